Context: an optimization exercise on an open-source flow, tuned for small area. The choices shown serve that exercise and are no tape-out recipe. At most, simulation tests tie the RTL to the original design; equivalence was not proved. Order is by start time. A run may have started before the one above it ended, and the first run may already hold edits. Some runs may be left out. An edit can pass the tests and still lose a function that they never use. For runs 2 to 5 and 18, only the layout was checked, not whether the RTL still works. Power figures rest on the tool's default switching activity, not on a simulated workload. No driver is modelled on the clock port, so clocking that relies on it looks cheaper here than on a real chip.

[flow/run.sh]
#!/bin/bash
# synth_recipe.tcl (not shown) runs the flow's synth.tcl, then flattens the netlist and writes it again
# the make line also repeats each setting of config.mk as NAME=value (left out here)
make -C /OpenROAD-flow-scripts/flow DESIGN_CONFIG=/design/flow/config.mk WORK_HOME=/design/flow/orfs CLKGATE_MAP_FILE= SYNTH_SCRIPT=/design/flow/synth_recipe.tcl finish
[flow/constraint.sdc]
create_clock -name core_clock -period 7.0 [get_ports {clk}]
set_input_delay 1.4000 -clock core_clock [delete_from_list [all_inputs] [get_ports {clk}]]
set_output_delay 1.4000 -clock core_clock [all_outputs]
set_load 0.01 [all_outputs]
[flow/config.mk]
export PLATFORM = sky130hd
export DESIGN_NAME = data_mem_responder
export DESIGN_NICKNAME = data_mem_responder
export VERILOG_FILES = /design/flow/design.v
export SDC_FILE = /design/flow/constraint.sdc
export NUM_CORES = 4
export LEC_CHECK = 0
export CAP_MARGIN = 20
export CORE_MARGIN = 2
export CORE_UTILIZATION = 30
export SLEW_MARGIN = 20
[flow/design.v]
module data_mem_responder #(
  parameter int DEPTH       = 64,
  parameter int WAIT_CYCLES = 2
) (
  input  logic        clk,
  input  logic        reset,
  input  logic        mem_read,
  input  logic        mem_write,
  input  logic [31:0] addr,
  input  logic [31:0] wdata,
  output logic [31:0] rdata,
  output logic        ready,
  output logic        busy,
  output logic        err
);
  localparam int NPT = DEPTH / 4;   
  logic [DEPTH-1:0][31:0] ring;
  logic [5:0]  phase;
  logic        swept;
  logic [1:0]  cnt;
  logic [5:0]  capIdx;
  logic [31:0] capWdata;
  logic        capRead;
  logic        capWrite;
  logic        capFault;
  logic        fault;
  logic [5:0]  useIdx;
  logic [31:0] useWdata;
  logic        useRead;
  logic        useWrite;
  logic [5:0]  pos;
  logic        sweep;
  logic [NPT-1:0] wsel;
  logic [NPT-1:0] rsel;
  logic [NPT-1:0] ptSel;
  assign fault    = (addr[1:0] != 2'b00) || (addr[31:8] != 24'd0) || (mem_read && mem_write);
  assign busy     = (cnt != 2'd0);
  assign err      = ready && capFault;
  assign useIdx   = busy ? capIdx   : addr[7:2];
  assign useWdata = busy ? capWdata : wdata;
  assign useRead  = busy ? capRead  : (mem_read && !fault);
  assign useWrite = busy ? capWrite : (mem_write && !fault);
  assign pos      = useIdx + phase;
  assign sweep    = !swept;
  always_comb begin
    for (int k = 0; k < NPT; k++) begin
      ptSel[k] = (pos[1:0] == 2'b11) && (pos[5:2] == 4'(k));
      wsel[k]  = useWrite && ptSel[k];
      rsel[k]  = useRead && ptSel[k];
    end
  end
  always_ff @(posedge clk or negedge reset) begin
    if (!reset) begin
      phase <= 6'd0;
      swept <= 1'b0;
      cnt   <= 2'd0;
      ready <= 1'b0;
    end else begin
      phase <= phase + 6'd1;
      if (phase[1:0] == 2'b11) swept <= 1'b1;
      ready <= (cnt == 2'd3);
      if (busy) cnt <= cnt + 2'd1;
      else if (mem_read || mem_write) cnt <= 2'd1;
    end
  end
  always_ff @(posedge clk) begin
    if (!busy) begin
      capIdx   <= addr[7:2];
      capWdata <= wdata;
      capRead  <= mem_read && !fault;
      capWrite <= mem_write && !fault;
      capFault <= fault;
    end
  end
  always_ff @(posedge clk) begin
    if (|rsel) begin
      for (int k = 0; k < NPT; k++)
        if (rsel[k]) rdata <= sweep ? 32'd0 : ring[4*k+3];
    end
  end
  always_ff @(posedge clk) begin
    for (int i = 0; i < DEPTH; i++) begin
      if (i % 4 == 0) begin
        if (wsel[(i/4+NPT-1)%NPT])  ring[i] <= useWdata;
        else if (sweep)             ring[i] <= 32'd0;
        else                        ring[i] <= ring[(i+DEPTH-1)%DEPTH];
      end else begin
        ring[i] <= ring[i-1];
      end
    end
  end
endmodule
==> results of run 1 <==
-- routing by layer --
layer | GRT usage | up-vias
li1 | - | 15475
met1 | 0.1908 | 16142
met2 | 0.2504 | 1105
met3 | 0.02699 | 320
met4 | 0.06512 | 2
met5 | 0 | -
-- registers in the layout, summed over array words and instances (netlist names) --
register	count
capWrite	1
capRead	1
capIdx	6
ready	1
capWdata	32
swept	1
cnt	2
rdata	32
ring	2048
capFault	1
phase	6
-- path summary, 6_finish.rpt --
check	from	to	slack, ps	cells past startpoint
setup / recovery	addr[2]	rdata[23]	1750	15
hold / removal	ring[799]	ring[831]	290	0
setup reg to reg	cnt[0]	rdata[27]	1950	17
hold reg to reg	ring[799]	ring[831]	290	0
max in group asynchronous	reset	swept	5750	1
min in group asynchronous	reset	cnt[0]	900	1
-- metrics by stage --
stage | util | setup WS [ps] | cells
6_report | 0.3610 | 1746 | 7163
3_3_place_gp | 0.3240 | 1147 | 6811
3_5_place_dp | 0.3241 | 995.4 | 6811
2_1_floorplan | - | 2181 | 4422
5_1_grt | 0.3610 | 1585 | 7161
4_1_cts | 0.3608 | 1865 | 7160
-- Yosys cell counts, types with 4 or more instances --
master	number
sky130_fd_sc_hd__dfrtp_1	10
sky130_fd_sc_hd__a22o_1	7
sky130_fd_sc_hd__nand2_1	289
sky130_fd_sc_hd__edfxtp_1	33
sky130_fd_sc_hd__nor2_4	4
sky130_fd_sc_hd__a222oi_1	42
sky130_fd_sc_hd__a31oi_1	8
sky130_fd_sc_hd__buf_2	28
sky130_fd_sc_hd__a211oi_1	23
sky130_fd_sc_hd__clkbuf_1	194
sky130_fd_sc_hd__a21oi_1	133
sky130_fd_sc_hd__mux2_2	14
sky130_fd_sc_hd__mux2i_1	42
sky130_fd_sc_hd__xnor2_1	9
sky130_fd_sc_hd__buf_4	4
sky130_fd_sc_hd__nor2_1	26
sky130_fd_sc_hd__nor4_1	11
sky130_fd_sc_hd__ha_1	9
sky130_fd_sc_hd__o22ai_1	50
sky130_fd_sc_hd__a31o_1	5
sky130_fd_sc_hd__buf_1	44
sky130_fd_sc_hd__o211ai_1	4
sky130_fd_sc_hd__o221ai_1	5
sky130_fd_sc_hd__o31ai_1	20
sky130_fd_sc_hd__o21ai_0	534
sky130_fd_sc_hd__or3_1	27
sky130_fd_sc_hd__a22oi_1	44
sky130_fd_sc_hd__o21ai_1	10
sky130_fd_sc_hd__a2111o_1	5
sky130_fd_sc_hd__nand3_1	561
sky130_fd_sc_hd__inv_1	44
sky130_fd_sc_hd__dfxtp_1	2088
sky130_fd_sc_hd__nor3_1	26
-- kinds of logic (layout without fill, tap and decap cells) --
| logic type | after synthesis | after routing |
|---|---|---|
| compound gates | 924 | 924 |
| simple gates | 970 | 970 |
| mux | 58 | 58 |
| flops | 2131 | 2131 |
| fa+ha+maj | 10 | 10 |
| xor+xnor | 11 | 11 |
| buf+inv | 318 | 593 |
| other cells | 0 | 2 |
-- cell type report --
cell class,instances,area share
sequential,2131,0.6520
multi-input combinational,1973,0.1677
clock buffer,278,0.08489
tap,2464,0.04670
timing repair buffer,199,0.02926
clock inverter,71,0.01683
inverter,45,0.002577
antenna,2,0.00007581
-- power breakdown --
part           total, mW  internal (mW)  switching [mW]  leakage (nW)
logic               1.82          0.483            1.34          4.39
registers           12.3           12.3          0.0356          17.3
clock network       10.9           6.38            4.53          3.30
==> results.sh, run 1 <==
export IMPL_run_status="no timing/DRC/antenna violations"
export IMPL_synth_area_leader="sky130_fd_sc_hd__dfxtp_1"
export IMPL_cts_hold_buffers=0
export IMPL_syn_cell_area_sq_um=55150
export IMPL_vias_per_cell=4.613
export IMPL_gr_total_overflow=0
export IMPL_yosys_area_share_adder=0.002405
export IMPL_initial_utilization=0.3015
export IMPL_worst_path_buf_inv=3
export IMPL_final_setup_tns_ps=0
export IMPL_clock_latency_ps=820
export IMPL_grt_antenna_before_repair=1
export IMPL_arrival_ps=5920
export IMPL_htreeDepth=4
export IMPL_global_route_wire_length_before_repair_um=211300
export IMPL_design_die_area_sq_um=187300
export IMPL_clock_sinks=2131
export IMPL_count_of_buffers_inserted_at_the_top_level_ports=102
export IMPL_worst_setup_end_kind="register"
export IMPL_timing_worst_slew_pin_value_ps=1220
export IMPL_wl_met3_um=8037
export IMPL_grt_max_degree=135
export IMPL_numCtsBuffers=188
export IMPL_total_number_of_nets_in_the_final_design=4616
export IMPL_synth_top_area_frac=0.7580
export IMPL_p_leak_nw=24.95
export IMPL_syn_area_per_cell_sq_um=12.47
export IMPL_number_of_flops_mapped_to_enable_cells_by_yosys=33
export IMPL_design_core_area_sq_um=182900
export IMPL_syn2layout_area_growth_pct=19.72
export IMPL_critPathTopFamily="simple AND/OR/NAND/NOR gates"
export IMPL_power_density_cell_area_nw_per_um2=379.3
export IMPL_ctsRootBufferMaster="sky130_fd_sc_hd__clkbuf_16"
export IMPL_max_cap_violations=0
export IMPL_final_setup_viol_count=0
export IMPL_detailroute_wirelength_met2_um=67780
export IMPL_syn_nets=4500
export IMPL_yosysSeqAreaShare=0.7805
export IMPL_crit_path_cell_trace="clkdlybuf4s50_1 -> mux2_2 -> ha_1 -> inv_1 -> fa_1 -> xor2_1 -> nand2_1 -> o21bai_1 -> nand2_1 -> nor3_2 -> buf_4 -> nand3_1 -> a21oi_1 -> a21oi_1 -> o21ai_1"
export IMPL_post_cts_repair_setup_buffers=0
export IMPL_timing_slew_headroom=0.1846
export IMPL_floorplan_io_pins=103
export IMPL_yosysUniqueCellTypes=74
export IMPL_synth_simple_area_share=0.08363
export IMPL_die_width_um=432.7
export IMPL_postCtsResizedCells=0
export IMPL_dieHeight_um=432.7
export IMPL_layout_min_cycle_time_ps=5254
export IMPL_synth_compound_area_share=0.09784
export IMPL_totalPowerFinal_mw=25.04
export IMPL_maxSlewViolCount=0
export IMPL_cp_start_kind="input port"
export IMPL_mostFrequentLayoutCell="sky130_fd_sc_hd__dfxtp_1"
export IMPL_synthTopCellsByArea="sky130_fd_sc_hd__dfxtp_1 76%, sky130_fd_sc_hd__nand3_1 5.1%, sky130_fd_sc_hd__o21ai_0 4.8%, sky130_fd_sc_hd__nand2_1 2.0%, sky130_fd_sc_hd__edfxtp_1 1.8%"
export IMPL_multi_input_gate_area_in_the_final_layout_sq_um=11070
export IMPL_worst_hold_slack_ps=295.0
export IMPL_top_layer_used="met5"
export IMPL_slowest_delay_ps=760
export IMPL_postRouteAntennaNets=0
export IMPL_remaining_drc_errors=0
export IMPL_drt_total_wl_um=143100
export IMPL_post_dp_hpwl_um=84960
export IMPL_cts_max_path_buffers=3
export IMPL_worst_setup_path_type="input port to register"
export IMPL_wl_met1_um=61740
export IMPL_grt_util_all_layers=0.1505
export IMPL_synthXorXnorAreaFrac=0.001747
export IMPL_primary_flip_flop_cell_chosen_by_synthesis_mapping="sky130_fd_sc_hd__dfxtp_1"
export IMPL_dr_total_vias=33044
export IMPL_routed_wire_length_per_instance_um=19.97
export IMPL_grt_pass1_vias=32817
export IMPL_worst_setup_hold_path_clk_slew_ps=70
export IMPL_num_rows=157
export IMPL_synth_comb_area_leader="compound AO/OA/AOI/OAI gates"
export IMPL_synth_seq_cells=2131
export IMPL_fillCellCount=17502
export IMPL_timing_final_hold_violations=0
export IMPL_share_of_post_route_cells_with_drive_strength_above_1=0.1016
export IMPL_post_synth_mux_area_share=0.01089
export IMPL_seqCellArea_sq_um=43050
export IMPL_synthArstFlopShare=0.004693
export IMPL_iteration_0_drc_markers=3024
export IMPL_timing_final_crit_share=0.7505
export IMPL_drt_pre_antenna_iters=6
export IMPL_fmax_mhz=190.3
export IMPL_peakVddDrop_v=0.0002461
export IMPL_synthCells=4422
export IMPL_critical_path_required_ps=7660
export IMPL_setup_repair_after_global_routing_missed_its_margin="no"
export IMPL_gpl_final_weighted_congestion=0.8184
export IMPL_maximum_fanout_encountered_on_the_critical_timing_path=9
export IMPL_layout_cells_most_common_list="2088 x sky130_fd_sc_hd__dfxtp_1, 559 x sky130_fd_sc_hd__nand3_1, 534 x sky130_fd_sc_hd__o21ai_0, 273 x sky130_fd_sc_hd__nand2_1, 197 x sky130_fd_sc_hd__clkbuf_16"
export IMPL_finish_instance_area_sq_um=66020
export IMPL_yosys_warnings=1
export IMPL_clock_tree_from_tritoncts="done"
export IMPL_dpl_instance_area_sq_um=59270
export IMPL_fin_worst_skew_ps=37.55
export IMPL_critical_path_slowest_cell="sky130_fd_sc_hd__nor3_2"
export IMPL_min_delay_path_class="register to register"
==> run 2, diff against run 1 <==
==> flow/design.v (replaced) <==
module dmr_ins_inv (
  input  logic        wsel,
  input  logic        keep,
  input  logic [31:0] w,
  input  logic [31:0] prev,
  output logic [31:0] d
);
  assign d = ~(({32{wsel}} & w) | ({32{keep}} & prev));
endmodule
module dmr_ins_true (
  input  logic        wseln,
  input  logic        keepn,
  input  logic [31:0] wn,
  input  logic [31:0] prevn,
  output logic [31:0] d
);
  assign d = ~(({32{wseln}} | wn) & ({32{keepn}} | prevn));
endmodule
module dmr_aoi3 (
  input  logic [2:0]       sel,
  input  logic [2:0][31:0] din,
  output logic [31:0]      doutn
);
  assign doutn = ~(({32{sel[0]}} & din[0]) | ({32{sel[1]}} & din[1]) | ({32{sel[2]}} & din[2]));
endmodule
module dmr_aoi2 (
  input  logic [1:0]       sel,
  input  logic [1:0][31:0] din,
  output logic [31:0]      doutn
);
  assign doutn = ~(({32{sel[0]}} & din[0]) | ({32{sel[1]}} & din[1]));
endmodule
module dmr_nand6 (
  input  logic [5:0][31:0] dinn,
  output logic [31:0]      dout
);
  assign dout = ~(dinn[0] & dinn[1] & dinn[2] & dinn[3] & dinn[4] & dinn[5]);
endmodule
module data_mem_responder #(
  parameter int DEPTH       = 64,
  parameter int WAIT_CYCLES = 2
) (
  input  logic        clk,
  input  logic        reset,
  input  logic        mem_read,
  input  logic        mem_write,
  input  logic [31:0] addr,
  input  logic [31:0] wdata,
  output logic [31:0] rdata,
  output logic        ready,
  output logic        busy,
  output logic        err
);
  localparam int NPT = DEPTH / 4;   
  logic [DEPTH-1:0][31:0] ring;
  logic [5:0]  phase;
  logic        swept;
  logic [1:0]  cnt;
  logic [5:0]  capIdx;
  logic [31:0] capWdata;
  logic        capRead;
  logic        capWrite;
  logic        capFault;
  logic        fault;
  logic [5:0]  useIdx;
  logic [31:0] useWdata;
  logic [31:0] useWdataN;
  logic        useRead;
  logic        useWrite;
  logic [5:0]  pos;
  logic        sweep;
  logic [NPT-1:0] ptSel;
  logic [NPT-1:0] wsel;      
  logic [NPT-1:0] keep;      
  logic [16:0]   rsel;      
  logic [16:0][31:0] rsrc;
  logic [5:0][31:0]  rpart;
  logic [31:0] rnext;
  logic [DEPTH-1:0][31:0] ringNext;
  logic [NPT-1:0][31:0]   insD;
  assign fault     = (addr[1:0] != 2'b00) || (addr[31:8] != 24'd0) || (mem_read && mem_write);
  assign busy      = (cnt != 2'd0);
  assign err       = ready && capFault;
  assign useIdx    = busy ? capIdx   : addr[7:2];
  assign useWdata  = busy ? capWdata : wdata;
  assign useWdataN = ~useWdata;
  assign useRead   = busy ? capRead  : (mem_read && !fault);
  assign useWrite  = busy ? capWrite : (mem_write && !fault);
  assign pos       = useIdx + phase;
  assign sweep     = !swept;
  always_comb begin
    for (int k = 0; k < NPT; k++) begin
      ptSel[k] = (pos[1:0] == 2'b11) && (pos[5:2] == 4'(k));
      wsel[k]  = useWrite && ptSel[k];
      rsel[k]  = useRead && ptSel[k] && !sweep;
      keep[k]  = !wsel[(k+NPT-1)%NPT] && !sweep;
      rsrc[k]  = k[0] ? insD[(k+1)%NPT] : ring[4*k+3];
    end
    rsel[NPT]   = !(useRead && (pos[1:0] == 2'b11));
    rsrc[NPT]   = rdata;
  end
  for (genvar g = 0; g < 5; g++) begin : g_rd
    dmr_aoi3 u_aoi (.sel(rsel[3*g+2:3*g]), .din(rsrc[3*g+2:3*g]), .doutn(rpart[g]));
  end
  dmr_aoi2 u_aoi2 (.sel(rsel[16:15]), .din(rsrc[16:15]), .doutn(rpart[5]));
  dmr_nand6 u_rd (.dinn(rpart), .dout(rnext));
  for (genvar m = 0; m < NPT; m++) begin : g_pt
    if (m % 2 == 1) begin : g_inv
      dmr_ins_inv u_ins (
        .wsel(wsel[(m+NPT-1)%NPT]), .keep(keep[m]), .w(useWdata),
        .prev(ring[(4*m+DEPTH-1)%DEPTH]), .d(insD[m])
      );
    end else begin : g_true
      dmr_ins_true u_ins (
        .wseln(!wsel[(m+NPT-1)%NPT]), .keepn(!keep[m]), .wn(useWdataN),
        .prevn(ring[(4*m+DEPTH-1)%DEPTH]), .d(insD[m])
      );
    end
  end
  always_comb begin
    for (int i = 0; i < DEPTH; i++)
      ringNext[i] = (i % 4 == 0) ? insD[i/4] : ring[(i+DEPTH-1)%DEPTH];
  end
  always_ff @(posedge clk or negedge reset) begin
    if (!reset) begin
      phase <= 6'd0;
      swept <= 1'b0;
      cnt   <= 2'd0;
      ready <= 1'b0;
    end else begin
      phase <= phase + 6'd1;
      if (phase[1:0] == 2'b11) swept <= 1'b1;
      ready <= (cnt == 2'd3);
      if (busy) cnt <= cnt + 2'd1;
      else if (mem_read || mem_write) cnt <= 2'd1;
    end
  end
  always_ff @(posedge clk) begin
    if (!busy) begin
      capIdx   <= addr[7:2];
      capWdata <= wdata;
      capRead  <= mem_read && !fault;
      capWrite <= mem_write && !fault;
      capFault <= fault;
    end
  end
  always_ff @(posedge clk) begin
    rdata <= rnext;
    ring  <= ringNext;
  end
endmodule
--- a/flow/config.mk
+++ b/flow/config.mk
@@ -7,5 +7,9 @@
 export LEC_CHECK = 0
 export CAP_MARGIN = 20
 export CORE_MARGIN = 2
-export CORE_UTILIZATION = 30
+export CORE_UTILIZATION = 60
+export CTS_BUF_LIST = sky130_fd_sc_hd__clkbuf_8
+export CTS_CLUSTER_DIAMETER = 40
+export CTS_CLUSTER_SIZE = 20
 export SLEW_MARGIN = 20
+export SYNTH_HIERARCHICAL = 1
==> run 2 against run 1 <==
- still clean on timing, DRC and antenna
- die area shrank 53%
- worst setup slack got worse by 210 ps
- via count fell by 16%
- clock skew rose by 15 ps
- global-route usage increased by 15 points
- first-iteration DRC count grew 17%
- sequential power is 5% higher
- cell area is 13% lower
- routed wire length decreased by 7.4%
- fmax down 3.9%
- synthesized area down 7.0%
- critical endpoint is now rdata[13]
- largest power group unchanged
==> results.sh, run 2 <==
export IMPL_run_status="no timing/DRC/antenna violations"
export IMPL_combPwrFrac=0.082
export IMPL_worst_setup_end_kind="register"
export IMPL_post_dp_hpwl_um=75220
export IMPL_initial_utilization=0.6042
export IMPL_final_setup_tns_ps=0
export IMPL_syn2layout_area_growth_pct=12.10
export IMPL_drt_pre_antenna_iters=9
export IMPL_slowest_delay_ps=820
export IMPL_synth_area_leader="sky130_fd_sc_hd__dfxtp_1"
export IMPL_cts_max_path_buffers=3
export IMPL_critical_path_slowest_cell="sky130_fd_sc_hd__or3_2"
export IMPL_syn_area_per_cell_sq_um=15.75
export IMPL_cts_hold_buffers=0
export IMPL_dp_slack_ps=1073
export IMPL_layout_cells_most_common_list="2120 x sky130_fd_sc_hd__dfxtp_1, 288 x sky130_fd_sc_hd__a22oi_1, 256 x sky130_fd_sc_hd__o22ai_1, 189 x sky130_fd_sc_hd__clkbuf_8, 160 x sky130_fd_sc_hd__a222oi_1"
export IMPL_yosys_warnings=7
export IMPL_dieHeight_um=296.4
export IMPL_crit_path_cell_trace="inv_1 -> ha_4 -> mux2_2 -> ha_1 -> a21oi_1 -> nand2_1 -> a31oi_1 -> xor2_2 -> or3_2 -> buf_4 -> o22ai_1 -> a222oi_1 -> and4_1 -> nand3_1"
export IMPL_post_cts_repair_setup_buffers=0
export IMPL_clock_sinks=2131
export IMPL_ctsRootBufferMaster="sky130_fd_sc_hd__clkbuf_8"
export IMPL_power_internal_mw=16.35
export IMPL_share_of_post_route_cells_with_drive_strength_above_1=0.1297
export IMPL_yosysSeqAreaShare=0.8331
export IMPL_timing_slew_headroom=0.2564
export IMPL_die_width_um=296.4
export IMPL_critical_path_required_ps=7690
export IMPL_min_delay_path_class="register to register"
export IMPL_grt_util_all_layers=0.2997
export IMPL_fmax_mhz=183.0
export IMPL_max_cap_violations=0
export IMPL_p_leak_nw=22.00
export IMPL_timing_worst_slew_pin_value_ps=1084
export IMPL_clock_latency_ps=860
export IMPL_gr_total_overflow=0
export IMPL_fin_worst_skew_ps=52.40
export IMPL_grt_pass1_vias=27532
export IMPL_synth_top_area_frac=0.8276
export IMPL_mostFrequentLayoutCell="sky130_fd_sc_hd__dfxtp_1"
export IMPL_clock_power_share=0.334
export IMPL_post_synth_top_count_cell="sky130_fd_sc_hd__dfxtp_1"
export IMPL_postCtsResizedCells=0
export IMPL_maxSlewViolCount=0
export IMPL_grt_antenna_before_repair=2
export IMPL_vias_per_cell=5.823
export IMPL_layout_min_cycle_time_ps=5464
export IMPL_total_number_of_nets_in_the_final_design=3536
export IMPL_synthCells=3255
export IMPL_floorplan_io_pins=103
export IMPL_iteration_0_drc_markers=3533
export IMPL_setup_repair_after_global_routing_missed_its_margin="no"
export IMPL_timing_final_crit_share=0.7806
export IMPL_synthTopCellsByArea="sky130_fd_sc_hd__dfxtp_1 83%, sky130_fd_sc_hd__a22oi_1 4.2%, sky130_fd_sc_hd__a222oi_1 3.1%, sky130_fd_sc_hd__o22ai_1 3.1%, sky130_fd_sc_hd__buf_6 1.8%"
export IMPL_drt_total_wl_um=132500
export IMPL_primary_flip_flop_cell_chosen_by_synthesis_mapping="sky130_fd_sc_hd__dfxtp_1"
export IMPL_cp_start_kind="register"
export IMPL_final_setup_viol_count=0
export IMPL_timing_final_hold_violations=0
export IMPL_largest_register_ffs=2048
export IMPL_gpl_final_weighted_congestion=0.8228
export IMPL_worst_setup_hold_path_clk_slew_ps=100
export IMPL_dr_total_vias=27649
export IMPL_power_density_cell_area_nw_per_um2=386.0
export IMPL_global_route_wire_length_before_repair_um=187500
export IMPL_share_seq_of_total_power=0.584
export IMPL_clock_tree_from_tritoncts="done"
export IMPL_power_switching_fraction=0.2629
export IMPL_grt_max_degree=33
export IMPL_synthArstFlopShare=0.004693
export IMPL_syn_cell_area_sq_um=51280
export IMPL_peakVddDrop_v=0.0003448
export IMPL_number_of_flops_mapped_to_enable_cells_by_yosys=1
export IMPL_yosysUniqueCellTypes=46
export IMPL_design_core_area_sq_um=84880
export IMPL_registers_top_by_ff_count="ring"
export IMPL_postLayoutSetupSlackWorst_ps=1536
export IMPL_design_die_area_sq_um=87820
export IMPL_arrival_ps=6150
export IMPL_switchingPower_mw=5.833
export IMPL_remaining_drc_errors=0
export IMPL_largestRegisters="ring: 2048 flops, capWdata: 32 flops, rdata: 32 flops"
export IMPL_num_rows=107
export IMPL_postRouteAntennaNets=0
export IMPL_synth_cells_most_frequent="2120 x sky130_fd_sc_hd__dfxtp_1, 288 x sky130_fd_sc_hd__a22oi_1, 256 x sky130_fd_sc_hd__o22ai_1"
export IMPL_numCtsBuffers=168
export IMPL_worst_setup_path_type="register to register"
export IMPL_syn_nets=3333
export IMPL_htreeDepth=4
export IMPL_routed_wire_length_per_instance_um=27.91
export IMPL_synth_seq_cells=2131
export IMPL_count_of_buffers_inserted_at_the_top_level_ports=102
export IMPL_maximum_fanout_encountered_on_the_critical_timing_path=25
-- run 2: worst paths after layout --
kind,from,cells past startpoint,slack [ps],endpoint
setup reg to reg,cnt[0],14,1540,rdata[13]
min in group asynchronous,reset,1,910,phase[1]
hold / removal,ring[932],0,290,ring[964]
hold reg to reg,ring[932],0,290,ring[964]
setup / recovery,cnt[0],14,1540,rdata[13]
max in group asynchronous,reset,1,5740,swept
-- run 2: layer usage --
layer / track usage / vias to the layer above / wire length, um
met5: 0 / - / 0
met4: 0.1186 / 0 / 4511
met3: 0.06172 / 267 / 10570
met2: 0.4612 / 1382 / 59750
met1: 0.4185 / 13821 / 57670
li1: - / 12179 / -
-- run 2: through the flow --
stage / power (mW) / cells / util / area (sq um) / hold slack (ps)
6_report: 22.19 / 4748 / 0.6773 / 57490 / 291.5
5_1_grt: 22.94 / 4747 / 0.6772 / 57480 / 299.1
4_1_cts: 22.26 / 4745 / 0.6771 / 57470 / 297.6
3_5_place_dp: 15.00 / 4432 / 0.6304 / 53510 / 312.1
3_3_place_gp: 14.97 / 4432 / 0.6304 / 53510 / 309.6
2_1_floorplan: 14.09 / 3255 / - / 51280 / 309.6
-- run 2: per-module statistics from Yosys, one instance, submodules excluded --
module	cell area, sq um	copies in the design	cells	flip-flops and latches
data_mem_responder	44210	1	2340	2131
dmr_nand6	440.4	1	64	0
dmr_aoi3	402.9	5	41	0
dmr_aoi2	289.0	1	38	0
dmr_ins_inv	289.0	8	38	0
dmr_ins_true	251.5	8	38	0
-- run 2: power by group through the flow --
stage | sequential, mW | combinational (mW) | clock [mW]
after floorplan | 13.1 | 0.949 | 0
after global placement | 13.2 | 1.77 | 0
after detailed placement | 13.2 | 1.78 | 0
after CTS | 12.9 | 1.79 | 7.53
after global routing | 13.0 | 1.92 | 8.02
final | 12.9 | 1.82 | 7.42
-- run 2: cell families after synthesis --
logic type               share of synthesized area
multiplexers                              0.007564
flip-flops                                  0.8331
AND/OR/NAND/NOR                            0.01635
buffers and inverters                      0.02889
XOR/XNOR                                  0.002050
adder cells (fa/ha/maj)                   0.002586
AO/OA/AOI/OAI                               0.1095
-- run 2: final cells by class --
class,instances,area [sq um]
well taps,1144,1431
clock buffers,189,2601
diodes,3,7.507
fillers,6051,27390
clock inverters,124,1364
inverters,39,146.4
multi-input cells,922,7351
repair buffers,196,1864
flip-flops and latches,2131,42720
-- run 2: critical path, delay by kind of cell (launching register included) --
| kind | cells | cell delay, ps |
|---|---|---|
| xor+xnor | 1 | 750 |
| mux | 1 | 440 |
| buf+inv | 2 | 350 |
| simple gates | 4 | 1280 |
| flops | 1 | 420 |
| fa+ha+maj | 2 | 920 |
| compound gates | 4 | 1160 |
==> run 3, diff against run 2 <==
--- a/flow/config.mk
+++ b/flow/config.mk
@@ -8,8 +8,8 @@
 export CAP_MARGIN = 20
 export CORE_MARGIN = 2
 export CORE_UTILIZATION = 60
-export CTS_BUF_LIST = sky130_fd_sc_hd__clkbuf_8
+export CTS_BUF_LIST = sky130_fd_sc_hd__clkbuf_16
 export CTS_CLUSTER_DIAMETER = 40
-export CTS_CLUSTER_SIZE = 20
+export CTS_CLUSTER_SIZE = 26
 export SLEW_MARGIN = 20
 export SYNTH_HIERARCHICAL = 1
==> run 3 against run 2 <==
- still clean
- cell area up 3.3%
- sequential cell count unchanged
- power up 11%
- synthesized cell count unchanged
- global-route usage up 0.31 points
- clock power up 32%
- critical endpoint unchanged
==> results.sh, run 3 <==
export IMPL_finish_instance_area_sq_um=59390
export IMPL_gr_total_overflow=0
export IMPL_syn_area_per_cell_sq_um=15.75
export IMPL_dieHeight_um=296.4
export IMPL_worst_path_buf_inv=2
export IMPL_clock_tree_from_tritoncts="done"
export IMPL_worst_setup_hold_path_clk_slew_ps=80
export IMPL_worst_setup_path_type="register to register"
export IMPL_gpl_final_weighted_congestion=0.8228
export IMPL_largestRegisters="ring: 2048 flops, capWdata: 32 flops, rdata: 32 flops"
export IMPL_synthArstFlopShare=0.004693
export IMPL_die_width_um=296.4
export IMPL_grt_max_degree=33
export IMPL_mostFrequentLayoutCell="sky130_fd_sc_hd__dfxtp_1"
export IMPL_share_seq_of_total_power=0.526
export IMPL_power_internal_mw=18.38
export IMPL_primary_flip_flop_cell_chosen_by_synthesis_mapping="sky130_fd_sc_hd__dfxtp_1"
export IMPL_grt_util_all_layers=0.3028
export IMPL_postCtsResizedCells=0
export IMPL_yosys_warnings=7
export IMPL_vias_per_cell=5.842
export IMPL_ctsRootBufferMaster="sky130_fd_sc_hd__clkbuf_16"
export IMPL_post_cts_repair_setup_buffers=0
export IMPL_critical_path_required_ps=7610
export IMPL_synth_simple_area_share=0.01635
export IMPL_num_rows=107
export IMPL_post_synth_mux_area_share=0.007564
export IMPL_yosys_area_share_adder=0.002586
export IMPL_peakVddDrop_v=0.0003390
export IMPL_global_route_wire_length_before_repair_um=189300
export IMPL_numCtsBuffers=167
export IMPL_cts_hold_buffers=0
export IMPL_crit_path_cell_trace="inv_1 -> ha_4 -> mux2_2 -> ha_1 -> a21oi_1 -> nand2_1 -> a31oi_1 -> xor2_2 -> or3_2 -> buf_4 -> o22ai_1 -> a222oi_1 -> and4_1 -> nand3_1"
export IMPL_synth_comb_area_leader="compound AO/OA/AOI/OAI gates"
export IMPL_number_of_flops_mapped_to_enable_cells_by_yosys=1
export IMPL_maximum_fanout_encountered_on_the_critical_timing_path=25
export IMPL_grt_antenna_before_repair=1
export IMPL_timing_final_hold_violations=0
export IMPL_synth_seq_cells=2131
export IMPL_min_delay_path_class="register to register"
export IMPL_design_core_area_sq_um=84880
export IMPL_initial_utilization=0.6042
export IMPL_cts_max_path_buffers=3
export IMPL_drt_pre_antenna_iters=9
export IMPL_clock_latency_ps=770
export IMPL_iteration_0_drc_markers=3386
export IMPL_cp_start_kind="register"
export IMPL_dp_slack_ps=1073
export IMPL_global_route_usage_met1=0.4203
export IMPL_grt_busiest_layer="met2"
export IMPL_synthCells=3255
export IMPL_switchingPower_mw=6.228
export IMPL_timing_slew_headroom=0.2393
export IMPL_synthXorXnorAreaFrac=0.002050
export IMPL_design_die_area_sq_um=87820
export IMPL_clock_sinks=2131
export IMPL_worst_setup_end_kind="register"
export IMPL_count_of_buffers_inserted_at_the_top_level_ports=102
export IMPL_synth_cells_most_frequent="2120 x sky130_fd_sc_hd__dfxtp_1, 288 x sky130_fd_sc_hd__a22oi_1, 256 x sky130_fd_sc_hd__o22ai_1"
export IMPL_total_number_of_nets_in_the_final_design=3535
export IMPL_placedCellCount=4432
export IMPL_synthTopCellsByArea="sky130_fd_sc_hd__dfxtp_1 83%, sky130_fd_sc_hd__a22oi_1 4.2%, sky130_fd_sc_hd__a222oi_1 3.1%, sky130_fd_sc_hd__o22ai_1 3.1%, sky130_fd_sc_hd__buf_6 1.8%"
export IMPL_fin_worst_skew_ps=32.14
export IMPL_floorplan_io_pins=103
export IMPL_grtUsageMet3=0.06934
export IMPL_grt_pass1_vias=27802
export IMPL_critical_path_slowest_cell="sky130_fd_sc_hd__or3_2"
export IMPL_routed_wire_length_per_instance_um=28.11
export IMPL_yosysSeqAreaShare=0.8331
export IMPL_power_switching_fraction=0.2531
export IMPL_final_setup_tns_ps=0
export IMPL_synth_area_leader="sky130_fd_sc_hd__dfxtp_1"
export IMPL_timing_final_crit_share=0.7811
export IMPL_syn_cell_area_sq_um=51280
export IMPL_synth_compound_area_share=0.1095
export IMPL_drt_total_wl_um=133400
export IMPL_maxSlewViolCount=0
export IMPL_dr_total_vias=27721
export IMPL_remaining_drc_errors=0
export IMPL_combPwrFrac=0.074
export IMPL_post_dp_hpwl_um=75220
export IMPL_grt_util_met2=0.4675
export IMPL_fmax_mhz=182.9
export IMPL_setup_repair_after_global_routing_missed_its_margin="no"
export IMPL_critPathTopFamily="simple AND/OR/NAND/NOR gates"
export IMPL_clock_power_share=0.399
export IMPL_postLayoutSetupSlackWorst_ps=1532
export IMPL_run_status="no timing/DRC/antenna violations"
export IMPL_power_density_cell_area_nw_per_um2=414.3
export IMPL_max_cap_violations=0
export IMPL_arrival_ps=6070
export IMPL_syn_nets=3333
export IMPL_postRouteAntennaNets=0
export IMPL_layout_cells_most_common_list="2120 x sky130_fd_sc_hd__dfxtp_1, 288 x sky130_fd_sc_hd__a22oi_1, 256 x sky130_fd_sc_hd__o22ai_1, 174 x sky130_fd_sc_hd__clkbuf_16, 160 x sky130_fd_sc_hd__a222oi_1"
export IMPL_largest_register_ffs=2048
export IMPL_registers_top_by_ff_count="ring"
export IMPL_htreeDepth=4
export IMPL_share_of_post_route_cells_with_drive_strength_above_1=0.1264
export IMPL_dpl_instance_area_sq_um=53510
export IMPL_p_leak_nw=22.86
export IMPL_timing_worst_slew_pin_value_ps=1109
export IMPL_syn2layout_area_growth_pct=15.81
export IMPL_worst_hold_slack_ps=308.3
export IMPL_post_synth_top_count_cell="sky130_fd_sc_hd__dfxtp_1"
export IMPL_slowest_delay_ps=840
export IMPL_fin_cells=4745
export IMPL_final_setup_viol_count=0
export IMPL_yosysUniqueCellTypes=46
export IMPL_layout_min_cycle_time_ps=5468
export IMPL_synth_top_area_frac=0.8276
## run 3: worst reg2reg max path, cell delays in order, from the launching register on
cell,delay [ps]
sky130_fd_sc_hd__dfrtp_1,410
sky130_fd_sc_hd__inv_1,110
sky130_fd_sc_hd__ha_4,590
sky130_fd_sc_hd__mux2_2,450
sky130_fd_sc_hd__ha_1,340
sky130_fd_sc_hd__a21oi_1,170
sky130_fd_sc_hd__nand2_1,120
sky130_fd_sc_hd__a31oi_1,430
sky130_fd_sc_hd__xor2_2,750
sky130_fd_sc_hd__or3_2,840
sky130_fd_sc_hd__buf_4,270
sky130_fd_sc_hd__o22ai_1,100
sky130_fd_sc_hd__a222oi_1,410
sky130_fd_sc_hd__and4_1,250
sky130_fd_sc_hd__nand3_1,90
## run 3: cell type report
| class | count | area [sq um] |
|---|---|---|
| clock buffers | 174 | 4354 |
| clock inverters | 137 | 1513 |
| flip-flops and latches | 2131 | 42720 |
| repair buffers | 196 | 1864 |
| fillers | 5767 | 25490 |
| inverters | 39 | 146.4 |
| multi-input cells | 922 | 7351 |
| well taps | 1144 | 1431 |
| diodes | 2 | 5.005 |
## run 3: per-module statistics from Yosys (local to each module, per instance)
module,cells inside,times used,area [sq um],flip-flops and latches
data_mem_responder,2340,1,44210,2131
dmr_nand6,64,1,440.4,0
dmr_aoi3,41,5,402.9,0
dmr_aoi2,38,1,289.0,0
dmr_ins_inv,38,8,289.0,0
dmr_ins_true,38,8,251.5,0
## run 3: layer usage
layer  routed length (um)  vias to the layer above
met5                    0                        -
met1                57620                    13896
met2                60380                     1348
li1                     -                    12209
met4                 4024                        0
met3                11380                      268
## run 3: final timing paths
path,to,cells after the start,slack [ps],start
max,rdata[13],14,1530,cnt[0]
min,ring[1235],0,310,ring[1203]
max reg2reg,rdata[13],14,1530,cnt[0]
min reg2reg,ring[1235],0,310,ring[1203]
max in group asynchronous,swept,1,5660,reset
min in group asynchronous,cnt[0],1,990,reset
## run 3: cell families after synthesis
| kind of cell | after synthesis |
|---|---|
| DFF | 2131 |
| buffers and inverters | 202 |
| and+or+nand+nor | 133 |
| xor gates and xnor gates | 12 |
| AOI/OAI and AO/OA | 729 |
| muxes | 38 |
| adders and majority gates | 10 |
## run 3: power groups by stage
stage / Clock [mW] / Sequential (mW) / Combinational [mW]
floorplan: 0 / 13.1 / 0.949
global placement: 0 / 13.2 / 1.77
detailed placement: 0 / 13.2 / 1.78
CTS: 9.94 / 12.9 / 1.79
global route: 10.4 / 13.0 / 1.93
finish: 9.83 / 12.9 / 1.83
## run 3: metrics by stage
step                power [mW]    util
floorplan                14.09       -
global placement         14.97  0.6304
detailed placement       15.00  0.6304
CTS                      24.67  0.6995
global route             25.37  0.6996
finish                   24.60  0.6997
==> run 4, diff against run 3 <==
==> flow/flow/run.sh (new file) <==
#!/bin/bash
set -e
export CTS_ARGS="-sink_clustering_enable -repair_clock_nets -dont_use_dummy_load -buf_list sky130_fd_sc_hd__clkbuf_8 -sink_clustering_size 20 -sink_clustering_max_diameter 60"
export BUFFER_PORTS_ARGS="-buffer_cell sky130_fd_sc_hd__buf_1"
bash standard.sh > standard.log 2>&1
==> flow/standard.sh (new file) <==
#!/bin/bash
# synth_recipe.tcl (not shown) runs the flow's synth.tcl, then flattens the netlist and writes it again
# the make line also repeats each setting of config.mk as NAME=value (left out here)
make -C /OpenROAD-flow-scripts/flow DESIGN_CONFIG=/design/flow/config.mk WORK_HOME=/design/flow/orfs CLKGATE_MAP_FILE= SYNTH_SCRIPT=/design/flow/synth_recipe.tcl "${@:-finish}"
--- a/flow/config.mk
+++ b/flow/config.mk
@@ -8,8 +8,5 @@
 export CAP_MARGIN = 20
 export CORE_MARGIN = 2
 export CORE_UTILIZATION = 60
-export CTS_BUF_LIST = sky130_fd_sc_hd__clkbuf_16
-export CTS_CLUSTER_DIAMETER = 40
-export CTS_CLUSTER_SIZE = 26
 export SLEW_MARGIN = 20
 export SYNTH_HIERARCHICAL = 1
removed: flow/run.sh
==> run 4 against run 3 <==
- still clean
- fmax grew 2.2%
- sequential cell count unchanged
- die area is the same
- largest power group unchanged
- critical path type unchanged
- largest cell class unchanged
- critical endpoint is now rdata[17]
==> results.sh, run 4 <==
export IMPL_total_number_of_nets_in_the_final_design=3474
export IMPL_combPwrFrac=0.089
export IMPL_numCtsBuffers=121
export IMPL_timing_final_hold_violations=0
export IMPL_postCtsResizedCells=0
export IMPL_critical_path_required_ps=7710
export IMPL_final_setup_viol_count=0
export IMPL_layout_min_cycle_time_ps=5351
export IMPL_vias_per_cell=5.956
export IMPL_syn_area_per_cell_sq_um=15.75
export IMPL_remaining_drc_errors=0
export IMPL_clock_power_share=0.250
export IMPL_holdPathStages=0
export IMPL_iteration_0_drc_markers=3272
export IMPL_maximum_fanout_encountered_on_the_critical_timing_path=24
export IMPL_min_delay_path_class="register to register"
export IMPL_postRouteAntennaNets=0
export IMPL_largest_register_ffs=2048
export IMPL_syn2layout_area_growth_pct=6.132
export IMPL_yosysUniqueCellTypes=46
export IMPL_peakVddDrop_v=0.0002691
export IMPL_grt_pass1_vias=26819
export IMPL_synth_seq_cells=2131
export IMPL_dpl_instance_area_sq_um=52740
export IMPL_grt_antenna_before_repair=3
export IMPL_number_of_flops_mapped_to_enable_cells_by_yosys=1
export IMPL_syn_nets=3333
export IMPL_num_rows=107
export IMPL_cp_start_kind="register"
export IMPL_htreeDepth=3
export IMPL_totalPowerFinal_mw=19.59
export IMPL_dp_slack_ps=1373
export IMPL_grt_max_degree=33
export IMPL_gpl_final_weighted_congestion=0.8110
export IMPL_p_leak_nw=20.49
export IMPL_fmax_mhz=186.9
export IMPL_largestRegisters="ring: 2048 flops, capWdata: 32 flops, rdata: 32 flops"
export IMPL_mostFrequentLayoutCell="sky130_fd_sc_hd__dfxtp_1"
export IMPL_count_of_buffers_inserted_at_the_top_level_ports=102
export IMPL_primary_flip_flop_cell_chosen_by_synthesis_mapping="sky130_fd_sc_hd__dfxtp_1"
export IMPL_arrival_ps=6060
export IMPL_layout_cells_most_common_list="2120 x sky130_fd_sc_hd__dfxtp_1, 288 x sky130_fd_sc_hd__a22oi_1, 256 x sky130_fd_sc_hd__o22ai_1, 160 x sky130_fd_sc_hd__a222oi_1, 121 x sky130_fd_sc_hd__clkbuf_8"
export IMPL_ctsRootBufferMaster="sky130_fd_sc_hd__clkbuf_8"
export IMPL_gr_total_overflow=0
export IMPL_die_width_um=296.4
export IMPL_timing_final_crit_share=0.7644
export IMPL_grt_util_all_layers=0.2963
export IMPL_synth_cells_most_frequent="2120 x sky130_fd_sc_hd__dfxtp_1, 288 x sky130_fd_sc_hd__a22oi_1, 256 x sky130_fd_sc_hd__o22ai_1"
export IMPL_clock_latency_ps=780
export IMPL_synthTopCellsByArea="sky130_fd_sc_hd__dfxtp_1 83%, sky130_fd_sc_hd__a22oi_1 4.2%, sky130_fd_sc_hd__a222oi_1 3.1%, sky130_fd_sc_hd__o22ai_1 3.1%, sky130_fd_sc_hd__buf_6 1.8%"
export IMPL_postLayoutSetupSlackWorst_ps=1649
export IMPL_yosys_warnings=7
export IMPL_design_core_area_sq_um=84880
export IMPL_global_route_wire_length_before_repair_um=185600
export IMPL_floorplan_io_pins=103
export IMPL_drt_pre_antenna_iters=8
export IMPL_drt_total_wl_um=131400
export IMPL_maxSlewViolCount=0
export IMPL_routed_wire_length_per_instance_um=28.95
export IMPL_fillCellCount=6340
export IMPL_share_of_post_route_cells_with_drive_strength_above_1=0.08014
export IMPL_clock_sinks=2131
export IMPL_dr_total_vias=27038
export IMPL_worst_setup_end_kind="register"
export IMPL_setup_repair_after_global_routing_missed_its_margin="no"
export IMPL_power_internal_mw=14.62
export IMPL_fin_cells=4540
export IMPL_reg2reg_depth=14
export IMPL_synthCells=3255
export IMPL_dieHeight_um=296.4
export IMPL_fin_worst_skew_ps=54.83
export IMPL_final_setup_tns_ps=0
export IMPL_worst_setup_path_type="register to register"
export IMPL_finish_instance_area_sq_um=54420
export IMPL_timing_slew_headroom=0.1803
export IMPL_placedCellCount=4416
export IMPL_worst_setup_hold_path_clk_slew_ps=110
export IMPL_synthArstFlopShare=0.004693
export IMPL_switchingPower_mw=4.967
export IMPL_initial_utilization=0.6042
export IMPL_cts_max_path_buffers=3
export IMPL_post_cts_repair_setup_buffers=0
export IMPL_run_status="no timing/DRC/antenna violations"
export IMPL_cts_hold_buffers=0
export IMPL_power_switching_fraction=0.2535
export IMPL_power_density_cell_area_nw_per_um2=359.9
export IMPL_design_die_area_sq_um=87820
export IMPL_post_synth_top_count_cell="sky130_fd_sc_hd__dfxtp_1"
export IMPL_registers_top_by_ff_count="ring"
export IMPL_synth_top_area_frac=0.8276
export IMPL_post_dp_hpwl_um=76130
export IMPL_clock_tree_from_tritoncts="done"
export IMPL_timing_worst_slew_pin_value_ps=1195
export IMPL_synth_area_leader="sky130_fd_sc_hd__dfxtp_1"
export IMPL_syn_cell_area_sq_um=51280
export IMPL_yosysSeqAreaShare=0.8331
export IMPL_max_cap_violations=0
export IMPL_share_seq_of_total_power=0.661
[run 4: cell count changes in the layout (fill, tap and decap cells not counted), sizes merged]
cell | before | now
clkdlybuf4s50 | 102 | 0
bufinv | 14 | 0
clkinvlp | 11 | 0
inv | 94 | 39
clkinv | 57 | 0
buf | 94 | 181
clkbuf | 174 | 121
[run 4: power by group through the flow]
stage	logic (mW)	registers (mW)	clock network [mW]
2_1_floorplan	0.949	13.1	0
3_3_place_gp	1.67	13.2	0
3_5_place_dp	1.69	13.2	0
4_1_cts	1.70	12.9	4.97
5_1_grt	1.84	13.0	5.38
6_report	1.74	12.9	4.90
[run 4: kinds of logic after synthesis]
| logic type | after synthesis | synth area share |
|---|---|---|
| compound gates | 729 | 0.1095 |
| fa+ha+maj | 10 | 0.002586 |
| mux | 38 | 0.007564 |
| buf+inv | 202 | 0.02889 |
| simple gates | 133 | 0.01635 |
| xor+xnor | 12 | 0.002050 |
| flops | 2131 | 0.8331 |
[run 4: final timing paths]
path	from	to	slack, ps
min in group asynchronous	reset	phase[4]	590
max	cnt[0]	rdata[17]	1650
max reg2reg	cnt[0]	rdata[17]	1650
min	ring[804]	ring[836]	290
min reg2reg	ring[804]	ring[836]	290
max in group asynchronous	reset	phase[2]	6010
[run 4: layer usage]
layer,global-route usage,up-vias,routed length [um]
met4,0.1114,0,4854
li1,-,11866,-
met5,0,-,0
met3,0.04393,280,9963
met2,0.4595,1319,58870
met1,0.4244,13573,57750
[run 4: cell type report]
| cell class | count | area (sq um) | share of cell area |
|---|---|---|---|
| Sequential cell | 2131 | 42720 | 0.7850 |
| Multi-Input combinational cell | 922 | 7350 | 0.1350 |
| Clock buffer | 121 | 1665 | 0.03060 |
| Tap cell | 1144 | 1431 | 0.02630 |
| Timing Repair Buffer | 181 | 1105 | 0.02030 |
| Inverter | 39 | 146.4 | 0.002690 |
| Antenna cell | 2 | 5.005 | 0.00009196 |
[run 4: worst max-delay path, cell delays in order, from the launching register on]
cell and delay [ps]:
sky130_fd_sc_hd__dfrtp_1 420, sky130_fd_sc_hd__inv_1 110, sky130_fd_sc_hd__ha_4 480, sky130_fd_sc_hd__mux2_2 430, sky130_fd_sc_hd__ha_1 330, sky130_fd_sc_hd__a21oi_1 160
sky130_fd_sc_hd__nand2_1 140, sky130_fd_sc_hd__a31oi_1 480, sky130_fd_sc_hd__xor2_2 290, sky130_fd_sc_hd__buf_4 320, sky130_fd_sc_hd__nor3_2 920, sky130_fd_sc_hd__buf_4 650
sky130_fd_sc_hd__a222oi_1 250, sky130_fd_sc_hd__and4_1 240, sky130_fd_sc_hd__nand3_1 70
[run 4: through the flow]
| stage | hold slack [ps] | utilization |
|---|---|---|
| finish | 286.5 | 0.6412 |
| detailed placement | 312.1 | 0.6213 |
| floorplan | 309.6 | - |
| global placement | 309.5 | 0.6212 |
| CTS | 291.7 | 0.6410 |
| global route | 298.5 | 0.6412 |
[run 4: Yosys stat by module, one instance, submodules excluded]
| module | times used | flops+latches | cell area, sq um |
|---|---|---|---|
| data_mem_responder | 1 | 2131 | 44210 |
| dmr_aoi2 | 1 | 0 | 289.0 |
| dmr_aoi3 | 5 | 0 | 402.9 |
| dmr_ins_inv | 8 | 0 | 289.0 |
| dmr_ins_true | 8 | 0 | 251.5 |
| dmr_nand6 | 1 | 0 | 440.4 |
==> run 5, diff against run 4 <==
==> flow/run.sh (new file) <==
#!/bin/bash
# synth_recipe.tcl (not shown) runs the flow's synth.tcl, then flattens the netlist and writes it again
# the make line also repeats each setting of config.mk as NAME=value (left out here)
make -C /OpenROAD-flow-scripts/flow DESIGN_CONFIG=/design/flow/config.mk WORK_HOME=/design/flow/orfs CLKGATE_MAP_FILE= SYNTH_SCRIPT=/design/flow/synth_recipe.tcl finish
--- a/flow/config.mk
+++ b/flow/config.mk
@@ -5,8 +5,12 @@
 export SDC_FILE = /design/flow/constraint.sdc
 export NUM_CORES = 4
 export LEC_CHECK = 0
-export CAP_MARGIN = 20
+export CAP_MARGIN = 0
 export CORE_MARGIN = 2
 export CORE_UTILIZATION = 60
-export SLEW_MARGIN = 20
+export CTS_BUF_LIST = sky130_fd_sc_hd__clkbuf_8
+export CTS_CLUSTER_DIAMETER = 60
+export CTS_CLUSTER_SIZE = 20
+export GPL_TIMING_DRIVEN = 0
+export SLEW_MARGIN = 0
 export SYNTH_HIERARCHICAL = 1
removed: flow/flow/run.sh
removed: flow/standard.sh
==> run 5 against run 4 <==
- now fails the layout checks on capacitance limit, slew limit
- critical path depth rose by 2
- combinational power grew 6%
- cell area up 2.8%
- critical path type unchanged
- largest power group unchanged
- hold slack improved by 30 ps
- clock skew is 21 ps lower
- clock-buffer cell count rose by 9
- sequential cell count did not move
- register-to-register slack lost 890 ps
- global-route usage shrank 1.1 points
==> results.sh, run 5 <==
export IMPL_remaining_drc_errors=0
export IMPL_yosysSeqAreaShare=0.8331
export IMPL_synth_seq_cells=2131
export IMPL_number_of_flops_mapped_to_enable_cells_by_yosys=1
export IMPL_dpl_instance_area_sq_um=53890
export IMPL_syn_cell_area_sq_um=51280
export IMPL_synth_top_area_frac=0.8276
export IMPL_timing_slew_headroom=-0.01604
export IMPL_min_delay_path_class="register to register"
export IMPL_timing_reg2reg_setup_slack_ps=760
export IMPL_largestRegisters="ring: 2048 flops, capWdata: 32 flops, rdata: 32 flops"
export IMPL_dr_total_vias=27278
export IMPL_clock_latency_ps=800
export IMPL_cts_hold_buffers=0
export IMPL_gr_total_overflow=0
export IMPL_largest_register_ffs=2048
export IMPL_cp_start_kind="register"
export IMPL_vias_per_cell=5.849
export IMPL_failed_checks="capacitance limit, slew limit"
export IMPL_layout_min_cycle_time_ps=6237
export IMPL_timing_final_hold_violations=0
export IMPL_numCtsBuffers=120
export IMPL_min_delay_start="ring[943]"
export IMPL_run_status="finished with violations"
export IMPL_dieHeight_um=296.4
export IMPL_yosysUniqueCellTypes=46
export IMPL_holdPathStages=0
export IMPL_total_number_of_nets_in_the_final_design=3567
export IMPL_fin_worst_skew_ps=33.52
export IMPL_synthTopCellsByArea="sky130_fd_sc_hd__dfxtp_1 83%, sky130_fd_sc_hd__a22oi_1 4.2%, sky130_fd_sc_hd__a222oi_1 3.1%, sky130_fd_sc_hd__o22ai_1 3.1%, sky130_fd_sc_hd__buf_6 1.8%"
export IMPL_critical_path_required_ps=7670
export IMPL_maximum_fanout_encountered_on_the_critical_timing_path=11
export IMPL_finish_instance_area_sq_um=55970
export IMPL_layout_cells_most_common_list="2120 x sky130_fd_sc_hd__dfxtp_1, 288 x sky130_fd_sc_hd__a22oi_1, 256 x sky130_fd_sc_hd__o22ai_1, 160 x sky130_fd_sc_hd__a222oi_1, 130 x sky130_fd_sc_hd__clkbuf_8"
export IMPL_postCtsResizedCells=0
export IMPL_peakVddDrop_v=0.0002345
export IMPL_design_core_area_sq_um=84880
export IMPL_clock_sinks=2131
export IMPL_post_dp_hpwl_um=82540
export IMPL_timing_final_crit_share=0.8910
export IMPL_fin_cells=4664
export IMPL_cts_max_path_buffers=3
export IMPL_synth_area_leader="sky130_fd_sc_hd__dfxtp_1"
export IMPL_grt_antenna_before_repair=4
export IMPL_post_cts_repair_setup_buffers=0
export IMPL_drt_pre_antenna_iters=8
export IMPL_timing_worst_slew_pin_value_ps=1482
export IMPL_num_rows=107
export IMPL_fmax_mhz=160.3
export IMPL_p_leak_nw=21.32
export IMPL_design_die_area_sq_um=87820
export IMPL_routed_wire_length_per_instance_um=27.01
export IMPL_reg2reg_depth=16
export IMPL_postRouteAntennaNets=0
export IMPL_grt_max_degree=22
export IMPL_grt_util_all_layers=0.2853
export IMPL_final_setup_tns_ps=0
export IMPL_synthArstFlopShare=0.004693
export IMPL_mostFrequentLayoutCell="sky130_fd_sc_hd__dfxtp_1"
export IMPL_worst_setup_hold_path_clk_slew_ps=120
export IMPL_iteration_0_drc_markers=2950
export IMPL_gpl_final_weighted_congestion=0.8619
export IMPL_die_width_um=296.4
export IMPL_setup_repair_after_global_routing_missed_its_margin="no"
export IMPL_htreeDepth=3
export IMPL_max_cap_violations=1
export IMPL_primary_flip_flop_cell_chosen_by_synthesis_mapping="sky130_fd_sc_hd__dfxtp_1"
export IMPL_floorplan_io_pins=103
export IMPL_synth_cells_most_frequent="2120 x sky130_fd_sc_hd__dfxtp_1, 288 x sky130_fd_sc_hd__a22oi_1, 256 x sky130_fd_sc_hd__o22ai_1"
export IMPL_final_setup_viol_count=0
export IMPL_count_of_buffers_inserted_at_the_top_level_ports=102
export IMPL_share_of_post_route_cells_with_drive_strength_above_1=0.09724
export IMPL_maxSlewViolCount=1
export IMPL_worst_setup_path_type="register to register"
export IMPL_registers_top_by_ff_count="ring"
export IMPL_drt_total_wl_um=126000
export IMPL_syn_area_per_cell_sq_um=15.75
export IMPL_crit_reg2reg_capture="rdata[24]"
export IMPL_power_density_cell_area_nw_per_um2=359.7
export IMPL_placedCellCount=4511
export IMPL_ctsRootBufferMaster="sky130_fd_sc_hd__clkbuf_8"
export IMPL_initial_utilization=0.6042
export IMPL_post_synth_top_count_cell="sky130_fd_sc_hd__dfxtp_1"
export IMPL_syn2layout_area_growth_pct=9.142
export IMPL_syn_nets=3333
export IMPL_yosys_warnings=7
export IMPL_worst_setup_end_kind="register"
export IMPL_arrival_ps=6910
export IMPL_r2r_start="cnt[0]"
export IMPL_grt_pass1_vias=27027
export IMPL_synthCells=3255
export IMPL_global_route_wire_length_before_repair_um=181200
export IMPL_end_of_the_worst_hold_path="ring[975]"
export IMPL_clock_tree_from_tritoncts="done"
-- run 5: cell count changes in the layout (fill, tap and decap cells not counted), sizes merged --
cell           before  now
clkbuf            121  142
diode               2    3
clkinvlp            0    5
clkdlybuf4s50       0  102
inv                39   44
buf               181  161
bufinv              0    6
clkinv              0    4
-- run 5: worst max-delay path by stage --
stage               startpoint         to  slack, ps  cells past startpoint
global route            cnt[0]   rdata[5]        430                     16
detailed placement     addr[4]  rdata[24]        820                     14
finish                  cnt[0]  rdata[24]        760                     16
global placement       addr[4]  rdata[11]        510                     13
floorplan              addr[4]  rdata[10]       2670                     13
CTS                     cnt[0]  rdata[24]        920                     16
-- run 5: cells by family after synthesis --
logic type / after synthesis / share of synthesized area
simple gates: 133 / 0.01635
xor+xnor: 12 / 0.002050
mux: 38 / 0.007564
fa+ha+maj: 10 / 0.002586
compound gates: 729 / 0.1095
flops: 2131 / 0.8331
buf+inv: 202 / 0.02889
-- run 5: where the power goes --
part | switching (mW) | internal (mW) | total [mW]
registers | 0.195 | 12.8 | 12.9
logic | 1.51 | 0.331 | 1.84
clock network | 3.43 | 1.91 | 5.34
total | 5.14 | 15.0 | 20.1
-- run 5: worst max-delay path: stages, from the launching register on --
cell	delay [ps]
sky130_fd_sc_hd__dfrtp_1	430
sky130_fd_sc_hd__inv_1	70
sky130_fd_sc_hd__ha_1	270
sky130_fd_sc_hd__buf_1	880
sky130_fd_sc_hd__mux2_2	460
sky130_fd_sc_hd__ha_1	330
sky130_fd_sc_hd__a21oi_1	160
sky130_fd_sc_hd__nand2_1	130
sky130_fd_sc_hd__a31oi_1	310
sky130_fd_sc_hd__xor2_1	280
sky130_fd_sc_hd__buf_2	280
sky130_fd_sc_hd__o31ai_1	710
sky130_fd_sc_hd__buf_2	470
sky130_fd_sc_hd__o22ai_1	180
sky130_fd_sc_hd__a222oi_1	740
sky130_fd_sc_hd__and4_1	350
sky130_fd_sc_hd__nand3_1	90
-- run 5: layout make-up --
type                    count  area, sq um
plain buffers             163         1335
fillers                  6132        28910
multi-input cells         922         7137
diodes                      3        7.507
flip-flops and latches   2131        42720
clock inverters            20        281.5
inverters                  39        146.4
well taps                1144         1431
clock buffers             130         1789
repair buffers            112         1120
-- run 5: metal layers --
metal | global-route usage | routed length (um) | vias to the layer above
met3 | 0.05335 | 10960 | 210
met2 | 0.4249 | 54960 | 1341
met4 | 0.09559 | 3849 | 0
met5 | 0 | 0 | -
met1 | 0.4213 | 56220 | 13631
li1 | - | - | 12096
-- run 5: modules after synthesis, one instance, submodules excluded --
module              cells inside  area (sq um)  times used  flip-flops and latches
dmr_aoi2                      38         289.0           1                       0
dmr_ins_inv                   38         289.0           8                       0
dmr_ins_true                  38         251.5           8                       0
data_mem_responder          2340         44210           1                    2131
dmr_aoi3                      41         402.9           5                       0
dmr_nand6                     64         440.4           1                       0
-- run 5: through the flow --
step | worst slack [ps] | hold WS (ps) | util | total power, mW
after detailed placement | 816.5 | 312.1 | 0.6349 | 14.99
after global routing | 432.2 | 333.3 | 0.6593 | 20.77
after global placement | 513.2 | 309.7 | 0.6331 | 14.94
after floorplan | 2672 | 309.6 | - | 14.09
after CTS | 915.6 | 323.3 | 0.6593 | 20.17
final | 762.7 | 316.3 | 0.6594 | 20.13
==> run 6, diff against run 5 <==
--- a/flow/design.v
+++ b/flow/design.v
@@ -22,13 +22,6 @@
   output logic [31:0]      doutn
 );
   assign doutn = ~(({32{sel[0]}} & din[0]) | ({32{sel[1]}} & din[1]) | ({32{sel[2]}} & din[2]));
-endmodule
-module dmr_aoi2 (
-  input  logic [1:0]       sel,
-  input  logic [1:0][31:0] din,
-  output logic [31:0]      doutn
-);
-  assign doutn = ~(({32{sel[0]}} & din[0]) | ({32{sel[1]}} & din[1]));
 endmodule
 module dmr_nand6 (
   input  logic [5:0][31:0] dinn,
@@ -57,7 +50,6 @@
   logic        swept;
   logic [1:0]  cnt;
   logic [5:0]  capIdx;
-  logic [31:0] capWdata;
   logic        capRead;
   logic        capWrite;
   logic        capFault;
@@ -72,8 +64,8 @@
   logic [NPT-1:0] ptSel;
   logic [NPT-1:0] wsel;      
   logic [NPT-1:0] keep;      
-  logic [16:0]   rsel;      
-  logic [16:0][31:0] rsrc;
+  logic [17:0]   rsel;
+  logic [17:0][31:0] rsrc;
   logic [5:0][31:0]  rpart;
   logic [31:0] rnext;
   logic [DEPTH-1:0][31:0] ringNext;
@@ -82,7 +74,7 @@
   assign busy      = (cnt != 2'd0);
   assign err       = ready && capFault;
   assign useIdx    = busy ? capIdx   : addr[7:2];
-  assign useWdata  = busy ? capWdata : wdata;
+  assign useWdata  = busy ? rdata : wdata;
   assign useWdataN = ~useWdata;
   assign useRead   = busy ? capRead  : (mem_read && !fault);
   assign useWrite  = busy ? capWrite : (mem_write && !fault);
@@ -96,13 +88,14 @@
       keep[k]  = !wsel[(k+NPT-1)%NPT] && !sweep;
       rsrc[k]  = k[0] ? insD[(k+1)%NPT] : ring[4*k+3];
     end
-    rsel[NPT]   = !(useRead && (pos[1:0] == 2'b11));
+    rsel[NPT]   = busy && !(useRead && (pos[1:0] == 2'b11));
     rsrc[NPT]   = rdata;
+    rsel[NPT+1] = !busy && !(useRead && (pos[1:0] == 2'b11));
+    rsrc[NPT+1] = wdata;
   end
-  for (genvar g = 0; g < 5; g++) begin : g_rd
+  for (genvar g = 0; g < 6; g++) begin : g_rd
     dmr_aoi3 u_aoi (.sel(rsel[3*g+2:3*g]), .din(rsrc[3*g+2:3*g]), .doutn(rpart[g]));
   end
-  dmr_aoi2 u_aoi2 (.sel(rsel[16:15]), .din(rsrc[16:15]), .doutn(rpart[5]));
   dmr_nand6 u_rd (.dinn(rpart), .dout(rnext));
   for (genvar m = 0; m < NPT; m++) begin : g_pt
     if (m % 2 == 1) begin : g_inv
@@ -138,7 +131,6 @@
   always_ff @(posedge clk) begin
     if (!busy) begin
       capIdx   <= addr[7:2];
-      capWdata <= wdata;
       capRead  <= mem_read && !fault;
       capWrite <= mem_write && !fault;
       capFault <= fault;
==> flow/flow/run.sh (new file) <==
#!/bin/bash
set -e
export CTS_ARGS="-sink_clustering_enable -repair_clock_nets -dont_use_dummy_load -buf_list sky130_fd_sc_hd__clkbuf_8 -sink_clustering_size 18 -sink_clustering_max_diameter 60"
export BUFFER_PORTS_ARGS="-buffer_cell sky130_fd_sc_hd__buf_1"
bash standard.sh > standard.log 2>&1
==> flow/standard.sh (new file) <==
#!/bin/bash
# synth_recipe.tcl (not shown) runs the flow's synth.tcl, then flattens the netlist and writes it again
# the make line also repeats each setting of config.mk as NAME=value (left out here)
make -C /OpenROAD-flow-scripts/flow DESIGN_CONFIG=/design/flow/config.mk WORK_HOME=/design/flow/orfs CLKGATE_MAP_FILE= SYNTH_SCRIPT=/design/flow/synth_recipe.tcl "${@:-finish}"
==> flow/config.mk (replaced) <==
export PLATFORM = sky130hd
export DESIGN_NAME = data_mem_responder
export DESIGN_NICKNAME = data_mem_responder
export VERILOG_FILES = /design/flow/design.v
export SDC_FILE = /design/flow/constraint.sdc
export NUM_CORES = 4
export LEC_CHECK = 0
export CAP_MARGIN = 20
export CORE_MARGIN = 2
export CORE_UTILIZATION = 60
export SLEW_MARGIN = 20
export SYNTH_HIERARCHICAL = 1
removed: flow/run.sh
==> run 6 against run 5 <==
- the run now finishes clean
- non-clock buffer count fell by 98
- via count rose by 1.5%
- routed wire length rose by 5.8%
- first-iteration DRC count rose by 26%
- global-route usage rose by 1.8 points
- cell count fell by 3.0%
- sequential cell count fell by 32
- power fell by 1.5%
- clock-buffer cell count rose by 7
- combinational power rose by 9%
- largest cell class unchanged
- largest power group unchanged
==> results.sh, run 6 <==
export IMPL_registers_top_by_ff_count="ring"
export IMPL_dieHeight_um=294.9
export IMPL_grt_max_degree=39
export IMPL_layout_min_cycle_time_ps=5219
export IMPL_power_density_cell_area_nw_per_um2=366.7
export IMPL_worst_hold_slack_ps=294.3
export IMPL_worst_setup_end_kind="register"
export IMPL_holdPathStages=0
export IMPL_postLayoutCoreUtil=0.6461
export IMPL_vias_per_cell=6.120
export IMPL_timing_slew_headroom=0.2216
export IMPL_number_of_flops_mapped_to_enable_cells_by_yosys=1
export IMPL_worst_setup_path_type="register to register"
export IMPL_syn2layout_area_growth_pct=6.522
export IMPL_grt_util_all_layers=0.3032
export IMPL_post_cts_repair_setup_buffers=0
export IMPL_postCtsResizedCells=0
export IMPL_synth_top_area_frac=0.8235
export IMPL_num_rows=106
export IMPL_postLayoutSetupSlackWorst_ps=1781
export IMPL_final_setup_viol_count=0
export IMPL_timing_final_hold_violations=0
export IMPL_synthArstFlopShare=0.004764
export IMPL_worst_setup_hold_path_clk_slew_ps=100
export IMPL_share_of_post_route_cells_with_drive_strength_above_1=0.08233
export IMPL_p_leak_nw=20.26
export IMPL_largest_register_ffs=2048
export IMPL_timing_worst_slew_pin_value_ps=1168
export IMPL_maxSlewViolCount=0
export IMPL_end_of_the_worst_hold_path="ring[1192]"
export IMPL_placedCellCount=4386
export IMPL_critPathTopFamily="simple AND/OR/NAND/NOR gates"
export IMPL_dr_total_vias=27695
export IMPL_min_delay_start="ring[1160]"
export IMPL_iteration_0_drc_markers=3727
export IMPL_syn_cell_area_sq_um=50760
export IMPL_numCtsBuffers=137
export IMPL_syn_nets=3315
export IMPL_mostFrequentLayoutCell="sky130_fd_sc_hd__dfxtp_1"
export IMPL_clock_sinks=2099
export IMPL_cts_max_path_buffers=3
export IMPL_layout_cells_most_common_list="2088 x sky130_fd_sc_hd__dfxtp_1, 256 x sky130_fd_sc_hd__o22ai_1, 256 x sky130_fd_sc_hd__a22oi_1, 192 x sky130_fd_sc_hd__a222oi_1, 137 x sky130_fd_sc_hd__clkbuf_8"
export IMPL_largestRegisters="ring: 2048 flops, rdata: 32 flops"
export IMPL_total_number_of_nets_in_the_final_design=3469
export IMPL_htreeDepth=4
export IMPL_crit_reg2reg_capture="rdata[18]"
export IMPL_run_status="no timing/DRC/antenna violations"
export IMPL_dp_slack_ps=1137
export IMPL_post_dp_hpwl_um=73560
export IMPL_routed_wire_length_per_instance_um=29.46
export IMPL_remaining_drc_errors=0
export IMPL_yosysSeqAreaShare=0.8290
export IMPL_reg2reg_depth=15
export IMPL_syn_area_per_cell_sq_um=15.68
export IMPL_postRouteAntennaNets=0
export IMPL_slowest_delay_ps=780
export IMPL_critical_path_required_ps=7670
export IMPL_setup_repair_after_global_routing_missed_its_margin="no"
export IMPL_crit_path_cell_trace="inv_1 -> ha_4 -> mux2_2 -> ha_1 -> inv_1 -> fa_1 -> nor2b_1 -> nor2b_1 -> or4b_2 -> o21ai_4 -> buf_12 -> o22ai_1 -> a222oi_1 -> and4_1 -> nand3_1"
export IMPL_min_delay_path_class="register to register"
export IMPL_maximum_fanout_encountered_on_the_critical_timing_path=19
export IMPL_clock_tree_from_tritoncts="done"
export IMPL_gr_total_overflow=0
export IMPL_cp_start_kind="register"
export IMPL_primary_flip_flop_cell_chosen_by_synthesis_mapping="sky130_fd_sc_hd__dfxtp_1"
export IMPL_fin_cells=4525
export IMPL_critPathLaunch="cnt[0]"
export IMPL_clock_latency_ps=830
export IMPL_yosys_warnings=7
export IMPL_synthTopCellsByArea="sky130_fd_sc_hd__dfxtp_1 82%, sky130_fd_sc_hd__a222oi_1 3.8%, sky130_fd_sc_hd__a22oi_1 3.8%, sky130_fd_sc_hd__o22ai_1 3.2%, sky130_fd_sc_hd__buf_6 1.9%"
export IMPL_synth_seq_cells=2099
export IMPL_design_die_area_sq_um=86940
export IMPL_arrival_ps=5890
export IMPL_synth_cells_most_frequent="2088 x sky130_fd_sc_hd__dfxtp_1, 256 x sky130_fd_sc_hd__a22oi_1, 256 x sky130_fd_sc_hd__o22ai_1"
export IMPL_count_of_buffers_inserted_at_the_top_level_ports=102
export IMPL_drt_total_wl_um=133300
export IMPL_ctsRootBufferMaster="sky130_fd_sc_hd__clkbuf_8"
export IMPL_max_cap_violations=0
export IMPL_final_setup_tns_ps=0
export IMPL_cts_hold_buffers=0
export IMPL_peakVddDrop_v=0.0003434
export IMPL_drt_pre_antenna_iters=10
export IMPL_critical_path_slowest_cell="sky130_fd_sc_hd__or4b_2"
export IMPL_dpl_instance_area_sq_um=52180
export IMPL_grt_pass1_vias=27245
export IMPL_synthCells=3237
export IMPL_floorplan_io_pins=103
export IMPL_fmax_mhz=191.6
export IMPL_timing_final_crit_share=0.7455
export IMPL_timing_reg2reg_setup_slack_ps=1780
export IMPL_initial_utilization=0.6065
export IMPL_synth_area_leader="sky130_fd_sc_hd__dfxtp_1"
export IMPL_gpl_final_weighted_congestion=0.7978
export IMPL_global_route_wire_length_before_repair_um=187800
export IMPL_totalPowerFinal_mw=19.83
export IMPL_die_width_um=294.9
export IMPL_worst_path_buf_inv=3
export IMPL_post_synth_top_count_cell="sky130_fd_sc_hd__dfxtp_1"
export IMPL_r2r_start="cnt[0]"
export IMPL_fin_worst_skew_ps=61.69
export IMPL_grt_antenna_before_repair=2
export IMPL_design_core_area_sq_um=83690
export IMPL_finish_instance_area_sq_um=54070
export IMPL_yosysUniqueCellTypes=52
## run 6: changes by cell type in the layout (fill, tap and decap cells not counted), sizes merged, moves of 9 or more
cell,delta
clkdlybuf4s50,-102
a222oi,+32
a22oi,-32
dfxtp,-32
buf,+16
o21ai,+11
o21a,+9
## run 6: power by group
| group | leakage (nW) | switching, mW | internal, mW | total, mW |
|---|---|---|---|---|
| Sequential | 17.0 | 0.249 | 12.5 | 12.7 |
| Clock | 0.985 | 3.35 | 1.77 | 5.11 |
| Combinational | 2.28 | 1.51 | 0.504 | 2.01 |
| Total | 20.3 | 5.10 | 14.7 | 19.8 |
## run 6: metal layers
| metal | global-route usage | up-vias | part of all wire |
|---|---|---|---|
| met4 | 0.1078 | 0 | 0.032 |
| met5 | 0 | - | 0 |
| li1 | - | 11893 | - |
| met3 | 0.08265 | 298 | 0.11 |
| met2 | 0.4263 | 1615 | 0.41 |
| met1 | 0.4489 | 13889 | 0.44 |
## run 6: per-module statistics from Yosys, one instance, submodules excluded
| module | cell area, sq um | copies in the design | flops+latches | cells |
|---|---|---|---|---|
| data_mem_responder | 43580 | 1 | 2099 | 2319 |
| dmr_nand6 | 440.4 | 1 | 0 | 64 |
| dmr_aoi3 | 402.9 | 6 | 0 | 41 |
| dmr_ins_inv | 289.0 | 8 | 0 | 38 |
| dmr_ins_true | 251.5 | 8 | 0 | 38 |
## run 6: area by class of cell
class                           instances  area [sq um]
Multi-Input combinational cell        934          7456
Timing Repair Buffer                  177          1066
Antenna cell                            2         5.005
Inverter                               42         157.7
Fill cell                            6206         29620
Clock buffer                          137          1886
Tap cell                             1134          1419
Sequential cell                      2099         42080
## run 6: worst max-delay path by stage
stage	to	slack [ps]	cells after the start
global route	rdata[1]	1540	15
CTS	rdata[1]	1830	15
finish	rdata[18]	1780	15
detailed placement	rdata[1]	1140	14
floorplan	rdata[23]	2220	13
global placement	rdata[13]	1230	13
## run 6: logic make-up after synthesis
kind of cell	share of synthesized area
AOI/OAI and AO/OA	0.1126
xor gates and xnor gates	0.001553
adders and majority gates	0.002613
buffers and inverters	0.02988
DFF	0.8290
muxes	0.007617
and+or+nand+nor	0.01671
==> run 7, diff against run 6 <==
==> flow/run.sh (new file) <==
#!/bin/bash
# synth_recipe.tcl (not shown) runs the flow's synth.tcl, then flattens the netlist and writes it again
# the make line also repeats each setting of config.mk as NAME=value (left out here)
make -C /OpenROAD-flow-scripts/flow DESIGN_CONFIG=/design/flow/config.mk WORK_HOME=/design/flow/orfs CLKGATE_MAP_FILE= SYNTH_SCRIPT=/design/flow/synth_recipe.tcl finish
--- a/flow/config.mk
+++ b/flow/config.mk
@@ -7,6 +7,9 @@
 export LEC_CHECK = 0
 export CAP_MARGIN = 20
 export CORE_MARGIN = 2
-export CORE_UTILIZATION = 60
+export CORE_UTILIZATION = 70
+export CTS_BUF_LIST = sky130_fd_sc_hd__clkbuf_8
+export CTS_CLUSTER_DIAMETER = 60
+export CTS_CLUSTER_SIZE = 18
 export SLEW_MARGIN = 20
 export SYNTH_HIERARCHICAL = 1
removed: flow/flow/run.sh
removed: flow/standard.sh
==> run 7 against run 6 <==
- critical path depth did not move
- cell count fell by 3.4%
- first-iteration DRC count rose by 20%
- sequential share of layout area fell by 0.99 points
- non-clock buffer count rose by 16
==> results.sh, run 7 <==
export IMPL_run_status="no timing/DRC/antenna violations"
export IMPL_post_synth_top_count_cell="sky130_fd_sc_hd__dfxtp_1"
export IMPL_gpl_final_weighted_congestion=0.8687
export IMPL_synthArstFlopShare=0.004764
export IMPL_grt_max_degree=33
export IMPL_total_number_of_nets_in_the_final_design=3483
export IMPL_drt_pre_antenna_iters=10
export IMPL_postCtsResizedCells=0
export IMPL_remaining_drc_errors=0
export IMPL_syn_area_per_cell_sq_um=15.68
export IMPL_timing_slew_headroom=0.1760
export IMPL_gr_total_overflow=0
export IMPL_largestRegisters="ring: 2048 flops, rdata: 32 flops"
export IMPL_ctsRootBufferMaster="sky130_fd_sc_hd__clkbuf_8"
export IMPL_design_core_area_sq_um=71610
export IMPL_combPwrFrac=0.107
export IMPL_synth_area_leader="sky130_fd_sc_hd__dfxtp_1"
export IMPL_drt_total_wl_um=129700
export IMPL_post_dp_hpwl_um=73390
export IMPL_worst_setup_hold_path_clk_slew_ps=110
export IMPL_mostFrequentLayoutCell="sky130_fd_sc_hd__dfxtp_1"
export IMPL_timing_final_hold_violations=0
export IMPL_peakVddDrop_v=0.0003211
export IMPL_iteration_0_drc_markers=4478
export IMPL_yosysSeqAreaShare=0.8290
export IMPL_die_width_um=273.3
export IMPL_worst_hold_slack_ps=311.9
export IMPL_post_cts_repair_setup_buffers=0
export IMPL_fin_worst_skew_ps=34.41
export IMPL_yosysUniqueCellTypes=52
export IMPL_postRouteAntennaNets=0
export IMPL_grt_antenna_before_repair=1
export IMPL_final_setup_viol_count=0
export IMPL_fillCellCount=4346
export IMPL_timing_final_crit_share=0.8183
export IMPL_cts_hold_buffers=0
export IMPL_layout_min_cycle_time_ps=5728
export IMPL_grt_util_all_layers=0.3455
export IMPL_critical_path_required_ps=7690
export IMPL_worst_setup_end_kind="register"
export IMPL_global_route_wire_length_before_repair_um=184900
export IMPL_crit_path_cell_trace="inv_1 -> ha_4 -> buf_4 -> mux2_2 -> inv_1 -> fa_1 -> nor2b_1 -> nor2b_1 -> or4b_2 -> o21ai_4 -> buf_4 -> o22ai_1 -> a222oi_1 -> and4_1 -> nand3_1"
export IMPL_power_internal_mw=15.00
export IMPL_critical_path_slowest_cell="sky130_fd_sc_hd__or4b_2"
export IMPL_arrival_ps=6420
export IMPL_final_setup_tns_ps=0
export IMPL_worst_setup_path_type="register to register"
export IMPL_htreeDepth=4
export IMPL_syn_cell_area_sq_um=50760
export IMPL_vias_per_cell=6.431
export IMPL_timing_worst_slew_pin_value_ps=1236
export IMPL_synthTopCellsByArea="sky130_fd_sc_hd__dfxtp_1 82%, sky130_fd_sc_hd__a222oi_1 3.8%, sky130_fd_sc_hd__a22oi_1 3.8%, sky130_fd_sc_hd__o22ai_1 3.2%, sky130_fd_sc_hd__buf_6 1.9%"
export IMPL_num_rows=98
export IMPL_share_seq_of_total_power=0.632
export IMPL_power_density_cell_area_nw_per_um2=367.5
export IMPL_design_die_area_sq_um=74680
export IMPL_registers_top_by_ff_count="ring"
export IMPL_initial_utilization=0.7088
export IMPL_maximum_fanout_encountered_on_the_critical_timing_path=20
export IMPL_cp_start_kind="register"
export IMPL_share_of_post_route_cells_with_drive_strength_above_1=0.08867
export IMPL_floorplan_io_pins=103
export IMPL_grt_pass1_vias=28130
export IMPL_synth_seq_cells=2099
export IMPL_p_leak_nw=20.70
export IMPL_power_switching_fraction=0.2550
export IMPL_max_cap_violations=0
export IMPL_slowest_delay_ps=770
export IMPL_count_of_buffers_inserted_at_the_top_level_ports=102
export IMPL_synth_cells_most_frequent="2088 x sky130_fd_sc_hd__dfxtp_1, 256 x sky130_fd_sc_hd__a22oi_1, 256 x sky130_fd_sc_hd__o22ai_1"
export IMPL_primary_flip_flop_cell_chosen_by_synthesis_mapping="sky130_fd_sc_hd__dfxtp_1"
export IMPL_synth_top_area_frac=0.8235
export IMPL_numCtsBuffers=135
export IMPL_routed_wire_length_per_instance_um=29.68
export IMPL_maxSlewViolCount=0
export IMPL_switchingPower_mw=5.132
export IMPL_synthCells=3237
export IMPL_dieHeight_um=273.3
export IMPL_clock_power_share=0.261
export IMPL_syn_nets=3315
export IMPL_dr_total_vias=28096
export IMPL_syn2layout_area_growth_pct=7.900
export IMPL_clock_sinks=2099
export IMPL_setup_repair_after_global_routing_missed_its_margin="no"
export IMPL_min_delay_path_class="register to register"
export IMPL_layout_cells_most_common_list="2088 x sky130_fd_sc_hd__dfxtp_1, 256 x sky130_fd_sc_hd__o22ai_1, 256 x sky130_fd_sc_hd__a22oi_1, 192 x sky130_fd_sc_hd__a222oi_1, 139 x sky130_fd_sc_hd__clkbuf_8"
export IMPL_cts_max_path_buffers=3
export IMPL_clock_latency_ps=810
export IMPL_number_of_flops_mapped_to_enable_cells_by_yosys=1
export IMPL_yosys_warnings=7
export IMPL_fmax_mhz=174.6
export IMPL_clock_tree_from_tritoncts="done"
export IMPL_largest_register_ffs=2048
==> run 7: changes by cell type in the layout (fill, tap and decap cells not counted), sizes merged <==
cell / before / now
clkinv: 0 / 1
clkbuf: 137 / 139
clkinvlp: 0 / 2
clkdlybuf4s50: 0 / 102
bufinv: 0 / 2
inv: 42 / 47
buf: 177 / 91
==> run 7: routing by layer <==
layer	wire length [um]	GRT usage
met5	0	0
met2	55480	0.5007
met4	5846	0.1667
met3	14500	0.08456
met1	53830	0.4911
==> run 7: final cells by class <==
class                      instances  area, sq um  area share
antenna                            2        5.005  0.00009138
clock buffer                     139         1913     0.03493
clock inverter                    10        115.1    0.002102
inverter                          42        157.7    0.002878
multi-input combinational        934         7430      0.1357
sequential                      2099        42080      0.7683
tap                              950         1189     0.02170
timing repair buffer             193         1879     0.03431
==> run 7: per-module statistics from Yosys, one instance, submodules excluded <==
module	flip-flops and latches	times used	cells inside
data_mem_responder	2099	1	2319
dmr_nand6	0	1	64
dmr_aoi3	0	6	41
dmr_ins_inv	0	8	38
dmr_ins_true	0	8	38
==> run 7: stage by stage <==
step / power, mW / setup slack, ps / utilization / std cells / cell area (sq um)
2_1_floorplan: 14.03 / 2223 / - / 3237 / 50760
3_3_place_gp: 15.00 / 974.2 / 0.7364 / 4218 / 52740
3_5_place_dp: 15.05 / 816.4 / 0.7364 / 4218 / 52740
4_1_cts: 20.12 / 1423 / 0.7648 / 4367 / 54760
5_1_grt: 20.76 / 1150 / 0.7648 / 4368 / 54770
6_report: 20.13 / 1272 / 0.7648 / 4369 / 54770
==> run 7: worst paths after layout <==
kind | from | end | slack (ps) | cells after the start
max | cnt[0] | rdata[29] | 1270 | 15
min | ring[568] | ring[600] | 310 | 0
max reg2reg | cnt[0] | rdata[29] | 1270 | 15
min reg2reg | ring[568] | ring[600] | 310 | 0
max in group asynchronous | reset | swept | 5710 | 1
min in group asynchronous | reset | cnt[0] | 930 | 1
==> run 7: logic make-up (layout without fill, tap and decap cells) <==
family | count (synthesis) | in the layout | synth area share
xor+xnor | 9 | 9 | 0.001553
other cells | 0 | 2 | 0
compound gates | 741 | 741 | 0.1126
flops | 2099 | 2099 | 0.8290
simple gates | 136 | 136 | 0.01671
buf+inv | 204 | 384 | 0.02988
fa+ha+maj | 10 | 10 | 0.002613
mux | 38 | 38 | 0.007617
==> run 7: worst max-delay path, delay by kind of cell (launching register included) <==
kind                     cells  cell delay [ps]
AND/OR/NAND/NOR              5             1740
AO/OA/AOI/OAI                3             1340
buffers and inverters        4             1060
adder cells (fa/ha/maj)      2              560
multiplexers                 1              450
flip-flops                   1              430
==> run 7: power by group through the flow <==
stage,clock network (mW),logic (mW),registers (mW)
floorplan,0,1.12,12.9
global placement,0,2.03,13.0
detailed placement,0,2.07,13.0
CTS,5.32,2.08,12.7
global route,5.74,2.26,12.8
finish,5.25,2.15,12.7
==> run 8, diff against run 7 <==
==> flow/flow/run.sh (new file) <==
#!/bin/bash
set -e
export CTS_ARGS="-sink_clustering_enable -repair_clock_nets -dont_use_dummy_load -buf_list sky130_fd_sc_hd__clkbuf_8 -sink_clustering_size 20 -sink_clustering_max_diameter 50"
export BUFFER_PORTS_ARGS="-buffer_cell sky130_fd_sc_hd__buf_1"
bash standard.sh > standard.log 2>&1
==> flow/standard.sh (new file) <==
#!/bin/bash
# synth_recipe.tcl (not shown) runs the flow's synth.tcl, then flattens the netlist and writes it again
# the make line also repeats each setting of config.mk as NAME=value (left out here)
make -C /OpenROAD-flow-scripts/flow DESIGN_CONFIG=/design/flow/config.mk WORK_HOME=/design/flow/orfs CLKGATE_MAP_FILE= SYNTH_SCRIPT=/design/flow/synth_recipe.tcl "${@:-finish}"
--- a/flow/config.mk
+++ b/flow/config.mk
@@ -7,9 +7,6 @@
 export LEC_CHECK = 0
 export CAP_MARGIN = 20
 export CORE_MARGIN = 2
-export CORE_UTILIZATION = 70
-export CTS_BUF_LIST = sky130_fd_sc_hd__clkbuf_8
-export CTS_CLUSTER_DIAMETER = 60
-export CTS_CLUSTER_SIZE = 18
+export CORE_UTILIZATION = 75
 export SLEW_MARGIN = 20
 export SYNTH_HIERARCHICAL = 1
removed: flow/run.sh
==> run 8 against run 7 <==
- combinational power down 5%
- synthesized area unchanged
- register-to-register slack better by 480 ps
- clock skew up 38 ps
- cell count down 2.4%
- critical path depth unchanged
- sequential power about the same
- synthesized cell count unchanged
- non-clock buffer count down 11
- die area down 6.6%
- clock-buffer cell count down 6
- highest routed layer is now met5
==> results.sh, run 8 <==
export IMPL_run_status="no timing/DRC/antenna violations"
export IMPL_final_setup_tns_ps=0
export IMPL_worst_setup_hold_path_clk_slew_ps=110
export IMPL_synth_seq_cells=2099
export IMPL_maximum_fanout_encountered_on_the_critical_timing_path=18
export IMPL_gpl_final_weighted_congestion=0.8539
export IMPL_die_width_um=264.2
export IMPL_clock_sinks=2099
export IMPL_yosysSeqAreaShare=0.8290
export IMPL_combPwrFrac=0.104
export IMPL_clock_power_share=0.254
export IMPL_cts_hold_buffers=0
export IMPL_synthArstFlopShare=0.004764
export IMPL_crit_cells=15
export IMPL_r2r_start="cnt[0]"
export IMPL_critPathLaunch="cnt[0]"
export IMPL_critPathCapture="rdata[28]"
export IMPL_htreeDepth=4
export IMPL_worst_setup_path_type="register to register"
export IMPL_reg2reg_depth=15
export IMPL_peakVddDrop_v=0.0003593
export IMPL_dpl_instance_area_sq_um=51820
export IMPL_final_setup_viol_count=0
export IMPL_yosysUniqueCellTypes=52
export IMPL_totalPowerFinal_mw=19.79
export IMPL_fmax_mhz=190.7
export IMPL_multi_input_gate_area_in_the_final_layout_sq_um=7440
export IMPL_clock_latency_ps=830
export IMPL_share_seq_of_total_power=0.642
export IMPL_mostFrequentLayoutCell="sky130_fd_sc_hd__dfxtp_1"
export IMPL_critical_path_slowest_cell="sky130_fd_sc_hd__o21ai_4"
export IMPL_power_density_cell_area_nw_per_um2=368.8
export IMPL_slowest_delay_ps=820
export IMPL_vias_per_cell=6.613
export IMPL_timing_final_crit_share=0.7491
export IMPL_dr_total_vias=28196
export IMPL_largest_register_ffs=2048
export IMPL_registers_top_by_ff_count="ring"
export IMPL_fillCellCount=3754
export IMPL_fin_worst_skew_ps=72.45
export IMPL_worst_setup_end_kind="register"
export IMPL_post_synth_top_count_cell="sky130_fd_sc_hd__dfxtp_1"
export IMPL_ctsRootBufferMaster="sky130_fd_sc_hd__clkbuf_8"
export IMPL_timing_worst_slew_pin_value_ps=1307
export IMPL_dieHeight_um=264.2
export IMPL_switchingPower_mw=5.120
export IMPL_worst_path_buf_inv=3
export IMPL_postRouteAntennaNets=0
export IMPL_floorplan_io_pins=103
export IMPL_crit_path_cell_trace="inv_1 -> ha_4 -> mux2_2 -> ha_1 -> inv_1 -> fa_1 -> nor2b_1 -> nor2b_1 -> or4b_2 -> o21ai_4 -> buf_4 -> o22ai_1 -> a222oi_1 -> and4_1 -> nand3_1"
export IMPL_routed_wire_length_per_instance_um=30.49
export IMPL_synth_top_area_frac=0.8235
export IMPL_iteration_0_drc_markers=4453
export IMPL_clock_tree_from_tritoncts="done"
export IMPL_drt_pre_antenna_iters=10
export IMPL_seqCellArea_sq_um=42080
export IMPL_initial_utilization=0.7571
export IMPL_power_internal_mw=14.67
export IMPL_layout_cells_most_common_list="2088 x sky130_fd_sc_hd__dfxtp_1, 256 x sky130_fd_sc_hd__o22ai_1, 256 x sky130_fd_sc_hd__a22oi_1, 192 x sky130_fd_sc_hd__a222oi_1, 133 x sky130_fd_sc_hd__clkbuf_8"
export IMPL_grt_max_degree=33
export IMPL_grt_util_all_layers=0.3694
export IMPL_share_of_post_route_cells_with_drive_strength_above_1=0.08289
export IMPL_min_delay_path_class="register to register"
export IMPL_worst_hold_slack_ps=280.8
export IMPL_synthCells=3237
export IMPL_gr_total_overflow=0
export IMPL_finish_instance_area_sq_um=53660
export IMPL_postLayoutCoreUtil=0.8004
export IMPL_maxSlewViolCount=0
export IMPL_synth_cells_most_frequent="2088 x sky130_fd_sc_hd__dfxtp_1, 256 x sky130_fd_sc_hd__a22oi_1, 256 x sky130_fd_sc_hd__o22ai_1"
export IMPL_syn_area_per_cell_sq_um=15.68
export IMPL_largestRegisters="ring: 2048 flops, rdata: 32 flops"
export IMPL_grt_pass1_vias=28211
export IMPL_syn_cell_area_sq_um=50760
export IMPL_numCtsBuffers=133
export IMPL_number_of_flops_mapped_to_enable_cells_by_yosys=1
export IMPL_post_dp_hpwl_um=73010
export IMPL_setup_repair_after_global_routing_missed_its_margin="no"
export IMPL_postCtsResizedCells=0
export IMPL_p_leak_nw=20.24
export IMPL_timing_final_hold_violations=0
export IMPL_drt_total_wl_um=130000
export IMPL_critPathTopFamily="simple AND/OR/NAND/NOR gates"
export IMPL_cp_start_kind="register"
export IMPL_synth_area_leader="sky130_fd_sc_hd__dfxtp_1"
export IMPL_power_switching_fraction=0.2587
export IMPL_max_cap_violations=0
export IMPL_design_core_area_sq_um=67040
export IMPL_arrival_ps=5940
export IMPL_yosys_warnings=7
export IMPL_cts_max_path_buffers=3
export IMPL_post_cts_repair_setup_buffers=0
export IMPL_synthTopCellsByArea="sky130_fd_sc_hd__dfxtp_1 82%, sky130_fd_sc_hd__a222oi_1 3.8%, sky130_fd_sc_hd__a22oi_1 3.8%, sky130_fd_sc_hd__o22ai_1 3.2%, sky130_fd_sc_hd__buf_6 1.9%"
export IMPL_crit_reg2reg_capture="rdata[28]"
export IMPL_design_die_area_sq_um=69780
export IMPL_layout_min_cycle_time_ps=5244
export IMPL_timing_reg2reg_setup_slack_ps=1760
export IMPL_total_number_of_nets_in_the_final_design=3470
export IMPL_timing_slew_headroom=0.1284
export IMPL_grt_antenna_before_repair=4
export IMPL_count_of_buffers_inserted_at_the_top_level_ports=102
export IMPL_primary_flip_flop_cell_chosen_by_synthesis_mapping="sky130_fd_sc_hd__dfxtp_1"
export IMPL_num_rows=95
export IMPL_global_route_wire_length_before_repair_um=185000
export IMPL_syn_nets=3315
export IMPL_remaining_drc_errors=0
export IMPL_critical_path_required_ps=7690
export IMPL_syn2layout_area_growth_pct=5.719
run 8: cells by family (layout without fill, tap and decap cells):
logic type | Yosys count | count (layout) | synth area share
adder cells (fa/ha/maj) | 10 | 10 | 0.002613
AO/OA/AOI/OAI | 741 | 741 | 0.1126
buffers and inverters | 204 | 357 | 0.02988
XOR/XNOR | 9 | 9 | 0.001553
multiplexers | 38 | 38 | 0.007617
AND/OR/NAND/NOR | 136 | 136 | 0.01671
other | 0 | 1 | 0
flip-flops | 2099 | 2099 | 0.8290
run 8: worst min path at each step:
stage | startpoint | to | slack (ps) | cells past startpoint
after floorplan | ring[968] | ring[1000] | 310 | 0
final | ring[965] | ring[997] | 280 | 0
after global routing | ring[837] | ring[869] | 280 | 0
after global placement | ring[1475] | ring[1507] | 310 | 0
after CTS | ring[837] | ring[869] | 270 | 0
after detailed placement | ring[1291] | ring[1323] | 310 | 0
run 8: power by group through the flow:
| stage | Sequential, mW | Combinational (mW) | Clock (mW) |
|---|---|---|---|
| 3_5_place_dp | 13.0 | 1.96 | 0 |
| 3_3_place_gp | 12.9 | 1.91 | 0 |
| 5_1_grt | 12.7 | 2.14 | 5.45 |
| 6_report | 12.7 | 2.05 | 5.03 |
| 2_1_floorplan | 12.9 | 1.12 | 0 |
| 4_1_cts | 12.7 | 1.96 | 5.05 |
run 8: area by class of cell:
class / count / share of cell area
antenna: 1 / 0.00004663
clock buffer: 133 / 0.03411
inverter: 42 / 0.002938
multi-input combinational: 934 / 0.1386
sequential: 2099 / 0.7842
tap: 873 / 0.02036
timing repair buffer: 182 / 0.01973
run 8: through the flow:
step	instances	worst slack [ps]
3_5_place_dp	4130	1118
2_1_floorplan	3237	2223
3_3_place_gp	4130	1175
5_1_grt	4264	1565
6_report	4264	1756
4_1_cts	4263	1847
run 8: metal layers:
| metal | share of wire | wire, um | vias up | global-route usage |
|---|---|---|---|---|
| li1 | - | - | 11894 | - |
| met2 | 0.42 | 54570 | 2062 | 0.5261 |
| met5 | 0.00051 | 66 | - | 0 |
| met3 | 0.13 | 16650 | 466 | 0.1058 |
| met4 | 0.051 | 6618 | 10 | 0.1818 |
| met1 | 0.40 | 52110 | 13764 | 0.5232 |
run 8: per-module statistics from Yosys (local to each module, per instance):
module,cells,times used,cell area [sq um]
dmr_aoi3,41,6,402.9
dmr_ins_true,38,8,251.5
data_mem_responder,2319,1,43580
dmr_nand6,64,1,440.4
dmr_ins_inv,38,8,289.0
==> run 9, diff against run 8 <==
==> flow/flow/run.sh (replaced) <==
#!/bin/bash
set -e
export CTS_ARGS="-sink_clustering_enable -repair_clock_nets -dont_use_dummy_load -buf_list sky130_fd_sc_hd__clkbuf_16 -sink_clustering_size 36 -sink_clustering_max_diameter 80"
export BUFFER_PORTS_ARGS="-buffer_cell sky130_fd_sc_hd__buf_1"
bash standard.sh > standard.log 2>&1
--- a/flow/config.mk
+++ b/flow/config.mk
@@ -7,6 +7,6 @@
 export LEC_CHECK = 0
 export CAP_MARGIN = 20
 export CORE_MARGIN = 2
-export CORE_UTILIZATION = 75
+export CORE_UTILIZATION = 70
 export SLEW_MARGIN = 20
 export SYNTH_HIERARCHICAL = 1
==> run 9 against run 8 <==
- die area up 7.0%
- via count down 1.7%
- sequential share of layout area grew 0.14 points
- first-iteration DRC count up 5.2%
- register-to-register slack worse by 130 ps
- highest routed layer is now met4
==> results.sh, run 9 <==
export IMPL_crit_path_cell_trace="inv_1 -> ha_4 -> mux2_2 -> ha_1 -> inv_1 -> fa_1 -> nor2b_1 -> nor2b_1 -> or4b_2 -> o21ai_4 -> buf_4 -> o22ai_1 -> a222oi_1 -> and4_1 -> nand3_1"
export IMPL_syn_nets=3315
export IMPL_htreeDepth=3
export IMPL_fin_cells=4269
export IMPL_dp_slack_ps=1262
export IMPL_layout_min_cycle_time_ps=5376
export IMPL_timing_slew_headroom=0.1970
export IMPL_syn_cell_area_sq_um=50760
export IMPL_synth_area_leader="sky130_fd_sc_hd__dfxtp_1"
export IMPL_power_density_cell_area_nw_per_um2=368.1
export IMPL_p_leak_nw=20.08
export IMPL_peakVddDrop_v=0.0003375
export IMPL_placedCellCount=4199
export IMPL_grt_antenna_before_repair=1
export IMPL_grt_pass1_vias=27051
export IMPL_yosys_warnings=7
export IMPL_synthCells=3237
export IMPL_clock_tree_from_tritoncts="done"
export IMPL_layout_cells_most_common_list="2088 x sky130_fd_sc_hd__dfxtp_1, 256 x sky130_fd_sc_hd__o22ai_1, 256 x sky130_fd_sc_hd__a22oi_1, 192 x sky130_fd_sc_hd__a222oi_1, 102 x sky130_fd_sc_hd__buf_1"
export IMPL_synthArstFlopShare=0.004764
export IMPL_drt_total_wl_um=132300
export IMPL_slowest_delay_ps=780
export IMPL_yosysUniqueCellTypes=52
export IMPL_gr_total_overflow=0
export IMPL_run_status="no timing/DRC/antenna violations"
export IMPL_clock_latency_ps=650
export IMPL_fin_worst_skew_ps=41.32
export IMPL_post_synth_top_count_cell="sky130_fd_sc_hd__dfxtp_1"
export IMPL_arrival_ps=5900
export IMPL_largest_register_ffs=2048
export IMPL_grt_busiest_layer="met1"
export IMPL_syn_area_per_cell_sq_um=15.68
export IMPL_worst_setup_path_type="register to register"
export IMPL_postCtsResizedCells=0
export IMPL_largestRegisters="ring: 2048 flops, rdata: 32 flops"
export IMPL_number_of_flops_mapped_to_enable_cells_by_yosys=1
export IMPL_grt_max_degree=37
export IMPL_mostFrequentLayoutCell="sky130_fd_sc_hd__dfxtp_1"
export IMPL_primary_flip_flop_cell_chosen_by_synthesis_mapping="sky130_fd_sc_hd__dfxtp_1"
export IMPL_worst_setup_end_kind="register"
export IMPL_design_core_area_sq_um=71610
export IMPL_cp_start_kind="register"
export IMPL_dpl_instance_area_sq_um=51860
export IMPL_timing_final_crit_share=0.7680
export IMPL_initial_utilization=0.7088
export IMPL_cts_max_path_buffers=3
export IMPL_critical_path_slowest_cell="sky130_fd_sc_hd__or4b_2"
export IMPL_worst_hold_slack_ps=283.8
export IMPL_remaining_drc_errors=0
export IMPL_postLayoutSetupSlackWorst_ps=1624
export IMPL_fmax_mhz=186.0
export IMPL_final_setup_viol_count=0
export IMPL_global_route_wire_length_before_repair_um=184800
export IMPL_grt_util_met2=0.4894
export IMPL_gpl_final_weighted_congestion=0.8433
export IMPL_timing_worst_slew_pin_value_ps=1205
export IMPL_registers_top_by_ff_count="ring"
export IMPL_worst_setup_hold_path_clk_slew_ps=120
export IMPL_drt_pre_antenna_iters=7
export IMPL_post_dp_hpwl_um=71660
export IMPL_design_die_area_sq_um=74680
export IMPL_num_rows=98
export IMPL_vias_per_cell=6.494
export IMPL_setup_repair_after_global_routing_missed_its_margin="no"
export IMPL_synth_cells_most_frequent="2088 x sky130_fd_sc_hd__dfxtp_1, 256 x sky130_fd_sc_hd__a22oi_1, 256 x sky130_fd_sc_hd__o22ai_1"
export IMPL_synth_top_area_frac=0.8235
export IMPL_timing_final_hold_violations=0
export IMPL_worst_path_buf_inv=3
export IMPL_die_width_um=273.3
export IMPL_dieHeight_um=273.3
export IMPL_dr_total_vias=27725
export IMPL_grtUsageMet3=0.1005
export IMPL_grt_util_all_layers=0.3486
export IMPL_ctsRootBufferMaster="sky130_fd_sc_hd__clkbuf_16"
export IMPL_yosysSeqAreaShare=0.8290
export IMPL_totalPowerFinal_mw=19.72
export IMPL_clock_sinks=2099
export IMPL_floorplan_io_pins=103
export IMPL_synthTopCellsByArea="sky130_fd_sc_hd__dfxtp_1 82%, sky130_fd_sc_hd__a222oi_1 3.8%, sky130_fd_sc_hd__a22oi_1 3.8%, sky130_fd_sc_hd__o22ai_1 3.2%, sky130_fd_sc_hd__buf_6 1.9%"
export IMPL_count_of_buffers_inserted_at_the_top_level_ports=102
export IMPL_critical_path_required_ps=7530
export IMPL_iteration_0_drc_markers=4684
export IMPL_total_number_of_nets_in_the_final_design=3397
export IMPL_post_cts_repair_setup_buffers=0
export IMPL_postRouteAntennaNets=0
export IMPL_global_route_usage_met1=0.5081
export IMPL_max_cap_violations=0
export IMPL_synth_seq_cells=2099
export IMPL_postLayoutCoreUtil=0.7481
export IMPL_cts_hold_buffers=0
export IMPL_maxSlewViolCount=0
export IMPL_maximum_fanout_encountered_on_the_critical_timing_path=14
export IMPL_syn2layout_area_growth_pct=5.534
export IMPL_final_setup_tns_ps=0
export IMPL_share_of_post_route_cells_with_drive_strength_above_1=0.06241
export IMPL_routed_wire_length_per_instance_um=30.99
export IMPL_min_delay_path_class="register to register"
export IMPL_numCtsBuffers=68
export IMPL_critPathTopFamily="simple AND/OR/NAND/NOR gates"
export IMPL_finish_instance_area_sq_um=53570
==> run 9: final cells by class <==
class,count,area (sq um)
fill,4548,18040
sequential,2099,42080
timing repair buffer,174,998.5
inverter,42,157.7
tap,950,1189
antenna,2,5.005
multi-input combinational,934,7436
clock buffer,68,1702
==> run 9: cell families (layout without fill, tap and decap cells) <==
family | Yosys count | count (layout) | share of synthesized area
DFF | 2099 | 2099 | 0.8290
AOI/OAI and AO/OA | 741 | 741 | 0.1126
buffers and inverters | 204 | 284 | 0.02988
and+or+nand+nor | 136 | 136 | 0.01671
muxes | 38 | 38 | 0.007617
adders and majority gates | 10 | 10 | 0.002613
xor gates and xnor gates | 9 | 9 | 0.001553
other | 0 | 2 | 0
==> run 9: worst paths after layout <==
kind | from | endpoint | slack [ps] | cells past startpoint
worst min register to register | ring[521] | ring[553] | 280 | 0
worst min-delay path | ring[521] | ring[553] | 280 | 0
max in group asynchronous | reset | cnt[1] | 5880 | 1
worst max register to register | cnt[0] | rdata[30] | 1620 | 15
min in group asynchronous | reset | phase[2] | 720 | 1
worst max-delay path | cnt[0] | rdata[30] | 1620 | 15
==> run 9: per-layer routing <==
metal	vias up	routed length [um]
met5	-	0
met4	0	5777
met3	338	17320
met2	1932	54970
met1	13678	54220
li1	11777	-
==> run 9: where the power goes <==
group	total [mW]	internal, mW	switching, mW	leakage, nW
logic	2.00	0.491	1.51	2.25
clock network	5.01	1.78	3.22	0.838
registers	12.7	12.5	0.252	17.0
==> run 9: per-module statistics from Yosys (local to each module, per instance) <==
module / area, sq um / flip-flops and latches / times used
dmr_nand6: 440.4 / 0 / 1
dmr_aoi3: 402.9 / 0 / 6
data_mem_responder: 43580 / 2099 / 1
dmr_ins_inv: 289.0 / 0 / 8
dmr_ins_true: 251.5 / 0 / 8
==> run 10, diff against run 9 <==
==> flow/flow/run.sh (replaced) <==
#!/bin/bash
set -e
export CTS_ARGS="-sink_clustering_enable -repair_clock_nets -dont_use_dummy_load -buf_list \"sky130_fd_sc_hd__clkbuf_8 sky130_fd_sc_hd__clkbuf_16\" -sink_clustering_size 30 -sink_clustering_max_diameter 60"
export BUFFER_PORTS_ARGS="-buffer_cell sky130_fd_sc_hd__buf_1"
bash standard.sh > standard.log 2>&1
--- a/flow/config.mk
+++ b/flow/config.mk
@@ -7,6 +7,6 @@
 export LEC_CHECK = 0
 export CAP_MARGIN = 20
 export CORE_MARGIN = 2
-export CORE_UTILIZATION = 70
+export CORE_UTILIZATION = 60
 export SLEW_MARGIN = 20
 export SYNTH_HIERARCHICAL = 1
==> run 10 against run 9 <==
- synthesized cell count unchanged
- global-route usage down 4.8 points
- first-iteration DRC count shrank 17%
- critical path depth is 1 lower
- via count is 0.89% lower
- combinational power hardly changed
- clock-buffer cell count increased by 35
- critical endpoint is now rdata[9]
- largest cell class unchanged
- highest routed layer is now met5
==> results.sh, run 10 <==
export IMPL_grt_max_degree=39
export IMPL_num_rows=106
export IMPL_postLayoutSetupSlackWorst_ps=1763
export IMPL_clock_tree_from_tritoncts="done"
export IMPL_syn_nets=3315
export IMPL_clock_power_share=0.290
export IMPL_switchingPower_mw=5.152
export IMPL_cts_max_path_buffers=3
export IMPL_timing_worst_slew_pin_value_ps=1185
export IMPL_critical_path_required_ps=7510
export IMPL_vias_per_cell=6.120
export IMPL_run_status="no timing/DRC/antenna violations"
export IMPL_maxSlewViolCount=0
export IMPL_layout_min_cycle_time_ps=5237
export IMPL_combPwrFrac=0.097
export IMPL_dpl_instance_area_sq_um=52180
export IMPL_power_density_cell_area_nw_per_um2=378.5
export IMPL_initial_utilization=0.6065
export IMPL_post_synth_mux_area_share=0.007617
export IMPL_largest_register_ffs=2048
export IMPL_p_leak_nw=20.55
export IMPL_arrival_ps=5750
export IMPL_drt_pre_antenna_iters=9
export IMPL_routed_wire_length_per_instance_um=29.59
export IMPL_worst_setup_path_type="input port to register"
export IMPL_synth_simple_area_share=0.01671
export IMPL_htreeDepth=3
export IMPL_final_setup_tns_ps=0
export IMPL_share_seq_of_total_power=0.613
export IMPL_numCtsBuffers=103
export IMPL_post_synth_top_count_cell="sky130_fd_sc_hd__dfxtp_1"
export IMPL_yosysSeqAreaShare=0.8290
export IMPL_grt_pass1_vias=26952
export IMPL_synth_area_leader="sky130_fd_sc_hd__dfxtp_1"
export IMPL_number_of_flops_mapped_to_enable_cells_by_yosys=1
export IMPL_max_cap_violations=0
export IMPL_yosys_area_share_adder=0.002613
export IMPL_largestRegisters="ring: 2048 flops, rdata: 32 flops"
export IMPL_dr_total_vias=27479
export IMPL_syn_area_per_cell_sq_um=15.68
export IMPL_worst_hold_slack_ps=274.7
export IMPL_gr_total_overflow=0
export IMPL_total_number_of_nets_in_the_final_design=3435
export IMPL_iteration_0_drc_markers=3874
export IMPL_synthArstFlopShare=0.004764
export IMPL_yosysUniqueCellTypes=52
export IMPL_syn2layout_area_growth_pct=7.881
export IMPL_drt_total_wl_um=132900
export IMPL_ctsRootBufferMaster="sky130_fd_sc_hd__clkbuf_16"
export IMPL_synthCells=3237
export IMPL_synth_compound_area_share=0.1126
export IMPL_totalPowerFinal_mw=20.73
export IMPL_peakVddDrop_v=0.0003334
export IMPL_fin_cells=4490
export IMPL_fin_worst_skew_ps=80.92
export IMPL_timing_final_hold_violations=0
export IMPL_share_of_post_route_cells_with_drive_strength_above_1=0.07303
export IMPL_power_internal_mw=15.58
export IMPL_synth_comb_area_leader="compound AO/OA/AOI/OAI gates"
export IMPL_worst_setup_hold_path_clk_slew_ps=90
export IMPL_synth_top_area_frac=0.8235
export IMPL_grt_antenna_before_repair=1
export IMPL_dieHeight_um=294.9
export IMPL_post_dp_hpwl_um=73560
export IMPL_setup_repair_after_global_routing_missed_its_margin="no"
export IMPL_die_width_um=294.9
export IMPL_postRouteAntennaNets=0
export IMPL_fillCellCount=6080
export IMPL_dp_slack_ps=1137
export IMPL_design_core_area_sq_um=83690
export IMPL_cp_start_kind="input port"
export IMPL_clock_latency_ps=690
export IMPL_count_of_buffers_inserted_at_the_top_level_ports=102
export IMPL_post_cts_repair_setup_buffers=0
export IMPL_critPathLaunch="addr[2]"
export IMPL_syn_cell_area_sq_um=50760
export IMPL_synth_seq_cells=2099
export IMPL_timing_final_crit_share=0.7481
export IMPL_synth_cells_most_frequent="2088 x sky130_fd_sc_hd__dfxtp_1, 256 x sky130_fd_sc_hd__a22oi_1, 256 x sky130_fd_sc_hd__o22ai_1"
export IMPL_placedCellCount=4386
export IMPL_global_route_wire_length_before_repair_um=187100
export IMPL_postCtsResizedCells=0
export IMPL_design_die_area_sq_um=86940
export IMPL_fmax_mhz=191.0
export IMPL_timing_slew_headroom=0.2085
export IMPL_primary_flip_flop_cell_chosen_by_synthesis_mapping="sky130_fd_sc_hd__dfxtp_1"
export IMPL_synthTopCellsByArea="sky130_fd_sc_hd__dfxtp_1 82%, sky130_fd_sc_hd__a222oi_1 3.8%, sky130_fd_sc_hd__a22oi_1 3.8%, sky130_fd_sc_hd__o22ai_1 3.2%, sky130_fd_sc_hd__buf_6 1.9%"
export IMPL_cts_hold_buffers=0
export IMPL_power_switching_fraction=0.2486
export IMPL_floorplan_io_pins=103
export IMPL_maximum_fanout_encountered_on_the_critical_timing_path=19
export IMPL_layout_cells_most_common_list="2088 x sky130_fd_sc_hd__dfxtp_1, 256 x sky130_fd_sc_hd__o22ai_1, 256 x sky130_fd_sc_hd__a22oi_1, 192 x sky130_fd_sc_hd__a222oi_1, 103 x sky130_fd_sc_hd__clkbuf_16"
export IMPL_yosys_warnings=7
export IMPL_mostFrequentLayoutCell="sky130_fd_sc_hd__dfxtp_1"
export IMPL_postLayoutCoreUtil=0.6543
export IMPL_synthXorXnorAreaFrac=0.001553
export IMPL_grt_util_all_layers=0.3010
export IMPL_min_delay_path_class="register to register"
export IMPL_worst_setup_end_kind="register"
export IMPL_min_delay_start="ring[1572]"
export IMPL_registers_top_by_ff_count="ring"
export IMPL_remaining_drc_errors=0
export IMPL_clock_sinks=2099
export IMPL_gpl_final_weighted_congestion=0.7978
export IMPL_r2r_start="cnt[0]"
export IMPL_final_setup_viol_count=0
export IMPL_finish_instance_area_sq_um=54760
run 10: worst max-delay path: stages:
cell and delay, ps:
sky130_fd_sc_hd__buf_1 70, sky130_fd_sc_hd__mux2_2 280, sky130_fd_sc_hd__ha_1 200, sky130_fd_sc_hd__inv_1 70, sky130_fd_sc_hd__fa_1 410, sky130_fd_sc_hd__nor2b_1 380
sky130_fd_sc_hd__nor2b_1 290, sky130_fd_sc_hd__or4b_2 780, sky130_fd_sc_hd__o21ai_4 710, sky130_fd_sc_hd__buf_12 320, sky130_fd_sc_hd__o22ai_1 120, sky130_fd_sc_hd__a222oi_1 390
sky130_fd_sc_hd__and4_1 250, sky130_fd_sc_hd__nand3_1 70
run 10: cells by family after synthesis:
logic type,Yosys count
multiplexers,38
XOR/XNOR,9
AND/OR/NAND/NOR,136
flip-flops,2099
adder cells (fa/ha/maj),10
buffers and inverters,204
AO/OA/AOI/OAI,741
run 10: path summary, 6_finish.rpt:
| path | endpoint | slack (ps) | cells after the start |
|---|---|---|---|
| setup / recovery | rdata[9] | 1760 | 14 |
| hold / removal | ring[1604] | 270 | 0 |
| setup reg to reg | rdata[9] | 1790 | 15 |
| hold reg to reg | ring[1604] | 270 | 0 |
| max in group asynchronous | phase[3] | 5910 | 1 |
| min in group asynchronous | phase[0] | 690 | 1 |
run 10: area by class of cell:
type | instances | area (sq um) | area share
Tap cell | 1134 | 1419 | 0.02591
Multi-Input combinational cell | 934 | 7456 | 0.1362
Inverter | 42 | 157.7 | 0.002879
Timing Repair Buffer | 177 | 1066 | 0.01947
Sequential cell | 2099 | 42080 | 0.7685
Antenna cell | 1 | 2.502 | 0.00004570
Clock buffer | 103 | 2577 | 0.04707
run 10: per-layer routing:
metal | global-route usage | wire length [um]
met1 | 0.4485 | 58760
met4 | 0.09806 | 4165
met2 | 0.4292 | 55470
met3 | 0.07443 | 14390
met5 | 0.005105 | 65
run 10: power groups by stage:
stage | clock (mW) | combinational [mW] | sequential (mW)
3_5_place_dp | 0 | 1.96 | 13.0
3_3_place_gp | 0 | 1.93 | 13.0
4_1_cts | 6.11 | 1.97 | 12.7
2_1_floorplan | 0 | 1.12 | 12.9
5_1_grt | 6.53 | 2.12 | 12.7
6_report | 6.02 | 2.01 | 12.7
run 10: per-module statistics from Yosys, one instance, submodules excluded:
module	copies in the design	flip-flops and latches	cells	area, sq um
dmr_aoi3	6	0	41	402.9
dmr_ins_inv	8	0	38	289.0
dmr_ins_true	8	0	38	251.5
data_mem_responder	1	2099	2319	43580
dmr_nand6	1	0	64	440.4
==> run 11, diff against run 10 <==
==> flow/flow/run.sh (replaced) <==
#!/bin/bash
set -e
export CTS_ARGS="-sink_clustering_enable -repair_clock_nets -dont_use_dummy_load -buf_list sky130_fd_sc_hd__clkbuf_8 -sink_clustering_size 18 -sink_clustering_max_diameter 60"
export BUFFER_PORTS_ARGS="-buffer_cell sky130_fd_sc_hd__buf_1"
bash standard.sh > standard.log 2>&1
--- a/flow/config.mk
+++ b/flow/config.mk
@@ -5,8 +5,8 @@
 export SDC_FILE = /design/flow/constraint.sdc
 export NUM_CORES = 4
 export LEC_CHECK = 0
-export CAP_MARGIN = 20
+export CAP_MARGIN = 10
 export CORE_MARGIN = 2
 export CORE_UTILIZATION = 60
-export SLEW_MARGIN = 20
+export SLEW_MARGIN = 10
 export SYNTH_HIERARCHICAL = 1
==> run 11 against run 10 <==
- first-iteration DRC count increased by 1.7%
- sequential cell count did not move
- routed wire length is 0.60% higher
- via count increased by 0.25%
- worst setup slack better by 10 ps
- critical path depth grew 1
- clock skew is 4.9 ps lower
- synthesized area did not move
- critical endpoint is now rdata[1]
- clock-buffer cell count up 34
- critical path type is now register to register
- largest cell class unchanged
==> results.sh, run 11 <==
export IMPL_run_status="no timing/DRC/antenna violations"
export IMPL_yosysSeqAreaShare=0.8290
export IMPL_syn2layout_area_growth_pct=6.488
export IMPL_clock_latency_ps=830
export IMPL_post_dp_hpwl_um=73580
export IMPL_arrival_ps=5890
export IMPL_max_cap_violations=0
export IMPL_crit_path_cell_trace="inv_1 -> ha_4 -> mux2_2 -> ha_1 -> inv_1 -> fa_1 -> nor2b_1 -> nor2b_1 -> or4b_2 -> o21ai_4 -> buf_12 -> o22ai_1 -> a222oi_1 -> and4_1 -> nand3_1"
export IMPL_grt_util_all_layers=0.3039
export IMPL_initial_utilization=0.6065
export IMPL_clock_sinks=2099
export IMPL_yosysUniqueCellTypes=52
export IMPL_dr_total_vias=27547
export IMPL_synthTopCellsByArea="sky130_fd_sc_hd__dfxtp_1 82%, sky130_fd_sc_hd__a222oi_1 3.8%, sky130_fd_sc_hd__a22oi_1 3.8%, sky130_fd_sc_hd__o22ai_1 3.2%, sky130_fd_sc_hd__buf_6 1.9%"
export IMPL_global_route_wire_length_before_repair_um=187900
export IMPL_ctsRootBufferMaster="sky130_fd_sc_hd__clkbuf_8"
export IMPL_totalPowerFinal_mw=19.85
export IMPL_fin_worst_skew_ps=76.05
export IMPL_grtUsageMet3=0.08061
export IMPL_syn_nets=3315
export IMPL_layout_cells_most_common_list="2088 x sky130_fd_sc_hd__dfxtp_1, 256 x sky130_fd_sc_hd__o22ai_1, 256 x sky130_fd_sc_hd__a22oi_1, 192 x sky130_fd_sc_hd__a222oi_1, 137 x sky130_fd_sc_hd__clkbuf_8"
export IMPL_worst_path_buf_inv=3
export IMPL_vias_per_cell=6.090
export IMPL_global_route_usage_met1=0.4520
export IMPL_count_of_buffers_inserted_at_the_top_level_ports=102
export IMPL_timing_final_crit_share=0.7467
export IMPL_critical_path_slowest_cell="sky130_fd_sc_hd__or4b_2"
export IMPL_worst_setup_hold_path_clk_slew_ps=100
export IMPL_htreeDepth=4
export IMPL_reg2reg_depth=15
export IMPL_iteration_0_drc_markers=3938
export IMPL_fmax_mhz=191.3
export IMPL_design_die_area_sq_um=86940
export IMPL_share_of_post_route_cells_with_drive_strength_above_1=0.08205
export IMPL_grt_pass1_vias=27227
export IMPL_synthCells=3237
export IMPL_syn_cell_area_sq_um=50760
export IMPL_worst_setup_path_type="register to register"
export IMPL_yosys_warnings=7
export IMPL_gpl_final_weighted_congestion=0.7978
export IMPL_largestRegisters="ring: 2048 flops, rdata: 32 flops"
export IMPL_min_delay_path_class="register to register"
export IMPL_min_delay_start="ring[607]"
export IMPL_synth_top_area_frac=0.8235
export IMPL_placedCellCount=4385
export IMPL_peakVddDrop_v=0.0004508
export IMPL_final_setup_viol_count=0
export IMPL_critPathTopFamily="simple AND/OR/NAND/NOR gates"
export IMPL_setup_repair_after_global_routing_missed_its_margin="no"
export IMPL_cts_hold_buffers=0
export IMPL_timing_reg2reg_setup_slack_ps=1770
export IMPL_number_of_flops_mapped_to_enable_cells_by_yosys=1
export IMPL_synthArstFlopShare=0.004764
export IMPL_finish_instance_area_sq_um=54050
export IMPL_synth_cells_most_frequent="2088 x sky130_fd_sc_hd__dfxtp_1, 256 x sky130_fd_sc_hd__a22oi_1, 256 x sky130_fd_sc_hd__o22ai_1"
export IMPL_synth_area_leader="sky130_fd_sc_hd__dfxtp_1"
export IMPL_post_cts_repair_setup_buffers=0
export IMPL_final_setup_tns_ps=0
export IMPL_grt_busiest_layer="met1"
export IMPL_grt_util_met2=0.4258
export IMPL_timing_slew_headroom=0.2093
export IMPL_cp_start_kind="register"
export IMPL_drt_total_wl_um=133700
export IMPL_dpl_instance_area_sq_um=52160
export IMPL_grt_max_degree=39
export IMPL_largest_register_ffs=2048
export IMPL_cts_max_path_buffers=3
export IMPL_design_core_area_sq_um=83690
export IMPL_syn_area_per_cell_sq_um=15.68
export IMPL_layout_min_cycle_time_ps=5227
export IMPL_fin_cells=4523
export IMPL_p_leak_nw=20.26
export IMPL_num_rows=106
export IMPL_timing_worst_slew_pin_value_ps=1183
export IMPL_mostFrequentLayoutCell="sky130_fd_sc_hd__dfxtp_1"
export IMPL_maximum_fanout_encountered_on_the_critical_timing_path=19
export IMPL_slowest_delay_ps=780
export IMPL_routed_wire_length_per_instance_um=29.55
export IMPL_gr_total_overflow=0
export IMPL_clock_tree_from_tritoncts="done"
export IMPL_holdPathStages=0
export IMPL_postCtsResizedCells=0
export IMPL_drt_pre_antenna_iters=7
export IMPL_power_density_cell_area_nw_per_um2=367.3
export IMPL_postRouteAntennaNets=0
export IMPL_floorplan_io_pins=103
export IMPL_critical_path_required_ps=7660
export IMPL_timing_final_hold_violations=0
export IMPL_remaining_drc_errors=0
export IMPL_end_of_the_worst_hold_path="ring[639]"
export IMPL_die_width_um=294.9
export IMPL_synth_seq_cells=2099
export IMPL_post_synth_top_count_cell="sky130_fd_sc_hd__dfxtp_1"
export IMPL_r2r_start="cnt[0]"
export IMPL_primary_flip_flop_cell_chosen_by_synthesis_mapping="sky130_fd_sc_hd__dfxtp_1"
export IMPL_registers_top_by_ff_count="ring"
export IMPL_crit_reg2reg_capture="rdata[1]"
export IMPL_maxSlewViolCount=0
export IMPL_numCtsBuffers=137
export IMPL_grt_antenna_before_repair=1
export IMPL_worst_setup_end_kind="register"
export IMPL_dieHeight_um=294.9
export IMPL_total_number_of_nets_in_the_final_design=3468
## run 11: stage by stage
| step | util | setup WS (ps) | hold slack [ps] |
|---|---|---|---|
| after floorplan | - | 2223 | 309.6 |
| after detailed placement | 0.6232 | 1149 | 312.1 |
| final | 0.6459 | 1773 | 283.1 |
| after CTS | 0.6458 | 1819 | 287.5 |
| after global placement | 0.6232 | 1230 | 309.5 |
| after global routing | 0.6459 | 1561 | 288.1 |
## run 11: cell families (layout without fill, tap and decap cells)
kind of cell | count (synthesis) | after routing | synth area share
flip-flops | 2099 | 2099 | 0.8290
AO/OA/AOI/OAI | 741 | 741 | 0.1126
buffers and inverters | 204 | 355 | 0.02988
AND/OR/NAND/NOR | 136 | 136 | 0.01671
multiplexers | 38 | 38 | 0.007617
adder cells (fa/ha/maj) | 10 | 10 | 0.002613
XOR/XNOR | 9 | 9 | 0.001553
other | 0 | 1 | 0
## run 11: modules after synthesis (local to each module, per instance)
| module | copies in the design | flops+latches | cells inside |
|---|---|---|---|
| dmr_nand6 | 1 | 0 | 64 |
| data_mem_responder | 1 | 2099 | 2319 |
| dmr_aoi3 | 6 | 0 | 41 |
| dmr_ins_true | 8 | 0 | 38 |
| dmr_ins_inv | 8 | 0 | 38 |
## run 11: cell type report
type                    instances  area [sq um]
diodes                          1         2.502
clock buffers                 137          1886
fillers                      6178         29640
inverters                      42         157.7
multi-input cells             934          7456
flip-flops and latches       2099         42080
well taps                    1134          1419
repair buffers                176          1051
## run 11: worst reg2reg max path, cell delays in order (launching register included)
cell	delay, ps
sky130_fd_sc_hd__dfrtp_1	410
sky130_fd_sc_hd__inv_1	120
sky130_fd_sc_hd__ha_4	210
sky130_fd_sc_hd__mux2_2	370
sky130_fd_sc_hd__ha_1	200
sky130_fd_sc_hd__inv_1	70
sky130_fd_sc_hd__fa_1	400
sky130_fd_sc_hd__nor2b_1	370
sky130_fd_sc_hd__nor2b_1	300
sky130_fd_sc_hd__or4b_2	780
sky130_fd_sc_hd__o21ai_4	720
sky130_fd_sc_hd__buf_12	320
sky130_fd_sc_hd__o22ai_1	140
sky130_fd_sc_hd__a222oi_1	360
sky130_fd_sc_hd__and4_1	250
sky130_fd_sc_hd__nand3_1	100
## run 11: how the worst max path moves through the flow
stage	from	to	slack, ps	cells past startpoint
CTS	cnt[0]	rdata[1]	1820	15
floorplan	addr[2]	rdata[23]	2220	13
detailed placement	addr[2]	rdata[1]	1150	14
global route	cnt[0]	rdata[1]	1560	15
global placement	addr[5]	rdata[13]	1230	13
finish	cnt[0]	rdata[1]	1770	15
## run 11: report_power, final
group / switching [mW] / internal, mW / leakage, nW / total (mW)
clock network: 3.36 / 1.77 / 0.985 / 5.13
logic: 1.51 / 0.503 / 2.28 / 2.01
registers: 0.254 / 12.5 / 17.0 / 12.7
## run 11: routing by layer
layer / vias to the layer above / share of wire
met5: - / 0.00042
met4: 2 / 0.031
met3: 265 / 0.11
met2: 1638 / 0.42
met1: 13753 / 0.45
li1: 11889 / -
==> run 12, diff against run 11 <==
==> flow/flow/run.sh (replaced) <==
#!/bin/bash
set -e
export CTS_ARGS="-sink_clustering_enable -repair_clock_nets -dont_use_dummy_load -buf_list sky130_fd_sc_hd__clkbuf_8 -sink_clustering_size 20 -sink_clustering_max_diameter 40"
export BUFFER_PORTS_ARGS="-buffer_cell sky130_fd_sc_hd__buf_1"
bash standard.sh > standard.log 2>&1
--- a/flow/config.mk
+++ b/flow/config.mk
@@ -5,8 +5,8 @@
 export SDC_FILE = /design/flow/constraint.sdc
 export NUM_CORES = 4
 export LEC_CHECK = 0
-export CAP_MARGIN = 10
+export CAP_MARGIN = 20
 export CORE_MARGIN = 2
-export CORE_UTILIZATION = 60
-export SLEW_MARGIN = 10
+export CORE_UTILIZATION = 80
+export SLEW_MARGIN = 20
 export SYNTH_HIERARCHICAL = 1
==> run 12 against run 11 <==
- still clean
- fmax shrank 3.7%
- combinational power barely moved
- non-clock buffer count decreased by 5
- synthesized area unchanged
- first-iteration DRC count grew 28%
- global-route usage up 9.3 points
- die area is 25% lower
- hold slack lost 31 ps
- largest power group unchanged
- sequential cell count did not move
==> results.sh, run 12 <==
export IMPL_run_status="no timing/DRC/antenna violations"
export IMPL_drt_pre_antenna_iters=10
export IMPL_p_leak_nw=20.28
export IMPL_dp_slack_ps=1110
export IMPL_cp_start_kind="register"
export IMPL_floorplan_io_pins=103
export IMPL_dr_total_vias=28662
export IMPL_global_route_wire_length_before_repair_um=187700
export IMPL_registers_top_by_ff_count="ring"
export IMPL_vias_per_cell=6.755
export IMPL_syn_area_per_cell_sq_um=15.68
export IMPL_clock_sinks=2099
export IMPL_critPathCapture="rdata[24]"
export IMPL_crit_cells=13
export IMPL_timing_reg2reg_setup_slack_ps=1570
export IMPL_cts_hold_buffers=0
export IMPL_r2r_start="cnt[0]"
export IMPL_largest_register_ffs=2048
export IMPL_count_of_buffers_inserted_at_the_top_level_ports=102
export IMPL_worst_setup_hold_path_clk_slew_ps=100
export IMPL_maximum_fanout_encountered_on_the_critical_timing_path=39
export IMPL_design_die_area_sq_um=65480
export IMPL_power_internal_mw=14.81
export IMPL_final_setup_viol_count=0
export IMPL_timing_worst_slew_pin_value_ps=1157
export IMPL_htreeDepth=4
export IMPL_layout_cells_most_common_list="2088 x sky130_fd_sc_hd__dfxtp_1, 256 x sky130_fd_sc_hd__o22ai_1, 256 x sky130_fd_sc_hd__a22oi_1, 192 x sky130_fd_sc_hd__a222oi_1, 145 x sky130_fd_sc_hd__clkbuf_8"
export IMPL_cts_max_path_buffers=3
export IMPL_grt_antenna_before_repair=2
export IMPL_critPathLaunch="cnt[0]"
export IMPL_synth_cells_most_frequent="2088 x sky130_fd_sc_hd__dfxtp_1, 256 x sky130_fd_sc_hd__a22oi_1, 256 x sky130_fd_sc_hd__o22ai_1"
export IMPL_iteration_0_drc_markers=5057
export IMPL_timing_slew_headroom=0.2069
export IMPL_syn_cell_area_sq_um=50760
export IMPL_number_of_flops_mapped_to_enable_cells_by_yosys=1
export IMPL_worst_hold_slack_ps=251.7
export IMPL_grt_util_all_layers=0.3966
export IMPL_postLayoutSetupSlackWorst_ps=1573
export IMPL_gpl_final_weighted_congestion=0.8497
export IMPL_peakVddDrop_v=0.0004782
export IMPL_syn2layout_area_growth_pct=5.958
export IMPL_synthArstFlopShare=0.004764
export IMPL_largestRegisters="ring: 2048 flops, rdata: 32 flops"
export IMPL_syn_nets=3315
export IMPL_yosysUniqueCellTypes=52
export IMPL_post_dp_hpwl_um=73200
export IMPL_routed_wire_length_per_instance_um=31.09
export IMPL_yosysSeqAreaShare=0.8290
export IMPL_clock_tree_from_tritoncts="done"
export IMPL_worst_setup_path_type="register to register"
export IMPL_design_core_area_sq_um=62850
export IMPL_postRouteAntennaNets=0
export IMPL_arrival_ps=6140
export IMPL_synth_top_area_frac=0.8235
export IMPL_total_number_of_nets_in_the_final_design=3471
export IMPL_final_setup_tns_ps=0
export IMPL_slowest_delay_ps=850
export IMPL_maxSlewViolCount=0
export IMPL_grt_max_degree=40
export IMPL_min_delay_path_class="register to register"
export IMPL_gr_total_overflow=0
export IMPL_critPathTopFamily="compound AO/OA/AOI/OAI gates"
export IMPL_synthCells=3237
export IMPL_fillCellCount=2912
export IMPL_timing_final_hold_violations=0
export IMPL_share_of_post_route_cells_with_drive_strength_above_1=0.08287
export IMPL_critical_path_required_ps=7720
export IMPL_num_rows=92
export IMPL_timing_final_crit_share=0.7753
export IMPL_grt_pass1_vias=28833
export IMPL_clock_latency_ps=850
export IMPL_initial_utilization=0.8076
export IMPL_primary_flip_flop_cell_chosen_by_synthesis_mapping="sky130_fd_sc_hd__dfxtp_1"
export IMPL_postLayoutCoreUtil=0.8557
export IMPL_synth_seq_cells=2099
export IMPL_worst_setup_end_kind="register"
export IMPL_die_width_um=255.9
export IMPL_reg2reg_depth=13
export IMPL_critical_path_top_cell_by_count="sky130_fd_sc_hd__buf_4"
export IMPL_switchingPower_mw=5.151
export IMPL_power_switching_fraction=0.2580
export IMPL_synth_area_leader="sky130_fd_sc_hd__dfxtp_1"
export IMPL_dieHeight_um=255.9
export IMPL_remaining_drc_errors=0
export IMPL_drt_total_wl_um=131900
export IMPL_fmax_mhz=184.3
export IMPL_combPwrFrac=0.099
export IMPL_postCtsResizedCells=0
export IMPL_numCtsBuffers=145
export IMPL_layout_min_cycle_time_ps=5427
export IMPL_yosys_warnings=7
export IMPL_max_cap_violations=0
export IMPL_power_density_cell_area_nw_per_um2=371.1
export IMPL_share_seq_of_total_power=0.638
export IMPL_worst_path_buf_inv=3
export IMPL_mostFrequentLayoutCell="sky130_fd_sc_hd__dfxtp_1"
export IMPL_crit_path_cell_trace="inv_1 -> ha_4 -> buf_4 -> mux2i_1 -> xnor2_1 -> a21oi_1 -> o21ai_4 -> or2_2 -> buf_4 -> o22ai_1 -> a222oi_1 -> and4_1 -> nand3_1"
export IMPL_fin_worst_skew_ps=97.92
export IMPL_post_synth_top_count_cell="sky130_fd_sc_hd__dfxtp_1"
export IMPL_clock_power_share=0.263
export IMPL_crit_reg2reg_capture="rdata[24]"
export IMPL_post_cts_repair_setup_buffers=0
export IMPL_synthTopCellsByArea="sky130_fd_sc_hd__dfxtp_1 82%, sky130_fd_sc_hd__a222oi_1 3.8%, sky130_fd_sc_hd__a22oi_1 3.8%, sky130_fd_sc_hd__o22ai_1 3.2%, sky130_fd_sc_hd__buf_6 1.9%"
export IMPL_critical_path_slowest_cell="sky130_fd_sc_hd__or2_2"
export IMPL_setup_repair_after_global_routing_missed_its_margin="no"
export IMPL_ctsRootBufferMaster="sky130_fd_sc_hd__clkbuf_8"
run 12: worst min-delay path by stage:
stage / depth (start not counted) / from / endpoint
after floorplan: 0 / ring[968] / ring[1000]
after global placement: 0 / ring[779] / ring[811]
after detailed placement: 0 / ring[1806] / ring[1838]
after CTS: 0 / ring[1688] / ring[1720]
after global routing: 0 / ring[1688] / ring[1720]
final: 0 / ring[1688] / ring[1720]
run 12: through the flow:
step                      area, sq um  total power [mW]  cells
after floorplan                 50760             14.03   3237
after global placement          51740             14.75   4091
after detailed placement        51740             14.84   4091
after CTS                       53740             19.84   4236
after global routing            53780             20.46   4240
final                           53780             19.96   4243
run 12: area by class of cell:
type / count / area, sq um / area share
Timing Repair Buffer: 171 / 1039 / 0.01931
Clock buffer: 145 / 1996 / 0.03711
Sequential cell: 2099 / 42080 / 0.7824
Inverter: 42 / 157.7 / 0.002931
Multi-Input combinational cell: 934 / 7437 / 0.1383
Tap cell: 846 / 1059 / 0.01968
Antenna cell: 6 / 15.01 / 0.0002792
run 12: cell families (layout without fill, tap and decap cells):
kind of cell | Yosys count | after routing | synth area share
multiplexers | 38 | 38 | 0.007617
other | 0 | 6 | 0
AND/OR/NAND/NOR | 136 | 136 | 0.01671
flip-flops | 2099 | 2099 | 0.8290
AO/OA/AOI/OAI | 741 | 741 | 0.1126
adder cells (fa/ha/maj) | 10 | 10 | 0.002613
XOR/XNOR | 9 | 9 | 0.001553
buffers and inverters | 204 | 358 | 0.02988
run 12: power groups by stage:
stage	Sequential [mW]	Combinational, mW	Clock, mW
floorplan	12.9	1.12	0
global placement	13.0	1.79	0
detailed placement	13.0	1.87	0
CTS	12.7	1.89	5.23
global route	12.8	2.05	5.65
finish	12.7	1.99	5.25
run 12: per-module statistics from Yosys, one instance, submodules excluded:
| module | cells inside | cell area [sq um] |
|---|---|---|
| dmr_ins_true | 38 | 251.5 |
| dmr_ins_inv | 38 | 289.0 |
| dmr_aoi3 | 41 | 402.9 |
| dmr_nand6 | 64 | 440.4 |
| data_mem_responder | 2319 | 43580 |
run 12: layer usage:
metal  track usage  vias up  share of wire
met4        0.1962        2          0.054
met1        0.5557    13828           0.39
met5             0        -       0.000068
met2        0.5637     2404           0.42
met3        0.1267      515           0.14
li1              -    11913              -
==> run 13, diff against run 12 <==
==> flow/flow/run.sh (replaced) <==
#!/bin/bash
set -e
export CTS_ARGS="-sink_clustering_enable -repair_clock_nets -dont_use_dummy_load -buf_list sky130_fd_sc_hd__clkbuf_16 -sink_clustering_size 32 -sink_clustering_max_diameter 70"
export BUFFER_PORTS_ARGS="-buffer_cell sky130_fd_sc_hd__buf_1"
bash standard.sh > standard.log 2>&1
--- a/flow/config.mk
+++ b/flow/config.mk
@@ -7,6 +7,6 @@
 export LEC_CHECK = 0
 export CAP_MARGIN = 20
 export CORE_MARGIN = 2
-export CORE_UTILIZATION = 80
+export CORE_UTILIZATION = 70
 export SLEW_MARGIN = 20
 export SYNTH_HIERARCHICAL = 1
==> run 13 against run 12 <==
- synthesized cell count unchanged
- critical path depth up 2
- utilization down 10 points
- cell count grew 0.75%
- worst setup slack gained 77 ps
- hold slack better by 13 ps
- sequential power barely moved
==> results.sh, run 13 <==
export IMPL_synthArstFlopShare=0.004764
export IMPL_critical_path_required_ps=7540
export IMPL_drt_total_wl_um=133100
export IMPL_final_setup_tns_ps=0
export IMPL_setup_repair_after_global_routing_missed_its_margin="no"
export IMPL_floorplan_io_pins=103
export IMPL_gr_total_overflow=0
export IMPL_count_of_buffers_inserted_at_the_top_level_ports=102
export IMPL_remaining_drc_errors=0
export IMPL_timing_slew_headroom=0.1777
export IMPL_numCtsBuffers=76
export IMPL_htreeDepth=3
export IMPL_post_dp_hpwl_um=71660
export IMPL_largestRegisters="ring: 2048 flops, rdata: 32 flops"
export IMPL_peakVddDrop_v=0.0003414
export IMPL_num_rows=98
export IMPL_ctsRootBufferMaster="sky130_fd_sc_hd__clkbuf_16"
export IMPL_grt_util_all_layers=0.3512
export IMPL_synthCells=3237
export IMPL_fmax_mhz=186.9
export IMPL_power_density_cell_area_nw_per_um2=371.4
export IMPL_yosysSeqAreaShare=0.8290
export IMPL_yosys_warnings=7
export IMPL_number_of_flops_mapped_to_enable_cells_by_yosys=1
export IMPL_clock_latency_ps=660
export IMPL_syn_area_per_cell_sq_um=15.68
export IMPL_vias_per_cell=6.505
export IMPL_reg2reg_depth=15
export IMPL_r2r_start="cnt[0]"
export IMPL_drt_pre_antenna_iters=10
export IMPL_share_of_post_route_cells_with_drive_strength_above_1=0.06466
export IMPL_run_status="no timing/DRC/antenna violations"
export IMPL_post_cts_repair_setup_buffers=0
export IMPL_crit_reg2reg_capture="rdata[30]"
export IMPL_min_delay_start="ring[393]"
export IMPL_timing_final_crit_share=0.7643
export IMPL_primary_flip_flop_cell_chosen_by_synthesis_mapping="sky130_fd_sc_hd__dfxtp_1"
export IMPL_layout_min_cycle_time_ps=5350
export IMPL_design_die_area_sq_um=74680
export IMPL_final_setup_viol_count=0
export IMPL_initial_utilization=0.7088
export IMPL_largest_register_ffs=2048
export IMPL_syn2layout_area_growth_pct=5.918
export IMPL_arrival_ps=5890
export IMPL_maximum_fanout_encountered_on_the_critical_timing_path=14
export IMPL_maxSlewViolCount=0
export IMPL_syn_cell_area_sq_um=50760
export IMPL_synth_area_leader="sky130_fd_sc_hd__dfxtp_1"
export IMPL_synth_top_area_frac=0.8235
export IMPL_post_synth_top_count_cell="sky130_fd_sc_hd__dfxtp_1"
export IMPL_design_core_area_sq_um=71610
export IMPL_ant_cells=0
export IMPL_timing_reg2reg_setup_slack_ps=1650
export IMPL_worst_hold_slack_ps=264.7
export IMPL_total_number_of_nets_in_the_final_design=3405
export IMPL_p_leak_nw=20.18
export IMPL_global_route_wire_length_before_repair_um=186500
export IMPL_layout_cells_most_common_list="2088 x sky130_fd_sc_hd__dfxtp_1, 256 x sky130_fd_sc_hd__o22ai_1, 256 x sky130_fd_sc_hd__a22oi_1, 192 x sky130_fd_sc_hd__a222oi_1, 102 x sky130_fd_sc_hd__buf_1"
export IMPL_iteration_0_drc_markers=4827
export IMPL_grt_max_degree=33
export IMPL_dr_total_vias=27810
export IMPL_worst_setup_hold_path_clk_slew_ps=110
export IMPL_grt_antenna_before_repair=0
export IMPL_timing_worst_slew_pin_value_ps=1233
export IMPL_holdPathStages=0
export IMPL_mostFrequentLayoutCell="sky130_fd_sc_hd__dfxtp_1"
export IMPL_dieHeight_um=273.3
export IMPL_postCtsResizedCells=0
export IMPL_synth_cells_most_frequent="2088 x sky130_fd_sc_hd__dfxtp_1, 256 x sky130_fd_sc_hd__a22oi_1, 256 x sky130_fd_sc_hd__o22ai_1"
export IMPL_max_cap_violations=0
export IMPL_timing_final_hold_violations=0
export IMPL_end_of_the_worst_hold_path="ring[425]"
export IMPL_clock_tree_from_tritoncts="done"
export IMPL_synth_seq_cells=2099
export IMPL_cp_start_kind="register"
export IMPL_cts_hold_buffers=0
export IMPL_registers_top_by_ff_count="ring"
export IMPL_syn_nets=3315
export IMPL_synthTopCellsByArea="sky130_fd_sc_hd__dfxtp_1 82%, sky130_fd_sc_hd__a222oi_1 3.8%, sky130_fd_sc_hd__a22oi_1 3.8%, sky130_fd_sc_hd__o22ai_1 3.2%, sky130_fd_sc_hd__buf_6 1.9%"
export IMPL_cts_max_path_buffers=3
export IMPL_yosysUniqueCellTypes=52
export IMPL_grt_pass1_vias=27333
export IMPL_fin_worst_skew_ps=76.86
export IMPL_clock_sinks=2099
export IMPL_routed_wire_length_per_instance_um=31.15
export IMPL_worst_setup_end_kind="register"
export IMPL_gpl_final_weighted_congestion=0.8433
export IMPL_worst_setup_path_type="register to register"
export IMPL_postRouteAntennaNets=0
export IMPL_die_width_um=273.3
export IMPL_fillCellCount=4502
export IMPL_min_delay_path_class="register to register"
-- run 13: cell counts after synthesis --
Identical to the previous run, type by type.
-- run 13: cell families after synthesis --
family / share of synthesized area
xor gates and xnor gates: 0.001553
and+or+nand+nor: 0.01671
buffers and inverters: 0.02988
muxes: 0.007617
DFF: 0.8290
adders and majority gates: 0.002613
AOI/OAI and AO/OA: 0.1126
-- run 13: area by class of cell --
type | instances | area (sq um) | area share
Clock buffer | 76 | 1902 | 0.03537
Inverter | 42 | 157.7 | 0.002932
Multi-Input combinational cell | 934 | 7436 | 0.1383
Sequential cell | 2099 | 42080 | 0.7827
Tap cell | 950 | 1189 | 0.02211
Timing Repair Buffer | 174 | 998.5 | 0.01857
-- run 13: worst max path at each step --
stage | start | endpoint | cells past startpoint
floorplan | addr[2] | rdata[23] | 13
global placement | addr[2] | rdata[15] | 14
detailed placement | addr[2] | rdata[8] | 15
CTS | cnt[0] | rdata[4] | 16
global route | cnt[0] | rdata[1] | 16
finish | cnt[0] | rdata[30] | 15
-- run 13: per-module statistics from Yosys (local to each module, per instance) --
module | copies in the design | flops+latches | cells | area [sq um]
data_mem_responder | 1 | 2099 | 2319 | 43580
dmr_aoi3 | 6 | 0 | 41 | 402.9
dmr_ins_inv | 8 | 0 | 38 | 289.0
dmr_ins_true | 8 | 0 | 38 | 251.5
dmr_nand6 | 1 | 0 | 64 | 440.4
-- run 13: routing by layer --
layer | up-vias | GRT usage | wire length [um]
met5 | - | 0 | 0
met4 | 0 | 0.1521 | 6336
met3 | 371 | 0.09298 | 16280
met2 | 1864 | 0.4915 | 54960
met1 | 13779 | 0.5175 | 55570
li1 | 11796 | - | -
-- run 13: per-stage QoR --
stage / utilization / instance area (sq um) / total power [mW] / setup slack [ps] / std cells
2_1_floorplan: - / 50760 / 14.03 / 2223 / 3237
3_3_place_gp: 0.7242 / 51860 / 14.82 / 1352 / 4199
3_5_place_dp: 0.7242 / 51860 / 14.87 / 1262 / 4199
4_1_cts: 0.7508 / 53760 / 19.90 / 1740 / 4275
5_1_grt: 0.7508 / 53760 / 20.51 / 1367 / 4275
6_report: 0.7508 / 53760 / 19.97 / 1650 / 4275
-- run 13: worst max-delay path: stages, from the launching register on --
cell                       delay [ps]
sky130_fd_sc_hd__dfrtp_1          430
sky130_fd_sc_hd__inv_1            110
sky130_fd_sc_hd__ha_4             360
sky130_fd_sc_hd__mux2_2           400
sky130_fd_sc_hd__ha_1             190
sky130_fd_sc_hd__inv_1             70
sky130_fd_sc_hd__fa_1             400
sky130_fd_sc_hd__nor2b_1          360
sky130_fd_sc_hd__nor2b_1          290
sky130_fd_sc_hd__or4b_2           780
sky130_fd_sc_hd__o21ai_4          580
sky130_fd_sc_hd__buf_4            410
sky130_fd_sc_hd__o22ai_1          160
sky130_fd_sc_hd__a222oi_1         350
sky130_fd_sc_hd__and4_1           280
sky130_fd_sc_hd__nand3_1           90
-- run 13: power breakdown --
| part | leakage [nW] | internal, mW | switching, mW | total, mW |
|---|---|---|---|---|
| Combinational | 2.25 | 0.491 | 1.50 | 1.99 |
| Clock | 0.937 | 1.98 | 3.29 | 5.26 |
| Sequential | 17.0 | 12.5 | 0.252 | 12.7 |
| Total | 20.2 | 14.9 | 5.04 | 20.0 |
==> run 14, diff against run 13 <==
--- a/flow/design.v
+++ b/flow/design.v
@@ -50,14 +50,12 @@
   logic        swept;
   logic [1:0]  cnt;
   logic [5:0]  capIdx;
-  logic        capRead;
   logic        capWrite;
   logic        capFault;
   logic        fault;
   logic [5:0]  useIdx;
   logic [31:0] useWdata;
   logic [31:0] useWdataN;
-  logic        useRead;
   logic        useWrite;
   logic [5:0]  pos;
   logic        sweep;
@@ -76,7 +74,6 @@
   assign useIdx    = busy ? capIdx   : addr[7:2];
   assign useWdata  = busy ? rdata : wdata;
   assign useWdataN = ~useWdata;
-  assign useRead   = busy ? capRead  : (mem_read && !fault);
   assign useWrite  = busy ? capWrite : (mem_write && !fault);
   assign pos       = useIdx + phase;
   assign sweep     = !swept;
@@ -84,13 +81,13 @@
     for (int k = 0; k < NPT; k++) begin
       ptSel[k] = (pos[1:0] == 2'b11) && (pos[5:2] == 4'(k));
       wsel[k]  = useWrite && ptSel[k];
-      rsel[k]  = useRead && ptSel[k] && !sweep;
+      rsel[k]  = ptSel[k] && !sweep;
       keep[k]  = !wsel[(k+NPT-1)%NPT] && !sweep;
       rsrc[k]  = k[0] ? insD[(k+1)%NPT] : ring[4*k+3];
     end
-    rsel[NPT]   = busy && !(useRead && (pos[1:0] == 2'b11));
+    rsel[NPT]   = busy && (pos[1:0] != 2'b11);
     rsrc[NPT]   = rdata;
-    rsel[NPT+1] = !busy && !(useRead && (pos[1:0] == 2'b11));
+    rsel[NPT+1] = !busy && (pos[1:0] != 2'b11);
     rsrc[NPT+1] = wdata;
   end
   for (genvar g = 0; g < 6; g++) begin : g_rd
@@ -131,7 +128,6 @@
   always_ff @(posedge clk) begin
     if (!busy) begin
       capIdx   <= addr[7:2];
-      capRead  <= mem_read && !fault;
       capWrite <= mem_write && !fault;
       capFault <= fault;
     end
==> run 14 against run 13 <==
- routed wire length fell by 0.84%
- cell area barely moved
- global-route usage fell by 0.34 points
- clock skew fell by 23 ps
- fmax rose by 6.4%
- register-to-register slack improved by 370 ps
- critical path type is now input port to register
- critical endpoint is now rdata[19]
==> results.sh, run 14 <==
export IMPL_synthTopCellsByArea="sky130_fd_sc_hd__dfxtp_1 82%, sky130_fd_sc_hd__a222oi_1 3.8%, sky130_fd_sc_hd__a22oi_1 3.8%, sky130_fd_sc_hd__o22ai_1 3.2%, sky130_fd_sc_hd__buf_6 1.9%"
export IMPL_syn_nets=3306
export IMPL_postCtsResizedCells=0
export IMPL_count_of_buffers_inserted_at_the_top_level_ports=102
export IMPL_synth_area_leader="sky130_fd_sc_hd__dfxtp_1"
export IMPL_worst_setup_hold_path_clk_slew_ps=110
export IMPL_post_cts_repair_setup_buffers=0
export IMPL_gpl_final_weighted_congestion=0.8689
export IMPL_largestRegisters="ring: 2048 flops, rdata: 32 flops"
export IMPL_synth_seq_cells=2098
export IMPL_die_width_um=273.2
export IMPL_timing_slew_headroom=0.1526
export IMPL_ctsRootBufferMaster="sky130_fd_sc_hd__clkbuf_16"
export IMPL_drt_total_wl_um=132000
export IMPL_arrival_ps=5570
export IMPL_syn_cell_area_sq_um=50740
export IMPL_cts_hold_buffers=0
export IMPL_cts_max_path_buffers=3
export IMPL_numCtsBuffers=76
export IMPL_synthCells=3228
export IMPL_gr_total_overflow=0
export IMPL_synth_cells_most_frequent="2087 x sky130_fd_sc_hd__dfxtp_1, 256 x sky130_fd_sc_hd__a22oi_1, 256 x sky130_fd_sc_hd__o22ai_1"
export IMPL_synth_top_area_frac=0.8234
export IMPL_routed_wire_length_per_instance_um=30.91
export IMPL_grt_antenna_before_repair=2
export IMPL_num_rows=98
export IMPL_peakVddDrop_v=0.0004671
export IMPL_grt_max_degree=38
export IMPL_fmax_mhz=198.9
export IMPL_dr_total_vias=27600
export IMPL_htreeDepth=3
export IMPL_final_setup_tns_ps=0
export IMPL_clock_tree_from_tritoncts="done"
export IMPL_power_density_cell_area_nw_per_um2=373.2
export IMPL_post_dp_hpwl_um=73430
export IMPL_ant_cells=0
export IMPL_worst_setup_end_kind="register"
export IMPL_critical_path_required_ps=7540
export IMPL_remaining_drc_errors=0
export IMPL_synthArstFlopShare=0.004766
export IMPL_worst_setup_path_type="input port to register"
export IMPL_initial_utilization=0.7086
export IMPL_iteration_0_drc_markers=4764
export IMPL_yosysSeqAreaShare=0.8289
export IMPL_number_of_flops_mapped_to_enable_cells_by_yosys=1
export IMPL_registers_top_by_ff_count="ring"
export IMPL_dpl_instance_area_sq_um=51860
export IMPL_fin_worst_skew_ps=53.82
export IMPL_grt_util_all_layers=0.3478
export IMPL_layout_cells_most_common_list="2087 x sky130_fd_sc_hd__dfxtp_1, 256 x sky130_fd_sc_hd__o22ai_1, 256 x sky130_fd_sc_hd__a22oi_1, 192 x sky130_fd_sc_hd__a222oi_1, 102 x sky130_fd_sc_hd__buf_1"
export IMPL_largest_register_ffs=2048
export IMPL_run_status="no timing/DRC/antenna violations"
export IMPL_syn2layout_area_growth_pct=5.960
export IMPL_design_core_area_sq_um=71610
export IMPL_maximum_fanout_encountered_on_the_critical_timing_path=24
export IMPL_timing_worst_slew_pin_value_ps=1271
export IMPL_postRouteAntennaNets=0
export IMPL_floorplan_io_pins=103
export IMPL_clock_sinks=2098
export IMPL_fin_cells=4271
export IMPL_syn_area_per_cell_sq_um=15.72
export IMPL_placedCellCount=4195
export IMPL_dieHeight_um=273.2
export IMPL_max_cap_violations=0
export IMPL_share_of_post_route_cells_with_drive_strength_above_1=0.06926
export IMPL_grt_pass1_vias=26796
export IMPL_drt_pre_antenna_iters=10
export IMPL_clock_latency_ps=670
export IMPL_yosys_warnings=7
export IMPL_cp_start_kind="input port"
export IMPL_primary_flip_flop_cell_chosen_by_synthesis_mapping="sky130_fd_sc_hd__dfxtp_1"
export IMPL_global_route_wire_length_before_repair_um=185400
export IMPL_vias_per_cell=6.462
export IMPL_p_leak_nw=20.21
export IMPL_min_delay_path_class="register to register"
export IMPL_total_number_of_nets_in_the_final_design=3401
export IMPL_maxSlewViolCount=0
export IMPL_post_synth_top_count_cell="sky130_fd_sc_hd__dfxtp_1"
export IMPL_final_setup_viol_count=0
export IMPL_yosysUniqueCellTypes=42
export IMPL_timing_final_hold_violations=0
export IMPL_timing_final_crit_share=0.7181
export IMPL_design_die_area_sq_um=74650
export IMPL_mostFrequentLayoutCell="sky130_fd_sc_hd__dfxtp_1"
export IMPL_finish_instance_area_sq_um=53760
export IMPL_layout_min_cycle_time_ps=5027
export IMPL_setup_repair_after_global_routing_missed_its_margin="no"
## run 14: changes by cell type after synthesis, moves of 8 or more
| cell | previous run | this run |
|---|---|---|
| sky130_fd_sc_hd__nor4_1 | 6 | 30 |
| sky130_fd_sc_hd__nor3_1 | 15 | 0 |
| sky130_fd_sc_hd__clkbuf_1 | 5 | 15 |
| sky130_fd_sc_hd__o21a_1 | 9 | 0 |
| sky130_fd_sc_hd__o41a_1 | 0 | 8 |
| sky130_fd_sc_hd__o41ai_1 | 0 | 8 |
## run 14: logic make-up after synthesis
kind of cell,Yosys count,share of synthesized area
DFF,2098,0.8289
AOI/OAI and AO/OA,728,0.1115
buffers and inverters,212,0.03043
and+or+nand+nor,129,0.01667
muxes,38,0.007644
xor gates and xnor gates,13,0.002244
adders and majority gates,10,0.002614
## run 14: final timing paths
check,start,to,slack [ps],cells past startpoint
max reg2reg,cnt[0],rdata[29],2020,13
min in group asynchronous,reset,swept,690,1
min reg2reg,ring[681],ring[713],280,0
max,addr[4],rdata[19],1970,14
max in group asynchronous,reset,phase[3],5900,1
min,ring[681],ring[713],280,0
## run 14: layout make-up
cell class | instances | area (sq um)
flip-flops and latches | 2098 | 42060
fillers | 4470 | 17840
multi-input cells | 918 | 7423
clock buffers | 76 | 1902
well taps | 950 | 1189
repair buffers | 190 | 1044
inverters | 39 | 146.4
## run 14: per-layer routing
layer / GRT usage / wire (um) / vias to the layer above
met5: 0 / 0 / -
met3: 0.08377 / 15540 / 374
li1: - / - / 11812
met2: 0.5047 / 56010 / 1841
met4: 0.1404 / 5726 / 0
met1: 0.5063 / 54750 / 13573
## run 14: report_power, final
| part | switching, mW | leakage, nW | internal (mW) |
|---|---|---|---|
| registers | 0.0868 | 17.0 | 12.0 |
| logic | 2.15 | 2.30 | 0.535 |
| clock network | 3.29 | 0.937 | 1.98 |
| total | 5.53 | 20.2 | 14.5 |
## run 14: critical path, cell delays in order
cell	delay (ps)
sky130_fd_sc_hd__buf_1	80
sky130_fd_sc_hd__mux2_2	290
sky130_fd_sc_hd__ha_1	360
sky130_fd_sc_hd__a21oi_1	160
sky130_fd_sc_hd__nand2_1	130
sky130_fd_sc_hd__a31oi_1	480
sky130_fd_sc_hd__xnor2_2	170
sky130_fd_sc_hd__buf_4	330
sky130_fd_sc_hd__or4_2	890
sky130_fd_sc_hd__buf_4	400
sky130_fd_sc_hd__o22ai_1	170
sky130_fd_sc_hd__a222oi_1	380
sky130_fd_sc_hd__and4_1	240
sky130_fd_sc_hd__nand3_1	70
## run 14: per-module statistics from Yosys, one instance, submodules excluded
module | cells inside | cell area [sq um] | flip-flops and latches | times used
data_mem_responder | 2310 | 43560 | 2098 | 1
dmr_nand6 | 64 | 440.4 | 0 | 1
dmr_aoi3 | 41 | 402.9 | 0 | 6
dmr_ins_inv | 38 | 289.0 | 0 | 8
dmr_ins_true | 38 | 251.5 | 0 | 8
## run 14: metrics by stage
step,hold slack [ps],setup WS (ps),util,total power [mW]
CTS,290.2,2119,0.7508,19.95
finish,283.0,1973,0.7508,20.06
detailed placement,312.1,1453,0.7242,14.94
floorplan,309.6,2444,-,13.80
global placement,309.5,1555,0.7242,14.88
global route,288.7,1862,0.7508,20.54
==> run 15, diff against run 14 <==
==> flow/flow/run.sh (replaced) <==
#!/bin/bash
set -e
export CTS_ARGS="-sink_clustering_enable -repair_clock_nets -dont_use_dummy_load -buf_list sky130_fd_sc_hd__clkbuf_8 -sink_clustering_size 20 -sink_clustering_max_diameter 50"
export BUFFER_PORTS_ARGS="-buffer_cell sky130_fd_sc_hd__buf_1"
bash standard.sh > standard.log 2>&1
--- a/flow/config.mk
+++ b/flow/config.mk
@@ -7,6 +7,6 @@
 export LEC_CHECK = 0
 export CAP_MARGIN = 20
 export CORE_MARGIN = 2
-export CORE_UTILIZATION = 70
+export CORE_UTILIZATION = 75
 export SLEW_MARGIN = 20
 export SYNTH_HIERARCHICAL = 1
==> run 15 against run 14 <==
- first-iteration DRC count shrank 23%
- combinational power shrank 1%
- still clean
- critical path type is now register to register
- die area shrank 6.6%
- clock power shrank 5.5%
==> results.sh, run 15 <==
export IMPL_run_status="no timing/DRC/antenna violations"
export IMPL_max_cap_violations=0
export IMPL_post_synth_top_count_cell="sky130_fd_sc_hd__dfxtp_1"
export IMPL_syn_area_per_cell_sq_um=15.72
export IMPL_largest_register_ffs=2048
export IMPL_maxSlewViolCount=0
export IMPL_dieHeight_um=264.1
export IMPL_combPwrFrac=0.134
export IMPL_registers_top_by_ff_count="ring"
export IMPL_final_setup_viol_count=0
export IMPL_synthTopCellsByArea="sky130_fd_sc_hd__dfxtp_1 82%, sky130_fd_sc_hd__a222oi_1 3.8%, sky130_fd_sc_hd__a22oi_1 3.8%, sky130_fd_sc_hd__o22ai_1 3.2%, sky130_fd_sc_hd__buf_6 1.9%"
export IMPL_primary_flip_flop_cell_chosen_by_synthesis_mapping="sky130_fd_sc_hd__dfxtp_1"
export IMPL_count_of_buffers_inserted_at_the_top_level_ports=102
export IMPL_reg2reg_depth=15
export IMPL_htreeDepth=4
export IMPL_worst_setup_path_type="register to register"
export IMPL_end_of_the_worst_hold_path="ring[1444]"
export IMPL_grt_max_degree=33
export IMPL_gpl_final_weighted_congestion=0.8256
export IMPL_layout_min_cycle_time_ps=5549
export IMPL_synthArstFlopShare=0.004766
export IMPL_final_setup_tns_ps=0
export IMPL_timing_final_hold_violations=0
export IMPL_timing_final_crit_share=0.7928
export IMPL_min_delay_path_class="register to register"
export IMPL_num_rows=95
export IMPL_postRouteAntennaNets=0
export IMPL_crit_reg2reg_capture="rdata[31]"
export IMPL_worst_setup_hold_path_clk_slew_ps=110
export IMPL_synth_cells_most_frequent="2087 x sky130_fd_sc_hd__dfxtp_1, 256 x sky130_fd_sc_hd__a22oi_1, 256 x sky130_fd_sc_hd__o22ai_1"
export IMPL_global_route_wire_length_before_repair_um=175800
export IMPL_number_of_flops_mapped_to_enable_cells_by_yosys=1
export IMPL_setup_repair_after_global_routing_missed_its_margin="no"
export IMPL_synth_seq_cells=2098
export IMPL_postLayoutCoreUtil=0.7974
export IMPL_share_seq_of_total_power=0.614
export IMPL_mostFrequentLayoutCell="sky130_fd_sc_hd__dfxtp_1"
export IMPL_grt_pass1_vias=27631
export IMPL_maximum_fanout_encountered_on_the_critical_timing_path=32
export IMPL_grt_util_all_layers=0.3468
export IMPL_cp_start_kind="register"
export IMPL_drt_total_wl_um=122800
export IMPL_dr_total_vias=27464
export IMPL_yosys_warnings=7
export IMPL_timing_worst_slew_pin_value_ps=1250
export IMPL_fin_worst_skew_ps=62.34
export IMPL_synth_area_leader="sky130_fd_sc_hd__dfxtp_1"
export IMPL_switchingPower_mw=5.476
export IMPL_clock_sinks=2098
export IMPL_fin_cells=4235
export IMPL_yosysSeqAreaShare=0.8289
export IMPL_fillCellCount=3833
export IMPL_totalPowerFinal_mw=19.73
export IMPL_r2r_start="cnt[1]"
export IMPL_power_internal_mw=14.25
export IMPL_arrival_ps=6220
export IMPL_postCtsResizedCells=0
export IMPL_remaining_drc_errors=0
export IMPL_share_of_post_route_cells_with_drive_strength_above_1=0.07924
export IMPL_ctsRootBufferMaster="sky130_fd_sc_hd__clkbuf_8"
export IMPL_placedCellCount=4099
export IMPL_critical_path_required_ps=7670
export IMPL_worst_setup_end_kind="register"
export IMPL_drt_pre_antenna_iters=9
export IMPL_total_number_of_nets_in_the_final_design=3437
export IMPL_die_width_um=264.1
export IMPL_timing_slew_headroom=0.1665
export IMPL_post_cts_repair_setup_buffers=0
export IMPL_yosysUniqueCellTypes=42
export IMPL_fmax_mhz=180.2
export IMPL_p_leak_nw=20.13
export IMPL_clock_tree_from_tritoncts="done"
export IMPL_power_density_cell_area_nw_per_um2=369.1
export IMPL_syn_cell_area_sq_um=50740
export IMPL_floorplan_io_pins=103
export IMPL_iteration_0_drc_markers=3683
export IMPL_initial_utilization=0.7569
export IMPL_min_delay_start="ring[1412]"
export IMPL_gr_total_overflow=0
export IMPL_clock_latency_ps=800
export IMPL_cts_hold_buffers=0
export IMPL_post_dp_hpwl_um=68870
export IMPL_routed_wire_length_per_instance_um=29.00
export IMPL_design_die_area_sq_um=69750
export IMPL_power_switching_fraction=0.2775
export IMPL_synthCells=3228
export IMPL_holdPathStages=0
export IMPL_cts_max_path_buffers=3
export IMPL_synth_top_area_frac=0.8234
export IMPL_timing_reg2reg_setup_slack_ps=1450
export IMPL_grt_antenna_before_repair=2
export IMPL_largestRegisters="ring: 2048 flops, rdata: 32 flops"
export IMPL_numCtsBuffers=131
export IMPL_design_core_area_sq_um=67040
export IMPL_layout_cells_most_common_list="2087 x sky130_fd_sc_hd__dfxtp_1, 256 x sky130_fd_sc_hd__o22ai_1, 256 x sky130_fd_sc_hd__a22oi_1, 192 x sky130_fd_sc_hd__a222oi_1, 131 x sky130_fd_sc_hd__clkbuf_8"
export IMPL_peakVddDrop_v=0.0003947
export IMPL_syn_nets=3306
export IMPL_clock_power_share=0.252
export IMPL_syn2layout_area_growth_pct=5.358
export IMPL_vias_per_cell=6.485
## run 15: worst max path at each step
stage | from | to | slack [ps] | cells past startpoint
final | cnt[1] | rdata[31] | 1450 | 15
after CTS | cnt[1] | rdata[31] | 1530 | 15
after detailed placement | addr[2] | rdata[31] | 1290 | 14
after global routing | cnt[1] | rdata[31] | 1280 | 15
after floorplan | addr[4] | rdata[22] | 2440 | 13
after global placement | addr[2] | rdata[31] | 1460 | 14
## run 15: final cells by class
| cell class | count | area [sq um] | share of cell area |
|---|---|---|---|
| Clock buffer | 131 | 1803 | 0.03373 |
| Sequential cell | 2098 | 42060 | 0.7868 |
| Timing Repair Buffer | 171 | 900.9 | 0.01685 |
| Antenna cell | 5 | 12.51 | 0.0002340 |
| Tap cell | 873 | 1092 | 0.02043 |
| Multi-Input combinational cell | 918 | 7443 | 0.1392 |
| Inverter | 39 | 146.4 | 0.002738 |
## run 15: kinds of logic (layout without fill, tap and decap cells)
logic type / after synthesis / count (layout) / share of synthesized area
other cells: 0 / 5 / 0
fa+ha+maj: 10 / 10 / 0.002614
buf+inv: 212 / 341 / 0.03043
simple gates: 129 / 129 / 0.01667
flops: 2098 / 2098 / 0.8289
mux: 38 / 38 / 0.007644
xor+xnor: 13 / 13 / 0.002244
compound gates: 728 / 728 / 0.1115
## run 15: routing by layer
layer	up-vias	track usage	wire length (um)
li1	11875	-	-
met1	13447	0.4788	50610
met2	1745	0.5175	54130
met3	397	0.08315	12540
met4	0	0.1758	5548
met5	-	0	0
## run 15: worst max-delay path: stages (launching register included)
cell and delay, ps:
sky130_fd_sc_hd__dfrtp_1 400, sky130_fd_sc_hd__inv_1 110, sky130_fd_sc_hd__ha_4 550, sky130_fd_sc_hd__mux2_2 290
sky130_fd_sc_hd__ha_1 160, sky130_fd_sc_hd__inv_1 50, sky130_fd_sc_hd__fa_1 420, sky130_fd_sc_hd__nand3b_1 190
sky130_fd_sc_hd__nand2_1 170, sky130_fd_sc_hd__xor2_2 530, sky130_fd_sc_hd__buf_4 350, sky130_fd_sc_hd__or4_2 920
sky130_fd_sc_hd__o22ai_1 350, sky130_fd_sc_hd__a222oi_1 540, sky130_fd_sc_hd__and4_1 280, sky130_fd_sc_hd__nand3_1 80
## run 15: power groups by stage
stage	clock network [mW]	logic, mW	registers [mW]
6_report	4.97	2.65	12.1
3_5_place_dp	0	2.53	12.4
5_1_grt	5.40	2.72	12.1
2_1_floorplan	0	1.43	12.4
3_3_place_gp	0	2.44	12.4
4_1_cts	5.01	2.53	12.1
## run 15: per-stage QoR
stage               area, sq um  hold WS (ps)  worst slack (ps)
floorplan                 50740         309.6              2444
global placement          51630         309.6              1458
detailed placement        51640         312.1              1289
CTS                       53450         264.4              1529
global route              53450         269.2              1275
finish                    53460         275.9              1451
## run 15: modules after synthesis, one instance, submodules excluded
module              cells  flops+latches  times used
dmr_nand6              64              0           1
dmr_ins_true           38              0           8
dmr_aoi3               41              0           6
data_mem_responder   2310           2098           1
dmr_ins_inv            38              0           8
==> run 16, diff against run 15 <==
--- a/flow/config.mk
+++ b/flow/config.mk
@@ -8,5 +8,7 @@
 export CAP_MARGIN = 20
 export CORE_MARGIN = 2
 export CORE_UTILIZATION = 75
+export GPL_ROUTABILITY_DRIVEN = 0
+export GPL_TIMING_DRIVEN = 0
 export SLEW_MARGIN = 20
 export SYNTH_HIERARCHICAL = 1
==> run 16 against run 15 <==
- fmax down 18%
- worst setup slack worse by 1200 ps
- hold slack better by 14 ps
- critical path type unchanged
- non-clock buffer count grew 122
- still clean on timing, DRC and antenna
- critical path depth is 3 higher
==> results.sh, run 16 <==
export IMPL_run_status="no timing/DRC/antenna violations"
export IMPL_cts_max_path_buffers=3
export IMPL_routed_wire_length_per_instance_um=28.84
export IMPL_timing_reg2reg_setup_slack_ps=230
export IMPL_combPwrFrac=0.149
export IMPL_syn_nets=3306
export IMPL_cts_hold_buffers=0
export IMPL_synth_cells_most_frequent="2087 x sky130_fd_sc_hd__dfxtp_1, 256 x sky130_fd_sc_hd__a22oi_1, 256 x sky130_fd_sc_hd__o22ai_1"
export IMPL_primary_flip_flop_cell_chosen_by_synthesis_mapping="sky130_fd_sc_hd__dfxtp_1"
export IMPL_mostFrequentLayoutCell="sky130_fd_sc_hd__dfxtp_1"
export IMPL_reg2reg_depth=18
export IMPL_num_rows=95
export IMPL_setup_repair_after_global_routing_missed_its_margin="no"
export IMPL_synthArstFlopShare=0.004766
export IMPL_largestRegisters="ring: 2048 flops, rdata: 32 flops"
export IMPL_slowest_delay_ps=840
export IMPL_floorplan_io_pins=103
export IMPL_critical_path_required_ps=7710
export IMPL_grt_antenna_before_repair=5
export IMPL_synth_top_area_frac=0.8234
export IMPL_timing_worst_slew_pin_value_ps=1143
export IMPL_critPathTopFamily="buffers and inverters"
export IMPL_global_route_wire_length_before_repair_um=178600
export IMPL_drt_total_wl_um=125600
export IMPL_layout_cells_most_common_list="2087 x sky130_fd_sc_hd__dfxtp_1, 256 x sky130_fd_sc_hd__o22ai_1, 256 x sky130_fd_sc_hd__a22oi_1, 192 x sky130_fd_sc_hd__a222oi_1, 133 x sky130_fd_sc_hd__clkbuf_8"
export IMPL_count_of_buffers_inserted_at_the_top_level_ports=102
export IMPL_fin_worst_skew_ps=47.50
export IMPL_grt_pass1_vias=27770
export IMPL_registers_top_by_ff_count="ring"
export IMPL_share_of_post_route_cells_with_drive_strength_above_1=0.1020
export IMPL_power_switching_fraction=0.2862
export IMPL_dr_total_vias=28298
export IMPL_cp_start_kind="register"
export IMPL_yosysUniqueCellTypes=42
export IMPL_post_synth_top_count_cell="sky130_fd_sc_hd__dfxtp_1"
export IMPL_final_setup_tns_ps=0
export IMPL_min_delay_start="ring[960]"
export IMPL_remaining_drc_errors=0
export IMPL_numCtsBuffers=133
export IMPL_synth_seq_cells=2098
export IMPL_maxSlewViolCount=0
export IMPL_p_leak_nw=20.68
export IMPL_crit_reg2reg_capture="rdata[22]"
export IMPL_initial_utilization=0.7569
export IMPL_crit_path_cell_trace="inv_1 -> ha_1 -> buf_2 -> clkbuf_1 -> mux2_2 -> ha_1 -> a21oi_1 -> nand2_1 -> a31oi_1 -> xor2_1 -> buf_2 -> o41ai_2 -> buf_4 -> buf_2 -> o22ai_1 -> a222oi_1 -> and4_1 -> nand3_1"
export IMPL_ctsRootBufferMaster="sky130_fd_sc_hd__clkbuf_8"
export IMPL_post_cts_repair_setup_buffers=0
export IMPL_end_of_the_worst_hold_path="ring[992]"
export IMPL_total_number_of_nets_in_the_final_design=3561
export IMPL_htreeDepth=4
export IMPL_share_seq_of_total_power=0.601
export IMPL_syn_cell_area_sq_um=50740
export IMPL_power_internal_mw=14.37
export IMPL_dieHeight_um=264.1
export IMPL_post_dp_hpwl_um=80640
export IMPL_yosys_warnings=7
export IMPL_power_density_cell_area_nw_per_um2=370.2
export IMPL_iteration_0_drc_markers=4444
export IMPL_worst_hold_slack_ps=289.5
export IMPL_design_core_area_sq_um=67040
export IMPL_synthTopCellsByArea="sky130_fd_sc_hd__dfxtp_1 82%, sky130_fd_sc_hd__a222oi_1 3.8%, sky130_fd_sc_hd__a22oi_1 3.8%, sky130_fd_sc_hd__o22ai_1 3.2%, sky130_fd_sc_hd__buf_6 1.9%"
export IMPL_grt_max_degree=21
export IMPL_postCtsResizedCells=0
export IMPL_timing_slew_headroom=0.2164
export IMPL_worst_path_buf_inv=6
export IMPL_worst_setup_end_kind="register"
export IMPL_fillCellCount=3656
export IMPL_worst_setup_hold_path_clk_slew_ps=110
export IMPL_yosysSeqAreaShare=0.8289
export IMPL_layout_min_cycle_time_ps=6773
export IMPL_r2r_start="cnt[0]"
export IMPL_clock_sinks=2098
export IMPL_critical_path_top_cell_by_count="sky130_fd_sc_hd__buf_2"
export IMPL_drt_pre_antenna_iters=13
export IMPL_min_delay_path_class="register to register"
export IMPL_fin_cells=4355
export IMPL_vias_per_cell=6.498
export IMPL_number_of_flops_mapped_to_enable_cells_by_yosys=1
export IMPL_switchingPower_mw=5.763
export IMPL_synth_area_leader="sky130_fd_sc_hd__dfxtp_1"
export IMPL_clock_tree_from_tritoncts="done"
export IMPL_gr_total_overflow=0
export IMPL_syn2layout_area_growth_pct=7.173
export IMPL_placedCellCount=4220
export IMPL_clock_power_share=0.250
export IMPL_timing_final_hold_violations=0
export IMPL_dp_slack_ps=494.0
export IMPL_syn_area_per_cell_sq_um=15.72
export IMPL_critPathLaunch="cnt[0]"
export IMPL_design_die_area_sq_um=69750
export IMPL_max_cap_violations=0
export IMPL_postLayoutCoreUtil=0.8112
export IMPL_clock_latency_ps=830
export IMPL_arrival_ps=7490
export IMPL_critical_path_slowest_cell="sky130_fd_sc_hd__clkbuf_1"
export IMPL_synthCells=3228
export IMPL_timing_final_crit_share=0.9676
export IMPL_postLayoutSetupSlackWorst_ps=227.0
export IMPL_holdPathStages=0
export IMPL_die_width_um=264.1
export IMPL_crit_cells=18
export IMPL_peakVddDrop_v=0.0002554
export IMPL_grt_util_all_layers=0.3540
export IMPL_worst_setup_path_type="register to register"
export IMPL_final_setup_viol_count=0
export IMPL_postRouteAntennaNets=0
export IMPL_maximum_fanout_encountered_on_the_critical_timing_path=10
export IMPL_fmax_mhz=147.6
export IMPL_largest_register_ffs=2048
## run 16: cell count changes in the layout (fill, tap and decap cells not counted), moves of 8 or more
cell / before / now
sky130_fd_sc_hd__mux2i_1: 32 / 23
sky130_fd_sc_hd__o41a_1: 0 / 8
sky130_fd_sc_hd__clkbuf_1: 0 / 15
sky130_fd_sc_hd__mux2i_2: 0 / 9
sky130_fd_sc_hd__buf_4: 69 / 18
sky130_fd_sc_hd__buf_6: 0 / 86
sky130_fd_sc_hd__or4_1: 0 / 8
sky130_fd_sc_hd__buf_2: 0 / 70
## run 16: logic make-up after synthesis
group,after synthesis,synth area share
flip-flops,2098,0.8289
buffers and inverters,212,0.03043
AND/OR/NAND/NOR,129,0.01667
multiplexers,38,0.007644
adder cells (fa/ha/maj),10,0.002614
AO/OA/AOI/OAI,728,0.1115
XOR/XNOR,13,0.002244
## run 16: area by class of cell
cell class / count / area, sq um / share of cell area
diodes: 1 / 2.502 / 0.00004602
plain buffers: 173 / 1398 / 0.02570
inverters: 39 / 146.4 / 0.002692
clock buffers: 133 / 1831 / 0.03366
repair buffers: 120 / 509.2 / 0.009364
multi-input cells: 918 / 7341 / 0.1350
well taps: 873 / 1092 / 0.02009
flip-flops and latches: 2098 / 42060 / 0.7735
## run 16: power by group through the flow
stage / clock network, mW / registers, mW / logic [mW]
finish: 5.02 / 12.1 / 3.00
global route: 5.45 / 12.1 / 3.02
CTS: 5.04 / 12.1 / 2.83
detailed placement: 0 / 12.4 / 2.80
global placement: 0 / 12.4 / 2.56
floorplan: 0 / 12.4 / 1.43
## run 16: modules after synthesis (local to each module, per instance)
module,area (sq um),flip-flops and latches
dmr_ins_true,251.5,0
dmr_nand6,440.4,0
dmr_ins_inv,289.0,0
data_mem_responder,43560,2098
dmr_aoi3,402.9,0
## run 16: per-layer routing
| layer | vias up | wire length, um | track usage | part of all wire |
|---|---|---|---|---|
| li1 | 12120 | - | - | - |
| met3 | 391 | 14990 | 0.09042 | 0.12 |
| met4 | 2 | 5876 | 0.1709 | 0.047 |
| met5 | - | 11 | 0 | 0.000088 |
| met1 | 13813 | 51120 | 0.5032 | 0.41 |
| met2 | 1972 | 53580 | 0.5121 | 0.43 |
## run 16: how the worst max path moves through the flow
stage | slack [ps] | endpoint
finish | 230 | rdata[22]
global route | 170 | rdata[4]
CTS | 500 | rdata[22]
detailed placement | 490 | rdata[22]
global placement | -200 | rdata[22]
floorplan | 2440 | rdata[22]
## run 16: metrics by stage
step / instance area [sq um] / total power, mW
3_3_place_gp: 52220 / 14.93
6_report: 54380 / 20.13
2_1_floorplan: 50740 / 13.80
5_1_grt: 54380 / 20.59
3_5_place_dp: 52520 / 15.18
4_1_cts: 54350 / 19.97
## run 16: worst register-to-register path, stage by stage, from the launching register on
cell and delay [ps]:
sky130_fd_sc_hd__dfrtp_1 420, sky130_fd_sc_hd__inv_1 70, sky130_fd_sc_hd__ha_1 180, sky130_fd_sc_hd__buf_2 260
sky130_fd_sc_hd__clkbuf_1 840, sky130_fd_sc_hd__mux2_2 470, sky130_fd_sc_hd__ha_1 360, sky130_fd_sc_hd__a21oi_1 160
sky130_fd_sc_hd__nand2_1 130, sky130_fd_sc_hd__a31oi_1 290, sky130_fd_sc_hd__xor2_1 290, sky130_fd_sc_hd__buf_2 280
sky130_fd_sc_hd__o41ai_2 590, sky130_fd_sc_hd__buf_4 280, sky130_fd_sc_hd__buf_2 420, sky130_fd_sc_hd__o22ai_1 230
sky130_fd_sc_hd__a222oi_1 840, sky130_fd_sc_hd__and4_1 460, sky130_fd_sc_hd__nand3_1 110
==> run 17, diff against run 16 <==
--- a/flow/config.mk
+++ b/flow/config.mk
@@ -8,7 +8,6 @@
 export CAP_MARGIN = 20
 export CORE_MARGIN = 2
 export CORE_UTILIZATION = 75
-export GPL_ROUTABILITY_DRIVEN = 0
 export GPL_TIMING_DRIVEN = 0
 export SLEW_MARGIN = 20
 export SYNTH_HIERARCHICAL = 1
==> run 17 against run 16 <==
- sequential power barely moved
- clock-buffer cell count rose by 3
- global-route usage rose by 0.78 points
- fmax fell by 0.97%
- hold slack got worse by 11 ps
- non-clock buffer count rose by 5
- clock power rose by 0.8%
- register-to-register slack got worse by 70 ps
==> results.sh, run 17 <==
export IMPL_run_status="no timing/DRC/antenna violations"
export IMPL_placedCellCount=4226
export IMPL_ctsRootBufferMaster="sky130_fd_sc_hd__clkbuf_8"
export IMPL_synthTopCellsByArea="sky130_fd_sc_hd__dfxtp_1 82%, sky130_fd_sc_hd__a222oi_1 3.8%, sky130_fd_sc_hd__a22oi_1 3.8%, sky130_fd_sc_hd__o22ai_1 3.2%, sky130_fd_sc_hd__buf_6 1.9%"
export IMPL_layout_min_cycle_time_ps=6839
export IMPL_timing_final_crit_share=0.9771
export IMPL_timing_final_hold_violations=0
export IMPL_iteration_0_drc_markers=4491
export IMPL_grt_busiest_layer="met2"
export IMPL_syn_area_per_cell_sq_um=15.72
export IMPL_critical_path_top_cell_by_count="sky130_fd_sc_hd__buf_2"
export IMPL_grt_max_degree=21
export IMPL_dieHeight_um=264.1
export IMPL_synth_seq_cells=2098
export IMPL_cts_hold_buffers=0
export IMPL_critical_path_required_ps=7670
export IMPL_worst_setup_hold_path_clk_slew_ps=110
export IMPL_post_synth_top_count_cell="sky130_fd_sc_hd__dfxtp_1"
export IMPL_postCtsResizedCells=0
export IMPL_htreeDepth=4
export IMPL_num_rows=95
export IMPL_critical_path_slowest_cell="sky130_fd_sc_hd__a222oi_1"
export IMPL_global_route_wire_length_before_repair_um=182200
export IMPL_number_of_flops_mapped_to_enable_cells_by_yosys=1
export IMPL_die_width_um=264.1
export IMPL_combPwrFrac=0.148
export IMPL_min_delay_path_class="register to register"
export IMPL_fin_cells=4363
export IMPL_critPathTopFamily="compound AO/OA/AOI/OAI gates"
export IMPL_power_density_cell_area_nw_per_um2=370.0
export IMPL_setup_repair_after_global_routing_missed_its_margin="no"
export IMPL_arrival_ps=7510
export IMPL_count_of_buffers_inserted_at_the_top_level_ports=102
export IMPL_total_number_of_nets_in_the_final_design=3569
export IMPL_power_internal_mw=14.41
export IMPL_numCtsBuffers=136
export IMPL_postRouteAntennaNets=0
export IMPL_primary_flip_flop_cell_chosen_by_synthesis_mapping="sky130_fd_sc_hd__dfxtp_1"
export IMPL_syn_nets=3306
export IMPL_synthCells=3228
export IMPL_fmax_mhz=146.2
export IMPL_routed_wire_length_per_instance_um=29.06
export IMPL_max_cap_violations=0
export IMPL_clock_tree_from_tritoncts="done"
export IMPL_worst_path_buf_inv=6
export IMPL_grt_antenna_before_repair=8
export IMPL_final_setup_viol_count=0
export IMPL_layout_cells_most_common_list="2087 x sky130_fd_sc_hd__dfxtp_1, 256 x sky130_fd_sc_hd__o22ai_1, 256 x sky130_fd_sc_hd__a22oi_1, 192 x sky130_fd_sc_hd__a222oi_1, 136 x sky130_fd_sc_hd__clkbuf_8"
export IMPL_mostFrequentLayoutCell="sky130_fd_sc_hd__dfxtp_1"
export IMPL_grt_util_met2=0.5175
export IMPL_cts_max_path_buffers=3
export IMPL_yosysUniqueCellTypes=42
export IMPL_floorplan_io_pins=103
export IMPL_synth_top_area_frac=0.8234
export IMPL_clock_latency_ps=790
export IMPL_post_cts_repair_setup_buffers=0
export IMPL_switchingPower_mw=5.748
export IMPL_dr_total_vias=28147
export IMPL_post_dp_hpwl_um=80900
export IMPL_fillCellCount=3603
export IMPL_registers_top_by_ff_count="ring"
export IMPL_grt_util_all_layers=0.3618
export IMPL_grt_pass1_vias=28005
export IMPL_clock_power_share=0.251
export IMPL_share_of_post_route_cells_with_drive_strength_above_1=0.1052
export IMPL_worst_setup_path_type="register to register"
export IMPL_remaining_drc_errors=0
export IMPL_crit_path_cell_trace="inv_1 -> ha_1 -> buf_2 -> clkbuf_1 -> mux2_2 -> ha_1 -> a21oi_1 -> nand2_1 -> a31oi_1 -> xor2_1 -> buf_2 -> o41ai_2 -> buf_4 -> buf_2 -> o22ai_1 -> a222oi_1 -> and4_1 -> nand3_1"
export IMPL_clock_sinks=2098
export IMPL_initial_utilization=0.7569
export IMPL_yosysSeqAreaShare=0.8289
export IMPL_vias_per_cell=6.451
export IMPL_grtUsageMet3=0.1010
export IMPL_maxSlewViolCount=0
export IMPL_slowest_delay_ps=940
export IMPL_drt_pre_antenna_iters=12
export IMPL_worst_setup_end_kind="register"
export IMPL_syn_cell_area_sq_um=50740
export IMPL_gr_total_overflow=0
export IMPL_drt_total_wl_um=126800
export IMPL_syn2layout_area_growth_pct=7.351
export IMPL_power_switching_fraction=0.2852
export IMPL_share_seq_of_total_power=0.601
export IMPL_synth_area_leader="sky130_fd_sc_hd__dfxtp_1"
export IMPL_fin_worst_skew_ps=69.16
export IMPL_design_die_area_sq_um=69750
export IMPL_final_setup_tns_ps=0
export IMPL_global_route_usage_met1=0.5079
export IMPL_p_leak_nw=20.74
export IMPL_peakVddDrop_v=0.0002589
export IMPL_yosys_warnings=7
export IMPL_cp_start_kind="register"
export IMPL_largestRegisters="ring: 2048 flops, rdata: 32 flops"
export IMPL_synth_cells_most_frequent="2087 x sky130_fd_sc_hd__dfxtp_1, 256 x sky130_fd_sc_hd__a22oi_1, 256 x sky130_fd_sc_hd__o22ai_1"
export IMPL_timing_slew_headroom=0.1650
export IMPL_largest_register_ffs=2048
export IMPL_timing_worst_slew_pin_value_ps=1236
export IMPL_gpl_final_weighted_congestion=0.9223
export IMPL_maximum_fanout_encountered_on_the_critical_timing_path=10
export IMPL_design_core_area_sq_um=67040
export IMPL_synthArstFlopShare=0.004766
==> run 17: per-module statistics from Yosys (local to each module, per instance) <==
module | cells inside | flops+latches
dmr_aoi3 | 41 | 0
dmr_nand6 | 64 | 0
data_mem_responder | 2310 | 2098
dmr_ins_true | 38 | 0
dmr_ins_inv | 38 | 0
==> run 17: layout make-up <==
cell class              count  area (sq um)  area share
flip-flops and latches   2098         42060      0.7722
multi-input cells         918          7362      0.1352
clock buffers             136          1872     0.03436
plain buffers             173          1399     0.02568
well taps                 873          1092     0.02005
repair buffers            125         535.5    0.009831
inverters                  39         146.4    0.002688
diodes                      1         2.502  0.00004594
==> run 17: logic make-up (layout without fill, tap and decap cells) <==
| family | Yosys count | after routing | synth area share |
|---|---|---|---|
| adders and majority gates | 10 | 10 | 0.002614 |
| other | 0 | 1 | 0 |
| xor gates and xnor gates | 13 | 13 | 0.002244 |
| AOI/OAI and AO/OA | 728 | 728 | 0.1115 |
| buffers and inverters | 212 | 473 | 0.03043 |
| DFF | 2098 | 2098 | 0.8289 |
| and+or+nand+nor | 129 | 129 | 0.01667 |
| muxes | 38 | 38 | 0.007644 |
==> run 17: final timing paths <==
check	cells past startpoint	from	to	slack [ps]
min in group asynchronous	1	reset	ready	560
max in group asynchronous	1	reset	phase[5]	6070
setup reg to reg	18	cnt[0]	rdata[22]	160
hold reg to reg	0	ring[1210]	ring[1242]	280
setup / recovery	18	cnt[0]	rdata[22]	160
hold / removal	0	ring[1210]	ring[1242]	280
==> run 17: per-stage QoR <==
stage / total power [mW] / setup WS [ps] / area [sq um] / utilization / hold WS (ps)
global route: 20.65 / 230.9 / 54470 / 0.8125 / 271.3
global placement: 14.98 / -350.2 / 52220 / 0.7789 / 309.5
detailed placement: 15.19 / 591.1 / 52580 / 0.7843 / 312.1
floorplan: 13.80 / 2444 / 50740 / - / 309.6
CTS: 20.02 / 485.9 / 54450 / 0.8122 / 277.1
finish: 20.16 / 160.6 / 54470 / 0.8125 / 278.3
==> run 17: worst reg2reg max path: stages, from the launching register on <==
cell and delay [ps]:
sky130_fd_sc_hd__dfrtp_1 420, sky130_fd_sc_hd__inv_1 70, sky130_fd_sc_hd__ha_1 160, sky130_fd_sc_hd__buf_2 250
sky130_fd_sc_hd__clkbuf_1 850, sky130_fd_sc_hd__mux2_2 460, sky130_fd_sc_hd__ha_1 350, sky130_fd_sc_hd__a21oi_1 160
sky130_fd_sc_hd__nand2_1 120, sky130_fd_sc_hd__a31oi_1 300, sky130_fd_sc_hd__xor2_1 250, sky130_fd_sc_hd__buf_2 270
sky130_fd_sc_hd__o41ai_2 640, sky130_fd_sc_hd__buf_4 270, sky130_fd_sc_hd__buf_2 410, sky130_fd_sc_hd__o22ai_1 250
sky130_fd_sc_hd__a222oi_1 940, sky130_fd_sc_hd__and4_1 430, sky130_fd_sc_hd__nand3_1 130
==> run 17: layer usage <==
layer  up-vias  wire length (um)
li1      12147                 -
met1     13715             51850
met3       398             14710
met4         2              6767
met2      1885             53430
met5         -                 9
==> run 17: power groups by stage <==
stage          logic, mW  registers [mW]  clock network, mW
6_report            2.99            12.1               5.06
5_1_grt             3.03            12.1               5.50
4_1_cts             2.83            12.1               5.09
3_5_place_dp        2.81            12.4                  0
3_3_place_gp        2.61            12.4                  0
2_1_floorplan       1.43            12.4                  0
==> run 18, diff against run 17 <==
==> flow/design.v (replaced) <==
module dmr_ins_inv #(
  parameter int W = 16
) (
  input  logic         wsel,
  input  logic         keep,
  input  logic [W-1:0] w,
  input  logic [W-1:0] prev,
  output logic [W-1:0] d
);
  assign d = ~(({W{wsel}} & w) | ({W{keep}} & prev));
endmodule
module dmr_ins_true #(
  parameter int W = 16
) (
  input  logic         wseln,
  input  logic         keepn,
  input  logic [W-1:0] wn,
  input  logic [W-1:0] prevn,
  output logic [W-1:0] d
);
  assign d = ~(({W{wseln}} | wn) & ({W{keepn}} | prevn));
endmodule
module dmr_aoi3 #(
  parameter int W = 16
) (
  input  logic [2:0]        sel,
  input  logic [2:0][W-1:0] din,
  output logic [W-1:0]      doutn
);
  assign doutn = ~(({W{sel[0]}} & din[0]) | ({W{sel[1]}} & din[1]) | ({W{sel[2]}} & din[2]));
endmodule
module dmr_nand6 #(
  parameter int W = 16
) (
  input  logic [5:0][W-1:0] dinn,
  output logic [W-1:0]      dout
);
  assign dout = ~(dinn[0] & dinn[1] & dinn[2] & dinn[3] & dinn[4] & dinn[5]);
endmodule
module dmr_selgen (
  input  logic [5:0]  pos,
  input  logic        useWrite,
  input  logic        sweep,
  input  logic        busy,
  output logic [15:0] wsel,      
  output logic [15:0] wseln,
  output logic [15:0] keep,      
  output logic [15:0] keepn,
  output logic [17:0] rsel       
);
  logic [15:0] ptSel;
  always_comb begin
    for (int k = 0; k < 16; k++) begin
      ptSel[k] = (pos[1:0] == 2'b11) && (pos[5:2] == 4'(k));
      wsel[k]  = useWrite && ptSel[k];
      rsel[k]  = ptSel[k] && !sweep;
    end
    for (int k = 0; k < 16; k++) begin
      keep[k]  = !wsel[(k+15)%16] && !sweep;
      keepn[k] = !keep[k];
      wseln[k] = !wsel[k];
    end
    rsel[16] = busy && (pos[1:0] != 2'b11);
    rsel[17] = !busy && (pos[1:0] != 2'b11);
  end
endmodule
module data_mem_responder #(
  parameter int DEPTH       = 64,
  parameter int WAIT_CYCLES = 2
) (
  input  logic        clk,
  input  logic        reset,
  input  logic        mem_read,
  input  logic        mem_write,
  input  logic [31:0] addr,
  input  logic [31:0] wdata,
  output logic [31:0] rdata,
  output logic        ready,
  output logic        busy,
  output logic        err
);
  localparam int NPT = DEPTH / 4;   
  logic [DEPTH-1:0][31:0] ring;
  logic [5:0]  phase;
  logic        swept;
  logic [1:0]  cnt;
  logic [5:0]  capIdx;
  logic        capWrite;
  logic        capFault;
  logic        fault;
  logic [5:0]  useIdx;
  logic [31:0] useWdata;
  logic [31:0] useWdataN;
  logic        useWrite;
  logic [5:0]  pos;
  logic        sweep;
  logic [1:0][NPT-1:0] wsel;
  logic [1:0][NPT-1:0] wseln;
  logic [1:0][NPT-1:0] keep;
  logic [1:0][NPT-1:0] keepn;
  logic [1:0][17:0]    rsel;
  logic [17:0][31:0]   rsrc;
  wire  [31:0] rnext;
  wire  [1:0][17:0][15:0] hsrc;
  wire  [1:0][5:0][15:0]  hpart;
  logic [DEPTH-1:0][31:0] ringNext;
  wire  [NPT-1:0][31:0]   insD;
  assign fault     = (addr[1:0] != 2'b00) || (addr[31:8] != 24'd0) || (mem_read && mem_write);
  assign busy      = (cnt != 2'd0);
  assign err       = ready && capFault;
  assign useIdx    = busy ? capIdx   : addr[7:2];
  assign useWdata  = busy ? rdata : wdata;
  assign useWdataN = ~useWdata;
  assign useWrite  = busy ? capWrite : (mem_write && !fault);
  assign pos       = useIdx + phase;
  assign sweep     = !swept;
  always_comb begin
    for (int k = 0; k < NPT; k++) begin
      rsrc[k] = k[0] ? insD[(k+1)%NPT] : ring[4*k+3];
    end
    rsrc[NPT]   = rdata;
    rsrc[NPT+1] = wdata;
  end
  for (genvar h = 0; h < 2; h++) begin : g_h
    dmr_selgen u_sel (
      .pos(pos), .useWrite(useWrite), .sweep(sweep), .busy(busy),
      .wsel(wsel[h]), .wseln(wseln[h]), .keep(keep[h]), .keepn(keepn[h]), .rsel(rsel[h])
    );
    for (genvar j = 0; j < 18; j++) begin : g_src
      assign hsrc[h][j] = rsrc[j][16*h +: 16];
    end
    for (genvar g = 0; g < 6; g++) begin : g_rd
      dmr_aoi3 u_aoi (.sel(rsel[h][3*g+2:3*g]), .din(hsrc[h][3*g+2:3*g]), .doutn(hpart[h][g]));
    end
    dmr_nand6 u_rd (.dinn(hpart[h]), .dout(rnext[16*h +: 16]));
    for (genvar m = 0; m < NPT; m++) begin : g_pt
      if (m % 2 == 1) begin : g_inv
        dmr_ins_inv u_ins (
          .wsel(wsel[h][(m+NPT-1)%NPT]), .keep(keep[h][m]), .w(useWdata[16*h +: 16]),
          .prev(ring[(4*m+DEPTH-1)%DEPTH][16*h +: 16]), .d(insD[m][16*h +: 16])
        );
      end else begin : g_true
        dmr_ins_true u_ins (
          .wseln(wseln[h][(m+NPT-1)%NPT]), .keepn(keepn[h][m]), .wn(useWdataN[16*h +: 16]),
          .prevn(ring[(4*m+DEPTH-1)%DEPTH][16*h +: 16]), .d(insD[m][16*h +: 16])
        );
      end
    end
  end
  always_comb begin
    for (int i = 0; i < DEPTH; i++)
      ringNext[i] = (i % 4 == 0) ? insD[i/4] : ring[(i+DEPTH-1)%DEPTH];
  end
  always_ff @(posedge clk or negedge reset) begin
    if (!reset) begin
      phase <= 6'd0;
      swept <= 1'b0;
      cnt   <= 2'd0;
      ready <= 1'b0;
    end else begin
      phase <= phase + 6'd1;
      if (phase[1:0] == 2'b11) swept <= 1'b1;
      ready <= (cnt == 2'd3);
      if (busy) cnt <= cnt + 2'd1;
      else if (mem_read || mem_write) cnt <= 2'd1;
    end
  end
  always_ff @(posedge clk) begin
    if (!busy) begin
      capIdx   <= addr[7:2];
      capWrite <= mem_write && !fault;
      capFault <= fault;
    end
  end
  always_ff @(posedge clk) begin
    rdata <= rnext;
    ring  <= ringNext;
  end
endmodule
--- a/flow/config.mk
+++ b/flow/config.mk
@@ -8,6 +8,5 @@
 export CAP_MARGIN = 20
 export CORE_MARGIN = 2
 export CORE_UTILIZATION = 75
-export GPL_TIMING_DRIVEN = 0
 export SLEW_MARGIN = 20
 export SYNTH_HIERARCHICAL = 1
==> run 18 against run 17 <==
- largest cell class unchanged
- sequential cell count is the same
- clock skew fell by 5.0 ps
- highest routed layer is now met4
- still clean
- cell area increased by 3.3%
==> results.sh, run 18 <==
export IMPL_numCtsBuffers=139
export IMPL_mostFrequentLayoutCell="sky130_fd_sc_hd__dfxtp_1"
export IMPL_critical_path_required_ps=7660
export IMPL_clock_tree_from_tritoncts="done"
export IMPL_remaining_drc_errors=0
export IMPL_arrival_ps=6050
export IMPL_largest_register_ffs=2048
export IMPL_total_number_of_nets_in_the_final_design=3546
export IMPL_routed_wire_length_per_instance_um=29.13
export IMPL_dieHeight_um=272.5
export IMPL_floorplan_io_pins=103
export IMPL_postRouteAntennaNets=0
export IMPL_peakVddDrop_v=0.0002859
export IMPL_timing_final_hold_violations=0
export IMPL_syn_cell_area_sq_um=54050
export IMPL_ctsRootBufferMaster="sky130_fd_sc_hd__clkbuf_8"
export IMPL_syn_nets=3440
export IMPL_design_die_area_sq_um=74230
export IMPL_grt_util_all_layers=0.3465
export IMPL_clock_latency_ps=830
export IMPL_fin_worst_skew_ps=64.15
export IMPL_grt_antenna_before_repair=1
export IMPL_fillCellCount=4086
export IMPL_gr_total_overflow=0
export IMPL_worst_setup_hold_path_clk_slew_ps=100
export IMPL_final_setup_viol_count=0
export IMPL_maximum_fanout_encountered_on_the_critical_timing_path=24
export IMPL_worst_setup_path_type="register to register"
export IMPL_post_dp_hpwl_um=75530
export IMPL_initial_utilization=0.7574
export IMPL_setup_repair_after_global_routing_missed_its_margin="no"
export IMPL_min_delay_path_class="register to register"
export IMPL_iteration_0_drc_markers=3855
export IMPL_final_setup_tns_ps=0
export IMPL_maxSlewViolCount=0
export IMPL_layout_min_cycle_time_ps=5391
export IMPL_num_rows=98
export IMPL_cts_hold_buffers=0
export IMPL_multi_input_gate_area_in_the_final_layout_sq_um=9816
export IMPL_die_width_um=272.5
export IMPL_yosys_warnings=8
export IMPL_fmax_mhz=185.5
export IMPL_placedCellCount=4278
export IMPL_timing_final_crit_share=0.7702
export IMPL_run_status="no timing/DRC/antenna violations"
export IMPL_power_density_cell_area_nw_per_um2=358.3
export IMPL_p_leak_nw=20.84
export IMPL_grt_max_degree=41
export IMPL_count_of_buffers_inserted_at_the_top_level_ports=102
export IMPL_timing_slew_headroom=0.1937
export IMPL_timing_worst_slew_pin_value_ps=1207
export IMPL_global_route_wire_length_before_repair_um=186500
export IMPL_share_of_post_route_cells_with_drive_strength_above_1=0.1938
export IMPL_layout_cells_most_common_list="2087 x sky130_fd_sc_hd__dfxtp_1, 192 x sky130_fd_sc_hd__a222oi_1, 176 x sky130_fd_sc_hd__o22ai_2, 176 x sky130_fd_sc_hd__a22oi_2, 139 x sky130_fd_sc_hd__clkbuf_8"
export IMPL_drt_pre_antenna_iters=11
export IMPL_syn_area_per_cell_sq_um=16.07
export IMPL_registers_top_by_ff_count="ring"
export IMPL_fin_cells=4419
export IMPL_cts_max_path_buffers=3
export IMPL_crit_path_cell_trace="inv_1 -> ha_4 -> mux2_2 -> ha_1 -> fa_1 -> a21o_1 -> a21oi_1 -> xnor2_2 -> and3_1 -> nand2_1 -> buf_4 -> o22ai_2 -> a222oi_1 -> and4_1 -> nand3_1"
export IMPL_grt_pass1_vias=28894
export IMPL_largestRegisters="ring: 2048 flops, rdata: 32 flops"
export IMPL_synthCells=3363
export IMPL_postCtsResizedCells=0
export IMPL_design_core_area_sq_um=71360
export IMPL_postLayoutCoreUtil=0.7881
export IMPL_clock_sinks=2098
export IMPL_dr_total_vias=28186
export IMPL_slowest_delay_ps=770
export IMPL_max_cap_violations=0
export IMPL_cp_start_kind="register"
export IMPL_critical_path_slowest_cell="sky130_fd_sc_hd__nand2_1"
export IMPL_drt_total_wl_um=128700
export IMPL_syn2layout_area_growth_pct=4.053
export IMPL_vias_per_cell=6.378
export IMPL_htreeDepth=4
export IMPL_worst_setup_end_kind="register"
export IMPL_post_cts_repair_setup_buffers=0
export IMPL_gpl_final_weighted_congestion=0.8673
export IMPL_seqCellArea_sq_um=42060
==> run 18: through the flow <==
step                worst slack [ps]  total power, mW  cell area, sq um  hold slack, ps
finish                          1609            20.15             56240           269.3
global route                    1528            20.68             56240           276.2
floorplan                       2486            14.29             54050           309.6
global placement                1523            15.14             54300           309.6
CTS                             1817            20.11             56230           273.7
detailed placement              1433            15.20             54310           312.1
==> run 18: final timing paths <==
path / start / end / slack [ps] / depth (start not counted)
setup / recovery: cnt[1] / rdata[6] / 1610 / 15
max in group asynchronous: reset / phase[5] / 6030 / 1
setup reg to reg: cnt[1] / rdata[6] / 1610 / 15
hold reg to reg: ring[1072] / ring[1104] / 270 / 0
min in group asynchronous: reset / phase[0] / 570 / 1
hold / removal: ring[1072] / ring[1104] / 270 / 0
==> run 18: layout make-up <==
cell class | count | area share
diodes | 2 | 0.00008899
clock buffers | 139 | 0.03402
inverters | 37 | 0.002469
multi-input cells | 993 | 0.1745
flip-flops and latches | 2098 | 0.7479
well taps | 950 | 0.02114
repair buffers | 200 | 0.01989
==> run 18: routing by layer <==
metal  share of wire  up-vias  GRT usage
li1                -    12143          -
met1            0.39    13900     0.4545
met2            0.46     1719     0.5423
met3           0.098      424    0.08040
met4           0.052        0     0.1797
met5               0        -          0
==> run 18: power by group <==
| part | switching, mW | internal (mW) |
|---|---|---|
| clock | 3.32 | 1.79 |
| combinational | 2.21 | 0.697 |
| sequential | 0.101 | 12.0 |
==> run 18: critical path: cells and delay by family, from the launching register on <==
kind,cells,cell delay (ps)
AO/OA/AOI/OAI,4,910
XOR/XNOR,1,340
adder cells (fa/ha/maj),3,1100
buffers and inverters,2,480
flip-flops,1,390
multiplexers,1,410
AND/OR/NAND/NOR,4,1620
==> run 19, diff against run 18 <==
==> flow/design.v: back to that of run 14 <==
--- a/flow/config.mk
+++ b/flow/config.mk
@@ -8,5 +8,6 @@
 export CAP_MARGIN = 20
 export CORE_MARGIN = 2
 export CORE_UTILIZATION = 75
+export GPL_ROUTABILITY_DRIVEN = 0
 export SLEW_MARGIN = 20
 export SYNTH_HIERARCHICAL = 1
==> run 19 against run 18 <==
- combinational power shrank 8.9%
- power shrank 2.1%
- cell count shrank 4.2%
- clock skew shrank 1.8 ps
- sequential cell count is the same
- via count shrank 2.6%
- utilization grew 0.93 points
- cell area shrank 4.9%
- die area shrank 6.0%
==> results.sh, run 19 <==
export IMPL_run_status="no timing/DRC/antenna violations"
export IMPL_design_die_area_sq_um=69750
export IMPL_total_number_of_nets_in_the_final_design=3437
export IMPL_dr_total_vias=27464
export IMPL_post_dp_hpwl_um=68870
export IMPL_holdPathStages=0
export IMPL_layout_min_cycle_time_ps=5549
export IMPL_timing_final_hold_violations=0
export IMPL_syn_cell_area_sq_um=50740
export IMPL_drt_total_wl_um=122800
export IMPL_yosysSeqAreaShare=0.8289
export IMPL_maxSlewViolCount=0
export IMPL_max_cap_violations=0
export IMPL_power_switching_fraction=0.2775
export IMPL_maximum_fanout_encountered_on_the_critical_timing_path=32
export IMPL_routed_wire_length_per_instance_um=29.00
export IMPL_combPwrFrac=0.134
export IMPL_worst_setup_path_type="register to register"
export IMPL_worst_setup_hold_path_clk_slew_ps=110
export IMPL_worst_setup_end_kind="register"
export IMPL_cp_start_kind="register"
export IMPL_number_of_flops_mapped_to_enable_cells_by_yosys=1
export IMPL_num_rows=95
export IMPL_timing_final_crit_share=0.7928
export IMPL_end_of_the_worst_hold_path="ring[1444]"
export IMPL_htreeDepth=4
export IMPL_primary_flip_flop_cell_chosen_by_synthesis_mapping="sky130_fd_sc_hd__dfxtp_1"
export IMPL_slowest_delay_ps=920
export IMPL_largestRegisters="ring: 2048 flops, rdata: 32 flops"
export IMPL_crit_path_cell_trace="inv_1 -> ha_4 -> mux2_2 -> ha_1 -> inv_1 -> fa_1 -> nand3b_1 -> nand2_1 -> xor2_2 -> buf_4 -> or4_2 -> o22ai_1 -> a222oi_1 -> and4_1 -> nand3_1"
export IMPL_share_seq_of_total_power=0.614
export IMPL_synth_cells_most_frequent="2087 x sky130_fd_sc_hd__dfxtp_1, 256 x sky130_fd_sc_hd__a22oi_1, 256 x sky130_fd_sc_hd__o22ai_1"
export IMPL_post_synth_top_count_cell="sky130_fd_sc_hd__dfxtp_1"
export IMPL_crit_reg2reg_capture="rdata[31]"
export IMPL_synth_top_area_frac=0.8234
export IMPL_drt_pre_antenna_iters=9
export IMPL_syn2layout_area_growth_pct=5.358
export IMPL_critPathLaunch="cnt[1]"
export IMPL_yosys_warnings=7
export IMPL_post_cts_repair_setup_buffers=0
export IMPL_gr_total_overflow=0
export IMPL_min_delay_path_class="register to register"
export IMPL_yosysUniqueCellTypes=42
export IMPL_p_leak_nw=20.13
export IMPL_fmax_mhz=180.2
export IMPL_remaining_drc_errors=0
export IMPL_totalPowerFinal_mw=19.73
export IMPL_largest_register_ffs=2048
export IMPL_vias_per_cell=6.485
export IMPL_final_setup_tns_ps=0
export IMPL_arrival_ps=6220
export IMPL_postCtsResizedCells=0
export IMPL_share_of_post_route_cells_with_drive_strength_above_1=0.07924
export IMPL_synthArstFlopShare=0.004766
export IMPL_power_internal_mw=14.25
export IMPL_global_route_wire_length_before_repair_um=175800
export IMPL_synthTopCellsByArea="sky130_fd_sc_hd__dfxtp_1 82%, sky130_fd_sc_hd__a222oi_1 3.8%, sky130_fd_sc_hd__a22oi_1 3.8%, sky130_fd_sc_hd__o22ai_1 3.2%, sky130_fd_sc_hd__buf_6 1.9%"
export IMPL_peakVddDrop_v=0.0003947
export IMPL_registers_top_by_ff_count="ring"
export IMPL_syn_nets=3306
export IMPL_critPathTopFamily="simple AND/OR/NAND/NOR gates"
export IMPL_grt_util_all_layers=0.3468
export IMPL_design_core_area_sq_um=67040
export IMPL_initial_utilization=0.7569
export IMPL_power_density_cell_area_nw_per_um2=369.1
export IMPL_reg2reg_depth=15
export IMPL_timing_reg2reg_setup_slack_ps=1450
export IMPL_timing_slew_headroom=0.1665
export IMPL_clock_power_share=0.252
export IMPL_dieHeight_um=264.1
export IMPL_grt_pass1_vias=27631
export IMPL_clock_tree_from_tritoncts="done"
export IMPL_critical_path_top_cell_by_count="sky130_fd_sc_hd__inv_1"
export IMPL_clock_latency_ps=800
export IMPL_grt_antenna_before_repair=2
export IMPL_iteration_0_drc_markers=3683
export IMPL_postRouteAntennaNets=0
export IMPL_cts_hold_buffers=0
export IMPL_critical_path_slowest_cell="sky130_fd_sc_hd__or4_2"
export IMPL_die_width_um=264.1
export IMPL_floorplan_io_pins=103
export IMPL_grt_max_degree=33
export IMPL_min_delay_start="ring[1412]"
export IMPL_timing_worst_slew_pin_value_ps=1250
export IMPL_synthCells=3228
export IMPL_syn_area_per_cell_sq_um=15.72
export IMPL_numCtsBuffers=131
export IMPL_final_setup_viol_count=0
export IMPL_synth_area_leader="sky130_fd_sc_hd__dfxtp_1"
export IMPL_critical_path_required_ps=7670
export IMPL_layout_cells_most_common_list="2087 x sky130_fd_sc_hd__dfxtp_1, 256 x sky130_fd_sc_hd__o22ai_1, 256 x sky130_fd_sc_hd__a22oi_1, 192 x sky130_fd_sc_hd__a222oi_1, 131 x sky130_fd_sc_hd__clkbuf_8"
export IMPL_synth_seq_cells=2098
export IMPL_r2r_start="cnt[1]"
export IMPL_ctsRootBufferMaster="sky130_fd_sc_hd__clkbuf_8"
export IMPL_cts_max_path_buffers=3
export IMPL_worst_path_buf_inv=3
export IMPL_fin_worst_skew_ps=62.34
export IMPL_switchingPower_mw=5.476
export IMPL_count_of_buffers_inserted_at_the_top_level_ports=102
export IMPL_setup_repair_after_global_routing_missed_its_margin="no"
export IMPL_mostFrequentLayoutCell="sky130_fd_sc_hd__dfxtp_1"
export IMPL_clock_sinks=2098
## run 19: area by class of cell
cell class / instances / area, sq um
fill: 3833 / 13580
tap: 873 / 1092
inverter: 39 / 146.4
sequential: 2098 / 42060
multi-input combinational: 918 / 7443
antenna: 5 / 12.51
timing repair buffer: 171 / 900.9
clock buffer: 131 / 1803
## run 19: per-module statistics from Yosys, one instance, submodules excluded
module | flops+latches | cells
data_mem_responder | 2098 | 2310
dmr_aoi3 | 0 | 41
dmr_ins_inv | 0 | 38
dmr_ins_true | 0 | 38
dmr_nand6 | 0 | 64
## run 19: worst max-delay path by stage
stage	endpoint	slack (ps)	depth (start not counted)
5_1_grt	rdata[31]	1280	15
3_3_place_gp	rdata[31]	1460	14
6_report	rdata[31]	1450	15
3_5_place_dp	rdata[31]	1290	14
4_1_cts	rdata[31]	1530	15
2_1_floorplan	rdata[22]	2440	13
## run 19: power by group through the flow
stage                     registers [mW]  clock network [mW]  logic (mW)
final                               12.1                4.97        2.65
after global routing                12.1                5.40        2.72
after CTS                           12.1                5.01        2.53
after detailed placement            12.4                   0        2.53
after global placement              12.4                   0        2.44
after floorplan                     12.4                   0        1.43
## run 19: through the flow
stage	hold slack (ps)	util	area (sq um)	instances	setup slack, ps
3_3_place_gp	309.6	0.7702	51630	4099	1458
2_1_floorplan	309.6	-	50740	3228	2444
5_1_grt	269.2	0.7973	53450	4231	1275
4_1_cts	264.4	0.7972	53450	4230	1529
3_5_place_dp	312.1	0.7703	51640	4099	1289
6_report	275.9	0.7974	53460	4235	1451
## run 19: logic make-up (layout without fill, tap and decap cells)
logic type      count (synthesis)  count (layout)  share of synthesized area
fa+ha+maj                      10              10                   0.002614
compound gates                728             728                     0.1115
buf+inv                       212             341                    0.03043
xor+xnor                       13              13                   0.002244
flops                        2098            2098                     0.8289
other cells                     0               5                          0
simple gates                  129             129                    0.01667
mux                            38              38                   0.007644
## run 19: per-layer routing
| metal | global-route usage | wire length, um |
|---|---|---|
| met1 | 0.4788 | 50610 |
| met2 | 0.5175 | 54130 |
| met3 | 0.08315 | 12540 |
| met4 | 0.1758 | 5548 |
| met5 | 0 | 0 |
## run 19: worst register-to-register path, cell delays in order (launching register included)
cell	delay, ps
sky130_fd_sc_hd__dfrtp_1	400
sky130_fd_sc_hd__inv_1	110
sky130_fd_sc_hd__ha_4	550
sky130_fd_sc_hd__mux2_2	290
sky130_fd_sc_hd__ha_1	160
sky130_fd_sc_hd__inv_1	50
sky130_fd_sc_hd__fa_1	420
sky130_fd_sc_hd__nand3b_1	190
sky130_fd_sc_hd__nand2_1	170
sky130_fd_sc_hd__xor2_2	530
sky130_fd_sc_hd__buf_4	350
sky130_fd_sc_hd__or4_2	920
sky130_fd_sc_hd__o22ai_1	380
sky130_fd_sc_hd__a222oi_1	540
sky130_fd_sc_hd__and4_1	280
sky130_fd_sc_hd__nand3_1	80

[separate check: timing with driven ports]
The results above use ideal ports. As a check the final layouts listed here were re-extracted and re-timed, cells and wires unchanged.
Step 1, drivers: a clkbuf_16 drives clk and a buf_2 each remaining input, both assumed.
Step 2 times the ports against the registers' clock, not the clock port: input delays grow and output delays shrink by t, the midpoint of the rising clock arrivals with the driver on.
a / b / c = ideal ports / drivers / drivers and shift; a / b = the first two.
run | t, ns | setup slack, ns | clock arrival spread, ns | cell pins on the clock port's net
run 1 | 0.885 | 1.746 / 1.798 / 0.913 | 0.048 / 0.048 | 1
run 2 | 0.899 | 1.536 / 1.536 / 0.937 | 0.054 / 0.054 | 1
run 3 | 0.821 | 1.532 / 1.532 / 0.947 | 0.035 / 0.035 | 1
run 4 | 0.820 | 1.649 / 1.649 / 1.288 | 0.055 / 0.055 | 1
run 5 | 0.837 | 0.763 / 0.763 / 0.728 | 0.034 / 0.033 | 1
run 6 | 0.858 | 1.781 / 1.781 / 1.101 | 0.068 / 0.068 | 1
run 7 | 0.859 | 1.272 / 1.272 / 0.663 | 0.042 / 0.042 | 1
run 8 | 0.862 | 1.756 / 1.756 / 1.044 | 0.080 / 0.080 | 1
run 9 | 0.709 | 1.624 / 1.624 / 1.163 | 0.065 / 0.065 | 1
run 10 | 0.718 | 1.763 / 1.793 / 1.091 | 0.082 / 0.082 | 1
run 11 | 0.855 | 1.773 / 1.773 / 1.088 | 0.077 / 0.077 | 1
run 12 | 0.870 | 1.573 / 1.573 / 0.949 | 0.106 / 0.106 | 1
run 13 | 0.691 | 1.650 / 1.650 / 1.175 | 0.085 / 0.085 | 1
run 14 | 0.714 | 1.973 / 2.021 / 1.311 | 0.054 / 0.054 | 1
run 15 | 0.839 | 1.451 / 1.451 / 1.183 | 0.075 / 0.075 | 1
run 16 | 0.866 | 0.227 / 0.227 / 0.227 | 0.061 / 0.060 | 1
run 17 | 0.841 | 0.161 / 0.161 / 0.161 | 0.100 / 0.100 | 1
run 18 | 0.853 | 1.609 / 1.609 / 1.215 | 0.077 / 0.077 | 1
run 19 | 0.839 | 1.451 / 1.451 / 1.183 | 0.075 / 0.075 | 1
The setup slack of run 1, which loses most, moves by +0.052 ns with the drivers and by -0.833 ns with both steps.
